This design comes from an exercise in tuning for a short achievable clock period and few clock cycles per item on the open sky130 flow, not from production work.
RTL that was checked went through simulation tests only; none was proved equivalent to the original.
The runs stand in the order in which they began. Some may have run side by side, so a run need not build on the results above it, and the first need not be the original design.
Not every run is shown, and edits may drop behaviour that the tests do not exercise.
Only the layout flow was run in runs 1 to 7 and 9 to 13; the RTL was not checked for function there.
Power and IR drop assume default switching activity.

### flow/run.sh
#!/bin/bash
# synth_recipe.tcl (not shown) runs the flow's synth.tcl, then flattens the netlist and writes it again
# the make line also repeats each setting of config.mk as NAME=value (left out here)
make -C /OpenROAD-flow-scripts/flow DESIGN_CONFIG=/design/flow/config.mk WORK_HOME=/design/flow/orfs CLKGATE_MAP_FILE= SYNTH_SCRIPT=/design/flow/synth_recipe.tcl finish
### flow/config.mk
export PLATFORM = sky130hd
export DESIGN_NAME = pixel_frame_statistics_unit
export DESIGN_NICKNAME = pixel_frame_statistics_unit
export VERILOG_FILES = /design/flow/design.v
export SDC_FILE = /design/flow/constraint.sdc
export NUM_CORES = 4
export LEC_CHECK = 0
export CAP_MARGIN = 20
export CORE_MARGIN = 2
export CORE_UTILIZATION = 40
export PLACE_DENSITY = 0.6
export SLEW_MARGIN = 20
### flow/constraint.sdc
create_clock -name core_clock -period 4.5 [get_ports {i_clk}]
set_input_delay 0.9000 -clock core_clock [delete_from_list [all_inputs] [get_ports {i_clk}]]
set_output_delay 0.9000 -clock core_clock [all_outputs]
set_load 0.01 [all_outputs]
### flow/design.v
package pfs_pkg;
    localparam int CFG_W = 13;
endpackage
module pixel_frame_statistics_unit (
    input  logic                      i_clk,
    input  logic                      i_rst_n,
    input  logic                      i_cfg_we,
    input  logic [pfs_pkg::CFG_W-1:0] i_cfg_wdata,
    input  logic                      i_pix_valid,
    output logic                      o_pix_ready,
    input  logic [24:0]               i_pix,
    output logic                      o_rpt_valid,
    input  logic                      i_rpt_ready,
    output logic [50:0]               o_rpt
);
    localparam int QD  = 8;           
    localparam int QA  = 3;
    localparam int CAP = QD + 1;      
    logic        r_ready;
    logic        a_v;
    logic [24:0] a_pix;
    logic        a_we;
    logic [12:0] a_wd;
    assign o_pix_ready = r_ready;
    always_ff @(posedge i_clk) begin
        a_v   <= i_rst_n & i_pix_valid & r_ready;
        a_pix <= i_pix;
        a_we  <= i_rst_n & i_cfg_we;
        a_wd  <= i_cfg_wdata;
    end
    logic [11:0] r_wm1;
    logic [11:0] r_col, r_row;
    logic        wrap;
    logic        b_v, b_eof;
    logic [9:0]  b_sum;
    logic [47:0] b_rec;               
    assign wrap = (r_col >= r_wm1);
    always_ff @(posedge i_clk) begin
        if (!i_rst_n) begin
            r_wm1 <= 12'd639;
            r_col <= '0;
            r_row <= '0;
        end else begin
            if (a_we) begin
                if (a_wd == 13'd0)
                    r_wm1 <= 12'd0;
                else if (a_wd > 13'd4096)
                    r_wm1 <= 12'd4095;
                else
                    r_wm1 <= 12'(a_wd - 13'd1);
            end
            if (a_v) begin
                if (a_pix[0]) begin
                    r_col <= '0;
                    r_row <= '0;
                end else if (wrap) begin
                    r_col <= '0;
                    if (r_row != 12'hfff) r_row <= r_row + 12'd1;
                end else begin
                    r_col <= r_col + 12'd1;
                end
            end
        end
    end
    always_ff @(posedge i_clk) begin
        b_v   <= i_rst_n & a_v;
        b_eof <= a_pix[0];
        b_sum <= 10'(a_pix[24:17]) + 10'(a_pix[16:9]) + 10'(a_pix[8:1]);
        b_rec <= {r_col, r_row, a_pix[24:1]};
    end
    logic        r_first;
    logic [9:0]  r_bsum, r_dsum;
    logic [2:0][7:0] r_max, r_min, b_px;
    logic        take_b, take_d;
    logic        c_v, c_eof, c_tb, c_td;
    logic [47:0] c_rec;
    logic [47:0] r_brec, r_drec;
    assign b_px   = b_rec[23:0];
    assign take_b = r_first || (b_sum > r_bsum);
    assign take_d = r_first || (b_sum < r_dsum);
    always_ff @(posedge i_clk) begin
        if (!i_rst_n) begin
            r_first <= 1'b1;
        end else if (b_v) begin
            r_first <= b_eof;
        end
    end
    always_ff @(posedge i_clk) begin
        if (b_v) begin
            if (take_b) r_bsum <= b_sum;
            if (take_d) r_dsum <= b_sum;
            for (int i = 0; i < 3; i++) begin
                if (r_first || b_px[i] > r_max[i]) r_max[i] <= b_px[i];
                if (r_first || b_px[i] < r_min[i]) r_min[i] <= b_px[i];
            end
        end
    end
    always_ff @(posedge i_clk) begin
        c_v   <= i_rst_n & b_v;
        c_eof <= b_eof;
        c_tb  <= take_b;
        c_td  <= take_d;
        c_rec <= b_rec;
    end
    logic [47:0] fin_b, fin_d;
    logic [143:0] wdata;
    logic        wr;
    assign fin_b = c_tb ? c_rec : r_brec;
    assign fin_d = c_td ? c_rec : r_drec;
    assign wdata = {fin_b, fin_d, r_max, r_min};
    assign wr    = c_v & c_eof;
    always_ff @(posedge i_clk) begin
        if (c_v) begin
            r_brec <= fin_b;
            r_drec <= fin_d;
        end
    end
    logic [143:0] q_mem [0:QD-1];
    logic [QA-1:0] q_wp, q_rp;
    logic [QA:0]   q_cnt;
    logic          q_empty;
    logic [143:0]  h_data;
    logic          h_v;
    logic          h_pop;
    logic          h_load;
    logic          q_push, q_pop;
    assign q_empty = (q_cnt == '0);
    assign h_load  = !h_v || h_pop;
    assign q_pop   = h_load && !q_empty;
    assign q_push  = wr && !(h_load && q_empty);
    always_ff @(posedge i_clk) begin
        if (q_push) q_mem[q_wp] <= wdata;
        if (h_load) h_data <= q_empty ? wdata : q_mem[q_rp];
    end
    always_ff @(posedge i_clk) begin
        if (!i_rst_n) begin
            q_wp  <= '0;
            q_rp  <= '0;
            q_cnt <= '0;
            h_v   <= 1'b0;
        end else begin
            if (q_push) q_wp <= q_wp + QA'(1);
            if (q_pop)  q_rp <= q_rp + QA'(1);
            q_cnt <= q_cnt + (QA+1)'(q_push) - (QA+1)'(q_pop);
            if (h_load) h_v <= wr || !q_empty;
        end
    end
    logic [1:0]  r_kind;
    logic        r_ov;
    logic [50:0] r_out;
    logic        out_load;
    logic [50:0] nxt;
    assign out_load    = !r_ov || i_rpt_ready;
    assign h_pop       = out_load && h_v && (r_kind == 2'd3);
    assign o_rpt_valid = r_ov;
    assign o_rpt       = r_out;
    always_comb begin
        unique case (r_kind)
            2'd0:    nxt = {2'd0, h_data[143:96], 1'b0};
            2'd1:    nxt = {2'd1, h_data[95:48], 1'b0};
            2'd2:    nxt = {2'd2, 24'd0, h_data[47:24], 1'b0};
            default: nxt = {2'd3, 24'd0, h_data[23:0], 1'b1};
        endcase
    end
    always_ff @(posedge i_clk) begin
        if (out_load) r_out <= nxt;
    end
    always_ff @(posedge i_clk) begin
        if (!i_rst_n) begin
            r_kind <= 2'd0;
            r_ov   <= 1'b0;
        end else if (out_load) begin
            r_ov <= h_v;
            if (h_v) r_kind <= r_kind + 2'd1;
        end
    end
    logic [QA+1:0] r_owed;
    always_ff @(posedge i_clk) begin
        if (!i_rst_n) begin
            r_owed  <= '0;
            r_ready <= 1'b1;
        end else begin
            r_owed  <= r_owed + (QA+2)'(a_v & a_pix[0]) - (QA+2)'(h_pop);
            r_ready <= (r_owed + (QA+2)'(a_v & a_pix[0]) + (QA+2)'(2)) <= (QA+2)'(CAP);
        end
    end
endmodule
==> impl_metrics.ini, run 1 <==
[placement]
numPortBuffers = 95
dp_slack_ps = 797.1
dp_hpwl_um = 79070
place_congestion = 0.7361

[clock_tree]
cts_setup_buffers = 0
cts.sinks = 1723
clockBufferDepth = 3
cts_inserted_buffers = 175
cts.repair.resized = 0
cts_tree = built
root_buffer = clkbuf_16
clk_pin_slew_ps = 60
cts.htree.levels = 4
hold_buffers = 0
clkLatencyLatePin_ps = 790

[sta]
slew_viol_final = 0
finalSetupViolations = 0
period_share_pct = 64.92
fin_ws_ps = 1579
grt_setup_unrepaired = false
tightestPinTransition_ps = 1117
tns_ps = 0
fmax_mhz = 342.3
max_slew_margin_pct = 25.53
finalCriticalPeriod_ps = 2921
fin_worst_skew_ps = 20.49
hold_viol = 0

[final_layout]
nets = 3757
n_antenna_cell = 0
layout-drive-gt1-share_pct = 20.03
fillers = 13513
syn_to_final_growth_pct = 14.87

[worst_setup_path]
crit_family = buffers and inverters
r2r_cells = 7
critPathMaxFanout = 71
r2r-end = q_mem[0][54]
cp-startpoint = i_rpt_ready
cp-end-kind = flip-flop
worstSetupPathType = in2reg
cp_num_buf_inv = 2
reg2reg_slack_ps = 1680
cp-start-kind = primary input
crit_required_ps = 4910
worstPathArrival_ps = 3340
regToRegStartpoint = r_kind[0]
worst-path-stages = 7
slowest_delay_ps = 470
cp_slowest_cell = a21oi_1
path_cells = clkdlybuf4s50_1, nor2b_4, o21ai_4, a21oi_1, nand2b_2, nor3_4, buf_12

[logic_synthesis]
ys.flop_type = edfxtp_1
synth_cell_types = 59
synth_top_area_share_pct = 69.21
synth_commonest_cells = 1511 x edfxtp_1, 288 x mux4_2, 212 x dfxtp_1
synth_area_leaders = edfxtp_1 69%, mux4_2 9.9%, dfxtp_1 6.5%, mux2i_1 2.6%, ha_1 2.0%
yosysMostFrequentCell = edfxtp_1
ys_async_sr_fraction_pct = 0
syn_area_um2 = 65560
syn_avg_cell_area_um2 = 19.24
synth.net_count = 3567
ys_seq_elements = 1723
ys_seq_area_share_pct = 75.68
synth_edf_count = 1511
yosysWarnings = 1
synth_cells = 3408
synth_top_cell_by_area = edfxtp_1

[global_route]
grt-ovfl-total = 0
grt_usage_pct = 16.84
grt_pass1_wl_um = 210000
grt_start_max_net_pins = 190
antenna_found_initial = 2
grt_pass1_vias = 31910

[floorplan]
rows = 148
die_h_um = 408.8
die_area_um2 = 167200
io_pins = 96
coreArea_um2 = 162800
initial_utilization_pct = 40.28
die_width_um = 408.8

[pwr]
ir_drop_mv = 0.6858
static-leakage-power_uw = 0.02475
power_density_nw_per_um2 = 552.5

[drt]
drt_iter0_markers = 2501
totalWireLength_um = 141100
postRouteAntennaNets = 0
dr.pass1.iters = 5
drc = 0
viasPerCell = 5.236
wl_per_cell_um = 23.82
vias = 31021

[job]
maxCapViolCount = 0

[worst_hold_path]
worstHoldStart = b_rec[33]
hold_end = c_rec[33]
min_path_cells = 0
hold_class = reg2reg

[run_status]
status = timing/DRC/antenna clean
worst reg2reg max path, cell delays in order (launching register included):
cell	delay (ps)
dfxtp_1	380
ha_1	220
inv_1	110
o21ai_4	120
a21oi_1	480
nand2b_2	280
nor3_4	350
buf_12	470
kinds of logic after synthesis:
logic type | after synthesis | share of synthesized area, %
muxes | 556 | 14.17
DFF | 1723 | 75.68
adders and majority gates | 116 | 2.328
and+or+nand+nor | 357 | 2.477
buffers and inverters | 287 | 1.729
xor gates and xnor gates | 35 | 0.4676
AOI/OAI and AO/OA | 334 | 3.145
power breakdown:
part	internal, µW	leakage (µW)	switching [µW]	total [µW]
combinational	3610	0.00618	4340	7940
clock	7960	0.00274	6000	14000
sequential	19000	0.0158	690	19700
routing by layer:
layer / part of all wire [%] / GRT usage [%]
met5: 0 / 0
met4: 2.3 / 4.854
met3: 4.6 / 2.829
met2: 49 / 27.68
met1: 44 / 23.13
placed cells by master (no fill, tap or decap), types with 6 or more instances in the layout:
master / count
ha_1: 101
buf_4: 34
nor2_1: 75
fa_1: 9
clkinv_2: 38
mux2_2: 96
nand4_1: 14
bufinv_16: 6
clkdlybuf4s50_1: 95
nand2_1: 172
buf_12: 36
clkbuf_8: 15
clkbuf_16: 180
nor2_4: 6
xor2_1: 18
nand2b_1: 12
dfxtp_1: 206
clkbuf_1: 45
a22oi_1: 24
edfxtp_1: 1511
and3_1: 9
nor3_1: 6
inv_1: 132
mux4_2: 288
clkinv_1: 26
nor2b_1: 7
o21a_1: 8
or3_1: 9
a211oi_1: 7
a21o_1: 22
nand3_1: 14
xnor2_1: 17
o21ai_0: 178
mux2i_1: 172
inv_6: 10
dfxtp_4: 6
o221ai_1: 7
and2_1: 10
a222oi_1: 24
a21oi_1: 34
final cells by class:
type	count	area [µm²]	share of cell area, %
Sequential cell	1723	49640	65.92
Multi-Input combinational cell	1398	14950	19.86
Clock buffer	240	4880	6.480
Tap cell	2175	2721	3.614
Timing Repair Buffer	166	1932	2.565
Clock inverter	88	676.9	0.8989
Inverter	134	504.2	0.6696
worst max path at each step:
stage                        end  slack [ps]
floorplan            q_mem[0][0]       -2200
CTS                    r_min[23]        1540
finish              q_mem[0][54]        1580
detailed placement  q_mem[0][54]         800
global placement    q_mem[0][54]         840
global route            r_min[8]        1530
through the flow:
step / instances / hold slack, ps / total power, µW / utilization, % / area (µm²)
final: 5924 / 315.0 / 41610 / 46.27 / 75310
after global placement: 5595 / 311.2 / 28110 / 42.85 / 69750
after global routing: 5924 / 327.2 / 43440 / 46.27 / 75310
after detailed placement: 5596 / 312.1 / 28200 / 42.85 / 69750
after floorplan: 3408 / 309.6 / 25230 / - / 65670
after CTS: 5924 / 317.4 / 42220 / 46.27 / 75310
state kept, by name, summed over array words and instances (netlist names), 4 cells and up, named ones only:
register	flops
r_max	24
r_bsum	10
r_min	24
a_wd	13
c_rec	48
r_owed	5
a_pix	25
r_col	12
r_dsum	10
r_drec	48
r_row	12
b_sum	10
q_cnt	4
r_out	51
b_rec	48
q_mem	1152
r_brec	48
r_wm1	12
h_data	144
==> inputs of run 2 (changes only) <==
==> flow/design.v (replaced) <==
package pfs_pkg;
    localparam int CFG_W = 13;
endpackage
module pixel_frame_statistics_unit (
    input  logic                      i_clk,
    input  logic                      i_rst_n,
    input  logic                      i_cfg_we,
    input  logic [pfs_pkg::CFG_W-1:0] i_cfg_wdata,
    input  logic                      i_pix_valid,
    output logic                      o_pix_ready,
    input  logic [24:0]               i_pix,
    output logic                      o_rpt_valid,
    input  logic                      i_rpt_ready,
    output logic [50:0]               o_rpt
);
    localparam int QD = 4;                    
    localparam int QA = $clog2(QD);
    localparam int OW = $clog2(QD + 1) + 1;   
    logic        r_ready;
    logic        a_v;
    logic [24:0] a_pix;
    logic        a_we;
    logic [12:0] a_wd;
    assign o_pix_ready = r_ready;
    always_ff @(posedge i_clk) begin
        a_v   <= i_rst_n & i_pix_valid & r_ready;
        a_pix <= i_pix;
        a_we  <= i_rst_n & i_cfg_we;
        a_wd  <= i_cfg_wdata;
    end
    logic [11:0] r_wm1;
    logic [11:0] r_col, r_row;
    logic        wrap;
    logic        b_v, b_eof;
    logic [9:0]  b_sum;
    logic [47:0] b_rec;               
    assign wrap = (r_col >= r_wm1);
    always_ff @(posedge i_clk) begin
        if (!i_rst_n) begin
            r_wm1 <= 12'd639;
            r_col <= '0;
            r_row <= '0;
        end else begin
            if (a_we) begin
                if (a_wd == 13'd0)
                    r_wm1 <= 12'd0;
                else if (a_wd > 13'd4096)
                    r_wm1 <= 12'd4095;
                else
                    r_wm1 <= 12'(a_wd - 13'd1);
            end
            if (a_v) begin
                if (a_pix[0]) begin
                    r_col <= '0;
                    r_row <= '0;
                end else if (wrap) begin
                    r_col <= '0;
                    if (r_row != 12'hfff) r_row <= r_row + 12'd1;
                end else begin
                    r_col <= r_col + 12'd1;
                end
            end
        end
    end
    always_ff @(posedge i_clk) begin
        b_v   <= i_rst_n & a_v;
        b_eof <= a_pix[0];
        b_sum <= 10'(a_pix[24:17]) + 10'(a_pix[16:9]) + 10'(a_pix[8:1]);
        b_rec <= {r_col, r_row, a_pix[24:1]};
    end
    logic        r_first;
    logic [9:0]  r_bsum, r_dsum;
    logic [2:0][7:0] r_max, r_min, b_px;
    logic [47:0] r_brec, r_drec;
    logic        take_b, take_d;
    logic        r_wr;
    assign b_px   = b_rec[23:0];
    assign take_b = r_first || (b_sum > r_bsum);
    assign take_d = r_first || (b_sum < r_dsum);
    always_ff @(posedge i_clk) begin
        if (!i_rst_n) begin
            r_first <= 1'b1;
            r_wr    <= 1'b0;
        end else begin
            if (b_v) r_first <= b_eof;
            r_wr <= b_v & b_eof;
        end
    end
    always_ff @(posedge i_clk) begin
        if (b_v) begin
            if (take_b) begin
                r_bsum <= b_sum;
                r_brec <= b_rec;
            end
            if (take_d) begin
                r_dsum <= b_sum;
                r_drec <= b_rec;
            end
            for (int i = 0; i < 3; i++) begin
                if (r_first || b_px[i] > r_max[i]) r_max[i] <= b_px[i];
                if (r_first || b_px[i] < r_min[i]) r_min[i] <= b_px[i];
            end
        end
    end
    logic [143:0]  wdata;
    logic [143:0]  q_mem [0:QD-1];
    logic [QA-1:0] q_wp, q_rp;
    logic [OW-1:0] q_cnt;
    logic          q_empty;
    logic [143:0]  head;
    assign wdata   = {r_brec, r_drec, r_max, r_min};
    assign q_empty = (q_cnt == '0);
    assign head    = q_mem[q_rp];
    always_ff @(posedge i_clk) begin
        if (r_wr) q_mem[q_wp] <= wdata;
    end
    logic [1:0]  r_kind;
    logic        r_ov;
    logic [50:0] r_out;
    logic        out_load;
    logic        pop;
    logic        bypass;
    logic [50:0] nxt;
    assign out_load    = !r_ov || i_rpt_ready;
    assign bypass      = q_empty && r_wr;
    assign pop         = out_load && !q_empty && (r_kind == 2'd3);
    assign o_rpt_valid = r_ov;
    assign o_rpt       = r_out;
    always_comb begin
        if (q_empty) begin
            nxt = {2'd0, r_brec, 1'b0};
        end else begin
            unique case (r_kind)
                2'd0:    nxt = {2'd0, head[143:96], 1'b0};
                2'd1:    nxt = {2'd1, head[95:48], 1'b0};
                2'd2:    nxt = {2'd2, 24'd0, head[47:24], 1'b0};
                default: nxt = {2'd3, 24'd0, head[23:0], 1'b1};
            endcase
        end
    end
    always_ff @(posedge i_clk) begin
        if (out_load) r_out <= nxt;
    end
    always_ff @(posedge i_clk) begin
        if (!i_rst_n) begin
            q_wp   <= '0;
            q_rp   <= '0;
            q_cnt  <= '0;
            r_kind <= 2'd0;
            r_ov   <= 1'b0;
        end else begin
            if (r_wr) q_wp <= (q_wp == QA'(QD - 1)) ? '0 : q_wp + QA'(1);
            if (pop)  q_rp <= (q_rp == QA'(QD - 1)) ? '0 : q_rp + QA'(1);
            q_cnt <= q_cnt + OW'(r_wr) - OW'(pop);
            if (out_load) begin
                r_ov <= !q_empty || r_wr;
                if (!q_empty || r_wr) r_kind <= r_kind + 2'd1;
            end
        end
    end
    logic [OW-1:0] r_owed;
    logic          eof_in;
    logic          rdy_00, rdy_10, rdy_01, rdy_11;
    assign eof_in = i_pix_valid & r_ready & i_pix[0];
    assign rdy_00 = (r_owed + OW'(1)) <= OW'(QD);
    assign rdy_10 = (r_owed + OW'(2)) <= OW'(QD);
    assign rdy_01 = r_owed <= OW'(QD);
    assign rdy_11 = (r_owed + OW'(1)) <= OW'(QD);
    always_ff @(posedge i_clk) begin
        if (!i_rst_n) begin
            r_owed  <= '0;
            r_ready <= 1'b1;
        end else begin
            r_owed  <= r_owed + OW'(eof_in) - OW'(pop);
            unique case ({eof_in, pop})
                2'b00: r_ready <= rdy_00;
                2'b10: r_ready <= rdy_10;
                2'b01: r_ready <= rdy_01;
                default: r_ready <= rdy_11;
            endcase
        end
    end
endmodule
--- a/flow/config.mk
+++ b/flow/config.mk
@@ -5,8 +5,10 @@
 export SDC_FILE = /design/flow/constraint.sdc
 export NUM_CORES = 4
 export LEC_CHECK = 0
+export ABC_CLOCK_PERIOD_IN_PS = 1800
 export CAP_MARGIN = 20
 export CORE_MARGIN = 2
 export CORE_UTILIZATION = 40
 export PLACE_DENSITY = 0.6
+export SETUP_SLACK_MARGIN = 2.5
 export SLEW_MARGIN = 20
==> impl_metrics.ini, run 2 <==
[run_status]
status = timing/DRC/antenna clean

[drt]
wl_per_cell_um = 24.23
totalWireLength_um = 86000
drt_iter0_markers = 1719
drc = 0
postRouteAntennaNets = 0
vias = 19169
dr.pass1.iters = 7
viasPerCell = 5.400

[sta]
max_slew_margin_pct = 44.51
fin_worst_skew_ps = 35.00
fmax_mhz = 433.0
tightestPinTransition_ps = 832.3
finalCriticalPeriod_ps = 2310
slew_viol_final = 0
period_share_pct = 51.32
finalSetupViolations = 0
tns_ps = 0
hold_viol = 0
grt_setup_unrepaired = true

[final_layout]
n_antenna_cell = 0
fillers = 7149
final_cell_mix = 791 x edfxtp_1, 144 x mux4_2, 111 x clkbuf_16
reg.largest.list = q_mem (576), r_out (51)
final_area_um2 = 44620
syn_to_final_growth_pct = 24.15
final_common_cell = edfxtp_1
layout.cells.non_filler = 3550
seq_area_um2 = 26970
largest_register_ffs = 576
layout-drive-gt1-share_pct = 31.95
regMostFlops = q_mem
nets = 2468
multiInputGateArea_um2 = 9229

[worst_setup_path]
slowest_delay_ps = 510
worstPathArrival_ps = 2720
crit_family = compound AO/OA/AOI/OAI gates
path_cells = buf_12, buf_8, buf_16, mux4_2, a222oi_1, nor2_1, a21oi_1, o21ai_1
cp_num_buf_inv = 3
critPathMaxFanout = 8
cp-end-kind = flip-flop
crit_required_ps = 4910
cp-start-kind = flip-flop
cp_slowest_cell = mux4_2
worstSetupPathType = reg2reg

[pwr]
static-leakage-power_uw = 0.01552
ir_drop_mv = 0.2956
power_density_nw_per_um2 = 428.3
power_uw = 19110

[clock_tree]
clockBufferDepth = 3
cts_inserted_buffers = 97
clk_pin_slew_ps = 60
cts.sinks = 947
cts_tree = built
clkLatencyLatePin_ps = 670
hold_buffers = 0
cts.htree.levels = 3
root_buffer = clkbuf_16

[logic_synthesis]
yosysMostFrequentCell = edfxtp_1
synth_commonest_cells = 791 x edfxtp_1, 156 x dfxtp_1, 144 x mux4_2
synth_area_leaders = edfxtp_1 66%, mux4_2 9.0%, dfxtp_1 8.7%, ha_1 3.8%, inv_1 1.2%
ys_seq_elements = 947
syn_area_um2 = 35940
synth_top_area_share_pct = 66.09
syn_avg_cell_area_um2 = 18.09
synth_cell_types = 60
synth_top_cell_by_area = edfxtp_1
synth.net_count = 2151
synth_edf_count = 791
synth_cells = 1987
ys_seq_area_share_pct = 74.78
ys.flop_type = edfxtp_1
ys_async_sr_fraction_pct = 0
yosysWarnings = 1

[global_route]
grt_pass1_wl_um = 125200
grt_usage_pct = 18.12
grt_start_max_net_pins = 68
grt_pass1_vias = 19713
antenna_found_initial = 3
grt-ovfl-total = 0

[placement]
dp_hpwl_um = 42830
place_area_um2 = 38590
numPortBuffers = 95
dp_cells = 3203
place_congestion = 0.7820

[floorplan]
rows = 109
die_h_um = 303.7
die_area_um2 = 92260
coreArea_um2 = 88650
io_pins = 96
die_width_um = 303.7
initial_utilization_pct = 40.54

[worst_hold_path]
hold_class = reg2reg
worstHoldStart = a_pix[9]

[job]
maxCapViolCount = 0
run 2: changes by cell type after synthesis, moves of 56 or more:
cell      change
dfxtp_1      -56
edfxtp_1    -720
mux2_2       -96
mux2i_1     -163
mux4_2      -144
nand2_1      -93
o21ai_0     -112
run 2: repair_timing:
action | CTS | global route
setup buffers | 82 | 51
pin swaps | 58 | 109
gates resized for setup | 374 | 169
setup endpoints to repair | 815 | 411
cloned | 25 | 9
run 2: logic make-up (layout without fill, tap and decap cells):
logic type	Yosys count	after routing	synth area share [%]
compound gates	281	281	5.020
mux	153	153	9.274
buf+inv	194	586	2.190
fa+ha+maj	121	121	4.442
simple gates	269	275	3.757
flops	947	947	74.78
xor+xnor	22	22	0.5361
run 2: final timing paths:
kind | to | slack [ps] | cells past startpoint
worst max-delay path | r_out[11] | 2190 | 8
worst min-delay path | b_rec[8] | 360 | 0
worst max register to register | r_out[11] | 2190 | 8
worst min register to register | b_rec[8] | 360 | 0
run 2: layout make-up:
| class | instances | share of cell area, % |
|---|---|---|
| Clock inverter | 45 | 0.8188 |
| Clock buffer | 135 | 6.225 |
| Timing Repair Buffer | 289 | 7.557 |
| Sequential cell | 947 | 60.45 |
| Tap cell | 1165 | 3.267 |
| Inverter | 117 | 1.004 |
| Multi-Input combinational cell | 852 | 20.68 |
run 2: per-layer routing:
layer	vias up	GRT usage [%]	wire length, µm
met5	-	0	0
met3	136	2.732	4354
li1	8481	-	-
met2	567	30.85	43160
met4	0	5.183	1966
met1	9985	24.23	36520
run 2: metrics by stage:
step | hold WS [ps] | worst slack (ps) | utilization [%]
6_report | 362.6 | 2190 | 50.33
5_1_grt | 369.3 | 2087 | 50.33
4_1_cts | 362.6 | 2199 | 48.90
3_5_place_dp | 347.3 | 1147 | 43.53
3_3_place_gp | 347.9 | 1279 | 43.53
2_1_floorplan | 330.8 | 341.7 | -
run 2: report_power, final:
group / internal [µW] / switching (µW)
logic: 582 / 641
registers: 9810 / 237
clock network: 4540 / 3300
total: 14900 / 4170
==> inputs of run 3 (changes only) <==
--- a/flow/config.mk
+++ b/flow/config.mk
@@ -5,10 +5,10 @@
 export SDC_FILE = /design/flow/constraint.sdc
 export NUM_CORES = 4
 export LEC_CHECK = 0
-export ABC_CLOCK_PERIOD_IN_PS = 1800
+export ABC_CLOCK_PERIOD_IN_PS = 1500
 export CAP_MARGIN = 20
 export CORE_MARGIN = 2
 export CORE_UTILIZATION = 40
 export PLACE_DENSITY = 0.6
-export SETUP_SLACK_MARGIN = 2.5
+export SETUP_SLACK_MARGIN = 3.0
 export SLEW_MARGIN = 20
==> impl_metrics.ini, run 3 <==
[global_route]
grt-ovfl-total = 0
antenna_found_initial = 1
grt_pass1_vias = 20452
grt_usage_pct = 19.78
grt_pass1_wl_um = 134500
grt_start_max_net_pins = 61

[clock_tree]
cts.sinks = 947
cts_tree = built
hold_buffers = 0
root_buffer = clkbuf_16
clkLatencyLatePin_ps = 660
clockBufferDepth = 3
cts.htree.levels = 3
cts_inserted_buffers = 95
clk_pin_slew_ps = 60

[logic_synthesis]
ys_async_sr_fraction_pct = 0
synth_edf_count = 791
syn_area_um2 = 35940
synth_cell_types = 60
synth_area_leaders = edfxtp_1 66%, mux4_2 9.0%, dfxtp_1 8.7%, ha_1 3.8%, inv_1 1.2%
syn_avg_cell_area_um2 = 18.09
ys_seq_area_share_pct = 74.78
synth_top_area_share_pct = 66.09
yosysMostFrequentCell = edfxtp_1
synth_commonest_cells = 791 x edfxtp_1, 156 x dfxtp_1, 144 x mux4_2
ys_seq_elements = 947
synth_top_cell_by_area = edfxtp_1
ys.flop_type = edfxtp_1
yosysWarnings = 1
synth_cells = 1987
synth.net_count = 2151

[drt]
wl_per_cell_um = 26.23
drt_iter0_markers = 1931
vias = 20143
totalWireLength_um = 96020
postRouteAntennaNets = 0
drc = 0
dr.pass1.iters = 6
viasPerCell = 5.502

[floorplan]
die_width_um = 303.7
coreArea_um2 = 88650
die_area_um2 = 92260
initial_utilization_pct = 40.54
rows = 109
die_h_um = 303.7
io_pins = 96

[pwr]
clkPwrFrac_pct = 42.8
ir_drop_mv = 0.3108
swShare_pct = 21.53
seq_power_share_pct = 50.5
p_int_uw = 15640
power_uw = 19930
netSwitchingPower_uw = 4290
static-leakage-power_uw = 0.01666
power_density_nw_per_um2 = 420.0
pwr-share-comb_pct = 6.7

[final_layout]
final_cell_mix = 791 x edfxtp_1, 144 x mux4_2, 115 x clkbuf_16
regMostFlops = q_mem
layout-drive-gt1-share_pct = 37.54
syn_to_final_growth_pct = 32.00
reg.largest.list = q_mem (576), r_out (51)
final_util_pct = 53.52
layout.cells.non_filler = 3661
final_common_cell = edfxtp_1
largest_register_ffs = 576
n_antenna_cell = 0
nets = 2577

[worst_setup_path]
slowest_delay_ps = 370
path_cells = inv_1, ha_1, a21o_1, a21o_1, a21oi_2, o21ai_2, o211ai_1, buf_4, buf_12, buf_6, buf_8, buf_8
cp-start-kind = flip-flop
reg2reg_slack_ps = 2230
critPathMaxFanout = 5
r2r-end = r_drec[23]
cp-end-kind = flip-flop
cp_num_buf_inv = 6
cp_slowest_cell = edfxtp_1
worstSetupPathType = reg2reg
regToRegStartpoint = r_dsum[1]
crit_family = buffers and inverters
worstPathArrival_ps = 2630
r2r_cells = 12
crit_required_ps = 4860

[worst_hold_path]
hold_class = reg2reg
hold_end = b_rec[0]
min_path_cells = 0
worstHoldStart = a_pix[1]

[placement]
numPortBuffers = 95
dp_hpwl_um = 42230
place_congestion = 0.7272
dp_cells = 3199
dp_slack_ps = 916.8

[sta]
tightestPinTransition_ps = 871.7
hold_viol = 0
grt_setup_unrepaired = true
max_slew_margin_pct = 41.81
finalCriticalPeriod_ps = 2270
finalSetupViolations = 0
slew_viol_final = 0
fmax_mhz = 440.4
tns_ps = 0
fin_ws_ps = 2230
fin_worst_skew_ps = 26.35
period_share_pct = 50.46

[run_status]
status = timing/DRC/antenna clean

[job]
maxCapViolCount = 0
run 3: metrics by stage:
step,area (µm²),hold slack [ps]
after floorplan,36670,330.8
after global routing,47440,387.3
final,47440,375.6
after global placement,38880,370.7
after detailed placement,38880,376.6
after CTS,45910,381.6
run 3: cell type report:
cell class,instances,area (µm²)
Clock inverter,50,704.4
Clock buffer,130,2714
Fill cell,6752,41210
Inverter,117,467.9
Tap cell,1165,1458
Timing Repair Buffer,395,5475
Sequential cell,947,27020
Multi-Input combinational cell,857,9603
run 3: how the worst max path moves through the flow:
stage,start,to,slack (ps),cells past startpoint
6_report,r_dsum[1],r_drec[23],2230,12
5_1_grt,r_bsum[2],r_brec[42],2130,10
4_1_cts,r_bsum[7],r_brec[42],2220,11
3_5_place_dp,i_rst_n,r_col[10],920,6
3_3_place_gp,i_rst_n,r_col[10],1000,6
2_1_floorplan,r_dsum[9],r_drec[0],340,5
run 3: cells by family (layout without fill, tap and decap cells):
kind of cell	Yosys count	count (layout)	share of synthesized area [%]
flip-flops	947	947	74.78
AO/OA/AOI/OAI	281	282	5.020
AND/OR/NAND/NOR	269	279	3.757
buffers and inverters	194	692	2.190
multiplexers	153	153	9.274
adder cells (fa/ha/maj)	121	121	4.442
XOR/XNOR	22	22	0.5361
run 3: timing repair:
item | CTS | global route
endpoints found under the setup margin | 951 | 803
gates resized for setup | 543 | 120
setup buffers | 143 | 52
gates cloned | 57 | 30
pin swaps | 107 | 74
run 3: power groups by stage:
| stage | clock network, µW | logic [µW] | registers, µW |
|---|---|---|---|
| final | 8530 | 1340 | 10100 |
| after global routing | 9010 | 1450 | 10100 |
| after CTS | 8660 | 1240 | 10000 |
| after detailed placement | 0 | 857 | 10200 |
| after global placement | 0 | 840 | 10200 |
| after floorplan | 0 | 530 | 10200 |
run 3: routing by layer:
metal  part of all wire [%]  up-vias  track usage, %
li1                       -     8718               -
met1                     41    10568           26.18
met2                     50      722           33.61
met3                    5.9      135           3.296
met4                    2.6        0           5.924
met5                      0        -               0
==> inputs of run 4 (changes only) <==
--- a/flow/config.mk
+++ b/flow/config.mk
@@ -8,7 +8,7 @@
 export ABC_CLOCK_PERIOD_IN_PS = 1500
 export CAP_MARGIN = 20
 export CORE_MARGIN = 2
-export CORE_UTILIZATION = 40
-export PLACE_DENSITY = 0.6
+export CORE_UTILIZATION = 60
+export PLACE_DENSITY = 0.75
 export SETUP_SLACK_MARGIN = 3.0
 export SLEW_MARGIN = 20
==> impl_metrics.ini, run 4 <==
[clock_tree]
cts.sinks = 947
root_buffer = clkbuf_16
cts.htree.levels = 3
hold_buffers = 0
clkLatencyLatePin_ps = 700
clk_pin_slew_ps = 70
cts_tree = built
clockBufferDepth = 3
cts_inserted_buffers = 91

[logic_synthesis]
ys.flop_type = edfxtp_1
synth_top_cell_by_area = edfxtp_1
synth_compound_area_share_pct = 5.020
synth_edf_count = 791
synth_cell_types = 60
synth_commonest_cells = 791 x edfxtp_1, 156 x dfxtp_1, 144 x mux4_2
synth_area_leaders = edfxtp_1 66%, mux4_2 9.0%, dfxtp_1 8.7%, ha_1 3.8%, inv_1 1.2%
synth_cells = 1987
syn_avg_cell_area_um2 = 18.09
synth_comb_area_leader = multiplexers
synthMuxAreaShare_pct = 9.274
synth_xor_area_share_pct = 0.5361
synthAdderAreaFrac_pct = 4.442
yosysMostFrequentCell = edfxtp_1
ys_seq_elements = 947
ys_seq_area_share_pct = 74.78
yosysWarnings = 1
synth.net_count = 2151
ys_async_sr_fraction_pct = 0
synth-simple-area-share_pct = 3.756
synth_top_area_share_pct = 66.09
syn_area_um2 = 35940

[drt]
viasPerCell = 6.901
postRouteAntennaNets = 1
totalWireLength_um = 118100
drc = 0
dr.pass1.iters = 22
drt_iter0_markers = 3286
wl_per_cell_um = 35.60
vias = 22892

[pwr]
static-leakage-power_uw = 0.01700
power_density_nw_per_um2 = 405.6
ir_drop_mv = 0.3392

[global_route]
grt_pass1_vias = 21846
grt_pass1_wl_um = 141900
antenna_found_initial = 3
grt_usage_pct = 31.32
grt-ovfl-total = 0
grt_start_max_net_pins = 50

[worst_setup_path]
critPathMaxFanout = 7
cp-start-kind = flip-flop
worstPathArrival_ps = 2820
r2r-end = r_out[22]
worstSetupPathType = reg2reg
reg2reg_slack_ps = 2110
r2r_cells = 8
crit_required_ps = 4930
cp-end-kind = flip-flop

[floorplan]
die_h_um = 248.7
die_width_um = 248.7
io_pins = 96
die_area_um2 = 61870
rows = 89
coreArea_um2 = 59130
initial_utilization_pct = 60.78

[final_layout]
regMostFlops = q_mem
layout.cells.non_filler = 3317
final_common_cell = edfxtp_1
reg.largest.list = q_mem (576), r_out (51)
final_cell_mix = 791 x edfxtp_1, 144 x mux4_2, 132 x clkbuf_16
nets = 2625
syn_to_final_growth_pct = 34.32
fillers = 2380
largest_register_ffs = 576
layout-drive-gt1-share_pct = 40.43

[placement]
dp_cells = 2809
numPortBuffers = 95
dp_hpwl_um = 39620
place_congestion = 0.8050

[worst_hold_path]
hold_end = b_rec[16]
hold_class = reg2reg
worstHoldStart = a_pix[17]
min_path_cells = 0

[sta]
finalSetupViolations = 0
tightestPinTransition_ps = 1074
fmax_mhz = 419.2
hold_slack_ps = 362.6
tns_ps = 0
slew_viol_final = 0
period_share_pct = 53.01
hold_viol = 0
max_slew_margin_pct = 28.29
finalCriticalPeriod_ps = 2386
fin_worst_skew_ps = 45.60
grt_setup_unrepaired = true

[run_status]
status = failed layout checks
check-failures = antenna violations

[job]
maxCapViolCount = 0
[run 4: logic make-up after synthesis]
logic type | Yosys count
XOR/XNOR | 22
buffers and inverters | 194
multiplexers | 153
AO/OA/AOI/OAI | 281
flip-flops | 947
adder cells (fa/ha/maj) | 121
AND/OR/NAND/NOR | 269
[run 4: worst max path at each step]
stage	start	to	slack [ps]	cells past startpoint
finish	flip-flop	r_out[22]	2110	8
global route	flip-flop	r_out[22]	2090	8
CTS	a_pix[18]	b_sum[7]	2260	8
detailed placement	i_rst_n	r_col[10]	910	6
global placement	i_rst_n	r_col[10]	1010	6
floorplan	r_dsum[9]	r_drec[0]	340	5
[run 4: power by group]
part / switching [µW] / internal (µW) / total [µW]
combinational: 727 / 639 / 1370
clock: 3520 / 4620 / 8140
sequential: 277 / 9800 / 10100
[run 4: cell type report]
type | instances | area, µm² | area share, %
multi-input cells | 859 | 10040 | 20.80
repair buffers | 445 | 6670 | 13.82
well taps | 773 | 967.2 | 2.003
clock inverters | 50 | 571.8 | 1.184
inverters | 117 | 460.4 | 0.9538
clock buffers | 120 | 2531 | 5.243
diodes | 6 | 15.01 | 0.03110
flip-flops and latches | 947 | 27020 | 55.97
[run 4: critical path: stages (launching register included)]
cell and delay, ps:
dfxtp_4 400, buf_12 190, buf_12 140, buf_12 100
mux4_2 510, a222oi_1 420, nor2_1 130, a21oi_2 150
o21ai_1 100
[run 4: layer usage]
metal | wire (µm) | global-route usage [%]
met5 | 13 | 0
met1 | 38160 | 39.51
met4 | 8663 | 14.96
met3 | 13900 | 5.569
met2 | 57340 | 53.17
[run 4: metrics by stage]
step / area [µm²] / worst slack (ps) / power (µW) / util, %
2_1_floorplan: 36670 / 341.7 / 10690 / -
3_3_place_gp: 38390 / 1008 / 11020 / 64.92
3_5_place_dp: 38410 / 909.5 / 11070 / 64.95
4_1_cts: 45490 / 2262 / 19050 / 76.93
5_1_grt: 48260 / 2092 / 19980 / 81.62
6_report: 48280 / 2114 / 19580 / 81.64
[run 4: timing repair]
item | in CTS | in global routing
pin swaps | 105 | 102
hold endpoints to repair | 0 | 0
gates cloned | 61 | 57
setup buffers | 149 | 65
setup endpoints to repair | 953 | 867
resized for setup | 531 | 206
==> inputs of run 5 (changes only) <==
--- a/flow/design.v
+++ b/flow/design.v
@@ -71,8 +71,11 @@
     logic        r_first;
     logic [9:0]  r_bsum, r_dsum;
     logic [2:0][7:0] r_max, r_min, b_px;
+    logic        take_b, take_d;
+    logic        c_v, c_tb, c_td;
+    logic [47:0] c_rec;
     logic [47:0] r_brec, r_drec;
-    logic        take_b, take_d;
+    logic [47:0] fin_b, fin_d;
     logic        r_wr;
     assign b_px   = b_rec[23:0];
     assign take_b = r_first || (b_sum > r_bsum);
@@ -81,25 +84,34 @@
         if (!i_rst_n) begin
             r_first <= 1'b1;
             r_wr    <= 1'b0;
+            c_v     <= 1'b0;
         end else begin
             if (b_v) r_first <= b_eof;
             r_wr <= b_v & b_eof;
+            c_v  <= b_v;
         end
     end
     always_ff @(posedge i_clk) begin
         if (b_v) begin
-            if (take_b) begin
-                r_bsum <= b_sum;
-                r_brec <= b_rec;
-            end
-            if (take_d) begin
-                r_dsum <= b_sum;
-                r_drec <= b_rec;
-            end
+            if (take_b) r_bsum <= b_sum;
+            if (take_d) r_dsum <= b_sum;
             for (int i = 0; i < 3; i++) begin
                 if (r_first || b_px[i] > r_max[i]) r_max[i] <= b_px[i];
                 if (r_first || b_px[i] < r_min[i]) r_min[i] <= b_px[i];
             end
+        end
+    end
+    always_ff @(posedge i_clk) begin
+        c_tb  <= take_b;
+        c_td  <= take_d;
+        c_rec <= b_rec;
+    end
+    assign fin_b = c_tb ? c_rec : r_brec;
+    assign fin_d = c_td ? c_rec : r_drec;
+    always_ff @(posedge i_clk) begin
+        if (c_v) begin
+            r_brec <= fin_b;
+            r_drec <= fin_d;
         end
     end
     logic [143:0]  wdata;
@@ -108,7 +120,7 @@
     logic [OW-1:0] q_cnt;
     logic          q_empty;
     logic [143:0]  head;
-    assign wdata   = {r_brec, r_drec, r_max, r_min};
+    assign wdata   = {fin_b, fin_d, r_max, r_min};
     assign q_empty = (q_cnt == '0);
     assign head    = q_mem[q_rp];
     always_ff @(posedge i_clk) begin
@@ -128,7 +140,7 @@
     assign o_rpt       = r_out;
     always_comb begin
         if (q_empty) begin
-            nxt = {2'd0, r_brec, 1'b0};
+            nxt = {2'd0, fin_b, 1'b0};
         end else begin
             unique case (r_kind)
                 2'd0:    nxt = {2'd0, head[143:96], 1'b0};
@@ -139,7 +151,8 @@
         end
     end
     always_ff @(posedge i_clk) begin
-        if (out_load) r_out <= nxt;
+        if (!i_rst_n) r_out <= '0;
+        else if (out_load) r_out <= nxt;
     end
     always_ff @(posedge i_clk) begin
         if (!i_rst_n) begin
--- a/flow/config.mk
+++ b/flow/config.mk
@@ -8,7 +8,7 @@
 export ABC_CLOCK_PERIOD_IN_PS = 1500
 export CAP_MARGIN = 20
 export CORE_MARGIN = 2
-export CORE_UTILIZATION = 60
-export PLACE_DENSITY = 0.75
+export CORE_UTILIZATION = 40
+export PLACE_DENSITY = 0.6
 export SETUP_SLACK_MARGIN = 3.0
 export SLEW_MARGIN = 20
==> impl_metrics.ini, run 5 <==
[drt]
drt_iter0_markers = 1842
vias = 21525
dr.pass1.iters = 7
wl_per_cell_um = 25.63
postRouteAntennaNets = 0
totalWireLength_um = 100400
drc = 0
viasPerCell = 5.498

[worst_setup_path]
r2r-end = b_sum[8]
critPathMaxFanout = 2
reg2reg_slack_ps = 2270
r2r_cells = 7
cp-start-kind = flip-flop
worstSetupPathType = reg2reg
cp-end-kind = flip-flop
crit_required_ps = 5050
worstPathArrival_ps = 2770
regToRegStartpoint = a_pix[19]

[sta]
fmax_mhz = 449.2
finalCriticalPeriod_ps = 2226
tns_ps = 0
hold_slack_ps = 324.8
fin_ws_ps = 2274
hold_viol = 0
finalSetupViolations = 0
grt_setup_unrepaired = true
max_slew_margin_pct = 49.52
slew_viol_final = 0
tightestPinTransition_ps = 757.1
fin_worst_skew_ps = 29.63
period_share_pct = 49.47

[floorplan]
die_h_um = 312.3
initial_utilization_pct = 40.19
rows = 113
io_pins = 96
coreArea_um2 = 94590
die_area_um2 = 97520
die_width_um = 312.3

[final_layout]
final_cell_mix = 740 x edfxtp_1, 144 x mux4_2, 144 x dfxtp_1
n_antenna_cell = 0
syn_to_final_growth_pct = 29.87
final_common_cell = edfxtp_1
final_area_um2 = 49370
layout-drive-gt1-share_pct = 40.79
nets = 2729
largest_register_ffs = 576
regMostFlops = q_mem
fillers = 7378
reg.largest.list = q_mem (576), r_out (51)

[clock_tree]
cts_tree = built
cts_inserted_buffers = 103
clk_pin_slew_ps = 60
clkLatencyLatePin_ps = 670
cts.sinks = 998
root_buffer = clkbuf_16
hold_buffers = 0
clockBufferDepth = 3
cts.htree.levels = 3

[logic_synthesis]
synth_cell_types = 69
synth_top_area_share_pct = 58.46
synth_area_leaders = edfxtp_1 58%, dfxtp_1 14%, mux4_2 8.5%, ha_1 3.6%, mux2_2 2.8%
ys_async_sr_fraction_pct = 0
syn_avg_cell_area_um2 = 17.44
ys.flop_type = edfxtp_1
ys_seq_elements = 998
yosysWarnings = 1
synth_cells = 2180
synth_commonest_cells = 740 x edfxtp_1, 258 x dfxtp_1, 144 x mux4_2
synth_edf_count = 740
syn_area_um2 = 38010
synth_top_cell_by_area = edfxtp_1
synth.net_count = 2344
ys_seq_area_share_pct = 72.04
yosysMostFrequentCell = edfxtp_1

[worst_hold_path]
hold_class = reg2reg
min_path_cells = 0
worstHoldStart = b_rec[26]
hold_end = c_rec[26]

[placement]
place_congestion = 0.7661
place_area_um2 = 41310
dp_slack_ps = 1278
dp_hpwl_um = 49080
numPortBuffers = 95

[global_route]
grt-ovfl-total = 0
grt_use_met2_pct = 34.89
grt_pass1_wl_um = 145400
grt.busiest_layer = met2
grt_use_met3_pct = 3.670
antenna_found_initial = 1
grt_usage_pct = 20.03
grt_start_max_net_pins = 54
grt_pass1_vias = 22357
grt.met1_usage_pct = 25.74

[run_status]
status = timing/DRC/antenna clean

[job]
maxCapViolCount = 0

[pwr]
static-leakage-power_uw = 0.01745
power_density_nw_per_um2 = 407.8
ir_drop_mv = 0.3870
run 5: metal layers:
layer | wire (µm) | up-vias
li1 | - | 9397
met1 | 40670 | 11286
met2 | 50860 | 689
met3 | 6274 | 153
met4 | 2540 | 0
met5 | 0 | -
run 5: per-stage QoR:
step                      total power, µW  utilization, %  instances
after floorplan                     11110               -       2180
after CTS                           20200           51.19       3866
after detailed placement            11540           43.68       3479
after global placement              11500           43.65       3478
after global routing                20780           52.20       3915
final                               20140           52.20       3915
run 5: cells by family (layout without fill, tap and decap cells):
| group | after synthesis | in the layout | share of synthesized area, % |
|---|---|---|---|
| buffers and inverters | 215 | 674 | 2.195 |
| adder cells (fa/ha/maj) | 121 | 121 | 4.200 |
| flip-flops | 998 | 998 | 72.04 |
| AND/OR/NAND/NOR | 246 | 255 | 3.219 |
| XOR/XNOR | 25 | 25 | 0.5760 |
| multiplexers | 245 | 245 | 11.51 |
| AO/OA/AOI/OAI | 330 | 332 | 6.260 |
run 5: critical path: stages (launching register included):
cell and delay [ps]:
dfxtp_2 350, fa_2 630, ha_4 210, a21o_1 180, a21oi_2 170, o21ai_2 100
o41ai_2 360, xnor2_1 120
run 5: repair_timing:
item	CTS	global route
pin swaps	106	91
cloned	46	14
endpoints found under the setup margin	1313	554
setup buffers	151	35
gates resized for setup	623	89
run 5: power breakdown:
part	internal [µW]	total [µW]	switching, µW
registers	10100	10300	206
logic	625	1320	691
clock network	5030	8510	3480
total	15800	20100	4380
run 5: how the worst max path moves through the flow:
stage / slack [ps] / startpoint / to
final: 2270 / a_pix[19] / b_sum[8]
after floorplan: 2100 / i_rpt_ready / q_cnt[1]
after global placement: 1280 / i_rpt_ready / q_cnt[1]
after detailed placement: 1280 / i_rpt_ready / q_cnt[1]
after CTS: 2190 / a_pix[10] / b_sum[7]
after global routing: 2150 / a_pix[10] / b_sum[7]
run 5: cell type report:
class                      instances  area [µm²]  area share [%]
timing repair buffer             366        4947           10.02
sequential                       998       27650           56.00
clock inverter                    36       397.9          0.8059
multi-input combinational        978       11310           22.92
tap                             1265        1583           3.206
inverter                         118       467.9          0.9478
clock buffer                     154        3013           6.103
==> inputs of run 6 (changes only) <==
--- a/flow/config.mk
+++ b/flow/config.mk
@@ -9,6 +9,8 @@
 export CAP_MARGIN = 20
 export CORE_MARGIN = 2
 export CORE_UTILIZATION = 40
+export CTS_CLUSTER_DIAMETER = 50
+export CTS_CLUSTER_SIZE = 25
 export PLACE_DENSITY = 0.6
 export SETUP_SLACK_MARGIN = 3.0
 export SLEW_MARGIN = 20
==> impl_metrics.ini, run 6 <==
[sta]
slew_viol_final = 0
tns_ps = 0
finalSetupViolations = 0
grt_setup_unrepaired = true
period_share_pct = 49.53
tightestPinTransition_ps = 774.6
max_slew_margin_pct = 48.36
fmax_mhz = 448.6
fin_worst_skew_ps = 33.89
finalCriticalPeriod_ps = 2229
hold_slack_ps = 329.1
hold_viol = 0

[logic_synthesis]
synth.net_count = 2344
ys.flop_type = edfxtp_1
yosysMostFrequentCell = edfxtp_1
synth_top_area_share_pct = 58.46
synth_cell_types = 69
syn_area_um2 = 38010
synth_commonest_cells = 740 x edfxtp_1, 258 x dfxtp_1, 144 x mux4_2
yosysWarnings = 1
syn_avg_cell_area_um2 = 17.44
ys_seq_elements = 998
synth_top_cell_by_area = edfxtp_1
ys_seq_area_share_pct = 72.04
synth_cells = 2180
synth_area_leaders = edfxtp_1 58%, dfxtp_1 14%, mux4_2 8.5%, ha_1 3.6%, mux2_2 2.8%
synth_edf_count = 740
ys_async_sr_fraction_pct = 0

[pwr]
swShare_pct = 23.23
netSwitchingPower_uw = 4766
power_density_nw_per_um2 = 397.2
seq_power_share_pct = 50.2
ir_drop_mv = 0.3752
static-leakage-power_uw = 0.01840
clkPwrFrac_pct = 43.0
pwr-share-comb_pct = 6.8
p_int_uw = 15750

[placement]
place_area_um2 = 41310
dp_hpwl_um = 49080
place_congestion = 0.7661
numPortBuffers = 95

[floorplan]
die_width_um = 312.3
die_area_um2 = 97520
initial_utilization_pct = 40.19
die_h_um = 312.3
rows = 113
io_pins = 96
coreArea_um2 = 94590

[final_layout]
seq_area_um2 = 27640
syn_to_final_growth_pct = 35.86
n_antenna_cell = 0
reg.largest.list = q_mem (576), r_out (51)
final_area_um2 = 51650
multiInputGateArea_um2 = 11380
final_cell_mix = 740 x edfxtp_1, 147 x dfxtp_1, 144 x mux4_2
layout-drive-gt1-share_pct = 43.68
regMostFlops = q_mem
largest_register_ffs = 576
nets = 2823
fillers = 7085
final_common_cell = edfxtp_1

[global_route]
grt_pass1_wl_um = 150000
grt_pass1_vias = 22444
antenna_found_initial = 0
grt_start_max_net_pins = 64
grt_usage_pct = 20.98
grt-ovfl-total = 0

[drt]
postRouteAntennaNets = 0
drt_iter0_markers = 1841
drc = 0
viasPerCell = 5.552
wl_per_cell_um = 26.57
totalWireLength_um = 106600
vias = 22274
dr.pass1.iters = 5

[worst_setup_path]
cp-end-kind = flip-flop
cp-startpoint = a_pix[19]
cp-start-kind = flip-flop
worstPathArrival_ps = 2840
regToRegStartpoint = a_pix[19]
critPathMaxFanout = 2
worstSetupPathType = reg2reg
crit_required_ps = 5110

[clock_tree]
clkLatencyLatePin_ps = 700
clk_pin_slew_ps = 70
cts_inserted_buffers = 101
cts.htree.levels = 3
cts_tree = built
root_buffer = clkbuf_16
cts.sinks = 998
clockBufferDepth = 3

[worst_hold_path]
worstHoldStart = b_rec[33]
hold_class = reg2reg

[job]
maxCapViolCount = 0

[run_status]
status = timing/DRC/antenna clean
[run 6: cell counts after synthesis]
Identical to the previous run, type by type.
[run 6: metal layers]
| layer | share of wire (%) | vias to the layer above | global-route usage (%) |
|---|---|---|---|
| met5 | 0 | - | 0 |
| met4 | 3.7 | 0 | 7.365 |
| met3 | 7.2 | 212 | 4.313 |
| met2 | 50 | 869 | 34.87 |
| met1 | 39 | 11552 | 27.42 |
| li1 | - | 9641 | - |
[run 6: cell type report]
type | count | area share, %
clock buffer | 121 | 5.279
clock inverter | 70 | 1.584
inverter | 118 | 0.9109
tap | 1265 | 3.065
multi-input combinational | 981 | 22.03
timing repair buffer | 459 | 13.61
sequential | 998 | 53.52
[run 6: critical path, cell delays in order, from the launching register on]
cell      delay (ps)
dfxtp_2          360
fa_1             490
buf_4            160
fa_2             390
a21o_1           170
a21oi_2          140
o21bai_1          90
a21oi_2          210
xnor2_2          140
[run 6: repair_timing]
item,in CTS,in global routing
hold buffers,0,0
endpoints found under the setup margin,1333,774
pin swaps,99,101
gates resized for setup,689,120
setup buffers,174,63
gates cloned,77,28
[run 6: worst paths after layout]
check / endpoint / slack [ps] / cells past startpoint
worst min-delay path: c_rec[33] / 330 / 0
worst min register to register: c_rec[33] / 330 / 0
worst max register to register: b_sum[7] / 2270 / 8
worst max-delay path: b_sum[7] / 2270 / 8
[run 6: through the flow]
step	std cells	total power, µW	worst slack, ps	utilization (%)
CTS	3921	20530	2218	52.75
global route	4012	21150	2161	54.60
floorplan	2180	11110	2103	-
detailed placement	3479	11540	1278	43.68
finish	4012	20510	2271	54.60
global placement	3478	11500	1285	43.65
[run 6: kinds of logic after synthesis]
group | synth area share, %
DFF | 72.04
xor gates and xnor gates | 0.5760
muxes | 11.51
buffers and inverters | 2.195
AOI/OAI and AO/OA | 6.260
and+or+nand+nor | 3.219
adders and majority gates | 4.200
[run 6: power groups by stage]
| stage | Sequential [µW] | Combinational, µW | Clock, µW |
|---|---|---|---|
| floorplan | 10400 | 682 | 0 |
| global placement | 10500 | 1000 | 0 |
| detailed placement | 10500 | 1030 | 0 |
| CTS | 10300 | 1290 | 8940 |
| global route | 10300 | 1510 | 9310 |
| finish | 10300 | 1390 | 8820 |
==> inputs of run 7 (changes only) <==
--- a/flow/design.v
+++ b/flow/design.v
@@ -16,15 +16,39 @@
     localparam int QD = 4;                    
     localparam int QA = $clog2(QD);
     localparam int OW = $clog2(QD + 1) + 1;   
+    function automatic logic f_gt(input logic [11:0] a, input logic [11:0] b);
+        logic [11:0] g, l;
+        logic [5:0]  g2, l2;
+        logic [2:0]  g4, l4;
+        g = a & ~b;
+        l = ~a & b;
+        for (int i = 0; i < 6; i++) begin
+            g2[i] = g[2*i+1] | (~l[2*i+1] & g[2*i]);
+            l2[i] = l[2*i+1] | (~g[2*i+1] & l[2*i]);
+        end
+        for (int i = 0; i < 3; i++) begin
+            g4[i] = g2[2*i+1] | (~l2[2*i+1] & g2[2*i]);
+            l4[i] = l2[2*i+1] | (~g2[2*i+1] & l2[2*i]);
+        end
+        f_gt = g4[2] | (~l4[2] & (g4[1] | (~l4[1] & g4[0])));
+    endfunction
     logic        r_ready;
     logic        a_v;
     logic [24:0] a_pix;
+    logic [7:0]  a_xs;                
+    logic [7:0]  a_xc;                
     logic        a_we;
     logic [12:0] a_wd;
+    logic [7:0]  in_r, in_g, in_b;
     assign o_pix_ready = r_ready;
+    assign in_r = i_pix[24:17];
+    assign in_g = i_pix[16:9];
+    assign in_b = i_pix[8:1];
     always_ff @(posedge i_clk) begin
         a_v   <= i_rst_n & i_pix_valid & r_ready;
         a_pix <= i_pix;
+        a_xs  <= in_r ^ in_g ^ in_b;
+        a_xc  <= (in_r & in_g) | (in_r & in_b) | (in_g & in_b);
         a_we  <= i_rst_n & i_cfg_we;
         a_wd  <= i_cfg_wdata;
     end
@@ -34,7 +58,7 @@
     logic        b_v, b_eof;
     logic [9:0]  b_sum;
     logic [47:0] b_rec;               
-    assign wrap = (r_col >= r_wm1);
+    assign wrap = !f_gt(r_wm1, r_col);
     always_ff @(posedge i_clk) begin
         if (!i_rst_n) begin
             r_wm1 <= 12'd639;
@@ -44,7 +68,7 @@
             if (a_we) begin
                 if (a_wd == 13'd0)
                     r_wm1 <= 12'd0;
-                else if (a_wd > 13'd4096)
+                else if (a_wd[12] && a_wd[11:0] != 12'd0)
                     r_wm1 <= 12'd4095;
                 else
                     r_wm1 <= 12'(a_wd - 13'd1);
@@ -65,7 +89,7 @@
     always_ff @(posedge i_clk) begin
         b_v   <= i_rst_n & a_v;
         b_eof <= a_pix[0];
-        b_sum <= 10'(a_pix[24:17]) + 10'(a_pix[16:9]) + 10'(a_pix[8:1]);
+        b_sum <= {2'b00, a_xs} + {1'b0, a_xc, 1'b0};
         b_rec <= {r_col, r_row, a_pix[24:1]};
     end
     logic        r_first;
@@ -78,8 +102,8 @@
     logic [47:0] fin_b, fin_d;
     logic        r_wr;
     assign b_px   = b_rec[23:0];
-    assign take_b = r_first || (b_sum > r_bsum);
-    assign take_d = r_first || (b_sum < r_dsum);
+    assign take_b = r_first || f_gt(12'(b_sum), 12'(r_bsum));
+    assign take_d = r_first || f_gt(12'(r_dsum), 12'(b_sum));
     always_ff @(posedge i_clk) begin
         if (!i_rst_n) begin
             r_first <= 1'b1;
@@ -96,8 +120,8 @@
             if (take_b) r_bsum <= b_sum;
             if (take_d) r_dsum <= b_sum;
             for (int i = 0; i < 3; i++) begin
-                if (r_first || b_px[i] > r_max[i]) r_max[i] <= b_px[i];
-                if (r_first || b_px[i] < r_min[i]) r_min[i] <= b_px[i];
+                if (r_first || f_gt(12'(b_px[i]), 12'(r_max[i]))) r_max[i] <= b_px[i];
+                if (r_first || f_gt(12'(r_min[i]), 12'(b_px[i]))) r_min[i] <= b_px[i];
             end
         end
     end
@@ -118,56 +142,56 @@
     logic [143:0]  q_mem [0:QD-1];
     logic [QA-1:0] q_wp, q_rp;
     logic [OW-1:0] q_cnt;
-    logic          q_empty;
+    logic          q_empty;           
     logic [143:0]  head;
-    assign wdata   = {fin_b, fin_d, r_max, r_min};
-    assign q_empty = (q_cnt == '0);
-    assign head    = q_mem[q_rp];
+    assign wdata = {fin_b, fin_d, r_max, r_min};
+    assign head  = q_mem[q_rp];
     always_ff @(posedge i_clk) begin
         if (r_wr) q_mem[q_wp] <= wdata;
     end
-    logic [1:0]  r_kind;
+    logic [3:0]  r_kind;              
     logic        r_ov;
     logic [50:0] r_out;
     logic        out_load;
     logic        pop;
-    logic        bypass;
     logic [50:0] nxt;
+    logic [OW-1:0] cnt_pop, cnt_keep;
     assign out_load    = !r_ov || i_rpt_ready;
-    assign bypass      = q_empty && r_wr;
-    assign pop         = out_load && !q_empty && (r_kind == 2'd3);
+    assign pop         = out_load && !q_empty && r_kind[3];
     assign o_rpt_valid = r_ov;
     assign o_rpt       = r_out;
     always_comb begin
         if (q_empty) begin
             nxt = {2'd0, fin_b, 1'b0};
         end else begin
-            unique case (r_kind)
-                2'd0:    nxt = {2'd0, head[143:96], 1'b0};
-                2'd1:    nxt = {2'd1, head[95:48], 1'b0};
-                2'd2:    nxt = {2'd2, 24'd0, head[47:24], 1'b0};
-                default: nxt = {2'd3, 24'd0, head[23:0], 1'b1};
-            endcase
+            nxt = ({51{r_kind[0]}} & {2'd0, head[143:96], 1'b0})
+                | ({51{r_kind[1]}} & {2'd1, head[95:48], 1'b0})
+                | ({51{r_kind[2]}} & {2'd2, 24'd0, head[47:24], 1'b0})
+                | ({51{r_kind[3]}} & {2'd3, 24'd0, head[23:0], 1'b1});
         end
     end
     always_ff @(posedge i_clk) begin
         if (!i_rst_n) r_out <= '0;
         else if (out_load) r_out <= nxt;
     end
-    always_ff @(posedge i_clk) begin
-        if (!i_rst_n) begin
-            q_wp   <= '0;
-            q_rp   <= '0;
-            q_cnt  <= '0;
-            r_kind <= 2'd0;
-            r_ov   <= 1'b0;
+    assign cnt_keep = q_cnt + OW'(r_wr);
+    assign cnt_pop  = q_cnt + OW'(r_wr) - OW'(1);
+    always_ff @(posedge i_clk) begin
+        if (!i_rst_n) begin
+            q_wp    <= '0;
+            q_rp    <= '0;
+            q_cnt   <= '0;
+            q_empty <= 1'b1;
+            r_kind  <= 4'b0001;
+            r_ov    <= 1'b0;
         end else begin
             if (r_wr) q_wp <= (q_wp == QA'(QD - 1)) ? '0 : q_wp + QA'(1);
             if (pop)  q_rp <= (q_rp == QA'(QD - 1)) ? '0 : q_rp + QA'(1);
-            q_cnt <= q_cnt + OW'(r_wr) - OW'(pop);
+            q_cnt   <= pop ? cnt_pop : cnt_keep;
+            q_empty <= pop ? (cnt_pop == '0) : (cnt_keep == '0);
             if (out_load) begin
                 r_ov <= !q_empty || r_wr;
-                if (!q_empty || r_wr) r_kind <= r_kind + 2'd1;
+                if (!q_empty || r_wr) r_kind <= {r_kind[2:0], r_kind[3]};
             end
         end
     end
--- a/flow/config.mk
+++ b/flow/config.mk
@@ -9,8 +9,6 @@
 export CAP_MARGIN = 20
 export CORE_MARGIN = 2
 export CORE_UTILIZATION = 40
-export CTS_CLUSTER_DIAMETER = 50
-export CTS_CLUSTER_SIZE = 25
 export PLACE_DENSITY = 0.6
 export SETUP_SLACK_MARGIN = 3.0
 export SLEW_MARGIN = 20
==> impl_metrics.ini, run 7 <==
[run_status]
status = timing/DRC/antenna clean

[logic_synthesis]
synth_comb_area_leader = multiplexers
synth_top_cell_by_area = edfxtp_1
ys_seq_area_share_pct = 72.76
synth_top_area_share_pct = 58.23
ys.flop_type = edfxtp_1
synth-simple-area-share_pct = 4.557
synth_cells = 2229
synth_commonest_cells = 740 x edfxtp_1, 277 x dfxtp_1, 144 x mux4_2
yosysWarnings = 1
synth_compound_area_share_pct = 5.639
synth_edf_count = 740
yosysMostFrequentCell = edfxtp_1
synthMuxAreaShare_pct = 12.25
synthAdderAreaFrac_pct = 2.226
synth_xor_area_share_pct = 0.5738
synth.net_count = 2310
ys_async_sr_fraction_pct = 0
synth_cell_types = 73
syn_area_um2 = 38160
syn_avg_cell_area_um2 = 17.12
ys_seq_elements = 1017
synth_area_leaders = edfxtp_1 58%, dfxtp_1 15%, mux4_2 8.5%, mux2_2 3.5%, a22oi_1 1.4%

[sta]
grt_setup_unrepaired = true
hold_slack_ps = 319.4
finalSetupViolations = 0
period_share_pct = 54.96
hold_viol = 0
tns_ps = 0
finalCriticalPeriod_ps = 2473
slew_viol_final = 0
tightestPinTransition_ps = 976.0
fin_worst_skew_ps = 32.78
fmax_mhz = 404.4
max_slew_margin_pct = 34.84
fin_ws_ps = 2027

[global_route]
grt-ovfl-total = 0
grt_start_max_net_pins = 66
grt_usage_pct = 19.96
grt_pass1_wl_um = 145100
grt_pass1_vias = 22401
antenna_found_initial = 5

[placement]
numPortBuffers = 95
dp_slack_ps = 1332
dp_hpwl_um = 47370
place_congestion = 0.7718
place_area_um2 = 41060

[floorplan]
initial_utilization_pct = 40.29
die_area_um2 = 97890
coreArea_um2 = 94730
io_pins = 96
rows = 113
die_h_um = 312.9
die_width_um = 312.9

[drt]
postRouteAntennaNets = 0
vias = 21960
drt_iter0_markers = 2022
totalWireLength_um = 105000
viasPerCell = 5.504
dr.pass1.iters = 5
drc = 0
wl_per_cell_um = 26.32

[final_layout]
nets = 2714
final_area_um2 = 50820
fillers = 7327
reg.largest.list = q_mem (576), r_out (51)
final_cell_mix = 740 x edfxtp_1, 177 x dfxtp_1, 144 x mux4_2
regMostFlops = q_mem
syn_to_final_growth_pct = 33.16
final_common_cell = edfxtp_1
layout-drive-gt1-share_pct = 44.04
n_antenna_cell = 0
largest_register_ffs = 576

[clock_tree]
clkLatencyLatePin_ps = 690
cts.sinks = 1017
clk_pin_slew_ps = 60
root_buffer = clkbuf_16
clockBufferDepth = 3
cts_tree = built
cts_inserted_buffers = 105
cts.htree.levels = 3

[worst_setup_path]
cp-start-kind = flip-flop
critPathMaxFanout = 8
worstSetupPathType = reg2reg
worstPathArrival_ps = 2850
crit_required_ps = 4870
cp-end-kind = flip-flop

[pwr]
power_uw = 20630
power_density_nw_per_um2 = 405.9
ir_drop_mv = 0.3842
static-leakage-power_uw = 0.01750

[job]
maxCapViolCount = 0

[worst_hold_path]
hold_class = reg2reg
run 7: cell types whose count changed after synthesis, moves of 28 or more:
cell     change
and2_1      +48
o21ai_0     +43
a21oi_1     +54
inv_1       -39
a22oi_1     +49
nor2b_1     +28
nand2_1     +32
ha_1        -82
a21o_1      -43
nor2_1      -48
run 7: area by class of cell:
| cell class | instances | area [µm²] | area share, % |
|---|---|---|---|
| repair buffers | 393 | 5989 | 11.79 |
| flip-flops and latches | 1017 | 27970 | 55.03 |
| multi-input cells | 1038 | 11280 | 22.19 |
| well taps | 1265 | 1583 | 3.115 |
| clock inverters | 64 | 683.2 | 1.344 |
| inverters | 78 | 317.8 | 0.6254 |
| clock buffers | 135 | 3000 | 5.904 |
run 7: kinds of logic (layout without fill, tap and decap cells):
group	after synthesis	after routing
flip-flops	1017	1017
AO/OA/AOI/OAI	343	343
AND/OR/NAND/NOR	322	331
multiplexers	272	272
buffers and inverters	183	670
adder cells (fa/ha/maj)	67	67
XOR/XNOR	25	25
run 7: power breakdown:
group          leakage, µW  internal (µW)  switching (µW)  total, µW
Clock              0.00181           5320            3710       9030
Sequential         0.00915          10300             227      10500
Combinational      0.00654            526             566       1090
Total               0.0175          16100            4500      20600
run 7: worst max-delay path: stages, from the launching register on:
cell and delay, ps:
edfxtp_1 390, nand2b_4 150, maj3_2 310, maj3_2 350, maj3_2 330, a211o_1 240
o2111ai_2 80, and3_4 310
run 7: final timing paths:
kind | from | end | slack (ps) | depth (start not counted)
max | r_max[0] | r_max[0] | 2030 | 7
min | b_rec[38] | c_rec[38] | 320 | 0
max reg2reg | r_max[0] | r_max[0] | 2030 | 7
min reg2reg | b_rec[38] | c_rec[38] | 320 | 0
run 7: metrics by stage:
step / std cells / utilization (%)
floorplan: 2229 / -
global placement: 3515 / 43.34
detailed placement: 3515 / 43.34
CTS: 3904 / 51.53
global route: 3990 / 53.65
finish: 3990 / 53.65
run 7: what timing repair did:
action | in CTS | in global routing
endpoints found under the setup margin | 1309 | 763
gates resized for setup | 696 | 194
gates cloned | 53 | 31
setup buffers | 137 | 55
hold buffers | 0 | 0
pin swaps | 107 | 103
run 7: layer usage:
layer	wire length, µm	up-vias	global-route usage [%]	share of wire, %
met5	0	-	0	0
met4	3251	0	5.187	3.1
li1	-	9509	-	-
met2	52980	735	34.74	50
met1	42930	11535	26.14	41
met3	5876	181	3.077	5.6
==> inputs of run 8 (changes only) <==
--- a/flow/design.v
+++ b/flow/design.v
@@ -116,7 +116,12 @@
         end
     end
     always_ff @(posedge i_clk) begin
-        if (b_v) begin
+        if (!i_rst_n) begin
+            r_bsum <= '0;
+            r_dsum <= '0;
+            r_max  <= '0;
+            r_min  <= '0;
+        end else if (b_v) begin
             if (take_b) r_bsum <= b_sum;
             if (take_d) r_dsum <= b_sum;
             for (int i = 0; i < 3; i++) begin
==> impl_metrics.ini, run 8 <==
[run_status]
status = timing/DRC/antenna clean

[drt]
wl_per_cell_um = 24.46
drt_iter0_markers = 1802
postRouteAntennaNets = 0
drc = 0
dr.pass1.iters = 7
viasPerCell = 5.454
totalWireLength_um = 99690
vias = 22225

[worst_setup_path]
cp-start-kind = flip-flop
critPathMaxFanout = 7
worstPathArrival_ps = 2770
cp-end-kind = flip-flop
worstSetupPathType = reg2reg
crit_required_ps = 5060

[pwr]
p_int_uw = 15640
pwr-share-comb_pct = 5.6
ir_drop_mv = 0.3145
netSwitchingPower_uw = 4392
power_density_nw_per_um2 = 408.0
clkPwrFrac_pct = 42.3
seq_power_share_pct = 52.1
static-leakage-power_uw = 0.01719
swShare_pct = 21.92

[logic_synthesis]
synth_xor_area_share_pct = 0.5697
synth_cells = 2400
synth_commonest_cells = 672 x edfxtp_1, 345 x dfxtp_1, 147 x nand2_1
synth_edf_count = 672
synth_compound_area_share_pct = 5.853
yosysMostFrequentCell = edfxtp_1
synthMuxAreaShare_pct = 13.72
ys_async_sr_fraction_pct = 0
syn_avg_cell_area_um2 = 16.01
ys_seq_area_share_pct = 70.47
synth_top_cell_by_area = edfxtp_1
synthAdderAreaFrac_pct = 2.110
synth_comb_area_leader = multiplexers
synth_area_leaders = edfxtp_1 53%, dfxtp_1 18%, mux4_2 8.4%, mux2_2 2.8%, mux2i_1 2.5%
synth.net_count = 2481
ys.flop_type = edfxtp_1
synth_cell_types = 70
syn_area_um2 = 38430
yosysWarnings = 1
synth-simple-area-share_pct = 5.199
ys_seq_elements = 1017
synth_top_area_share_pct = 52.50

[final_layout]
regMostFlops = q_mem
layout.cells.non_filler = 4075
largest_register_ffs = 576
nets = 2803
final_cell_mix = 672 x edfxtp_1, 223 x dfxtp_1, 145 x nand2_1
layout-drive-gt1-share_pct = 38.31
reg.largest.list = q_mem (576), r_out (51)
fillers = 7603
final_common_cell = edfxtp_1
syn_to_final_growth_pct = 27.79

[floorplan]
die_width_um = 314.0
die_area_um2 = 98580
coreArea_um2 = 95150
rows = 113
die_h_um = 314.0
initial_utilization_pct = 40.39
io_pins = 96

[clock_tree]
hold_buffers = 0
cts_inserted_buffers = 103
root_buffer = clkbuf_16
cts.sinks = 1017
clockBufferDepth = 3
cts_tree = built
clk_pin_slew_ps = 60
cts.htree.levels = 3
clkLatencyLatePin_ps = 670

[sta]
grt_setup_unrepaired = true
finalCriticalPeriod_ps = 2209
tns_ps = 0
finalSetupViolations = 0
max_slew_margin_pct = 36.57
slew_viol_final = 0
fmax_mhz = 452.6
period_share_pct = 49.09
tightestPinTransition_ps = 950.2
fin_worst_skew_ps = 27.60
hold_viol = 0

[worst_hold_path]
hold_class = reg2reg

[placement]
numPortBuffers = 95
dp_cells = 3674
dp_hpwl_um = 49740
place_congestion = 0.7938

[global_route]
grt-ovfl-total = 0
grt_pass1_wl_um = 143500
grt_pass1_vias = 22706
grt_start_max_net_pins = 87
grt_usage_pct = 19.35
antenna_found_initial = 3

[job]
maxCapViolCount = 0
-- run 8: worst paths after layout --
path / startpoint / endpoint / slack (ps) / cells after the start
max: flip-flop / r_out[8] / 2290 / 8
min reg2reg: b_rec[30] / c_rec[30] / 310 / 0
min: b_rec[30] / c_rec[30] / 310 / 0
max reg2reg: flip-flop / r_out[8] / 2290 / 8
-- run 8: metal layers --
| metal | track usage, % | share of wire [%] |
|---|---|---|
| met5 | 0 | 0 |
| met3 | 2.497 | 5.1 |
| met4 | 5.557 | 2.1 |
| met2 | 32.19 | 48 |
| met1 | 26.72 | 45 |
-- run 8: metrics by stage --
step / utilization, % / total power [µW] / area [µm²] / hold WS, ps / worst slack [ps]
after floorplan: - / 11150 / 39260 / 309.5 / 1977
after global placement: 43.38 / 11480 / 41270 / 311.5 / 1339
after detailed placement: 43.38 / 11530 / 41280 / 312.1 / 1275
after CTS: 50.00 / 20100 / 47570 / 318.9 / 2288
after global routing: 51.61 / 20670 / 49110 / 308.4 / 2208
final: 51.62 / 20040 / 49110 / 308.9 / 2291
-- run 8: kinds of logic after synthesis --
family | Yosys count
buffers and inverters | 200
AND/OR/NAND/NOR | 413
flip-flops | 1017
XOR/XNOR | 25
AO/OA/AOI/OAI | 347
adder cells (fa/ha/maj) | 63
multiplexers | 335
-- run 8: timing repair --
item,CTS,global route
gates cloned,29,31
hold endpoints to repair,0,0
gates resized for setup,605,143
setup endpoints to repair,1337,654
pin swaps,91,61
setup buffers,118,30
-- run 8: area by class of cell --
cell class	instances	area, µm²	share of cell area, %
inverters	82	327.8	0.6674
flip-flops and latches	1017	27340	55.66
multi-input cells	1193	11960	24.35
diodes	1	2.502	0.005095
well taps	1265	1583	3.223
repair buffers	325	4497	9.156
clock buffers	152	3122	6.356
clock inverters	40	286.5	0.5834
-- run 8: critical path, cell delays in order, from the launching register on --
cell	delay, ps
dfxtp_4	470
buf_12	200
buf_6	140
mux4_2	520
a22oi_2	160
a21oi_1	90
a21oi_2	240
o21ai_0	100
and2_1	170
-- run 8: power by group through the flow --
| stage | registers, µW | logic, µW | clock network, µW |
|---|---|---|---|
| detailed placement | 10600 | 885 | 0 |
| finish | 10400 | 1130 | 8480 |
| CTS | 10400 | 1060 | 8620 |
| global placement | 10600 | 851 | 0 |
| global route | 10500 | 1220 | 8990 |
| floorplan | 10500 | 626 | 0 |
Testbench counts for the RTL of run 8, summed over its fixed seeds: cycles 11,236, pixels 11,032.
==> inputs of run 9 (changes only) <==
==> flow/design.v (replaced) <==
package pfs_pkg;
    localparam int CFG_W = 13;
endpackage
module pixel_frame_statistics_unit (
    input  logic                      i_clk,
    input  logic                      i_rst_n,
    input  logic                      i_cfg_we,
    input  logic [pfs_pkg::CFG_W-1:0] i_cfg_wdata,
    input  logic                      i_pix_valid,
    output logic                      o_pix_ready,
    input  logic [24:0]               i_pix,
    output logic                      o_rpt_valid,
    input  logic                      i_rpt_ready,
    output logic [50:0]               o_rpt
);
    localparam int QD = 4;                    
    localparam int OW = $clog2(QD + 1) + 1;   
    logic        r_ready;             
    logic        r_busy;              
    logic        a_v;
    logic [24:0] a_pix;
    logic [7:0]  a_xs;                
    logic [7:0]  a_xc;                
    logic        a_we;
    logic [11:0] a_wm1;               
    logic [11:0] a_wm2;               
    logic        a_wm1z;              
    logic [12:0] wd;
    logic [12:0] weff;
    logic [7:0]  in_r, in_g, in_b;
    assign o_pix_ready = r_ready;
    assign in_r = i_pix[24:17];
    assign in_g = i_pix[16:9];
    assign in_b = i_pix[8:1];
    assign wd   = i_cfg_wdata;
    assign weff = (wd == 13'd0) ? 13'd1 : (wd[12] && wd[11:0] != 12'd0) ? 13'd4096 : wd;
    always_ff @(posedge i_clk) begin
        a_v    <= i_rst_n & i_pix_valid & !r_busy;
        a_pix  <= i_pix;
        a_xs   <= in_r ^ in_g ^ in_b;
        a_xc   <= (in_r & in_g) | (in_r & in_b) | (in_g & in_b);
        a_we   <= i_rst_n & i_cfg_we;
        a_wm1  <= 12'(weff - 13'd1);
        a_wm2  <= 12'(weff - 13'd2);
        a_wm1z <= (weff == 13'd1);
    end
    logic [11:0] r_wm1, r_wm2;
    logic        r_wm1z;
    logic [11:0] r_col, r_row;
    logic        r_wrap;
    logic        nx_wm1z;
    logic        col_ge_awm1, col_ge_awm2, col_ge_rwm2;
    logic        b_v, b_eof;
    logic [9:0]  b_sum;
    logic [47:0] b_rec;               
    assign nx_wm1z     = a_we ? a_wm1z : r_wm1z;
    assign col_ge_awm1 = (r_col >= a_wm1);
    assign col_ge_awm2 = (r_col >= a_wm2);
    assign col_ge_rwm2 = (r_col >= r_wm2);
    always_ff @(posedge i_clk) begin
        if (!i_rst_n) begin
            r_wm1  <= 12'd639;
            r_wm2  <= 12'd638;
            r_wm1z <= 1'b0;
            r_col  <= '0;
            r_row  <= '0;
            r_wrap <= 1'b0;
        end else begin
            if (a_we) begin
                r_wm1  <= a_wm1;
                r_wm2  <= a_wm2;
                r_wm1z <= a_wm1z;
            end
            if (a_v) begin
                if (a_pix[0]) begin
                    r_col <= '0;
                    r_row <= '0;
                end else if (r_wrap) begin
                    r_col <= '0;
                    if (r_row != 12'hfff) r_row <= r_row + 12'd1;
                end else begin
                    r_col <= r_col + 12'd1;
                end
            end
            if (a_v && (a_pix[0] || r_wrap))
                r_wrap <= nx_wm1z;                                   
            else if (a_v)
                r_wrap <= nx_wm1z || (a_we ? col_ge_awm2 : col_ge_rwm2);   
            else if (a_we)
                r_wrap <= col_ge_awm1;                               
        end
    end
    always_ff @(posedge i_clk) begin
        if (!i_rst_n) b_v <= 1'b0;
        else          b_v <= a_v;
    end
    always_ff @(posedge i_clk) begin
        b_eof <= a_pix[0];
        b_sum <= {2'b00, a_xs} + {1'b0, a_xc, 1'b0};
        b_rec <= {r_col, r_row, a_pix[24:1]};
    end
    logic        c_v, c_eof;
    logic [9:0]  c_sum;
    logic [47:0] c_rec;
    logic        c_tb, c_td;          
    logic [2:0]  c_tmx, c_tmn;        
    logic [2:0][7:0] b_px, c_px;
    logic        r_first;             
    logic        b_first;
    logic [9:0]  r_bsum, r_dsum;
    logic [2:0][7:0] r_max, r_min;
    assign b_px    = b_rec[23:0];
    assign c_px    = c_rec[23:0];
    assign b_first = c_v ? c_eof : r_first;
    function automatic logic f_after(input logic vs_stat, input logic vs_prev);
        if (!c_v)
            f_after = vs_stat;
        else if (r_first)
            f_after = vs_prev;
        else
            f_after = vs_stat && vs_prev;
    endfunction
    always_ff @(posedge i_clk) begin
        if (!i_rst_n) c_v <= 1'b0;
        else          c_v <= b_v;
    end
    always_ff @(posedge i_clk) begin
        c_eof <= b_eof;
        c_sum <= b_sum;
        c_rec <= b_rec;
        c_tb  <= b_first || f_after(b_sum > r_bsum, b_sum > c_sum);
        c_td  <= b_first || f_after(b_sum < r_dsum, b_sum < c_sum);
        for (int i = 0; i < 3; i++) begin
            c_tmx[i] <= b_first || f_after(b_px[i] > r_max[i], b_px[i] > c_px[i]);
            c_tmn[i] <= b_first || f_after(b_px[i] < r_min[i], b_px[i] < c_px[i]);
        end
    end
    logic [47:0] r_brec, r_drec;
    logic [47:0] f_brec;
    logic        wr, r_wr;
    assign f_brec = c_tb ? c_rec : r_brec;
    assign wr     = c_v && c_eof;
    always_ff @(posedge i_clk) begin
        if (!i_rst_n) begin
            r_first <= 1'b1;
            r_wr    <= 1'b0;
            r_bsum  <= '0;
            r_dsum  <= '0;
            r_brec  <= '0;
            r_drec  <= '0;
            r_max   <= '0;
            r_min   <= '0;
        end else begin
            r_wr <= wr;
            if (c_v) begin
                r_first <= c_eof;
                if (c_tb) r_bsum <= c_sum;
                if (c_td) r_dsum <= c_sum;
                r_brec <= f_brec;
                if (c_td) r_drec <= c_rec;
                for (int i = 0; i < 3; i++) begin
                    if (c_tmx[i]) r_max[i] <= c_px[i];
                    if (c_tmn[i]) r_min[i] <= c_px[i];
                end
            end
        end
    end
    logic [143:0]  wdata;
    logic [143:0]  stat;
    logic [143:0]  q_mem [0:QD-1];
    logic [QD-1:0] q_sv;
    logic          q_empty;
    logic          pop;
    assign stat    = {r_brec, r_drec, r_max, r_min};
    assign wdata   = stat;
    assign q_empty = !q_sv[0];
    always_ff @(posedge i_clk) begin
        for (int i = 0; i < QD; i++) begin
            if (pop) begin
                if (i + 1 < QD && q_sv[(i + 1) % QD])
                    q_mem[i] <= q_mem[(i + 1) % QD];
                else if (r_wr && q_sv[i])
                    q_mem[i] <= wdata;
            end else if (r_wr && !q_sv[i] && (i == 0 || q_sv[(i + QD - 1) % QD])) begin
                q_mem[i] <= wdata;
            end
        end
    end
    always_ff @(posedge i_clk) begin
        if (!i_rst_n) begin
            q_sv <= '0;
        end else if (pop && !r_wr) begin
            q_sv <= q_sv >> 1;
        end else if (r_wr && !pop) begin
            q_sv <= {q_sv[QD-2:0], 1'b1};
        end
    end
    logic [3:0]  r_kind;              
    logic        r_ov;                
    logic        r_idle;              
    logic        r_pk;                
    logic [50:0] r_out;
    logic        out_load;
    logic        have;
    logic [50:0] nxt;
    logic [143:0] head;
    logic        nx_sv0;
    logic [3:0]  nx_kind;
    assign head        = q_empty ? stat : q_mem[0];
    assign out_load    = r_idle || i_rpt_ready;
    assign have        = !q_empty || r_wr || wr;
    assign pop         = out_load && r_pk;
    assign o_rpt_valid = r_ov;
    assign o_rpt       = r_out;
    always_comb begin
        if (q_empty && !r_wr) begin
            nxt = {2'd0, f_brec, 1'b0};
        end else begin
            nxt = ({51{r_kind[0]}} & {2'd0, head[143:96], 1'b0})
                | ({51{r_kind[1]}} & {2'd1, head[95:48], 1'b0})
                | ({51{r_kind[2]}} & {2'd2, 24'd0, head[47:24], 1'b0})
                | ({51{r_kind[3]}} & {2'd3, 24'd0, head[23:0], 1'b1});
        end
    end
    assign nx_kind = (out_load && have) ? {r_kind[2:0], r_kind[3]} : r_kind;
    assign nx_sv0  = (pop && !r_wr) ? q_sv[1] : (r_wr || q_sv[0]);
    always_ff @(posedge i_clk) begin
        if (!i_rst_n) r_out <= '0;
        else if (out_load) r_out <= nxt;
    end
    always_ff @(posedge i_clk) begin
        if (!i_rst_n) begin
            r_kind <= 4'b0001;
            r_ov   <= 1'b0;
            r_idle <= 1'b1;
            r_pk   <= 1'b0;
        end else begin
            r_kind <= nx_kind;
            r_pk   <= nx_sv0 && nx_kind[3];
            if (out_load) begin
                r_ov   <= have;
                r_idle <= !have;
            end
        end
    end
    logic [OW-1:0] r_owed;
    logic          eof_in;
    logic          rdy_00, rdy_10, rdy_01, rdy_11, nx_ready;
    assign eof_in = i_pix_valid & !r_busy & i_pix[0];
    assign rdy_00 = (r_owed + OW'(1)) <= OW'(QD);
    assign rdy_10 = (r_owed + OW'(2)) <= OW'(QD);
    assign rdy_01 = r_owed <= OW'(QD);
    assign rdy_11 = (r_owed + OW'(1)) <= OW'(QD);
    always_comb begin
        unique case ({eof_in, pop})
            2'b00: nx_ready = rdy_00;
            2'b10: nx_ready = rdy_10;
            2'b01: nx_ready = rdy_01;
            default: nx_ready = rdy_11;
        endcase
    end
    always_ff @(posedge i_clk) begin
        if (!i_rst_n) begin
            r_owed  <= '0;
            r_ready <= 1'b1;
            r_busy  <= 1'b0;
        end else begin
            r_owed  <= r_owed + OW'(eof_in) - OW'(pop);
            r_ready <= nx_ready;
            r_busy  <= !nx_ready;
        end
    end
endmodule
==> impl_metrics.ini, run 9 <==
[worst_setup_path]
cp-start-kind = flip-flop
worstPathArrival_ps = 2870
critPathMaxFanout = 5
slowest_delay_ps = 520
path_cells = buf_12, buf_12, buf_8, mux2_4, a222oi_1, a21oi_2, a21oi_2, nor2b_1
crit_required_ps = 5090
cp-end-kind = flip-flop
worstSetupPathType = reg2reg
r2r_cells = 8
cp_slowest_cell = a222oi_1

[sta]
tightestPinTransition_ps = 812.5
slew_viol_final = 0
tns_ps = 0
hold_viol = 0
fin_worst_skew_ps = 44.79
fmax_mhz = 439.5
grt_setup_unrepaired = true
finalCriticalPeriod_ps = 2275
period_share_pct = 50.56
max_slew_margin_pct = 45.83
finalSetupViolations = 0

[floorplan]
die_area_um2 = 114000
die_h_um = 337.6
coreArea_um2 = 110500
die_width_um = 337.6
initial_utilization_pct = 40.27
io_pins = 96
rows = 122

[pwr]
ir_drop_mv = 0.3325
static-leakage-power_uw = 0.02520
power_density_nw_per_um2 = 334.2

[drt]
drc = 0
wl_per_cell_um = 29.13
vias = 33929
totalWireLength_um = 167700
dr.pass1.iters = 5
viasPerCell = 5.894
drt_iter0_markers = 4027
postRouteAntennaNets = 0

[final_layout]
layout-drive-gt1-share_pct = 46.26
final_common_cell = edfxtp_1
reg.largest.list = q_mem (576), r_out (51)
syn_to_final_growth_pct = 45.80
regMostFlops = q_mem
final_area_um2 = 64890
fillers = 8072
nets = 4381
final_cell_mix = 576 x edfxtp_1, 340 x nand2_1, 289 x dfxtp_1
largest_register_ffs = 576

[clock_tree]
cts_inserted_buffers = 108
clk_pin_slew_ps = 80
root_buffer = clkbuf_16
clockBufferDepth = 3
hold_buffers = 0
clkLatencyLatePin_ps = 720
cts_tree = built
cts.sinks = 1044
cts.htree.levels = 3

[placement]
place_area_um2 = 47170
numPortBuffers = 95
dp_hpwl_um = 66540
place_congestion = 0.8198

[logic_synthesis]
synth_area_leaders = edfxtp_1 39%, dfxtp_1 21%, mux2_2 9.3%, ha_1 4.4%, nand2_1 3.7%
yosysMostFrequentCell = edfxtp_1
yosysWarnings = 2
synth.net_count = 3751
ys_async_sr_fraction_pct = 0
ys_seq_elements = 1044
synth_cells = 3542
syn_area_um2 = 44510
synth_top_cell_by_area = edfxtp_1
ys_seq_area_share_pct = 59.91
synth_edf_count = 576
ys.flop_type = edfxtp_1
syn_avg_cell_area_um2 = 12.57
synth_commonest_cells = 576 x edfxtp_1, 468 x dfxtp_1, 440 x nand2_1
synth_top_area_share_pct = 38.86
synth_cell_types = 80

[global_route]
grt_pass1_wl_um = 225300
grt_pass1_vias = 32353
grt_usage_pct = 27.08
antenna_found_initial = 7
grt-ovfl-total = 0
grt_start_max_net_pins = 79

[worst_hold_path]
hold_class = reg2reg
min_path_cells = 0

[run_status]
status = timing/DRC/antenna clean

[job]
maxCapViolCount = 0
run 9: cell count changes in the layout (fill, tap and decap cells not counted), moves of 54 or more:
cell	change
ha_1	+95
nand2_4	+59
nand2_1	+195
mux2_4	+286
mux2_2	+126
buf_12	+100
buf_16	+138
a21boi_0	+133
mux4_2	-144
nand3_1	+56
dfxtp_1	+66
buf_4	+79
a21oi_1	+54
edfxtp_1	-96
run 9: final timing paths:
kind	from	endpoint	slack, ps
max	q_sv[0]	r_out[7]	2220
max reg2reg	q_sv[0]	r_out[7]	2220
min reg2reg	a_pix[13]	b_rec[12]	310
min	a_pix[13]	b_rec[12]	310
run 9: logic make-up after synthesis:
logic type	after synthesis	synth area share [%]
multiplexers	557	14.16
XOR/XNOR	35	0.6887
AO/OA/AOI/OAI	632	9.269
flip-flops	1044	59.91
adder cells (fa/ha/maj)	166	4.835
buffers and inverters	351	3.421
AND/OR/NAND/NOR	757	7.717
run 9: area by class of cell:
type / instances / area [µm²] / share of cell area [%]
tap: 1488 / 1862 / 2.869
antenna: 4 / 10.01 / 0.01542
clock buffer: 155 / 3138 / 4.836
clock inverter: 48 / 461.7 / 0.7115
timing repair buffer: 704 / 11640 / 17.94
sequential: 1044 / 27060 / 41.70
inverter: 149 / 603.1 / 0.9293
multi-input combinational: 2165 / 20110 / 31.00
run 9: what timing repair did:
item                                     CTS  global route
pin swaps                                179           149
gates cloned                             167            18
setup buffers                            279           106
resized for setup                       1437           552
endpoints found under the setup margin  1342          1286
run 9: per-stage QoR:
stage	util, %	total power (µW)	hold slack, ps	setup WS, ps	instances
finish	58.72	21690	314.3	2225	5757
global route	58.71	22260	324.8	2163	5754
CTS	55.65	21370	322.7	2387	5629
detailed placement	42.68	11910	312.1	852.6	4980
global placement	42.68	11880	309.8	904.0	4980
floorplan	-	11400	309.6	202.0	3542
run 9: power breakdown:
group / switching, µW / internal, µW
logic: 976 / 928
registers: 255 / 10200
clock network: 4010 / 5310
total: 5240 / 16400
run 9: per-layer routing:
layer	share of wire [%]	GRT usage [%]	vias to the layer above
li1	-	-	14265
met1	37	35.54	16810
met2	45	42.27	2202
met3	11	5.220	648
met4	7.2	14.66	4
met5	0.014	0	-
run 9: worst max-delay path, delay by kind of cell (launching register included):
family | cells | cell delay [ps]
multiplexers | 1 | 300
buffers and inverters | 3 | 380
flip-flops | 1 | 420
AO/OA/AOI/OAI | 3 | 1010
AND/OR/NAND/NOR | 1 | 50
==> inputs of run 10 (changes only) <==
--- a/flow/config.mk
+++ b/flow/config.mk
@@ -10,5 +10,5 @@
 export CORE_MARGIN = 2
 export CORE_UTILIZATION = 40
 export PLACE_DENSITY = 0.6
-export SETUP_SLACK_MARGIN = 3.0
+export SETUP_SLACK_MARGIN = 2.6
 export SLEW_MARGIN = 20
==> impl_metrics.ini, run 10 <==
[final_layout]
final_util_pct = 52.51
nets = 4118
final_cell_mix = 576 x edfxtp_1, 432 x nand2_1, 397 x dfxtp_1
reg.largest.list = q_mem (576), r_out (51)
fillers = 9170
multiInputGateArea_um2 = 17820
largest_register_ffs = 576
layout-drive-gt1-share_pct = 30.78
regMostFlops = q_mem
final_common_cell = edfxtp_1
syn_to_final_growth_pct = 30.38
seq_area_um2 = 26780

[worst_setup_path]
critPathMaxFanout = 8
reg2reg_slack_ps = 2280
crit_required_ps = 4890
worstPathArrival_ps = 2620
cp-end-kind = flip-flop
cp-start-kind = flip-flop
worstSetupPathType = reg2reg

[global_route]
grt_usage_pct = 22.55
antenna_found_initial = 5
grt_pass1_wl_um = 191600
grt-ovfl-total = 0
grt_pass1_vias = 28807
grt_start_max_net_pins = 79

[clock_tree]
hold_buffers = 0
cts.sinks = 1044
clkLatencyLatePin_ps = 700
clockBufferDepth = 3
cts_tree = built
root_buffer = clkbuf_16
cts_inserted_buffers = 108
cts.htree.levels = 3
clk_pin_slew_ps = 60

[sta]
finalSetupViolations = 0
tns_ps = 0
hold_slack_ps = 322.8
finalCriticalPeriod_ps = 2223
fmax_mhz = 449.8
hold_viol = 0
tightestPinTransition_ps = 786.5
period_share_pct = 49.40
fin_worst_skew_ps = 30.04
fin_ws_ps = 2277
max_slew_margin_pct = 47.57
grt_setup_unrepaired = true
slew_viol_final = 0

[drt]
wl_met2_um = 65020
postRouteAntennaNets = 0
met1Wirelength_um = 59730
wl_met3_um = 10920
vias = 30363
drt_iter0_markers = 3113
drc = 0
highest_layer = met5
viasPerCell = 5.529
dr.pass1.iters = 5
totalWireLength_um = 139900
wl_per_cell_um = 25.47

[floorplan]
die_width_um = 337.6
initial_utilization_pct = 40.27
coreArea_um2 = 110500
io_pins = 96
die_h_um = 337.6
rows = 122
die_area_um2 = 114000

[pwr]
power_density_nw_per_um2 = 364.0
static-leakage-power_uw = 0.02208
ir_drop_mv = 0.3039
power_uw = 21120

[logic_synthesis]
synth_area_leaders = edfxtp_1 39%, dfxtp_1 21%, mux2_2 9.3%, ha_1 4.4%, nand2_1 3.7%
syn_area_um2 = 44510
synth_cell_types = 80
synth.net_count = 3751
syn_avg_cell_area_um2 = 12.57
ys_seq_elements = 1044
ys_async_sr_fraction_pct = 0
ys_seq_area_share_pct = 59.91
ys.flop_type = edfxtp_1
yosysWarnings = 2
synth_cells = 3542
synth_top_cell_by_area = edfxtp_1
synth_top_area_share_pct = 38.86
yosysMostFrequentCell = edfxtp_1
synth_edf_count = 576
synth_commonest_cells = 576 x edfxtp_1, 468 x dfxtp_1, 440 x nand2_1

[job]
maxCapViolCount = 0

[placement]
numPortBuffers = 95
dp_slack_ps = 852.6
dp_hpwl_um = 66540
place_congestion = 0.8198

[run_status]
status = timing/DRC/antenna clean

[worst_hold_path]
hold_class = reg2reg
-- run 10: cell counts after synthesis --
No cell type changed its count.
-- run 10: through the flow --
stage / cells / cell area, µm²
2_1_floorplan: 3542 / 44580
3_3_place_gp: 4980 / 47170
3_5_place_dp: 4980 / 47170
4_1_cts: 5383 / 55280
5_1_grt: 5491 / 58030
6_report: 5492 / 58030
-- run 10: logic make-up after synthesis --
| logic type | Yosys count | share of synthesized area [%] |
|---|---|---|
| flip-flops | 1044 | 59.91 |
| AND/OR/NAND/NOR | 757 | 7.717 |
| AO/OA/AOI/OAI | 632 | 9.269 |
| multiplexers | 557 | 14.16 |
| buffers and inverters | 351 | 3.421 |
| adder cells (fa/ha/maj) | 166 | 4.835 |
| XOR/XNOR | 35 | 0.6887 |
-- run 10: final timing paths --
check | from | endpoint | depth (start not counted)
hold / removal | a_pix[7] | b_rec[6] | 0
setup reg to reg | r_idle | q_mem[1][31] | 9
hold reg to reg | a_pix[7] | b_rec[6] | 0
setup / recovery | r_idle | q_mem[1][31] | 9
-- run 10: per-layer routing --
metal,track usage [%],vias to the layer above
li1,-,13669
met5,0,-
met1,31.51,15233
met4,7.300,2
met2,36.13,1225
met3,3.155,234
-- run 10: worst max-delay path: stages (launching register included) --
cell and delay (ps):
dfxtp_4 340, or2_4 270, nand2_4 120, clkinv_8 90
nor3b_4 320, o21ai_4 150, nand2b_4 180, buf_12 140
buf_12 140, buf_16 150
-- run 10: power breakdown --
part | leakage [µW] | internal [µW] | switching [µW]
registers | 0.00920 | 10200 | 249
logic | 0.0111 | 693 | 802
clock network | 0.00177 | 5310 | 3860
total | 0.0221 | 16200 | 4910
-- run 10: area by class of cell --
class,instances,share of cell area (%)
antenna,2,0.008624
clock buffer,155,5.407
clock inverter,48,0.7956
inverter,149,0.9961
multi-input combinational,2158,30.70
sequential,1044,46.16
tap,1488,3.208
timing repair buffer,448,12.72
-- run 10: what timing repair did --
action | CTS | global route
resized for setup | 693 | 215
pin swaps | 85 | 57
gates cloned | 64 | 62
setup buffers | 136 | 45
hold endpoints to repair | 0 | 0
endpoints found under the setup margin | 1290 | 1057
==> inputs of run 11 (changes only) <==
--- a/flow/config.mk
+++ b/flow/config.mk
@@ -10,5 +10,5 @@
 export CORE_MARGIN = 2
 export CORE_UTILIZATION = 40
 export PLACE_DENSITY = 0.6
-export SETUP_SLACK_MARGIN = 2.6
+export SETUP_SLACK_MARGIN = 2.8
 export SLEW_MARGIN = 20
==> impl_metrics.ini, run 11 <==
[drt]
drt_iter0_markers = 3789
postRouteAntennaNets = 0
dr.pass1.iters = 6
wl_per_cell_um = 28.19
viasPerCell = 5.801
totalWireLength_um = 159600
vias = 32848
drc = 0

[clock_tree]
cts_inserted_buffers = 108
clockBufferDepth = 3
cts.htree.levels = 3
cts_tree = built
clk_pin_slew_ps = 60
cts.sinks = 1044
clkLatencyLatePin_ps = 710
root_buffer = clkbuf_16

[floorplan]
io_pins = 96
die_h_um = 337.6
die_width_um = 337.6
die_area_um2 = 114000
coreArea_um2 = 110500
initial_utilization_pct = 40.27
rows = 122

[pwr]
ir_drop_mv = 0.3052
power_density_nw_per_um2 = 343.0
static-leakage-power_uw = 0.02415
power_uw = 21480

[worst_setup_path]
worstPathArrival_ps = 2800
cp-end-kind = flip-flop
cp_slowest_cell = a222oi_1
regToRegStartpoint = q_sv[0]
worstSetupPathType = reg2reg
slowest_delay_ps = 570
crit_required_ps = 5070
cp-startpoint = q_sv[0]
critPathMaxFanout = 4
cp_num_buf_inv = 3
cp-start-kind = flip-flop
crit_family = compound AO/OA/AOI/OAI gates
path_cells = buf_8, buf_4, buf_6, mux2_4, a222oi_1, a21oi_2, a21oi_1, nor2b_1

[sta]
fmax_mhz = 449.8
grt_setup_unrepaired = true
hold_viol = 0
hold_slack_ps = 321.3
fin_ws_ps = 2277
tns_ps = 0
slew_viol_final = 0
period_share_pct = 49.41
finalCriticalPeriod_ps = 2223
tightestPinTransition_ps = 811.0
max_slew_margin_pct = 45.93
fin_worst_skew_ps = 41.71
finalSetupViolations = 0

[logic_synthesis]
synth_commonest_cells = 576 x edfxtp_1, 468 x dfxtp_1, 440 x nand2_1
synth_top_area_share_pct = 38.86
ys_async_sr_fraction_pct = 0
synth_cells = 3542
ys.flop_type = edfxtp_1
ys_seq_elements = 1044
synth.net_count = 3751
yosysMostFrequentCell = edfxtp_1
ys_seq_area_share_pct = 59.91
synth_area_leaders = edfxtp_1 39%, dfxtp_1 21%, mux2_2 9.3%, ha_1 4.4%, nand2_1 3.7%
synth_top_cell_by_area = edfxtp_1
yosysWarnings = 2
synth_cell_types = 80
synth_edf_count = 576
syn_avg_cell_area_um2 = 12.57
syn_area_um2 = 44510

[global_route]
grt_usage_pct = 26.03
antenna_found_initial = 2
grt-ovfl-total = 0
grt_start_max_net_pins = 79
grt_pass1_vias = 31354
grt_pass1_wl_um = 217700

[worst_hold_path]
worstHoldStart = a_pix[7]
hold_class = reg2reg

[final_layout]
n_antenna_cell = 0
layout.cells.non_filler = 5662
largest_register_ffs = 576
fillers = 8439
nets = 4290
final_cell_mix = 576 x edfxtp_1, 375 x nand2_1, 338 x dfxtp_1
reg.largest.list = q_mem (576), r_out (51)
layout-drive-gt1-share_pct = 40.61
regMostFlops = q_mem
final_common_cell = edfxtp_1
syn_to_final_growth_pct = 40.70

[placement]
dp_hpwl_um = 66540
numPortBuffers = 95
dp_slack_ps = 852.6
dp_cells = 4980
place_congestion = 0.8198

[run_status]
status = timing/DRC/antenna clean

[job]
maxCapViolCount = 0
run 11: cell counts after synthesis:
Identical to the previous run, type by type.
run 11: area by class of cell:
| class | count | area (µm²) | share of cell area, % |
|---|---|---|---|
| Inverter | 149 | 578.1 | 0.9231 |
| Clock inverter | 48 | 461.7 | 0.7373 |
| Multi-Input combinational cell | 2165 | 19190 | 30.65 |
| Tap cell | 1488 | 1862 | 2.973 |
| Sequential cell | 1044 | 26890 | 42.94 |
| Timing Repair Buffer | 613 | 10500 | 16.76 |
| Clock buffer | 155 | 3138 | 5.011 |
run 11: path summary, 6_finish.rpt:
| kind | end | slack [ps] | depth (start not counted) |
|---|---|---|---|
| worst max register to register | r_out[22] | 2280 | 8 |
| worst min register to register | b_rec[6] | 320 | 0 |
| worst max-delay path | r_out[22] | 2280 | 8 |
| worst min-delay path | b_rec[6] | 320 | 0 |
run 11: per-layer routing:
metal / part of all wire, % / up-vias / GRT usage, %
li1: - / 14054 / -
met1: 39 / 16376 / 34.51
met2: 45 / 1935 / 41.46
met3: 9.4 / 481 / 4.463
met4: 5.8 / 2 / 12.31
met5: 0.0069 / - / 0
run 11: cells by family after synthesis:
group	after synthesis	share of synthesized area [%]
buffers and inverters	351	3.421
adders and majority gates	166	4.835
and+or+nand+nor	757	7.717
xor gates and xnor gates	35	0.6887
muxes	557	14.16
DFF	1044	59.91
AOI/OAI and AO/OA	632	9.269
run 11: report_power, final:
part / switching [µW] / internal (µW)
Sequential: 261 / 10200
Combinational: 893 / 825
Clock: 3960 / 5310
Total: 5120 / 16400
run 11: per-stage QoR:
step / util, % / cell area (µm²)
after floorplan: - / 44580
after CTS: 54.35 / 60070
final: 56.66 / 62620
after global routing: 56.66 / 62620
after global placement: 42.68 / 47170
after detailed placement: 42.68 / 47170
run 11: timing repair:
action                                   CTS  global route
gates resized for setup                 1124           468
setup buffers                            240            64
hold buffers                               0             0
pin swaps                                112            93
endpoints found under the setup margin  1314          1176
cloned                                   154            21
run 11: worst reg2reg max path, stage by stage (launching register included):
cell and delay (ps):
dfxtp_4 390, buf_8 140, buf_4 130, buf_6 120, mux2_4 300, a222oi_1 570
a21oi_2 240, a21oi_1 160, nor2b_1 50
==> inputs of run 12 (changes only) <==
--- a/flow/design.v
+++ b/flow/design.v
@@ -165,78 +165,86 @@
             end
         end
     end
-    logic [143:0]  wdata;
     logic [143:0]  stat;
     logic [143:0]  q_mem [0:QD-1];
-    logic [QD-1:0] q_sv;
-    logic          q_empty;
+    logic [QD-1:0] q_wp, q_rp;
+    logic [OW-1:0] q_cnt;
+    logic          q_empty;           
     logic          pop;
-    assign stat    = {r_brec, r_drec, r_max, r_min};
-    assign wdata   = stat;
-    assign q_empty = !q_sv[0];
+    assign stat = {r_brec, r_drec, r_max, r_min};
     always_ff @(posedge i_clk) begin
         for (int i = 0; i < QD; i++) begin
-            if (pop) begin
-                if (i + 1 < QD && q_sv[(i + 1) % QD])
-                    q_mem[i] <= q_mem[(i + 1) % QD];
-                else if (r_wr && q_sv[i])
-                    q_mem[i] <= wdata;
-            end else if (r_wr && !q_sv[i] && (i == 0 || q_sv[(i + QD - 1) % QD])) begin
-                q_mem[i] <= wdata;
-            end
-        end
-    end
-    always_ff @(posedge i_clk) begin
-        if (!i_rst_n) begin
-            q_sv <= '0;
-        end else if (pop && !r_wr) begin
-            q_sv <= q_sv >> 1;
-        end else if (r_wr && !pop) begin
-            q_sv <= {q_sv[QD-2:0], 1'b1};
+            if (r_wr && q_wp[i]) q_mem[i] <= stat;
         end
     end
     logic [3:0]  r_kind;              
     logic        r_ov;                
     logic        r_idle;              
-    logic        r_pk;                
     logic [50:0] r_out;
     logic        out_load;
-    logic        have;
+    logic        have, adv;
+    logic [3:0]  nx_kind;
+    logic [QD-1:0] nx_rp;
+    logic [OW-1:0] nx_cnt;
+    logic        nx_empty;
+    logic        s_fold;              
+    logic [3:0]  s_stat;              
+    logic [QD-1:0][3:0] s_q;          
     logic [50:0] nxt;
-    logic [143:0] head;
-    logic        nx_sv0;
-    logic [3:0]  nx_kind;
-    assign head        = q_empty ? stat : q_mem[0];
+    function automatic logic [50:0] f_rpt(input int k, input logic [143:0] f);
+        case (k)
+            0:       f_rpt = {2'd0, f[143:96], 1'b0};
+            1:       f_rpt = {2'd1, f[95:48], 1'b0};
+            2:       f_rpt = {2'd2, 24'd0, f[47:24], 1'b0};
+            default: f_rpt = {2'd3, 24'd0, f[23:0], 1'b1};
+        endcase
+    endfunction
     assign out_load    = r_idle || i_rpt_ready;
     assign have        = !q_empty || r_wr || wr;
-    assign pop         = out_load && r_pk;
+    assign adv         = out_load && have;
+    assign pop         = adv && !q_empty && r_kind[3];
     assign o_rpt_valid = r_ov;
     assign o_rpt       = r_out;
+    assign nx_kind  = adv ? {r_kind[2:0], r_kind[3]} : r_kind;
+    assign nx_rp    = pop ? {q_rp[QD-2:0], q_rp[QD-1]} : q_rp;
+    assign nx_cnt   = q_cnt + OW'(r_wr) - OW'(pop);
+    assign nx_empty = (nx_cnt == '0);
     always_comb begin
-        if (q_empty && !r_wr) begin
-            nxt = {2'd0, f_brec, 1'b0};
-        end else begin
-            nxt = ({51{r_kind[0]}} & {2'd0, head[143:96], 1'b0})
-                | ({51{r_kind[1]}} & {2'd1, head[95:48], 1'b0})
-                | ({51{r_kind[2]}} & {2'd2, 24'd0, head[47:24], 1'b0})
-                | ({51{r_kind[3]}} & {2'd3, 24'd0, head[23:0], 1'b1});
-        end
-    end
-    assign nx_kind = (out_load && have) ? {r_kind[2:0], r_kind[3]} : r_kind;
-    assign nx_sv0  = (pop && !r_wr) ? q_sv[1] : (r_wr || q_sv[0]);
+        nxt = {51{s_fold}} & {2'd0, f_brec, 1'b0};
+        for (int k = 0; k < 4; k++) begin
+            nxt = nxt | ({51{s_stat[k]}} & f_rpt(k, stat));
+            for (int s = 0; s < QD; s++)
+                nxt = nxt | ({51{s_q[s][k]}} & f_rpt(k, q_mem[s]));
+        end
+    end
     always_ff @(posedge i_clk) begin
         if (!i_rst_n) r_out <= '0;
         else if (out_load) r_out <= nxt;
     end
     always_ff @(posedge i_clk) begin
         if (!i_rst_n) begin
-            r_kind <= 4'b0001;
-            r_ov   <= 1'b0;
-            r_idle <= 1'b1;
-            r_pk   <= 1'b0;
-        end else begin
-            r_kind <= nx_kind;
-            r_pk   <= nx_sv0 && nx_kind[3];
+            q_wp    <= QD'(1);
+            q_rp    <= QD'(1);
+            q_cnt   <= '0;
+            q_empty <= 1'b1;
+            r_kind  <= 4'b0001;
+            r_ov    <= 1'b0;
+            r_idle  <= 1'b1;
+            s_fold  <= 1'b1;
+            s_stat  <= '0;
+            s_q     <= '0;
+        end else begin
+            if (r_wr) q_wp <= {q_wp[QD-2:0], q_wp[QD-1]};
+            q_rp    <= nx_rp;
+            q_cnt   <= nx_cnt;
+            q_empty <= nx_empty;
+            r_kind  <= nx_kind;
+            s_fold  <= nx_empty && !wr;
+            for (int k = 0; k < 4; k++) begin
+                s_stat[k] <= nx_empty && wr && nx_kind[k];
+                for (int s = 0; s < QD; s++)
+                    s_q[s][k] <= !nx_empty && nx_rp[s] && nx_kind[k];
+            end
             if (out_load) begin
                 r_ov   <= have;
                 r_idle <= !have;
--- a/flow/config.mk
+++ b/flow/config.mk
@@ -10,5 +10,5 @@
 export CORE_MARGIN = 2
 export CORE_UTILIZATION = 40
 export PLACE_DENSITY = 0.6
-export SETUP_SLACK_MARGIN = 2.8
+export SETUP_SLACK_MARGIN = 2.5
 export SLEW_MARGIN = 20
==> impl_metrics.ini, run 12 <==
[logic_synthesis]
ys.flop_type = edfxtp_1
ys_async_sr_fraction_pct = 0
syn_area_um2 = 40580
synth_commonest_cells = 576 x edfxtp_1, 497 x dfxtp_1, 400 x nand2_1
yosysWarnings = 2
ys_seq_area_share_pct = 67.14
synth_cell_types = 63
synth_cells = 3301
synth.net_count = 3513
syn_avg_cell_area_um2 = 12.29
synth_top_area_share_pct = 42.62
ys_seq_elements = 1073
synth_top_cell_by_area = edfxtp_1
yosysMostFrequentCell = edfxtp_1
synth_area_leaders = edfxtp_1 43%, dfxtp_1 25%, ha_1 4.9%, a22oi_1 4.3%, nand2_1 3.7%
synth_edf_count = 576

[worst_setup_path]
cp-start-kind = flip-flop
cp-end-kind = flip-flop
cp_slowest_cell = fa_2
critPathMaxFanout = 6
reg2reg_slack_ps = 1950
worstPathArrival_ps = 3180
r2r-end = s_stat[3]
r2r_cells = 10
regToRegStartpoint = r_idle
crit_required_ps = 5120
slowest_delay_ps = 540
worstSetupPathType = reg2reg
path_cells = nor2_4, nor3b_4, ha_4, inv_2, ha_4, inv_2, fa_2, or4b_4, or2_4, nor2_1

[global_route]
grt-ovfl-total = 0
antenna_found_initial = 3
grt_pass1_vias = 27081
grt_usage_pct = 22.56
grt_pass1_wl_um = 175400
grt_start_max_net_pins = 146

[sta]
grt_setup_unrepaired = true
finalSetupViolations = 0
fmax_mhz = 391.7
slew_viol_final = 0
fin_worst_skew_ps = 34.00
max_slew_margin_pct = 24.01
period_share_pct = 56.73
hold_viol = 0
hold_slack_ps = 325.8
tns_ps = 0
tightestPinTransition_ps = 1140
finalCriticalPeriod_ps = 2553

[pwr]
clkPwrFrac_pct = 43.3
power_density_nw_per_um2 = 442.0
p_int_uw = 16230
seq_power_share_pct = 51.0
ir_drop_mv = 0.3351
netSwitchingPower_uw = 4825
swShare_pct = 22.92
static-leakage-power_uw = 0.01683
pwr-share-comb_pct = 5.8

[floorplan]
initial_utilization_pct = 40.47
die_width_um = 322.5
die_h_um = 322.5
coreArea_um2 = 100300
die_area_um2 = 104000
rows = 116
io_pins = 96

[job]
maxCapViolCount = 0

[final_layout]
final_area_um2 = 47640
final_cell_mix = 576 x edfxtp_1, 410 x dfxtp_1, 394 x nand2_1
nets = 3622
final_common_cell = edfxtp_1
largest_register_ffs = 576
regMostFlops = q_mem
syn_to_final_growth_pct = 17.38
reg.largest.list = q_mem (576), r_out (51)
fillers = 8830
layout-drive-gt1-share_pct = 14.85

[clock_tree]
cts_tree = built
hold_buffers = 0
root_buffer = clkbuf_16
clk_pin_slew_ps = 60
cts_inserted_buffers = 104
cts.htree.levels = 3
clkLatencyLatePin_ps = 700
cts.sinks = 1073
clockBufferDepth = 3

[worst_hold_path]
worstHoldStart = a_pix[5]
hold_end = b_rec[4]
hold_class = reg2reg
min_path_cells = 0

[placement]
dp_hpwl_um = 66040
place_congestion = 0.8513
place_area_um2 = 43190
numPortBuffers = 95

[drt]
postRouteAntennaNets = 0
dr.pass1.iters = 5
vias = 27354
viasPerCell = 5.628
totalWireLength_um = 118200
drc = 0
drt_iter0_markers = 2963
wl_per_cell_um = 24.33

[run_status]
status = timing/DRC/antenna clean
## run 12: changes by cell type in the layout (fill, tap and decap cells not counted), sizes merged, moves of 61 or more
cell,change
mux2,-478
a21boi,-171
buf,-413
a21oi,+133
nor2b,-61
a22oi,+233
## run 12: metrics by stage
stage                     utilization (%)  std cells  worst slack [ps]  power, µW
after floorplan                         -       3301              1230      11570
after global placement              43.05       4624             542.0      12050
after detailed placement            43.07       4625             533.4      12070
after CTS                           47.24       4848              1958      21130
after global routing                47.50       4859              1846      21730
final                               47.50       4860              1947      21060
## run 12: repair_timing
item / CTS / global route
pin swaps: 16 / 24
setup endpoints to repair: 587 / 350
gates resized for setup: 477 / 60
gates cloned: 3 / 0
setup buffers: 22 / 11
## run 12: layout make-up
| class | count | area (µm²) | share of cell area, % |
|---|---|---|---|
| Multi-Input combinational cell | 1875 | 12380 | 25.99 |
| Sequential cell | 1073 | 27420 | 57.55 |
| Antenna cell | 1 | 2.502 | 0.005253 |
| Clock inverter | 56 | 626.9 | 1.316 |
| Clock buffer | 142 | 2992 | 6.280 |
| Timing Repair Buffer | 186 | 1869 | 3.924 |
| Tap cell | 1357 | 1698 | 3.564 |
| Inverter | 170 | 653.1 | 1.371 |
## run 12: critical path, delay by kind of cell (launching register included)
family,cells,cell delay [ps]
buffers and inverters,2,90
and+or+nand+nor,5,1150
DFF,1,350
adders and majority gates,3,900
## run 12: cell families (layout without fill, tap and decap cells)
kind of cell    Yosys count  in the layout  share of synthesized area [%]
buf+inv                 356            554                          3.314
simple gates            782            785                          8.528
fa+ha+maj               169            169                          5.414
other cells               0              1                              0
flops                  1073           1073                          67.14
compound gates          838            838                          13.57
xor+xnor                 37             37                         0.7985
mux                      46             46                          1.246
## run 12: how the worst max path moves through the flow
stage | end | start | depth (start not counted) | slack [ps]
2_1_floorplan | s_stat[1] | i_rpt_ready | 12 | 1230
3_3_place_gp | s_stat[1] | i_rpt_ready | 12 | 540
3_5_place_dp | s_stat[1] | i_rpt_ready | 12 | 530
4_1_cts | s_stat[1] | r_idle | 11 | 1960
5_1_grt | s_stat[3] | r_idle | 11 | 1850
6_report | s_stat[3] | r_idle | 10 | 1950
## run 12: per-layer routing
layer	track usage [%]	up-vias	part of all wire (%)
met5	0	-	0.014
met4	6.999	2	2.7
met3	3.999	215	8.4
met2	37.17	1136	47
met1	30.30	13559	42
li1	-	12442	-
## run 12: power groups by stage
stage / logic [µW] / registers (µW) / clock network [µW]
after detailed placement: 1120 / 10900 / 0
after global placement: 1110 / 10900 / 0
after global routing: 1370 / 10800 / 9600
after floorplan: 740 / 10800 / 0
final: 1220 / 10700 / 9110
after CTS: 1180 / 10700 / 9220
==> inputs of run 13 (changes only) <==
--- a/flow/config.mk
+++ b/flow/config.mk
@@ -10,5 +10,5 @@
 export CORE_MARGIN = 2
 export CORE_UTILIZATION = 40
 export PLACE_DENSITY = 0.6
-export SETUP_SLACK_MARGIN = 2.5
+export SETUP_SLACK_MARGIN = 2.3
 export SLEW_MARGIN = 20
==> impl_metrics.ini, run 13 <==
[worst_hold_path]
hold_class = reg2reg

[worst_setup_path]
cp-startpoint = i_rpt_ready
worstPathArrival_ps = 3240
path_cells = buf_4, nor2_4, nor3b_4, ha_1, inv_1, ha_2, inv_2, fa_2, xnor2_2, or4b_4, or2_4, nor2_2
regToRegStartpoint = r_idle
crit_end = s_stat[0]
crit_required_ps = 5100
critPathMaxFanout = 7
cp-start-kind = primary input
cp-end-kind = flip-flop
cp_slowest_cell = or4b_4
reg2reg_slack_ps = 1860
r2r_cells = 11
r2r-end = s_stat[0]
worstSetupPathType = in2reg
slowest_delay_ps = 580

[logic_synthesis]
synth.net_count = 3513
ys_seq_area_share_pct = 67.14
synth_cells = 3301
synth_commonest_cells = 576 x edfxtp_1, 497 x dfxtp_1, 400 x nand2_1
synth_top_area_share_pct = 42.62
yosysMostFrequentCell = edfxtp_1
syn_avg_cell_area_um2 = 12.29
synth_top_cell_by_area = edfxtp_1
synth_cell_types = 63
syn_area_um2 = 40580
ys_async_sr_fraction_pct = 0
synth_area_leaders = edfxtp_1 43%, dfxtp_1 25%, ha_1 4.9%, a22oi_1 4.3%, nand2_1 3.7%
yosysWarnings = 2
synth_edf_count = 576
ys.flop_type = edfxtp_1
ys_seq_elements = 1073

[sta]
hold_viol = 0
grt_setup_unrepaired = true
slew_viol_final = 0
finalSetupViolations = 0
fin_ws_ps = 1860
fmax_mhz = 378.8
max_slew_margin_pct = 19.81
fin_worst_skew_ps = 17.31
tightestPinTransition_ps = 1200
finalCriticalPeriod_ps = 2640
tns_ps = 0
period_share_pct = 58.67

[drt]
drt_iter0_markers = 2732
vias = 27038
postRouteAntennaNets = 0
drc = 0
dr.pass1.iters = 6
wl_per_cell_um = 23.52
viasPerCell = 5.584
totalWireLength_um = 113900

[clock_tree]
root_buffer = clkbuf_16
clockBufferDepth = 3
cts_tree = built
cts_inserted_buffers = 106
cts.htree.levels = 3
clk_pin_slew_ps = 60
cts.sinks = 1073
clkLatencyLatePin_ps = 680

[final_layout]
final_cell_mix = 576 x edfxtp_1, 450 x dfxtp_1, 393 x nand2_1
final_common_cell = edfxtp_1
layout-drive-gt1-share_pct = 12.51
fillers = 8973
regMostFlops = q_mem
syn_to_final_growth_pct = 16.09
reg.largest.list = q_mem (576), r_out (51)
nets = 3602
largest_register_ffs = 576

[global_route]
grt.met1_usage_pct = 29.26
grt.busiest_layer = met2
grt_pass1_vias = 26463
grt-ovfl-total = 0
antenna_found_initial = 2
grt_start_max_net_pins = 102
grt_use_met2_pct = 36.39
grt_use_met3_pct = 2.920
grt_usage_pct = 21.68
grt_pass1_wl_um = 169900

[floorplan]
io_pins = 96
die_area_um2 = 104000
initial_utilization_pct = 40.47
coreArea_um2 = 100300
die_h_um = 322.5
rows = 116
die_width_um = 322.5

[placement]
numPortBuffers = 95
dp_hpwl_um = 65590
place_congestion = 0.8386
dp_slack_ps = 539.8

[run_status]
status = timing/DRC/antenna clean

[pwr]
power_density_nw_per_um2 = 450.3
ir_drop_mv = 0.3163
static-leakage-power_uw = 0.01667

[job]
maxCapViolCount = 0
[run 13: cell types whose count changed in the layout (fill, tap and decap cells not counted), sizes merged, moves of 3 or more]
| cell | before | now |
|---|---|---|
| buf | 154 | 108 |
| clkdlybuf4s15 | 0 | 20 |
| clkbuf | 142 | 159 |
| clkinv | 34 | 24 |
| bufinv | 9 | 14 |
| and2 | 20 | 17 |
[run 13: cells by family (layout without fill, tap and decap cells)]
family                   count (synthesis)  in the layout  synth area share (%)
multiplexers                            46             46                 1.246
AND/OR/NAND/NOR                        782            782                 8.528
buffers and inverters                  356            539                 3.314
flip-flops                            1073           1073                 67.14
other                                    0              1                     0
XOR/XNOR                                37             37                0.7985
AO/OA/AOI/OAI                          838            838                 13.57
adder cells (fa/ha/maj)                169            169                 5.414
[run 13: worst min-delay path by stage]
stage                endpoint      start  cells after the start
floorplan            b_rec[0]   a_pix[1]                      0
global placement    c_rec[43]  b_rec[43]                      0
detailed placement   b_rec[9]  a_pix[10]                      0
CTS                 c_rec[33]  b_rec[33]                      0
global route        c_rec[33]  b_rec[33]                      0
finish              c_rec[33]  b_rec[33]                      0
[run 13: per-layer routing]
layer	share of wire, %	vias to the layer above
met5	0.016	-
met3	6.8	166
li1	-	12413
met2	48	985
met1	43	13472
met4	2.3	2
[run 13: worst max-delay path, delay by kind of cell]
family / cells / cell delay (ps)
simple gates: 5 / 1200
xor+xnor: 1 / 150
buf+inv: 3 / 220
fa+ha+maj: 3 / 770
[run 13: what timing repair did]
item / CTS / global route
setup buffers: 7 / 12
resized for setup: 269 / 54
setup endpoints to repair: 235 / 194
hold buffers: 0 / 0
pin swaps: 5 / 11
[run 13: final cells by class]
class	instances	area, µm²	share of cell area (%)
Timing Repair Buffer	167	1406	2.985
Clock inverter	48	633.1	1.344
Clock buffer	154	3119	6.621
Inverter	170	659.4	1.400
Multi-Input combinational cell	1872	12250	26.01
Tap cell	1357	1698	3.604
Sequential cell	1073	27340	58.03
Antenna cell	1	2.502	0.005311
[run 13: through the flow]
| step | cells | util, % | power (µW) | hold WS, ps | area [µm²] |
|---|---|---|---|---|---|
| 6_report | 4842 | 46.98 | 21220 | 323.0 | 47110 |
| 5_1_grt | 4842 | 46.98 | 21940 | 325.7 | 47110 |
| 4_1_cts | 4829 | 46.80 | 21330 | 324.1 | 46940 |
| 3_5_place_dp | 4620 | 42.99 | 12060 | 312.1 | 43120 |
| 3_3_place_gp | 4620 | 42.99 | 12040 | 311.2 | 43120 |
| 2_1_floorplan | 3301 | - | 11560 | 309.6 | 40680 |
[run 13: power breakdown]
part	switching [µW]	internal [µW]
sequential	262	10500
combinational	645	472
clock	3780	5580
==> inputs of run 14 (changes only) <==
==> flow/design.v (replaced) <==
package pfs_pkg;
    localparam int CFG_W = 13;
endpackage
module pixel_frame_statistics_unit (
    input  logic                      i_clk,
    input  logic                      i_rst_n,
    input  logic                      i_cfg_we,
    input  logic [pfs_pkg::CFG_W-1:0] i_cfg_wdata,
    input  logic                      i_pix_valid,
    output logic                      o_pix_ready,
    input  logic [24:0]               i_pix,
    output logic                      o_rpt_valid,
    input  logic                      i_rpt_ready,
    output logic [50:0]               o_rpt
);
    localparam int QD = 4;                    
    logic        r_ready;             
    logic        r_busy;              
    logic        rst_q;               
    logic        a_v;
    logic [24:0] a_pix;
    logic [7:0]  a_xs;                
    logic [7:0]  a_xc;                
    logic        a_we;
    logic [12:0] a_wd;
    logic        a_wdz;               
    logic        a_wdbig;             
    logic        a_wdle1;             
    logic [7:0]  in_r, in_g, in_b;
    assign o_pix_ready = r_ready;
    assign in_r = i_pix[24:17];
    assign in_g = i_pix[16:9];
    assign in_b = i_pix[8:1];
    always_ff @(posedge i_clk) begin
        rst_q   <= !i_rst_n;
        a_v     <= i_rst_n & i_pix_valid & !r_busy;
        a_pix   <= i_pix;
        a_xs    <= in_r ^ in_g ^ in_b;
        a_xc    <= (in_r & in_g) | (in_r & in_b) | (in_g & in_b);
        a_we    <= i_rst_n & i_cfg_we;
        a_wd    <= i_cfg_wdata;
        a_wdz   <= (i_cfg_wdata == 13'd0);
        a_wdbig <= i_cfg_wdata[12] && (i_cfg_wdata[11:0] != 12'd0);
        a_wdle1 <= (i_cfg_wdata[12:1] == 12'd0);
    end
    logic [12:0] r_weff;
    logic        r_w1;                
    logic [11:0] r_col, r_row;
    logic [12:0] r_cp1, r_cp2;
    logic        r_wrap;
    logic        nx_w1;
    logic        cp1_ge_new, cp2_ge_new, cp2_ge_cur;
    logic        b_v, b_eof;
    logic [9:0]  b_sum;
    logic [47:0] b_rec;               
    assign nx_w1      = a_we ? a_wdle1 : r_w1;
    assign cp1_ge_new = a_wdz || (a_wdbig ? r_cp1[12] : (r_cp1 >= a_wd));
    assign cp2_ge_new = a_wdz || (a_wdbig ? r_cp2[12] : (r_cp2 >= a_wd));
    assign cp2_ge_cur = (r_cp2 >= r_weff);
    always_ff @(posedge i_clk) begin
        if (!i_rst_n) begin
            r_weff <= 13'd640;
            r_w1   <= 1'b0;
            r_col  <= '0;
            r_cp1  <= 13'd1;
            r_cp2  <= 13'd2;
            r_row  <= '0;
            r_wrap <= 1'b0;
        end else begin
            if (a_we) begin
                r_weff <= a_wdz ? 13'd1 : a_wdbig ? 13'd4096 : a_wd;
                r_w1   <= a_wdle1;
            end
            if (a_v) begin
                if (a_pix[0] || r_wrap) begin
                    r_col <= '0;
                    r_cp1 <= 13'd1;
                    r_cp2 <= 13'd2;
                end else begin
                    r_col <= r_cp1[11:0];
                    r_cp1 <= r_cp2;
                    r_cp2 <= r_cp2 + 13'd1;
                end
                if (a_pix[0])
                    r_row <= '0;
                else if (r_wrap && r_row != 12'hfff)
                    r_row <= r_row + 12'd1;
            end
            if (a_v && (a_pix[0] || r_wrap))
                r_wrap <= nx_w1;                                   
            else if (a_v)
                r_wrap <= a_we ? cp2_ge_new : cp2_ge_cur;          
            else if (a_we)
                r_wrap <= cp1_ge_new;                              
        end
    end
    always_ff @(posedge i_clk) begin
        if (!i_rst_n) b_v <= 1'b0;
        else          b_v <= a_v;
    end
    always_ff @(posedge i_clk) begin
        b_eof <= a_pix[0];
        b_sum <= {2'b00, a_xs} + {1'b0, a_xc, 1'b0};
        b_rec <= {r_col, r_row, a_pix[24:1]};
    end
    logic        c_v, c_eof;
    logic [9:0]  c_sum;
    logic [47:0] c_rec;
    logic        c_tb, c_td;          
    logic [2:0]  c_tmx, c_tmn;        
    logic [2:0][7:0] b_px, c_px;
    logic        r_first;             
    logic        b_first;
    logic [9:0]  r_bsum, r_dsum;
    logic [2:0][7:0] r_max, r_min;
    assign b_px    = b_rec[23:0];
    assign c_px    = c_rec[23:0];
    assign b_first = c_v ? c_eof : r_first;
    function automatic logic f_after(input logic vs_stat, input logic vs_prev);
        if (!c_v)
            f_after = vs_stat;
        else if (r_first)
            f_after = vs_prev;
        else
            f_after = vs_stat && vs_prev;
    endfunction
    always_ff @(posedge i_clk) begin
        if (!i_rst_n) c_v <= 1'b0;
        else          c_v <= b_v;
    end
    always_ff @(posedge i_clk) begin
        c_eof <= b_eof;
        c_sum <= b_sum;
        c_rec <= b_rec;
        c_tb  <= b_first || f_after(b_sum > r_bsum, b_sum > c_sum);
        c_td  <= b_first || f_after(b_sum < r_dsum, b_sum < c_sum);
        for (int i = 0; i < 3; i++) begin
            c_tmx[i] <= b_first || f_after(b_px[i] > r_max[i], b_px[i] > c_px[i]);
            c_tmn[i] <= b_first || f_after(b_px[i] < r_min[i], b_px[i] < c_px[i]);
        end
    end
    logic [47:0] r_brec, r_drec;
    logic [47:0] f_brec;
    logic        wr, r_wr;
    assign f_brec = c_tb ? c_rec : r_brec;
    assign wr     = c_v && c_eof;
    always_ff @(posedge i_clk) begin
        if (!i_rst_n) begin
            r_first <= 1'b1;
            r_wr    <= 1'b0;
        end else begin
            r_wr <= wr;
            if (c_v) r_first <= c_eof;
        end
    end
    always_ff @(posedge i_clk) begin
        if (rst_q) begin
            r_bsum  <= '0;
            r_dsum  <= '0;
            r_brec  <= '0;
            r_drec  <= '0;
            r_max   <= '0;
            r_min   <= '0;
        end else begin
            if (c_v) begin
                if (c_tb) r_bsum <= c_sum;
                if (c_td) r_dsum <= c_sum;
                r_brec <= f_brec;
                if (c_td) r_drec <= c_rec;
                for (int i = 0; i < 3; i++) begin
                    if (c_tmx[i]) r_max[i] <= c_px[i];
                    if (c_tmn[i]) r_min[i] <= c_px[i];
                end
            end
        end
    end
    logic [143:0]  stat;
    logic [143:0]  q_mem [0:QD-1];
    logic [QD-1:0] q_wp, q_rp, q_occ, q_wen;
    logic          q_empty;
    logic          pop;
    assign stat    = {r_brec, r_drec, r_max, r_min};
    assign q_empty = !q_occ[0];
    always_ff @(posedge i_clk) begin
        for (int i = 0; i < QD; i++) begin
            if (q_wen[i]) q_mem[i] <= stat;
        end
    end
    logic [3:0]  r_kind;              
    logic        r_ov;                
    logic        r_idle;              
    logic [50:0] r_out;
    logic        out_load;
    logic        have;
    logic        pk;                  
    logic        s_fold;              
    logic [3:0]  s_stat;              
    logic [QD-1:0][3:0] s_q;          
    logic [50:0] nxt;
    logic [3:0]  kind_go;
    logic [QD-1:0] rp_go, occ_go, occ_st, wp_nx;
    logic        empty_go, empty_st;
    logic        sfold_go, sfold_st;
    logic [3:0]  sstat_go, sstat_st;
    logic [QD-1:0][3:0] sq_go, sq_st;
    function automatic logic [50:0] f_rpt(input int k, input logic [143:0] f);
        case (k)
            0:       f_rpt = {2'd0, f[143:96], 1'b0};
            1:       f_rpt = {2'd1, f[95:48], 1'b0};
            2:       f_rpt = {2'd2, 24'd0, f[47:24], 1'b0};
            default: f_rpt = {2'd3, 24'd0, f[23:0], 1'b1};
        endcase
    endfunction
    assign out_load    = r_idle || i_rpt_ready;
    assign have        = !q_empty || r_wr || wr;
    assign pk          = !q_empty && r_kind[3];
    assign pop         = out_load && pk;
    assign o_rpt_valid = r_ov;
    assign o_rpt       = r_out;
    always_comb begin
        nxt = {51{s_fold}} & {2'd0, f_brec, 1'b0};
        for (int k = 0; k < 4; k++) begin
            nxt = nxt | ({51{s_stat[k]}} & f_rpt(k, stat));
            for (int s = 0; s < QD; s++)
                nxt = nxt | ({51{s_q[s][k]}} & f_rpt(k, q_mem[s]));
        end
    end
    always_comb begin
        kind_go  = have ? {r_kind[2:0], r_kind[3]} : r_kind;
        rp_go    = pk ? {q_rp[QD-2:0], q_rp[QD-1]} : q_rp;
        wp_nx    = r_wr ? {q_wp[QD-2:0], q_wp[QD-1]} : q_wp;
        occ_st   = r_wr ? {q_occ[QD-2:0], 1'b1} : q_occ;
        occ_go   = (pk && !r_wr) ? {1'b0, q_occ[QD-1:1]} : (r_wr && !pk) ? {q_occ[QD-2:0], 1'b1} : q_occ;
        empty_st = !occ_st[0];
        empty_go = !occ_go[0];
        sfold_st = empty_st && !wr;
        sfold_go = empty_go && !wr;
        for (int k = 0; k < 4; k++) begin
            sstat_st[k] = empty_st && wr && r_kind[k];
            sstat_go[k] = empty_go && wr && kind_go[k];
            for (int s = 0; s < QD; s++) begin
                sq_st[s][k] = !empty_st && q_rp[s] && r_kind[k];
                sq_go[s][k] = !empty_go && rp_go[s] && kind_go[k];
            end
        end
    end
    always_ff @(posedge i_clk) begin
        if (!i_rst_n) begin
            q_wp   <= QD'(1);
            q_wen  <= '0;
            q_rp   <= QD'(1);
            q_occ  <= '0;
            r_kind <= 4'b0001;
            r_ov   <= 1'b0;
            r_idle <= 1'b1;
            s_fold <= 1'b1;
            s_stat <= '0;
            s_q    <= '0;
        end else begin
            q_wp  <= wp_nx;
            q_wen <= {QD{wr}} & wp_nx;
            if (out_load) begin
                q_rp   <= rp_go;
                q_occ  <= occ_go;
                r_kind <= kind_go;
                s_fold <= sfold_go;
                s_stat <= sstat_go;
                s_q    <= sq_go;
                r_ov   <= have;
                r_idle <= !have;
            end else begin
                q_occ  <= occ_st;
                s_fold <= sfold_st;
                s_stat <= sstat_st;
                s_q    <= sq_st;
            end
        end
    end
    always_ff @(posedge i_clk) begin
        if (rst_q) r_out <= '0;
        else if (out_load) r_out <= nxt;
    end
    logic [QD-1:0] r_ow;
    logic          eof_in;
    assign eof_in = i_pix_valid & !r_busy & i_pix[0];
    always_ff @(posedge i_clk) begin
        if (!i_rst_n) begin
            r_ow    <= '0;
            r_ready <= 1'b1;
            r_busy  <= 1'b0;
        end else if (eof_in && !pop) begin
            r_ow    <= {r_ow[QD-2:0], 1'b1};
            r_ready <= !r_ow[QD-2];
            r_busy  <= r_ow[QD-2];
        end else if (pop && !eof_in) begin
            r_ow    <= {1'b0, r_ow[QD-1:1]};
            r_ready <= 1'b1;
            r_busy  <= 1'b0;
        end else begin
            r_ready <= !r_ow[QD-1];
            r_busy  <= r_ow[QD-1];
        end
    end
endmodule
--- a/flow/config.mk
+++ b/flow/config.mk
@@ -10,5 +10,5 @@
 export CORE_MARGIN = 2
 export CORE_UTILIZATION = 40
 export PLACE_DENSITY = 0.6
-export SETUP_SLACK_MARGIN = 2.3
+export SETUP_SLACK_MARGIN = 2.6
 export SLEW_MARGIN = 20
==> impl_metrics.ini, run 14 <==
[clock_tree]
cts.htree.levels = 3
clk_pin_slew_ps = 70
cts_tree = built
cts.sinks = 1095
cts_inserted_buffers = 109
clockBufferDepth = 3
clkLatencyLatePin_ps = 700
hold_buffers = 0
root_buffer = clkbuf_16

[final_layout]
n_antenna_cell = 0
final_cell_mix = 576 x edfxtp_1, 402 x dfxtp_1, 384 x nand2_1
reg.largest.list = q_mem (576), r_out (51)
regMostFlops = q_mem
layout.cells.non_filler = 4952
layout-drive-gt1-share_pct = 15.23
syn_to_final_growth_pct = 17.34
final_util_pct = 47.52
largest_register_ffs = 576
final_common_cell = edfxtp_1
final_area_um2 = 48560
nets = 3689

[sta]
grt_setup_unrepaired = true
hold_viol = 0
period_share_pct = 47.00
finalCriticalPeriod_ps = 2115
slew_viol_final = 0
hold_slack_ps = 323.2
finalSetupViolations = 0
tightestPinTransition_ps = 1016
fmax_mhz = 472.8
tns_ps = 0
fin_worst_skew_ps = 40.16
max_slew_margin_pct = 32.28

[worst_setup_path]
r2r-end = r_out[16]
regToRegStartpoint = s_q[1]
critPathMaxFanout = 2
cp_slowest_cell = dfxtp_4
reg2reg_slack_ps = 2590
cp-start-kind = flip-flop
slowest_delay_ps = 400
cp_num_buf_inv = 1
cp-end-kind = primary output
crit_required_ps = 3600
r2r_cells = 5
path_cells = buf_6
worstSetupPathType = reg2out
worstPathArrival_ps = 1220
crit_family = flip-flops

[logic_synthesis]
synth.net_count = 3573
yosysMostFrequentCell = edfxtp_1
yosysWarnings = 2
ys_seq_elements = 1095
synth_xor_area_share_pct = 0.5080
ys_seq_area_share_pct = 66.91
syn_area_um2 = 41380
synth_cells = 3373
synthMuxAreaShare_pct = 1.596
syn_avg_cell_area_um2 = 12.27
synthAdderAreaFrac_pct = 4.910
synth-simple-area-share_pct = 9.890
synth_compound_area_share_pct = 13.00
synth_cell_types = 69
synth_area_leaders = edfxtp_1 42%, dfxtp_1 25%, ha_1 4.5%, a22oi_1 4.2%, a21oi_1 3.7%
synth_comb_area_leader = compound AO/OA/AOI/OAI gates
ys_async_sr_fraction_pct = 0
synth_edf_count = 576
synth_top_area_share_pct = 41.80
synth_commonest_cells = 576 x edfxtp_1, 519 x dfxtp_1, 386 x nand2_1
synth_top_cell_by_area = edfxtp_1
ys.flop_type = edfxtp_1

[worst_hold_path]
hold_end = c_rec[45]
worstHoldStart = b_rec[45]
hold_class = reg2reg
min_path_cells = 0

[drt]
dr.pass1.iters = 7
vias = 28025
drc = 0
drt_iter0_markers = 2917
viasPerCell = 5.659
totalWireLength_um = 119600
postRouteAntennaNets = 0
wl_per_cell_um = 24.14

[global_route]
grt_usage_pct = 21.90
grt_use_met2_pct = 34.91
antenna_found_initial = 1
grt_pass1_wl_um = 177100
grt_use_met3_pct = 4.372
grt.busiest_layer = met2
grt_pass1_vias = 27575
grt.met1_usage_pct = 30.61
grt_start_max_net_pins = 98
grt-ovfl-total = 0

[pwr]
power_density_nw_per_um2 = 438.2
static-leakage-power_uw = 0.01728
ir_drop_mv = 0.2775

[floorplan]
coreArea_um2 = 102200
initial_utilization_pct = 40.50
die_area_um2 = 106000
die_h_um = 325.6
io_pins = 96
rows = 117
die_width_um = 325.6

[run_status]
status = timing/DRC/antenna clean

[placement]
place_congestion = 0.7968
dp_hpwl_um = 69320
numPortBuffers = 95
dp_cells = 4710
place_area_um2 = 43950

[job]
maxCapViolCount = 0
run 14: changes by cell type after synthesis, moves of 14 or more:
cell and change:
nor2_1 +66, nor3_1 +49, nor2b_1 +21, a31oi_1 -25, o21ai_0 -63, buf_2 +34, a311oi_1 +16, clkbuf_1 -22
dfxtp_1 +22, inv_1 -27, a21oi_1 +19, nand2_1 -14
run 14: cells by family after synthesis:
family | Yosys count
flip-flops | 1095
AND/OR/NAND/NOR | 907
AO/OA/AOI/OAI | 793
buffers and inverters | 336
adder cells (fa/ha/maj) | 157
multiplexers | 61
XOR/XNOR | 24
run 14: timing repair:
item                                    CTS  global route
pin swaps                                 3            14
setup buffers                            12            21
gates resized for setup                 404            87
endpoints found under the setup margin  376           341
hold endpoints to repair                  0             0
gates cloned                              2             1
run 14: layout make-up:
class | instances | area (µm²)
fillers | 9219 | 53620
flip-flops and latches | 1095 | 27950
multi-input cells | 1945 | 12670
clock buffers | 139 | 3018
repair buffers | 195 | 1967
well taps | 1368 | 1712
clock inverters | 67 | 704.4
inverters | 143 | 539.3
run 14: routing by layer:
layer / up-vias / part of all wire, %
met1: 13900 / 43
met3: 176 / 8.6
met2: 1203 / 46
met4: 0 / 2.3
met5: - / 0
li1: 12746 / -
run 14: power breakdown:
part	leakage, µW	internal [µW]	total, µW	switching (µW)
clock network	0.00182	5490	9370	3880
registers	0.00984	10600	10900	257
logic	0.00562	468	1030	563
run 14: how the worst max path moves through the flow:
stage               slack [ps]   startpoint   endpoint  cells after the start
floorplan                 2490  i_rpt_ready    r_ow[1]                      8
global placement          1320  i_rpt_ready   q_occ[1]                      5
detailed placement        1180  i_rpt_ready   q_occ[1]                      5
CTS                       2320    r_out[42]  o_rpt[42]                      1
global route              2370    r_out[25]  o_rpt[25]                      1
finish                    2380     r_out[1]   o_rpt[1]                      1
run 14: stage by stage:
step / total power (µW) / worst slack (ps)
global route: 21980 / 2366
floorplan: 11630 / 2495
global placement: 12050 / 1318
detailed placement: 12060 / 1177
finish: 21280 / 2385
CTS: 21370 / 2317
Testbench counts for the RTL of run 14, summed over its fixed seeds: cycles 11,236, pixels 11,032.
==> inputs of run 15 (changes only) <==
--- a/flow/config.mk
+++ b/flow/config.mk
@@ -10,5 +10,5 @@
 export CORE_MARGIN = 2
 export CORE_UTILIZATION = 40
 export PLACE_DENSITY = 0.6
-export SETUP_SLACK_MARGIN = 2.6
+export SETUP_SLACK_MARGIN = 2.8
 export SLEW_MARGIN = 20
==> impl_metrics.ini, run 15 <==
[global_route]
grt_pass1_wl_um = 182100
grt-ovfl-total = 0
grt.met1_usage_pct = 31.80
grt_pass1_vias = 27282
grt_usage_pct = 22.93
grt_start_max_net_pins = 83
grt.busiest_layer = met2
grt_use_met3_pct = 4.415
grt_use_met2_pct = 36.23
antenna_found_initial = 0

[worst_setup_path]
cp-end-kind = primary output
r2r-end = r_wrap
crit_required_ps = 3600
path_cells = buf_6
worstPathArrival_ps = 1210
crit_family = flip-flops
reg2reg_slack_ps = 2690
cp_num_buf_inv = 1
critPathMaxFanout = 2
slowest_delay_ps = 400
worstSetupPathType = reg2out
cp_slowest_cell = dfxtp_4
regToRegStartpoint = r_cp1[8]
cp-start-kind = flip-flop
r2r_cells = 6

[clock_tree]
cts.sinks = 1095
cts.htree.levels = 3
clkLatencyLatePin_ps = 690
cts_tree = built
clockBufferDepth = 3
cts_inserted_buffers = 107
clk_pin_slew_ps = 70
root_buffer = clkbuf_16

[final_layout]
layout-drive-gt1-share_pct = 20.08
final_cell_mix = 576 x edfxtp_1, 380 x nand2_1, 357 x dfxtp_1
fillers = 8981
largest_register_ffs = 576
regMostFlops = q_mem
nets = 3761
syn_to_final_growth_pct = 21.88
final_util_pct = 49.36
multiInputGateArea_um2 = 13250
final_common_cell = edfxtp_1
seq_area_um2 = 28080
reg.largest.list = q_mem (576), r_out (51)
n_antenna_cell = 0

[pwr]
static-leakage-power_uw = 0.01803
ir_drop_mv = 0.3567
power_density_nw_per_um2 = 420.5
power_uw = 21210

[logic_synthesis]
synth_cells = 3373
yosysMostFrequentCell = edfxtp_1
synth_area_leaders = edfxtp_1 42%, dfxtp_1 25%, ha_1 4.5%, a22oi_1 4.2%, a21oi_1 3.7%
synth.net_count = 3573
yosysWarnings = 2
synth_commonest_cells = 576 x edfxtp_1, 519 x dfxtp_1, 386 x nand2_1
ys_seq_area_share_pct = 66.91
ys.flop_type = edfxtp_1
synth_cell_types = 69
syn_avg_cell_area_um2 = 12.27
synth_edf_count = 576
synth_top_area_share_pct = 41.80
ys_seq_elements = 1095
ys_async_sr_fraction_pct = 0
syn_area_um2 = 41380
synth_top_cell_by_area = edfxtp_1

[floorplan]
die_area_um2 = 106000
io_pins = 96
die_width_um = 325.6
initial_utilization_pct = 40.50
coreArea_um2 = 102200
die_h_um = 325.6
rows = 117

[run_status]
status = timing/DRC/antenna clean

[drt]
drc = 0
drt_iter0_markers = 3306
dr.pass1.iters = 6
wl_per_cell_um = 25.19
postRouteAntennaNets = 0
totalWireLength_um = 126600
vias = 28551
viasPerCell = 5.683

[sta]
tns_ps = 0
slew_viol_final = 0
finalCriticalPeriod_ps = 2111
tightestPinTransition_ps = 684.3
max_slew_margin_pct = 54.38
fmax_mhz = 473.7
fin_worst_skew_ps = 22.54
fin_ws_ps = 2389
finalSetupViolations = 0
hold_viol = 0
grt_setup_unrepaired = true
period_share_pct = 46.91

[placement]
dp_hpwl_um = 67510
numPortBuffers = 95
dp_slack_ps = 1375
place_congestion = 0.7921

[job]
maxCapViolCount = 0

[worst_hold_path]
worstHoldStart = b_rec[24]
min_path_cells = 0
hold_class = reg2reg
hold_end = c_rec[24]
[run 15: cell counts after synthesis]
No cell type changed its count.
[run 15: layout make-up]
class	instances	area share, %
clock buffer	155	6.112
clock inverter	49	1.015
inverter	143	1.084
multi-input combinational	1943	26.26
sequential	1095	55.68
tap	1368	3.394
timing repair buffer	271	6.452
[run 15: how the worst max path moves through the flow]
stage	startpoint	end	slack, ps	cells past startpoint
after CTS	r_out[2]	o_rpt[2]	2350	1
after global routing	r_ov	o_rpt_valid	2340	1
after global placement	i_rpt_ready	r_out[37]	1450	6
after floorplan	i_rpt_ready	r_ow[2]	2490	8
final	r_ov	o_rpt_valid	2390	1
after detailed placement	i_rpt_ready	r_out[37]	1370	6
[run 15: metal layers]
layer / wire (µm) / vias up
li1: - / 12905
met1: 53280 / 14120
met2: 57860 / 1320
met3: 12040 / 206
met4: 3379 / 0
met5: 0 / -
[run 15: kinds of logic after synthesis]
kind of cell | after synthesis | synth area share [%]
XOR/XNOR | 24 | 0.5080
flip-flops | 1095 | 66.91
adder cells (fa/ha/maj) | 157 | 4.910
AO/OA/AOI/OAI | 793 | 13.00
multiplexers | 61 | 1.596
AND/OR/NAND/NOR | 907 | 9.890
buffers and inverters | 336 | 3.190
[run 15: what timing repair did]
action,in CTS,in global routing
cloned,8,8
hold buffers,0,0
resized for setup,538,193
setup buffers,54,53
pin swaps,30,95
endpoints found under the setup margin,723,208
[run 15: stage by stage]
step                      cells  area, µm²  hold WS, ps
after floorplan            3373      41610        309.6
after global placement     4697      43950        310.0
after detailed placement   4697      43950        312.1
after CTS                  4963      49010        325.8
after global routing       5024      50440        326.2
final                      5024      50440        314.2
[run 15: power by group]
| group | switching (µW) | internal (µW) | total, µW |
|---|---|---|---|
| combinational | 642 | 597 | 1240 |
| clock | 3810 | 5280 | 9090 |
| sequential | 257 | 10600 | 10900 |
| total | 4710 | 16500 | 21200 |
==> inputs of run 16 (changes only) <==
--- a/flow/design.v
+++ b/flow/design.v
@@ -189,7 +189,8 @@
     logic [3:0]  r_kind;              
     logic        r_ov;                
     logic        r_idle;              
-    logic [50:0] r_out;
+    logic [50:0] r_out;               
+    logic [50:0] r_hold;              
     logic        out_load;
     logic        have;
     logic        pk;                  
@@ -269,6 +270,7 @@
                 r_ov   <= have;
                 r_idle <= !have;
             end else begin
+                r_ov   <= !r_idle;
                 q_occ  <= occ_st;
                 s_fold <= sfold_st;
                 s_stat <= sstat_st;
@@ -277,8 +279,12 @@
         end
     end
     always_ff @(posedge i_clk) begin
+        if (rst_q) r_hold <= '0;
+        else if (out_load) r_hold <= nxt;
+    end
+    always_ff @(posedge i_clk) begin
         if (rst_q) r_out <= '0;
-        else if (out_load) r_out <= nxt;
+        else       r_out <= ({51{out_load}} & nxt) | ({51{!out_load}} & r_hold);
     end
     logic [QD-1:0] r_ow;
     logic          eof_in;
==> impl_metrics.ini, run 16 <==
[run_status]
status = timing/DRC/antenna clean

[sta]
max_slew_margin_pct = 26.85
hold_viol = 0
grt_setup_unrepaired = true
period_share_pct = 46.66
fin_worst_skew_ps = 23.40
finalCriticalPeriod_ps = 2100
tightestPinTransition_ps = 1097
slew_viol_final = 0
fmax_mhz = 476.3
finalSetupViolations = 0
tns_ps = 0

[worst_setup_path]
critPathMaxFanout = 1
cp-end-kind = primary output
crit_required_ps = 3600
worst-path-stages = 1
crit_family = flip-flops
cp_num_buf_inv = 1
cp-start-kind = flip-flop
worstSetupPathType = reg2out
slowest_delay_ps = 390
reg2reg_slack_ps = 2710
regToRegStartpoint = c_tb
cp_slowest_cell = dfxtp_4
path_cells = buf_6
r2r_cells = 6
worstPathArrival_ps = 1200
r2r-end = r_out[25]

[drt]
drt_iter0_markers = 3392
vias = 29154
postRouteAntennaNets = 0
dr.pass1.iters = 10
wl_per_cell_um = 25.04
viasPerCell = 5.687
totalWireLength_um = 128400
drc = 0

[global_route]
grt_pass1_vias = 27707
grt-ovfl-total = 0
grt_pass1_wl_um = 183400
antenna_found_initial = 4
grt_usage_pct = 22.66
grt_start_max_net_pins = 143

[job]
maxCapViolCount = 0

[logic_synthesis]
synth_edf_count = 576
synth_top_cell_by_area = edfxtp_1
ys_async_sr_fraction_pct = 0
synth_cells = 3436
syn_avg_cell_area_um2 = 12.34
ys_seq_elements = 1146
synth_top_area_share_pct = 40.81
ys.flop_type = edfxtp_1
synth_commonest_cells = 576 x edfxtp_1, 570 x dfxtp_1, 387 x nand2_1
synth_cell_types = 71
syn_area_um2 = 42380
synth.net_count = 3636
ys_seq_area_share_pct = 67.73
yosysWarnings = 2
synth_area_leaders = edfxtp_1 41%, dfxtp_1 27%, a22oi_1 4.5%, ha_1 4.4%, a21oi_1 3.7%
yosysMostFrequentCell = edfxtp_1

[pwr]
netSwitchingPower_uw = 4970
static-leakage-power_uw = 0.01875
seq_power_share_pct = 49.6
ir_drop_mv = 0.3566
swShare_pct = 21.73
pwr-share-comb_pct = 5.7
clkPwrFrac_pct = 44.7
power_density_nw_per_um2 = 437.4
p_int_uw = 17900

[floorplan]
die_width_um = 329.5
coreArea_um2 = 105100
io_pins = 96
initial_utilization_pct = 40.32
die_area_um2 = 108600
rows = 119
die_h_um = 329.5

[placement]
numPortBuffers = 95
dp_hpwl_um = 67660
place_congestion = 0.8212
dp_cells = 4784

[final_layout]
regMostFlops = q_mem
nets = 3836
multiInputGateArea_um2 = 13610
final_common_cell = edfxtp_1
fillers = 9093
n_antenna_cell = 0
reg.largest.list = q_mem (576), r_hold (51), r_out (51)
final_cell_mix = 576 x edfxtp_1, 404 x dfxtp_1, 379 x nand2_1
layout.cells.non_filler = 5126
seq_area_um2 = 29090
syn_to_final_growth_pct = 23.35
layout-drive-gt1-share_pct = 22.06
largest_register_ffs = 576

[worst_hold_path]
hold_class = reg2reg
hold_end = c_rec[40]
worstHoldStart = b_rec[40]
min_path_cells = 0

[clock_tree]
cts_tree = built
root_buffer = clkbuf_16
clkLatencyLatePin_ps = 700
hold_buffers = 0
cts_inserted_buffers = 112
clockBufferDepth = 3
clk_pin_slew_ps = 60
cts.htree.levels = 3
cts.sinks = 1146
[run 16: cell count changes in the layout (fill, tap and decap cells not counted), moves of 11 or more]
cell       change
dfxtp_1       +47
a22o_1        -12
buf_12        +11
clkinv_2      -11
bufinv_16     +12
nor3_2        +22
dfxtp_2       +13
inv_2         +11
a22oi_1       +14
a211oi_2      +14
and3_1        -13
[run 16: stage by stage]
stage	instance area (µm²)	utilization (%)	total power, µW	setup WS [ps]	hold WS (ps)
final	52280	49.74	22870	2400	321.0
after detailed placement	45010	42.82	12590	1330	312.1
after global routing	52280	49.74	23560	2375	327.2
after CTS	50740	48.27	22830	2364	320.7
after floorplan	42660	-	12160	2442	309.6
after global placement	45000	42.81	12580	1446	311.0
[run 16: area by class of cell]
class,instances,area share [%]
clock buffer,159,6.148
clock inverter,54,1.678
inverter,145,1.067
multi-input combinational,1960,26.04
sequential,1146,55.64
tap,1391,3.329
timing repair buffer,271,6.103
[run 16: kinds of logic after synthesis]
logic type	synth area share, %
buffers and inverters	3.280
XOR/XNOR	0.4960
adder cells (fa/ha/maj)	4.794
multiplexers	1.125
flip-flops	67.73
AND/OR/NAND/NOR	9.887
AO/OA/AOI/OAI	12.69
[run 16: repair_timing]
action,CTS,global route
setup buffers,53,59
resized for setup,583,204
pin swaps,79,125
gates cloned,7,10
setup endpoints to repair,785,252
[run 16: worst max path at each step]
stage                endpoint   startpoint
floorplan             r_ow[1]  i_rpt_ready
global placement    r_out[37]  i_rpt_ready
detailed placement  r_out[48]  i_rpt_ready
CTS                 o_rpt[17]    r_out[17]
global route        o_rpt[17]    r_out[17]
finish              o_rpt[17]    r_out[17]
[run 16: routing by layer]
layer / up-vias / GRT usage, % / routed length (µm) / part of all wire (%)
met1: 14465 / 32.69 / 55410 / 43
li1: 13119 / - / - / -
met3: 202 / 3.378 / 11210 / 8.7
met5: - / 0 / 0 / 0
met2: 1368 / 35.18 / 57880 / 45
met4: 0 / 7.134 / 3872 / 3.0
[run 16: power groups by stage]
stage | combinational (µW) | clock [µW] | sequential [µW]
after floorplan | 703 | 0 | 11500
after global placement | 1010 | 0 | 11600
after detailed placement | 1020 | 0 | 11600
after CTS | 1130 | 10400 | 11300
after global routing | 1440 | 10800 | 11400
final | 1300 | 10200 | 11300
Testbench counts for the RTL of run 16, summed over its fixed seeds: cycles 11,236, pixels 11,032.
==> inputs of run 17 (changes only) <==
--- a/flow/config.mk
+++ b/flow/config.mk
@@ -10,5 +10,5 @@
 export CORE_MARGIN = 2
 export CORE_UTILIZATION = 40
 export PLACE_DENSITY = 0.6
-export SETUP_SLACK_MARGIN = 2.8
+export SETUP_SLACK_MARGIN = 3.0
 export SLEW_MARGIN = 20
==> impl_metrics.ini, run 17 <==
[run_status]
status = timing/DRC/antenna clean

[worst_hold_path]
worstHoldStart = a_pix[21]
hold_class = reg2reg

[drt]
viasPerCell = 5.805
vias = 30200
drt_iter0_markers = 3283
wl_per_cell_um = 26.15
dr.pass1.iters = 6
totalWireLength_um = 136100
postRouteAntennaNets = 0
drc = 0

[logic_synthesis]
synth_area_leaders = edfxtp_1 41%, dfxtp_1 27%, a22oi_1 4.5%, ha_1 4.4%, a21oi_1 3.7%
syn_avg_cell_area_um2 = 12.34
synth_commonest_cells = 576 x edfxtp_1, 570 x dfxtp_1, 387 x nand2_1
yosysWarnings = 2
synth_edf_count = 576
yosysMostFrequentCell = edfxtp_1
synth_top_cell_by_area = edfxtp_1
ys_seq_elements = 1146
synth_comb_area_leader = compound AO/OA/AOI/OAI gates
synth-simple-area-share_pct = 9.887
synth_cell_types = 71
ys_seq_area_share_pct = 67.73
ys_async_sr_fraction_pct = 0
synth.net_count = 3636
synth_xor_area_share_pct = 0.4960
ys.flop_type = edfxtp_1
synthAdderAreaFrac_pct = 4.794
synth_compound_area_share_pct = 12.69
synth_top_area_share_pct = 40.81
synth_cells = 3436
syn_area_um2 = 42380
synthMuxAreaShare_pct = 1.125

[clock_tree]
clockBufferDepth = 3
hold_buffers = 0
cts_tree = built
clk_pin_slew_ps = 60
cts.sinks = 1146
cts_inserted_buffers = 110
root_buffer = clkbuf_16
clkLatencyLatePin_ps = 700
cts.htree.levels = 3

[floorplan]
die_area_um2 = 108600
die_h_um = 329.5
coreArea_um2 = 105100
die_width_um = 329.5
initial_utilization_pct = 40.32
rows = 119
io_pins = 96

[sta]
finalCriticalPeriod_ps = 2139
tns_ps = 0
max_slew_margin_pct = 59.71
finalSetupViolations = 0
grt_setup_unrepaired = true
hold_viol = 0
fin_worst_skew_ps = 26.41
slew_viol_final = 0
fmax_mhz = 467.4
tightestPinTransition_ps = 604.3
period_share_pct = 47.54

[global_route]
grt-ovfl-total = 0
grt_pass1_vias = 28775
grt_pass1_wl_um = 194800
grt_usage_pct = 24.26
antenna_found_initial = 1
grt_start_max_net_pins = 75

[worst_setup_path]
reg2reg_slack_ps = 2610
cp-start-kind = flip-flop
cp_num_buf_inv = 1
worstSetupPathType = reg2out
cp-startpoint = r_out[7]
crit_family = flip-flops
worst-path-stages = 1
r2r_cells = 8
crit_required_ps = 3600
worstPathArrival_ps = 1240
r2r-end = r_out[3]
cp-end-kind = primary output
regToRegStartpoint = c_tb
cp_slowest_cell = dfxtp_4
path_cells = buf_6
critPathMaxFanout = 1
crit_end = o_rpt[7]
slowest_delay_ps = 410

[pwr]
ir_drop_mv = 0.3658
power_density_nw_per_um2 = 415.3
power_uw = 22370
static-leakage-power_uw = 0.01945

[job]
maxCapViolCount = 0

[final_layout]
final_common_cell = edfxtp_1
nets = 3911
syn_to_final_growth_pct = 27.10
largest_register_ffs = 576
layout-drive-gt1-share_pct = 26.68
regMostFlops = q_mem
final_cell_mix = 576 x edfxtp_1, 367 x nand2_1, 366 x dfxtp_1
reg.largest.list = q_mem (576), r_hold (51), r_out (51)
fillers = 8915

[placement]
place_congestion = 0.8136
dp_hpwl_um = 69890
numPortBuffers = 95
==> run 17: worst min path at each step <==
stage                      endpoint  slack [ps]  depth (start not counted)
final                     b_rec[20]         320                          0
after global routing       b_rec[8]         320                          0
after CTS                 b_rec[20]         320                          0
after detailed placement   b_rec[2]         310                          0
after global placement    c_rec[39]         310                          0
after floorplan            b_rec[0]         310                          0
==> run 17: report_power, final <==
part	switching, µW	leakage [µW]	internal (µW)
clock	4030	0.00183	5570
combinational	744	0.00732	701
sequential	256	0.0103	11100
total	5020	0.0195	17300
==> run 17: kinds of logic after synthesis <==
group,count (synthesis)
AND/OR/NAND/NOR,929
buffers and inverters,336
adder cells (fa/ha/maj),157
multiplexers,44
XOR/XNOR,24
flip-flops,1146
AO/OA/AOI/OAI,800
==> run 17: what timing repair did <==
action                     CTS  global route
resized for setup          781           161
setup buffers              137            43
gates cloned                18             3
hold endpoints to repair     0             0
setup endpoints to repair  832           307
pin swaps                  144            83
==> run 17: cell type report <==
type,count,area (µm²),area share [%]
Sequential cell,1146,29210,54.23
Inverter,145,564.3,1.048
Antenna cell,3,7.507,0.01394
Tap cell,1391,1740,3.231
Timing Repair Buffer,350,4403,8.174
Clock buffer,158,3232,6.000
Multi-Input combinational cell,1958,14170,26.31
Clock inverter,51,535.5,0.9941
==> run 17: routing by layer <==
metal | vias up | routed length (µm) | global-route usage (%) | share of wire, %
li1 | 13266 | - | - | -
met1 | 15147 | 55580 | 33.45 | 41
met2 | 1539 | 64160 | 39.51 | 47
met3 | 248 | 12000 | 3.240 | 8.8
met4 | 0 | 4306 | 8.142 | 3.2
met5 | - | 0 | 0 | 0
==> run 17: through the flow <==
step | util (%) | hold WS, ps | area (µm²) | instances | setup slack, ps
finish | 51.25 | 320.0 | 53870 | 5202 | 2361
global route | 51.24 | 323.1 | 53860 | 5199 | 2358
CTS | 50.24 | 316.6 | 52810 | 5153 | 2344
detailed placement | 43.13 | 312.1 | 45340 | 4789 | 1400
global placement | 43.13 | 309.9 | 45340 | 4789 | 1533
floorplan | - | 309.6 | 43020 | 3436 | 2446
==> inputs of run 18 (changes only) <==
==> flow/flow/run.sh (new file) <==
#!/bin/bash
# The standard layout, with the report-side ports (o_rpt, o_rpt_valid,
# i_rpt_ready) kept together on the middle of the die's right edge, so that
# the output registers sit next to their port buffers. Everything else,
# synthesis included, is the standard flow. The full make output (every
# tool's) goes to orfs.log; ORFS keeps its per-step logs under orfs/logs.
set -euo pipefail
export IO_CONSTRAINTS="$PWD/flow/io.tcl"
bash standard.sh finish > orfs.log 2>&1
==> flow/flow/io.tcl (new file) <==
# Pin constraints read by ORFS's floorplan step (IO_CONSTRAINTS): the
# report-side ports go together on the middle of the right edge.
set_io_pin_constraint -pin_names {o_rpt[0] o_rpt[1] o_rpt[2] o_rpt[3] o_rpt[4] o_rpt[5] o_rpt[6] o_rpt[7] o_rpt[8] o_rpt[9] o_rpt[10] o_rpt[11] o_rpt[12] o_rpt[13] o_rpt[14] o_rpt[15] o_rpt[16] o_rpt[17] o_rpt[18] o_rpt[19] o_rpt[20] o_rpt[21] o_rpt[22] o_rpt[23] o_rpt[24] o_rpt[25] o_rpt[26] o_rpt[27] o_rpt[28] o_rpt[29] o_rpt[30] o_rpt[31] o_rpt[32] o_rpt[33] o_rpt[34] o_rpt[35] o_rpt[36] o_rpt[37] o_rpt[38] o_rpt[39] o_rpt[40] o_rpt[41] o_rpt[42] o_rpt[43] o_rpt[44] o_rpt[45] o_rpt[46] o_rpt[47] o_rpt[48] o_rpt[49] o_rpt[50] o_rpt_valid i_rpt_ready} -region right:100-220
==> flow/standard.sh (new file) <==
#!/bin/bash
# synth_recipe.tcl (not shown) runs the flow's synth.tcl, then flattens the netlist and writes it again
# the make line also repeats each setting of config.mk as NAME=value (left out here)
make -C /OpenROAD-flow-scripts/flow DESIGN_CONFIG=/design/flow/config.mk WORK_HOME=/design/flow/orfs CLKGATE_MAP_FILE= SYNTH_SCRIPT=/design/flow/synth_recipe.tcl "${@:-finish}"
--- a/flow/config.mk
+++ b/flow/config.mk
@@ -10,5 +10,5 @@
 export CORE_MARGIN = 2
 export CORE_UTILIZATION = 40
 export PLACE_DENSITY = 0.6
-export SETUP_SLACK_MARGIN = 3.0
+export SETUP_SLACK_MARGIN = 2.8
 export SLEW_MARGIN = 20
removed: flow/run.sh
==> impl_metrics.ini, run 18 <==
[worst_hold_path]
min_path_cells = 0
worstHoldStart = b_rec[24]
hold_class = reg2reg

[sta]
grt_setup_unrepaired = true
fin_worst_skew_ps = 63.69
finalCriticalPeriod_ps = 2149
fmax_mhz = 465.3
tightestPinTransition_ps = 847.3
period_share_pct = 47.76
slew_viol_final = 0
max_slew_margin_pct = 43.51
hold_viol = 0
finalSetupViolations = 0
tns_ps = 0
fin_ws_ps = 2351

[final_layout]
nets = 3847
reg.largest.list = q_mem (576), r_hold (51), r_out (51)
fillers = 9035
regMostFlops = q_mem
final_common_cell = edfxtp_1
syn_to_final_growth_pct = 24.05
final_area_um2 = 52570
largest_register_ffs = 576
layout-drive-gt1-share_pct = 23.12
final_cell_mix = 576 x edfxtp_1, 391 x dfxtp_1, 369 x nand2_1

[clock_tree]
clk_pin_slew_ps = 60
clkLatencyLatePin_ps = 720
cts.htree.levels = 3
clockBufferDepth = 3
hold_buffers = 0
root_buffer = clkbuf_16
cts_tree = built
cts.sinks = 1146
cts_inserted_buffers = 115

[placement]
dp_hpwl_um = 72440
dp_slack_ps = 1386
numPortBuffers = 95
place_congestion = 0.8208
place_area_um2 = 45020

[global_route]
grt-ovfl-total = 0
grt_pass1_wl_um = 192700
grt_use_met2_pct = 36.49
grt_usage_pct = 23.98
grt_use_met3_pct = 4.047
grt_pass1_vias = 27999
grt.busiest_layer = met2
grt_start_max_net_pins = 134
antenna_found_initial = 1
grt.met1_usage_pct = 35.36

[pwr]
ir_drop_mv = 0.3275
power_density_nw_per_um2 = 428.6
static-leakage-power_uw = 0.01898

[logic_synthesis]
synth_top_area_share_pct = 40.81
synth_edf_count = 576
ys_seq_elements = 1146
ys_async_sr_fraction_pct = 0
ys_seq_area_share_pct = 67.73
synth_cells = 3436
synth_area_leaders = edfxtp_1 41%, dfxtp_1 27%, a22oi_1 4.5%, ha_1 4.4%, a21oi_1 3.7%
synth_commonest_cells = 576 x edfxtp_1, 570 x dfxtp_1, 387 x nand2_1
yosysWarnings = 2
syn_area_um2 = 42380
synth.net_count = 3636
ys.flop_type = edfxtp_1
synth_cell_types = 71
syn_avg_cell_area_um2 = 12.34
synth_top_cell_by_area = edfxtp_1
yosysMostFrequentCell = edfxtp_1

[floorplan]
die_h_um = 329.5
die_area_um2 = 108600
io_pins = 96
rows = 119
coreArea_um2 = 105100
initial_utilization_pct = 40.32
die_width_um = 329.5

[worst_setup_path]
worstSetupPathType = reg2out
slowest_delay_ps = 390
crit_required_ps = 3600
path_cells = buf_6
cp_num_buf_inv = 1
cp-start-kind = flip-flop
cp-end-kind = primary output
crit_family = flip-flops
worstPathArrival_ps = 1250
critPathMaxFanout = 1
worst-path-stages = 1
r2r_cells = 7
cp-startpoint = r_out[40]
cp_slowest_cell = dfxtp_4
regToRegStartpoint = c_tb

[drt]
dr.pass1.iters = 8
drt_iter0_markers = 3737
wl_per_cell_um = 25.88
viasPerCell = 5.767
postRouteAntennaNets = 0
vias = 29656
drc = 0
totalWireLength_um = 133100

[run_status]
status = timing/DRC/antenna clean

[job]
maxCapViolCount = 0
-- run 18: cell counts after synthesis --
No cell type changed its count.
-- run 18: metrics by stage --
step,cells,power (µW),utilization [%],hold WS (ps)
after floorplan,3436,12160,-,309.6
after global placement,4789,12580,42.83,311.7
after detailed placement,4789,12600,42.83,312.1
after CTS,5096,22500,48.96,295.0
after global routing,5141,23250,50.01,310.8
final,5142,22540,50.01,291.5
-- run 18: metal layers --
metal	vias to the layer above	routed length (µm)
li1	13133	-
met1	14802	57600
met2	1522	59710
met3	197	12630
met4	2	3105
met5	-	7
-- run 18: path summary, 6_finish.rpt --
kind               endpoint  slack, ps
setup / recovery  o_rpt[40]       2350
hold / removal    c_rec[24]        290
setup reg to reg  r_hold[2]       2660
hold reg to reg   c_rec[24]        290
-- run 18: layout make-up --
type                    count  area (µm²)  share of cell area (%)
well taps                1391        1740                   3.310
clock buffers             161        3313                   6.302
flip-flops and latches   1146       29110                   55.37
inverters                 145       571.8                   1.088
repair buffers            280        3357                   6.385
multi-input cells        1959       13820                   26.28
clock inverters            59       661.9                   1.259
diodes                      1       2.502                0.004760
-- run 18: cells by family (layout without fill, tap and decap cells) --
logic type | count (synthesis) | in the layout | synth area share (%)
adder cells (fa/ha/maj) | 157 | 157 | 4.794
flip-flops | 1146 | 1146 | 67.73
buffers and inverters | 336 | 645 | 3.280
other | 0 | 1 | 0
XOR/XNOR | 24 | 24 | 0.4960
AO/OA/AOI/OAI | 800 | 803 | 12.69
multiplexers | 44 | 44 | 1.125
AND/OR/NAND/NOR | 929 | 931 | 9.887
-- run 18: power by group --
part	leakage (µW)	switching, µW	internal, µW	total [µW]
clock	0.00193	4110	5730	9840
combinational	0.00677	703	643	1350
sequential	0.0103	263	11100	11400
total	0.0190	5080	17500	22500
-- run 18: timing repair --
item                       CTS  global route
gates cloned                14             4
gates resized for setup    654           201
setup buffers               73            41
setup endpoints to repair  763           328
pin swaps                  134           109
==> inputs of run 19 (changes only) <==
==> flow/run.sh (new file) <==
#!/bin/bash
# synth_recipe.tcl (not shown) runs the flow's synth.tcl, then flattens the netlist and writes it again
# the make line also repeats each setting of config.mk as NAME=value (left out here)
make -C /OpenROAD-flow-scripts/flow DESIGN_CONFIG=/design/flow/config.mk WORK_HOME=/design/flow/orfs CLKGATE_MAP_FILE= SYNTH_SCRIPT=/design/flow/synth_recipe.tcl finish
--- a/flow/config.mk
+++ b/flow/config.mk
@@ -9,6 +9,8 @@
 export CAP_MARGIN = 20
 export CORE_MARGIN = 2
 export CORE_UTILIZATION = 40
+export CTS_CLUSTER_DIAMETER = 60
+export CTS_CLUSTER_SIZE = 25
 export PLACE_DENSITY = 0.6
 export SETUP_SLACK_MARGIN = 2.8
 export SLEW_MARGIN = 20
removed: flow/flow/run.sh
removed: flow/flow/io.tcl
removed: flow/standard.sh
==> impl_metrics.ini, run 19 <==
[run_status]
status = timing/DRC/antenna clean

[worst_setup_path]
cp_slowest_cell = dfxtp_4
cp-end-kind = primary output
cp-start-kind = flip-flop
slowest_delay_ps = 380
cp_num_buf_inv = 1
worstSetupPathType = reg2out
critPathMaxFanout = 1
crit_required_ps = 3600
path_cells = buf_6
worstPathArrival_ps = 1170
crit_family = flip-flops

[global_route]
grt_start_max_net_pins = 143
grt_pass1_vias = 27285
grt_usage_pct = 22.53
antenna_found_initial = 1
grt-ovfl-total = 0
grt_pass1_wl_um = 182200

[final_layout]
final_cell_mix = 576 x edfxtp_1, 396 x dfxtp_1, 377 x nand2_1
syn_to_final_growth_pct = 20.77
layout-drive-gt1-share_pct = 21.79
final_common_cell = edfxtp_1
reg.largest.list = q_mem (576), r_hold (51), r_out (51)
layout.cells.non_filler = 5064
nets = 3816
largest_register_ffs = 576
regMostFlops = q_mem

[logic_synthesis]
yosysWarnings = 2
synth_commonest_cells = 576 x edfxtp_1, 570 x dfxtp_1, 387 x nand2_1
synth_top_cell_by_area = edfxtp_1
synth_edf_count = 576
ys_async_sr_fraction_pct = 0
syn_area_um2 = 42380
ys_seq_elements = 1146
synth_cells = 3436
synth_area_leaders = edfxtp_1 41%, dfxtp_1 27%, a22oi_1 4.5%, ha_1 4.4%, a21oi_1 3.7%
syn_avg_cell_area_um2 = 12.34
synth_top_area_share_pct = 40.81
synth.net_count = 3636
ys.flop_type = edfxtp_1
synth_cell_types = 71
ys_seq_area_share_pct = 67.73
yosysMostFrequentCell = edfxtp_1

[floorplan]
initial_utilization_pct = 40.32
die_width_um = 329.5
coreArea_um2 = 105100
rows = 119
die_area_um2 = 108600
io_pins = 96
die_h_um = 329.5

[clock_tree]
cts.htree.levels = 3
cts_inserted_buffers = 71
clockBufferDepth = 3
cts.sinks = 1146
clkLatencyLatePin_ps = 670
cts_tree = built
root_buffer = clkbuf_16
clk_pin_slew_ps = 100

[job]
maxCapViolCount = 0

[placement]
dp_hpwl_um = 67660
numPortBuffers = 95
dp_cells = 4784
place_congestion = 0.8212
dp_slack_ps = 1330

[drt]
drc = 0
vias = 29014
viasPerCell = 5.729
wl_per_cell_um = 25.51
dr.pass1.iters = 8
postRouteAntennaNets = 0
drt_iter0_markers = 3649
totalWireLength_um = 129200

[sta]
grt_setup_unrepaired = true
tightestPinTransition_ps = 1111
fin_worst_skew_ps = 30.22
period_share_pct = 46.02
max_slew_margin_pct = 25.94
finalCriticalPeriod_ps = 2071
tns_ps = 0
hold_viol = 0
finalSetupViolations = 0
fmax_mhz = 482.9
fin_ws_ps = 2429
slew_viol_final = 0

[worst_hold_path]
hold_class = reg2reg

[pwr]
power_density_nw_per_um2 = 387.7
static-leakage-power_uw = 0.01822
ir_drop_mv = 0.4138
run 19: layout make-up:
cell class | instances | area (µm²)
flip-flops and latches | 1146 | 29110
clock inverters | 42 | 535.5
clock buffers | 87 | 1899
inverters | 145 | 573.1
well taps | 1391 | 1740
diodes | 1 | 2.502
repair buffers | 292 | 3570
multi-input cells | 1960 | 13760
fillers | 9158 | 53930
run 19: final timing paths:
| check | cells past startpoint | start | end | slack [ps] |
|---|---|---|---|---|
| max | 1 | r_out[48] | o_rpt[48] | 2430 |
| min | 0 | a_pix[6] | b_rec[5] | 320 |
| max reg2reg | 5 | s_q[1] | r_out[12] | 2740 |
| min reg2reg | 0 | a_pix[6] | b_rec[5] | 320 |
run 19: through the flow:
step / instance area [µm²] / hold slack, ps / util, % / total power (µW)
floorplan: 42660 / 309.6 / - / 12160
global placement: 45000 / 311.0 / 42.81 / 12580
detailed placement: 45010 / 312.1 / 42.82 / 12590
CTS: 49010 / 320.7 / 46.63 / 19720
global route: 51180 / 330.8 / 48.69 / 20480
finish: 51180 / 318.4 / 48.69 / 19840
run 19: power breakdown:
part           leakage [µW]  switching [µW]  total (µW)  internal (µW)
Combinational       0.00676             700        1350            647
Clock               0.00118            3860        7170           3310
Sequential           0.0103             249       11300          11100
Total                0.0182            4810       19800          15000
run 19: cell families after synthesis:
group | share of synthesized area, %
simple gates | 9.887
mux | 1.125
flops | 67.73
xor+xnor | 0.4960
buf+inv | 3.280
fa+ha+maj | 4.794
compound gates | 12.69
run 19: routing by layer:
| metal | track usage [%] | up-vias | wire (µm) |
|---|---|---|---|
| li1 | - | 13036 | - |
| met2 | 35.19 | 1328 | 59480 |
| met1 | 32.61 | 14491 | 55340 |
| met3 | 3.631 | 159 | 11640 |
| met4 | 5.958 | 0 | 2727 |
| met5 | 0 | - | 0 |
run 19: what timing repair did:
action,in CTS,in global routing
setup buffers,51,75
setup endpoints to repair,786,305
endpoints found under the hold margin,0,0
gates resized for setup,579,263
hold buffers,0,0
pin swaps,59,157
gates cloned,8,16
==> inputs of run 20 (changes only) <==
==> flow/flow/run.sh (new file) <==
#!/bin/bash
# The standard layout, except that after placement each output port's
# buffer is moved next to the flip-flop that drives it (flow/near.tcl) and
# the placement is legalized again; then the standard flow carries on from
# clock tree synthesis. Synthesis is the standard one. Each tool's output
# goes to a log of its own here: orfs_place.log, near.log, orfs_finish.log
# (ORFS also keeps per-step logs under orfs/logs).
set -euo pipefail
bash standard.sh place > orfs_place.log 2>&1
RES=$(ls -d "$PWD"/orfs/results/*/pixel_frame_statistics_unit/base)
PLATFORM_DIR="$FLOW_HOME/platforms/$FLOW_PLATFORM" RESULTS="$RES" \
  openroad -no_init -exit flow/near.tcl > near.log 2>&1
bash standard.sh finish > orfs_finish.log 2>&1
==> flow/flow/near.tcl (new file) <==
# Moves each output port's buffer next to the flip-flop that drives it, so
# that the flip-flop's output sees one short wire, then legalizes. Reads and
# writes the placed design in place (ORFS's 3_place.odb).
set plat $::env(PLATFORM_DIR)
set res $::env(RESULTS)
read_db $res/3_place.odb
set block [ord::get_db_block]
set moved 0
foreach bt [$block getBTerms] {
  if {[$bt getIoType] ne "OUTPUT"} continue
  set net [$bt getNet]
  if {$net eq "NULL"} continue
  set buf ""
  foreach it [$net getITerms] {
    if {[$it isOutputSignal]} { set buf [$it getInst] }
  }
  if {$buf eq ""} continue
  # the buffer's input net and its driver
  set src ""
  foreach it [$buf getITerms] {
    if {[$it isInputSignal]} {
      set n [$it getNet]
      if {$n eq "NULL"} continue
      foreach jt [$n getITerms] { if {[$jt isOutputSignal]} { set src [$jt getInst] } }
    }
  }
  if {$src eq ""} continue
  lassign [$src getLocation] x y
  $buf setLocation $x $y
  incr moved
}
puts "near: moved $moved output buffers"
detailed_placement
check_placement -verbose
write_db $res/3_place.odb
==> flow/standard.sh (new file) <==
#!/bin/bash
# synth_recipe.tcl (not shown) runs the flow's synth.tcl, then flattens the netlist and writes it again
# the make line also repeats each setting of config.mk as NAME=value (left out here)
make -C /OpenROAD-flow-scripts/flow DESIGN_CONFIG=/design/flow/config.mk WORK_HOME=/design/flow/orfs CLKGATE_MAP_FILE= SYNTH_SCRIPT=/design/flow/synth_recipe.tcl "${@:-finish}"
removed: flow/run.sh
==> impl_metrics.ini, run 20 <==
[logic_synthesis]
synth_edf_count = 576
synth_area_leaders = edfxtp_1 41%, dfxtp_1 27%, a22oi_1 4.5%, ha_1 4.4%, a21oi_1 3.7%
synth_cell_types = 71
ys.flop_type = edfxtp_1
ys_seq_area_share_pct = 67.73
syn_avg_cell_area_um2 = 12.34
synth-simple-area-share_pct = 9.887
synth_cells = 3436
ys_seq_elements = 1146
yosysMostFrequentCell = edfxtp_1
synth_xor_area_share_pct = 0.4960
ys_async_sr_fraction_pct = 0
yosysWarnings = 2
synthAdderAreaFrac_pct = 4.794
synth.net_count = 3636
synth_compound_area_share_pct = 12.69
synth_top_area_share_pct = 40.81
synth_commonest_cells = 576 x edfxtp_1, 570 x dfxtp_1, 387 x nand2_1
synthMuxAreaShare_pct = 1.125
synth_comb_area_leader = compound AO/OA/AOI/OAI gates
syn_area_um2 = 42380
synth_top_cell_by_area = edfxtp_1

[floorplan]
rows = 119
coreArea_um2 = 105100
initial_utilization_pct = 40.32
die_h_um = 329.5
die_area_um2 = 108600
die_width_um = 329.5
io_pins = 96

[worst_hold_path]
hold_class = reg2reg

[sta]
period_share_pct = 45.52
slew_viol_final = 0
grt_setup_unrepaired = true
finalCriticalPeriod_ps = 2048
finalSetupViolations = 0
fmax_mhz = 488.2
fin_worst_skew_ps = 30.74
max_slew_margin_pct = 25.58
tns_ps = 0
hold_viol = 0
tightestPinTransition_ps = 1116

[drt]
postRouteAntennaNets = 0
viasPerCell = 5.724
dr.pass1.iters = 9
totalWireLength_um = 128600
drt_iter0_markers = 3640
wl_per_cell_um = 25.43
vias = 28941
drc = 0

[clock_tree]
cts_tree = built
clkLatencyLatePin_ps = 660
clockBufferDepth = 3
cts.sinks = 1146
root_buffer = clkbuf_16
cts.htree.levels = 3
clk_pin_slew_ps = 100
cts_inserted_buffers = 72

[final_layout]
final_common_cell = edfxtp_1
reg.largest.list = q_mem (576), r_hold (51), r_out (51)
regMostFlops = q_mem
fillers = 9231
multiInputGateArea_um2 = 13570
largest_register_ffs = 576
seq_area_um2 = 29060
final_cell_mix = 576 x edfxtp_1, 395 x dfxtp_1, 376 x nand2_1
syn_to_final_growth_pct = 20.03
layout-drive-gt1-share_pct = 21.51
nets = 3804

[pwr]
power_uw = 19910
power_density_nw_per_um2 = 391.3
static-leakage-power_uw = 0.01808
ir_drop_mv = 0.3254

[placement]
dp_hpwl_um = 67660
numPortBuffers = 95
place_congestion = 0.8212

[worst_setup_path]
worstPathArrival_ps = 1150
cp_slowest_cell = dfxtp_2
slowest_delay_ps = 340
path_cells = buf_6
crit_required_ps = 3600
crit_family = flip-flops
cp-end-kind = primary output
cp-start-kind = flip-flop
worstSetupPathType = reg2out
cp_num_buf_inv = 1
critPathMaxFanout = 1

[global_route]
antenna_found_initial = 2
grt_pass1_wl_um = 184100
grt_usage_pct = 22.76
grt_pass1_vias = 27400
grt_start_max_net_pins = 143
grt-ovfl-total = 0

[run_status]
status = timing/DRC/antenna clean

[job]
maxCapViolCount = 0
[run 20: worst paths after layout]
| check | slack [ps] | endpoint | depth (start not counted) | start |
|---|---|---|---|---|
| setup / recovery | 2450 | o_rpt[24] | 1 | r_out[24] |
| hold / removal | 320 | c_rec[32] | 0 | b_rec[32] |
| setup reg to reg | 2680 | r_wrap | 8 | a_wd[12] |
| hold reg to reg | 320 | c_rec[32] | 0 | b_rec[32] |
[run 20: report_power, final]
part | leakage [µW] | internal [µW] | switching (µW)
clock network | 0.00122 | 3400 | 3900
registers | 0.0103 | 11100 | 233
logic | 0.00658 | 610 | 691
[run 20: worst register-to-register path, cell delays in order, from the launching register on]
cell and delay (ps):
dfxtp_2 350, inv_4 50, ha_4 240, and4_1 210
nand4_1 110, a311oi_1 100, a311o_1 310, nor3_2 220
o32ai_2 100
[run 20: stage by stage]
| step | instance area, µm² | worst slack, ps | hold WS, ps | instances | util [%] |
|---|---|---|---|---|---|
| global route | 50870 | 2431 | 332.2 | 5054 | 48.39 |
| CTS | 49420 | 2429 | 324.0 | 4990 | 47.01 |
| global placement | 45000 | 1446 | 311.0 | 4784 | 42.81 |
| floorplan | 42660 | 2442 | 309.6 | 3436 | - |
| finish | 50870 | 2452 | 323.7 | 5056 | 48.40 |
| detailed placement | 45010 | 1330 | 312.1 | 4784 | 42.82 |
[run 20: final cells by class]
| cell class | instances | area share, % |
|---|---|---|
| Clock inverter | 43 | 1.058 |
| Timing Repair Buffer | 283 | 6.697 |
| Inverter | 145 | 1.102 |
| Multi-Input combinational cell | 1956 | 26.67 |
| Tap cell | 1391 | 3.421 |
| Antenna cell | 2 | 0.009838 |
| Sequential cell | 1146 | 57.12 |
| Clock buffer | 90 | 3.923 |
[run 20: per-layer routing]
metal | up-vias | wire, µm | track usage (%) | share of wire (%)
li1 | 13010 | - | - | -
met1 | 14373 | 54880 | 32.73 | 43
met2 | 1358 | 58420 | 35.66 | 45
met3 | 200 | 12030 | 4.011 | 9.4
met4 | 0 | 3239 | 5.741 | 2.5
met5 | - | 0 | 0 | 0
[run 20: kinds of logic (layout without fill, tap and decap cells)]
| family | after synthesis | after routing |
|---|---|---|
| AOI/OAI and AO/OA | 800 | 800 |
| xor gates and xnor gates | 24 | 24 |
| adders and majority gates | 157 | 157 |
| buffers and inverters | 336 | 561 |
| DFF | 1146 | 1146 |
| muxes | 44 | 44 |
| other | 0 | 2 |
| and+or+nand+nor | 929 | 931 |
[run 20: repair_timing]
item                       in CTS  in global routing
hold endpoints to repair        0                  0
gates resized for setup       643                190
gates cloned                    8                  7
setup buffers                  65                 57
hold buffers                    0                  0
pin swaps                     112                118
setup endpoints to repair     791                311
==> inputs of run 21 (changes only) <==
==> flow/run.sh (new file) <==
#!/bin/bash
# synth_recipe.tcl (not shown) runs the flow's synth.tcl, then flattens the netlist and writes it again
# the make line also repeats each setting of config.mk as NAME=value (left out here)
make -C /OpenROAD-flow-scripts/flow DESIGN_CONFIG=/design/flow/config.mk WORK_HOME=/design/flow/orfs CLKGATE_MAP_FILE= SYNTH_SCRIPT=/design/flow/synth_recipe.tcl finish
--- a/flow/config.mk
+++ b/flow/config.mk
@@ -9,8 +9,8 @@
 export CAP_MARGIN = 20
 export CORE_MARGIN = 2
 export CORE_UTILIZATION = 40
-export CTS_CLUSTER_DIAMETER = 60
-export CTS_CLUSTER_SIZE = 25
+export CTS_CLUSTER_DIAMETER = 80
+export CTS_CLUSTER_SIZE = 20
 export PLACE_DENSITY = 0.6
 export SETUP_SLACK_MARGIN = 2.8
 export SLEW_MARGIN = 20
removed: flow/flow/run.sh
removed: flow/flow/near.tcl
removed: flow/standard.sh
==> impl_metrics.ini, run 21 <==
[global_route]
grt_pass1_wl_um = 182300
grt_pass1_vias = 27286
grt_start_max_net_pins = 143
grt_usage_pct = 22.56
antenna_found_initial = 5
grt-ovfl-total = 0

[worst_setup_path]
crit_family = flip-flops
regToRegStartpoint = c_tb
cp-start-kind = flip-flop
cp_num_buf_inv = 1
cp_slowest_cell = dfxtp_4
cp-end-kind = primary output
reg2reg_slack_ps = 2690
worstSetupPathType = reg2out
critPathMaxFanout = 1
slowest_delay_ps = 390
path_cells = buf_6
worstPathArrival_ps = 1160
r2r-end = r_hold[44]
r2r_cells = 7
crit_required_ps = 3600

[pwr]
netSwitchingPower_uw = 4350
p_int_uw = 14690
swShare_pct = 22.85
pwr-share-comb_pct = 6.8
ir_drop_mv = 0.4127
clkPwrFrac_pct = 33.8
seq_power_share_pct = 59.5
power_density_nw_per_um2 = 381.3
static-leakage-power_uw = 0.01764

[sta]
finalSetupViolations = 0
max_slew_margin_pct = 28.25
tns_ps = 0
fmax_mhz = 486.3
finalCriticalPeriod_ps = 2056
hold_viol = 0
grt_setup_unrepaired = true
slew_viol_final = 0
period_share_pct = 45.70
tightestPinTransition_ps = 1076
fin_worst_skew_ps = 31.38

[logic_synthesis]
synth_cells = 3436
synth_top_cell_by_area = edfxtp_1
yosysMostFrequentCell = edfxtp_1
ys_seq_elements = 1146
synth_edf_count = 576
synth_cell_types = 71
synth_area_leaders = edfxtp_1 41%, dfxtp_1 27%, a22oi_1 4.5%, ha_1 4.4%, a21oi_1 3.7%
ys_async_sr_fraction_pct = 0
syn_area_um2 = 42380
yosysWarnings = 2
synth_top_area_share_pct = 40.81
synth.net_count = 3636
synth_commonest_cells = 576 x edfxtp_1, 570 x dfxtp_1, 387 x nand2_1
syn_avg_cell_area_um2 = 12.34
ys.flop_type = edfxtp_1
ys_seq_area_share_pct = 67.73

[drt]
viasPerCell = 5.704
dr.pass1.iters = 6
wl_per_cell_um = 25.04
totalWireLength_um = 125500
drc = 0
vias = 28584
drt_iter0_markers = 3246
postRouteAntennaNets = 0

[final_layout]
final_util_pct = 47.50
regMostFlops = q_mem
layout-drive-gt1-share_pct = 18.78
largest_register_ffs = 576
final_cell_mix = 576 x edfxtp_1, 401 x dfxtp_1, 377 x nand2_1
reg.largest.list = q_mem (576), r_hold (51), r_out (51)
syn_to_final_growth_pct = 17.80
nets = 3768
final_common_cell = edfxtp_1
layout.cells.non_filler = 5011
n_antenna_cell = 0

[job]
maxCapViolCount = 0

[placement]
place_congestion = 0.8212
numPortBuffers = 95
dp_cells = 4784
dp_hpwl_um = 67660

[clock_tree]
clkLatencyLatePin_ps = 660
clockBufferDepth = 3
cts_tree = built
cts_inserted_buffers = 68
hold_buffers = 0
root_buffer = clkbuf_16
cts.htree.levels = 3
cts.sinks = 1146
clk_pin_slew_ps = 90

[worst_hold_path]
min_path_cells = 0
hold_end = b_rec[7]
hold_class = reg2reg
worstHoldStart = a_pix[8]

[floorplan]
die_area_um2 = 108600
die_width_um = 329.5
rows = 119
initial_utilization_pct = 40.32
io_pins = 96
coreArea_um2 = 105100
die_h_um = 329.5

[run_status]
status = timing/DRC/antenna clean
[run 21: changes by cell type in the layout (fill, tap and decap cells not counted), sizes merged]
| cell | change |
|---|---|
| and2 | +3 |
| buf | -33 |
| bufbuf | -1 |
| clkbuf | +22 |
| clkinv | -16 |
| clkinvlp | -2 |
| diode | -2 |
| dlygate4sd2 | +1 |
| dlymetal6s2s | -1 |
| inv | -17 |
| nand2 | +1 |
[run 21: final cells by class]
class                           instances  area [µm²]
Timing Repair Buffer                  247        2967
Clock buffer                          114        1938
Fill cell                            9319       55190
Tap cell                             1391        1740
Inverter                              145       570.5
Multi-Input combinational cell       1960       13520
Sequential cell                      1146       29090
Clock inverter                          8       93.84
[run 21: power by group through the flow]
stage	registers (µW)	clock network [µW]	logic [µW]
6_report	11300	6430	1290
5_1_grt	11300	6910	1440
4_1_cts	11300	6540	1130
3_5_place_dp	11600	0	1020
3_3_place_gp	11600	0	1010
2_1_floorplan	11500	0	703
[run 21: cells by family (layout without fill, tap and decap cells)]
logic type,Yosys count,count (layout),share of synthesized area [%]
adder cells (fa/ha/maj),157,157,4.794
AO/OA/AOI/OAI,800,800,12.69
flip-flops,1146,1146,67.73
XOR/XNOR,24,24,0.4960
multiplexers,44,44,1.125
buffers and inverters,336,514,3.280
AND/OR/NAND/NOR,929,935,9.887
[run 21: worst max-delay path by stage]
stage	start	cells past startpoint	slack [ps]	end
CTS	r_out[17]	1	2410	o_rpt[17]
global placement	i_rpt_ready	5	1450	r_out[37]
detailed placement	i_rpt_ready	5	1330	r_out[48]
floorplan	i_rpt_ready	9	2440	r_ow[1]
finish	r_out[17]	1	2440	o_rpt[17]
global route	r_out[17]	1	2410	o_rpt[17]
[run 21: metrics by stage]
| stage | hold slack (ps) | total power (µW) | cell area (µm²) | setup WS, ps |
|---|---|---|---|---|
| floorplan | 309.6 | 12160 | 42660 | 2442 |
| CTS | 319.4 | 19000 | 48620 | 2410 |
| global route | 315.9 | 19700 | 49930 | 2405 |
| finish | 313.2 | 19040 | 49930 | 2444 |
| detailed placement | 312.1 | 12590 | 45010 | 1330 |
| global placement | 311.0 | 12580 | 45000 | 1446 |
[run 21: per-layer routing]
layer	track usage, %	up-vias	wire, µm
met4	5.692	2	2464
met5	0	-	13
met1	32.43	14280	54520
met3	3.884	150	10640
li1	-	12918	-
met2	35.41	1234	57820
[run 21: repair_timing]
item / CTS / global route
gates cloned: 11 / 6
setup buffers: 47 / 41
pin swaps: 54 / 107
gates resized for setup: 568 / 215
setup endpoints to repair: 792 / 318
==> inputs of run 22 (changes only) <==
==> flow/flow/run.sh (new file) <==
#!/bin/bash
# The standard layout, except that after placement each output port's
# buffer is moved next to the flip-flop that drives it (flow/near.tcl) and
# the placement is legalized again; then the standard flow carries on from
# clock tree synthesis. Synthesis is the standard one. Each tool's output
# goes to a log of its own here: orfs_place.log, near.log, orfs_finish.log
# (ORFS also keeps per-step logs under orfs/logs).
set -euo pipefail
bash standard.sh place > orfs_place.log 2>&1
RES=$(ls -d "$PWD"/orfs/results/*/pixel_frame_statistics_unit/base)
PLATFORM_DIR="$FLOW_HOME/platforms/$FLOW_PLATFORM" RESULTS="$RES" \
  openroad -no_init -exit flow/near.tcl > near.log 2>&1
bash standard.sh finish > orfs_finish.log 2>&1
==> flow/flow/near.tcl (new file) <==
# Moves each output port's buffer next to the flip-flop that drives it, so
# that the flip-flop's output sees one short wire, then legalizes. Reads and
# writes the placed design in place (ORFS's 3_place.odb).
set plat $::env(PLATFORM_DIR)
set res $::env(RESULTS)
read_db $res/3_place.odb
set block [ord::get_db_block]
set moved 0
foreach bt [$block getBTerms] {
  if {[$bt getIoType] ne "OUTPUT"} continue
  set net [$bt getNet]
  if {$net eq "NULL"} continue
  set buf ""
  foreach it [$net getITerms] {
    if {[$it isOutputSignal]} { set buf [$it getInst] }
  }
  if {$buf eq ""} continue
  # the buffer's input net and its driver
  set src ""
  foreach it [$buf getITerms] {
    if {[$it isInputSignal]} {
      set n [$it getNet]
      if {$n eq "NULL"} continue
      foreach jt [$n getITerms] { if {[$jt isOutputSignal]} { set src [$jt getInst] } }
    }
  }
  if {$src eq ""} continue
  lassign [$src getLocation] x y
  $buf setLocation $x $y
  incr moved
}
puts "near: moved $moved output buffers"
detailed_placement
check_placement -verbose
write_db $res/3_place.odb
==> flow/standard.sh (new file) <==
#!/bin/bash
# synth_recipe.tcl (not shown) runs the flow's synth.tcl, then flattens the netlist and writes it again
# the make line also repeats each setting of config.mk as NAME=value (left out here)
make -C /OpenROAD-flow-scripts/flow DESIGN_CONFIG=/design/flow/config.mk WORK_HOME=/design/flow/orfs CLKGATE_MAP_FILE= SYNTH_SCRIPT=/design/flow/synth_recipe.tcl "${@:-finish}"
removed: flow/run.sh
==> impl_metrics.ini, run 22 <==
[worst_setup_path]
path_cells = buf_6
cp_slowest_cell = dfxtp_2
cp_num_buf_inv = 1
worstPathArrival_ps = 1120
regToRegStartpoint = c_tb
crit_family = flip-flops
critPathMaxFanout = 1
cp-end-kind = primary output
slowest_delay_ps = 330
cp-startpoint = r_out[17]
crit_required_ps = 3600
cp-start-kind = flip-flop
worstSetupPathType = reg2out

[job]
maxCapViolCount = 0

[pwr]
clkPwrFrac_pct = 33.8
ir_drop_mv = 0.4483
power_density_nw_per_um2 = 378.1
power_uw = 19150
pwr-share-comb_pct = 7.1
p_int_uw = 14750
swShare_pct = 22.95
netSwitchingPower_uw = 4394
seq_power_share_pct = 59.1
static-leakage-power_uw = 0.01798

[sta]
fmax_mhz = 494.7
finalCriticalPeriod_ps = 2022
fin_worst_skew_ps = 33.18
fin_ws_ps = 2478
tightestPinTransition_ps = 1133
hold_viol = 0
period_share_pct = 44.92
finalSetupViolations = 0
slew_viol_final = 0
max_slew_margin_pct = 24.47
grt_setup_unrepaired = true
tns_ps = 0

[global_route]
grt_usage_pct = 22.79
grt_pass1_wl_um = 184100
grt_pass1_vias = 27312
antenna_found_initial = 4
grt-ovfl-total = 0
grt_start_max_net_pins = 143

[clock_tree]
root_buffer = clkbuf_16
cts.htree.levels = 3
clk_pin_slew_ps = 90
cts_inserted_buffers = 68
clkLatencyLatePin_ps = 660
clockBufferDepth = 3
cts_tree = built
cts.sinks = 1146

[drt]
viasPerCell = 5.771
totalWireLength_um = 130600
vias = 29111
dr.pass1.iters = 9
wl_per_cell_um = 25.89
drt_iter0_markers = 3587
postRouteAntennaNets = 0
drc = 0

[logic_synthesis]
syn_area_um2 = 42380
yosysWarnings = 2
ys_seq_elements = 1146
synth_top_cell_by_area = edfxtp_1
synth_top_area_share_pct = 40.81
ys.flop_type = edfxtp_1
yosysMostFrequentCell = edfxtp_1
synth_cell_types = 71
synth_cells = 3436
synth.net_count = 3636
synth_commonest_cells = 576 x edfxtp_1, 570 x dfxtp_1, 387 x nand2_1
ys_async_sr_fraction_pct = 0
ys_seq_area_share_pct = 67.73
synth_area_leaders = edfxtp_1 41%, dfxtp_1 27%, a22oi_1 4.5%, ha_1 4.4%, a21oi_1 3.7%
syn_avg_cell_area_um2 = 12.34
synth_edf_count = 576

[floorplan]
die_area_um2 = 108600
coreArea_um2 = 105100
die_width_um = 329.5
initial_utilization_pct = 40.32
io_pins = 96
rows = 119
die_h_um = 329.5

[placement]
numPortBuffers = 95
place_area_um2 = 45010
dp_slack_ps = 1330
dp_hpwl_um = 67660
place_congestion = 0.8212

[final_layout]
layout-drive-gt1-share_pct = 20.59
final_cell_mix = 576 x edfxtp_1, 395 x dfxtp_1, 377 x nand2_1
final_common_cell = edfxtp_1
syn_to_final_growth_pct = 19.46
largest_register_ffs = 576
final_area_um2 = 50630
reg.largest.list = q_mem (576), r_hold (51), r_out (51)
fillers = 9291
regMostFlops = q_mem
nets = 3800

[worst_hold_path]
worstHoldStart = a_pix[8]
hold_class = reg2reg

[run_status]
status = timing/DRC/antenna clean
[run 22: cell count changes in the layout (fill, tap and decap cells not counted), moves of 4 or more]
cell	delta
clkbuf_16	+8
buf_4	+12
a22oi_1	-7
dfxtp_4	-14
buf_16	+4
buf_6	+5
nor3_1	-16
nor3_2	+16
a22oi_2	+7
dfxtp_1	-6
dfxtp_2	+20
buf_12	+6
[run 22: final cells by class]
type,count,area (µm²),area share (%)
Inverter,145,573.1,1.132
Tap cell,1391,1740,3.437
Multi-Input combinational cell,1961,13730,27.12
Antenna cell,1,2.502,0.004942
Clock buffer,115,1963,3.877
Sequential cell,1146,29070,57.41
Clock inverter,7,86.33,0.1705
Timing Repair Buffer,278,3470,6.853
[run 22: what timing repair did]
action                                  CTS  global route
gates resized for setup                 625           251
setup buffers                            50            59
gates cloned                             13            15
pin swaps                                61           163
endpoints found under the setup margin  790           331
hold buffers                              0             0
[run 22: final timing paths]
check,to,slack [ps],cells after the start
max,o_rpt[17],2480,1
min,b_rec[7],310,0
max reg2reg,r_hold[40],2720,7
min reg2reg,b_rec[7],310,0
[run 22: power groups by stage]
stage	clock network (µW)	logic [µW]	registers (µW)
5_1_grt	6930	1500	11300
3_3_place_gp	0	1010	11600
6_report	6480	1360	11300
4_1_cts	6560	1190	11300
3_5_place_dp	0	1020	11600
2_1_floorplan	0	703	11500
[run 22: routing by layer]
metal	share of wire, %	global-route usage [%]	routed length, µm
met4	2.5	5.751	3296
met5	0	0	0
met3	9.8	4.324	12760
met1	42	32.79	55080
met2	46	35.44	59460
[run 22: cell families (layout without fill, tap and decap cells)]
kind of cell | after synthesis | in the layout | share of synthesized area [%]
AO/OA/AOI/OAI | 800 | 801 | 12.69
buffers and inverters | 336 | 545 | 3.280
AND/OR/NAND/NOR | 929 | 935 | 9.887
multiplexers | 44 | 44 | 1.125
flip-flops | 1146 | 1146 | 67.73
adder cells (fa/ha/maj) | 157 | 157 | 4.794
XOR/XNOR | 24 | 24 | 0.4960
other | 0 | 1 | 0
[run 22: through the flow]
stage,util [%],hold WS (ps),cells
after floorplan,-,309.6,3436
after global placement,42.81,311.0,4784
final,48.17,314.2,5044
after detailed placement,42.82,312.1,4784
after CTS,46.45,318.5,4969
after global routing,48.16,311.6,5043
==> inputs of run 23 (changes only) <==
--- a/flow/config.mk
+++ b/flow/config.mk
@@ -12,5 +12,5 @@
 export CTS_CLUSTER_DIAMETER = 80
 export CTS_CLUSTER_SIZE = 20
 export PLACE_DENSITY = 0.6
-export SETUP_SLACK_MARGIN = 2.8
+export SETUP_SLACK_MARGIN = 2.6
 export SLEW_MARGIN = 20
==> impl_metrics.ini, run 23 <==
[pwr]
pwr-share-comb_pct = 5.7
p_int_uw = 14650
clkPwrFrac_pct = 34.3
power_density_nw_per_um2 = 394.2
ir_drop_mv = 0.2531
swShare_pct = 22.46
static-leakage-power_uw = 0.01689
seq_power_share_pct = 60.0
netSwitchingPower_uw = 4242

[sta]
max_slew_margin_pct = 10.16
hold_viol = 0
period_share_pct = 44.66
slew_viol_final = 0
tightestPinTransition_ps = 1348
fin_worst_skew_ps = 21.81
tns_ps = 0
grt_setup_unrepaired = true
finalSetupViolations = 0
finalCriticalPeriod_ps = 2010
fmax_mhz = 497.6

[final_layout]
seq_area_um2 = 28900
multiInputGateArea_um2 = 12670
final_util_pct = 45.59
syn_to_final_growth_pct = 13.07
fillers = 9588
layout-drive-gt1-share_pct = 12.10
regMostFlops = q_mem
largest_register_ffs = 576
final_common_cell = edfxtp_1
nets = 3690
reg.largest.list = q_mem (576), r_hold (51), r_out (51)
final_cell_mix = 576 x edfxtp_1, 457 x dfxtp_1, 384 x nand2_1

[drt]
dr.pass1.iters = 6
totalWireLength_um = 119800
drt_iter0_markers = 3434
vias = 27937
wl_per_cell_um = 24.27
drc = 0
postRouteAntennaNets = 0
viasPerCell = 5.659

[worst_setup_path]
worstSetupPathType = reg2out
worstPathArrival_ps = 1110
crit_required_ps = 3600
regToRegStartpoint = a_wd[12]
cp_num_buf_inv = 1
cp_slowest_cell = dfxtp_2
slowest_delay_ps = 330
cp-start-kind = flip-flop
path_cells = buf_6
cp-startpoint = r_out[24]
crit_family = flip-flops
critPathMaxFanout = 1
cp-end-kind = primary output

[logic_synthesis]
ys_seq_area_share_pct = 67.73
synth.net_count = 3636
ys_seq_elements = 1146
synthMuxAreaShare_pct = 1.125
synth_area_leaders = edfxtp_1 41%, dfxtp_1 27%, a22oi_1 4.5%, ha_1 4.4%, a21oi_1 3.7%
synth_commonest_cells = 576 x edfxtp_1, 570 x dfxtp_1, 387 x nand2_1
synth-simple-area-share_pct = 9.887
syn_area_um2 = 42380
yosysWarnings = 2
synth_xor_area_share_pct = 0.4960
syn_avg_cell_area_um2 = 12.34
synth_comb_area_leader = compound AO/OA/AOI/OAI gates
synth_cell_types = 71
yosysMostFrequentCell = edfxtp_1
synth_top_cell_by_area = edfxtp_1
ys.flop_type = edfxtp_1
synth_cells = 3436
synth_top_area_share_pct = 40.81
ys_async_sr_fraction_pct = 0
synth_edf_count = 576
synthAdderAreaFrac_pct = 4.794
synth_compound_area_share_pct = 12.69

[worst_hold_path]
hold_class = reg2reg
worstHoldStart = a_pix[2]

[clock_tree]
clkLatencyLatePin_ps = 640
cts_inserted_buffers = 68
clk_pin_slew_ps = 80
root_buffer = clkbuf_16
hold_buffers = 0
cts_tree = built
clockBufferDepth = 3
cts.sinks = 1146
cts.htree.levels = 3

[floorplan]
die_area_um2 = 108600
die_h_um = 329.5
coreArea_um2 = 105100
io_pins = 96
rows = 119
die_width_um = 329.5
initial_utilization_pct = 40.32

[placement]
place_congestion = 0.8243
dp_hpwl_um = 66180
numPortBuffers = 95

[global_route]
grt-ovfl-total = 0
grt_usage_pct = 21.74
grt_start_max_net_pins = 145
grt_pass1_wl_um = 177600
grt_pass1_vias = 26847
antenna_found_initial = 3

[job]
maxCapViolCount = 0

[run_status]
status = timing/DRC/antenna clean
==> run 23: cell counts after synthesis <==
No cell type changed its count.
==> run 23: path summary, 6_finish.rpt <==
| kind | end | slack, ps | cells after the start |
|---|---|---|---|
| worst max-delay path | o_rpt[24] | 2490 | 1 |
| worst min-delay path | b_rec[1] | 320 | 0 |
| worst max register to register | r_wrap | 2640 | 8 |
| worst min register to register | b_rec[1] | 320 | 0 |
==> run 23: per-stage QoR <==
step	hold slack [ps]	area, µm²	total power (µW)	worst slack (ps)	std cells
global route	330.9	47920	19570	2447	4936
detailed placement	312.1	44800	12580	1550	4779
finish	323.7	47920	18890	2490	4937
floorplan	309.6	42460	12140	2432	3436
global placement	309.8	44800	12560	1609	4779
CTS	322.8	47390	18990	2424	4918
==> run 23: layout make-up <==
cell class	count	area share [%]
Sequential cell	1146	60.30
Multi-Input combinational cell	1956	26.43
Timing Repair Buffer	173	4.196
Clock buffer	114	4.000
Tap cell	1391	3.632
Inverter	145	1.146
Clock inverter	11	0.2872
Antenna cell	1	0.005222
==> run 23: logic make-up (layout without fill, tap and decap cells) <==
kind of cell,count (synthesis),count (layout)
flops,1146,1146
simple gates,929,930
compound gates,800,801
buf+inv,336,443
fa+ha+maj,157,157
mux,44,44
xor+xnor,24,24
other cells,0,1
==> run 23: per-layer routing <==
| layer | GRT usage (%) | wire length, µm | up-vias |
|---|---|---|---|
| met4 | 4.526 | 1996 | 2 |
| met1 | 31.19 | 52430 | 13916 |
| met5 | 0 | 11 | - |
| li1 | - | - | 12745 |
| met2 | 34.79 | 55540 | 1134 |
| met3 | 3.583 | 9844 | 140 |
==> run 23: power groups by stage <==
| stage | clock (µW) | combinational (µW) | sequential, µW |
|---|---|---|---|
| 2_1_floorplan | 0 | 685 | 11500 |
| 3_3_place_gp | 0 | 984 | 11600 |
| 3_5_place_dp | 0 | 995 | 11600 |
| 4_1_cts | 6620 | 1040 | 11300 |
| 5_1_grt | 6990 | 1220 | 11400 |
| 6_report | 6490 | 1070 | 11300 |
==> run 23: timing repair <==
action                                  in CTS  in global routing
hold endpoints to repair                     0                  0
gates resized for setup                    450                 93
setup buffers                               12                 16
gates cloned                                 2                  2
endpoints found under the setup margin     495                186
pin swaps                                    7                 19

re-timing with driven ports:
In the flow no input, the clock included, has a driving cell. The finished layouts below were timed again as built, in two steps.
Step 1, drivers: a clkbuf_16 drives i_clk and a buf_2 each remaining input, both assumed.
Step 2 adds t to the input delays and takes it off the output delays; t is the mean of the earliest and latest rising clock arrival at the registers after step 1. Input paths then give back, and output paths get back, about the clock's delay inside the block.
a / b / c = ideal ports / drivers / drivers and shift; a / b = the first two.
run | t, ns | setup slack, ns | slew at the worst register clock pin (ns)
run 1 | 0.856 | 1.579 / 1.633 / 0.777 | 0.07 / 0.07
run 2 | 0.718 | 2.190 / 2.190 / 1.892 | 0.06 / 0.06
run 3 | 0.715 | 2.230 / 2.193 / 1.945 | 0.07 / 0.07
run 4 | 0.734 | 2.114 / 2.114 / 1.825 | 0.08 / 0.08
run 5 | 0.729 | 2.274 / 2.274 / 1.852 | 0.07 / 0.07
run 6 | 0.748 | 2.271 / 2.271 / 1.713 | 0.08 / 0.08
run 7 | 0.743 | 2.027 / 2.027 / 1.996 | 0.07 / 0.07
run 8 | 0.726 | 2.291 / 2.291 / 1.829 | 0.07 / 0.07
run 9 | 0.770 | 2.225 / 2.225 / 1.498 | 0.08 / 0.08
run 10 | 0.756 | 2.277 / 2.277 / 1.540 | 0.07 / 0.07
run 11 | 0.770 | 2.277 / 2.277 / 1.527 | 0.07 / 0.07
run 12 | 0.758 | 1.947 / 1.947 / 1.229 | 0.07 / 0.07
run 13 | 0.744 | 1.860 / 1.860 / 1.128 | 0.07 / 0.07
run 14 | 0.746 | 2.385 / 2.318 / 1.819 | 0.07 / 0.07
run 15 | 0.743 | 2.389 / 2.324 / 2.159 | 0.07 / 0.07
run 16 | 0.748 | 2.400 / 2.335 / 2.050 | 0.07 / 0.07
run 17 | 0.760 | 2.361 / 2.293 / 2.085 | 0.07 / 0.07
run 18 | 0.758 | 2.351 / 2.283 / 2.148 | 0.07 / 0.07
run 19 | 0.714 | 2.429 / 2.364 / 2.120 | 0.10 / 0.10
run 20 | 0.711 | 2.452 / 2.385 / 2.144 | 0.10 / 0.10
run 21 | 0.706 | 2.444 / 2.376 / 2.080 | 0.09 / 0.09
run 22 | 0.708 | 2.478 / 2.413 / 2.143 | 0.09 / 0.09
run 23 | 0.693 | 2.490 / 2.428 / 2.021 | 0.09 / 0.09
The setup slack of run 1, which loses most, moves by +0.054 ns with the drivers and by -0.802 ns with both steps.
